What follows belongs to an exercise in optimizing a design on an open flow for small area; a production flow would make more cautious choices. Only simulation tests tie the RTL to the original design; equivalence was not proved. The runs stand in the order in which they began. Some may have run side by side, so a run need not build on the results above it, and the first need not be the original design. Not every run is shown, and edits may drop behaviour that the tests do not exercise. Power is estimated from default activity; no workload was simulated.

==> design.v <==
package arena_pkg;
	typedef logic signed [10:0] coord_t;
	typedef logic [9:0] rail_t;
	typedef logic [6:0] score_t;
	typedef logic [3:0] digit_t;
	typedef logic [7:0] channel_t;
	localparam int H_TOTAL = 800;
	localparam int V_TOTAL = 525;
	localparam int H_SYNC_END = 95;
	localparam int V_SYNC_END = 1;
	localparam coord_t ACTIVE_X_MIN = 143;  
	localparam coord_t ACTIVE_X_MAX = 784;
	localparam coord_t ACTIVE_Y_MIN = 34;
	localparam coord_t ACTIVE_Y_MAX = 515;
	localparam coord_t FIELD_X_END = 660;  
	localparam coord_t BORDER_LEFT = 144;
	localparam coord_t BORDER_RIGHT = 659;
	localparam coord_t BORDER_TOP = 35;
	localparam coord_t BORDER_BOTTOM = 513;
	localparam coord_t HALF_LINE_Y = 275;
	localparam coord_t BLUE_GOAL1_X = 300;
	localparam coord_t BLUE_GOAL1_Y = 470;
	localparam coord_t BLUE_GOAL2_X = 400;
	localparam coord_t BLUE_GOAL2_Y = 430;
	localparam coord_t BLUE_GOAL3_X = 500;
	localparam coord_t BLUE_GOAL3_Y = 470;
	localparam coord_t RED_GOAL1_X = 300;
	localparam coord_t RED_GOAL1_Y = 80;
	localparam coord_t RED_GOAL2_X = 400;
	localparam coord_t RED_GOAL2_Y = 120;
	localparam coord_t RED_GOAL3_X = 500;
	localparam coord_t RED_GOAL3_Y = 80;
	localparam int GOAL_RING = 2;  
	localparam coord_t BLUE_VER_X = 240;
	localparam coord_t BLUE_HOR_Y = 370;
	localparam coord_t RED_VER_X = 560;
	localparam coord_t RED_HOR_Y = 180;
	localparam int BLUE_TENS_X = 676;
	localparam int BLUE_ONES_X = 698;
	localparam int RED_TENS_X = 738;
	localparam int RED_ONES_X = 762;
	localparam int SCORE_Y = 100;
	localparam channel_t BOARD_R = 200;  
	localparam channel_t BOARD_G = 210;
	localparam channel_t BOARD_B = 200;
endpackage
module raster_timing (
	input  logic clk,
	input  logic rst_n,
	input  logic pix_en,
	output logic [9:0] x,
	output logic [9:0] y,
	output logic hor_sync,
	output logic ver_sync
);
	logic x_end;
	logic y_end;
	logic [10:0] xc;
	logic [10:0] yc;
	logic x_clr;
	logic y_clr;
	assign x_end = x[9] & x[8] & (&x[4:0]);  
	assign y_end = y[9] & y[3] & y[2];       
	assign xc[0] = pix_en;
	assign yc[0] = pix_en & x_end;
	for (genvar i = 0; i < 10; i++) begin : g_carry
		assign xc[i + 1] = xc[i] & x[i];
		assign yc[i + 1] = yc[i] & y[i];
	end
	assign x_clr = !rst_n || (pix_en && x_end);
	assign y_clr = !rst_n || (yc[0] && y_end);
	always_ff @(posedge clk) begin
		x <= x_clr ? 10'd0 : x ^ xc[9:0];
		y <= y_clr ? 10'd0 : y ^ yc[9:0];
	end
	assign hor_sync = x[9] | x[8] | x[7] | (x[6] & x[5]);  
	assign ver_sync = |y[9:1];                               
endmodule
module pitch_painter (
	input  logic [9:0] x,
	input  logic [9:0] y,
	input  arena_pkg::rail_t team1_ver_pos,
	input  arena_pkg::rail_t team1_hor_pos,
	input  arena_pkg::rail_t team2_ver_pos,
	input  arena_pkg::rail_t team2_hor_pos,
	input  arena_pkg::coord_t ball_x,
	input  arena_pkg::coord_t ball_y,
	input  arena_pkg::coord_t bludger_x,
	input  arena_pkg::coord_t bludger_y,
	output logic red_shape,
	output logic blue_shape,
	output logic line_hit,
	output logic ball_hit,
	output logic bludger_hit
);
	function automatic logic ge_k(input logic [9:0] v, input int k);
		logic r;
		r = 1'b1;
		for (int i = 0; i < 10; i++)
			r = k[i] ? (v[i] & r) : (v[i] | r);
		ge_k = r;
	endfunction
	function automatic logic ge6_k(input logic [5:0] v, input int k);
		logic r;
		r = 1'b1;
		for (int i = 0; i < 6; i++)
			r = k[i] ? (v[i] & r) : (v[i] | r);
		ge6_k = r;
	endfunction
	function automatic logic [9:0] sub10(input logic [9:0] a, input logic [9:0] b);
		logic c;
		c = 1'b1;
		for (int i = 0; i < 10; i++) begin
			sub10[i] = a[i] ^ !b[i] ^ c;
			c = (a[i] & !b[i]) | (a[i] & c) | (!b[i] & c);
		end
	endfunction
	function automatic logic [5:0] add6(input logic [5:0] a, input logic [5:0] b);
		logic c;
		c = 1'b0;
		for (int i = 0; i < 6; i++) begin
			add6[i] = a[i] ^ b[i] ^ c;
			c = (a[i] & b[i]) | (a[i] & c) | (b[i] & c);
		end
	endfunction
	function automatic logic le5(input logic [4:0] a, input logic [4:0] b, input logic eq);
		logic r;
		r = eq;
		for (int i = 0; i < 5; i++)
			r = (!a[i] & b[i]) | (!(a[i] ^ b[i]) & r);
		le5 = r;
	endfunction
	function automatic logic le6(input logic [5:0] a, input logic [5:0] b);
		logic r;
		r = 1'b1;
		for (int i = 0; i < 6; i++)
			r = (!a[i] & b[i]) | (!(a[i] ^ b[i]) & r);
		le6 = r;
	endfunction
	function automatic logic [2:0] near4(input logic [9:0] d);
		logic in_r;
		in_r = ((d[9:3] == 7'h00) && (!d[2] || (d[1:0] == 2'd0))) ||
			((d[9:3] == 7'h7f) && d[2]);
		near4 = {in_r, in_r && ((d[2:0] == 3'd3) || (d[2:0] == 3'd4) || (d[2:0] == 3'd5)),
			in_r && (d[2:0] == 3'd4)};
	endfunction
	function automatic logic small_disc(input logic [9:0] px, input logic [9:0] py,
			input logic [10:0] cx, input logic [10:0] cy);
		logic [2:0] nx;
		logic [2:0] ny;
		nx = near4(sub10(px, cx[9:0]));
		ny = near4(sub10(py, cy[9:0]));
		small_disc = !cx[10] && !cy[10] && nx[2] && ny[2] && !(nx[1] && ny[1] && (nx[0] || ny[0]));
	endfunction
	function automatic logic in_span(input logic [9:0] d, input logic [4:0] f);
		in_span = ((d[9:5] == 5'h1f) || (d[9:5] == 5'h00)) && le5(d[4:0] ^ {5{d[9]}}, f, !d[9]);
	endfunction
	logic v_red;
	logic v_near;
	logic [4:0] v_f;
	logic v_hit;
	assign v_near = (ge_k(x, 216) && !ge_k(x, 265)) ||
		(ge_k(x, 536) && !ge_k(x, 585));
	assign v_f[0] = (ge_k(x, 217) && !ge_k(x, 220)) ||
		(ge_k(x, 222) && !ge_k(x, 223)) ||
		(ge_k(x, 224) && !ge_k(x, 226)) ||
		(ge_k(x, 227) && !ge_k(x, 229)) ||
		(ge_k(x, 231) && !ge_k(x, 234)) ||
		(ge_k(x, 247) && !ge_k(x, 250)) ||
		(ge_k(x, 252) && !ge_k(x, 254)) ||
		(ge_k(x, 255) && !ge_k(x, 257)) ||
		(ge_k(x, 258) && !ge_k(x, 259)) ||
		(ge_k(x, 261) && !ge_k(x, 264)) ||
		(ge_k(x, 537) && !ge_k(x, 540)) ||
		(ge_k(x, 542) && !ge_k(x, 543)) ||
		(ge_k(x, 544) && !ge_k(x, 546)) ||
		(ge_k(x, 547) && !ge_k(x, 549)) ||
		(ge_k(x, 551) && !ge_k(x, 554)) ||
		(ge_k(x, 567) && !ge_k(x, 570)) ||
		(ge_k(x, 572) && !ge_k(x, 574)) ||
		(ge_k(x, 575) && !ge_k(x, 577)) ||
		(ge_k(x, 578) && !ge_k(x, 579)) ||
		(ge_k(x, 581) && !ge_k(x, 584));
	assign v_f[1] = (!ge_k(x, 217)) ||
		(ge_k(x, 218) && !ge_k(x, 219)) ||
		(ge_k(x, 220) && !ge_k(x, 221)) ||
		(ge_k(x, 223) && !ge_k(x, 226)) ||
		(ge_k(x, 229) && !ge_k(x, 234)) ||
		(ge_k(x, 247) && !ge_k(x, 252)) ||
		(ge_k(x, 255) && !ge_k(x, 258)) ||
		(ge_k(x, 260) && !ge_k(x, 261)) ||
		(ge_k(x, 262) && !ge_k(x, 263)) ||
		(ge_k(x, 264) && !ge_k(x, 537)) ||
		(ge_k(x, 538) && !ge_k(x, 539)) ||
		(ge_k(x, 540) && !ge_k(x, 541)) ||
		(ge_k(x, 543) && !ge_k(x, 546)) ||
		(ge_k(x, 549) && !ge_k(x, 554)) ||
		(ge_k(x, 567) && !ge_k(x, 572)) ||
		(ge_k(x, 575) && !ge_k(x, 578)) ||
		(ge_k(x, 580) && !ge_k(x, 581)) ||
		(ge_k(x, 582) && !ge_k(x, 583)) ||
		(ge_k(x, 584));
	assign v_f[2] = (!ge_k(x, 217)) ||
		(ge_k(x, 219) && !ge_k(x, 221)) ||
		(ge_k(x, 226) && !ge_k(x, 234)) ||
		(ge_k(x, 247) && !ge_k(x, 255)) ||
		(ge_k(x, 260) && !ge_k(x, 262)) ||
		(ge_k(x, 264) && !ge_k(x, 537)) ||
		(ge_k(x, 539) && !ge_k(x, 541)) ||
		(ge_k(x, 546) && !ge_k(x, 554)) ||
		(ge_k(x, 567) && !ge_k(x, 575)) ||
		(ge_k(x, 580) && !ge_k(x, 582)) ||
		(ge_k(x, 584));
	assign v_f[3] = (ge_k(x, 217) && !ge_k(x, 221)) ||
		(ge_k(x, 234) && !ge_k(x, 247)) ||
		(ge_k(x, 260) && !ge_k(x, 264)) ||
		(ge_k(x, 537) && !ge_k(x, 541)) ||
		(ge_k(x, 554) && !ge_k(x, 567)) ||
		(ge_k(x, 580) && !ge_k(x, 584));
	assign v_f[4] = (ge_k(x, 221) && !ge_k(x, 260)) ||
		(ge_k(x, 541) && !ge_k(x, 580));
	assign v_red = x[9];
	assign v_hit = v_near && in_span(sub10(y, v_red ? team2_ver_pos : team1_ver_pos), v_f);
	logic h_blue;
	logic h_near;
	logic [4:0] h_f;
	logic h_hit;
	assign h_near = (ge_k(y, 156) && !ge_k(y, 205)) ||
		(ge_k(y, 346) && !ge_k(y, 395));
	assign h_f[0] = (ge_k(y, 157) && !ge_k(y, 160)) ||
		(ge_k(y, 162) && !ge_k(y, 163)) ||
		(ge_k(y, 164) && !ge_k(y, 166)) ||
		(ge_k(y, 167) && !ge_k(y, 169)) ||
		(ge_k(y, 171) && !ge_k(y, 174)) ||
		(ge_k(y, 187) && !ge_k(y, 190)) ||
		(ge_k(y, 192) && !ge_k(y, 194)) ||
		(ge_k(y, 195) && !ge_k(y, 197)) ||
		(ge_k(y, 198) && !ge_k(y, 199)) ||
		(ge_k(y, 201) && !ge_k(y, 204)) ||
		(ge_k(y, 347) && !ge_k(y, 350)) ||
		(ge_k(y, 352) && !ge_k(y, 353)) ||
		(ge_k(y, 354) && !ge_k(y, 356)) ||
		(ge_k(y, 357) && !ge_k(y, 359)) ||
		(ge_k(y, 361) && !ge_k(y, 364)) ||
		(ge_k(y, 377) && !ge_k(y, 380)) ||
		(ge_k(y, 382) && !ge_k(y, 384)) ||
		(ge_k(y, 385) && !ge_k(y, 387)) ||
		(ge_k(y, 388) && !ge_k(y, 389)) ||
		(ge_k(y, 391) && !ge_k(y, 394));
	assign h_f[1] = (!ge_k(y, 157)) ||
		(ge_k(y, 158) && !ge_k(y, 159)) ||
		(ge_k(y, 160) && !ge_k(y, 161)) ||
		(ge_k(y, 163) && !ge_k(y, 166)) ||
		(ge_k(y, 169) && !ge_k(y, 174)) ||
		(ge_k(y, 187) && !ge_k(y, 192)) ||
		(ge_k(y, 195) && !ge_k(y, 198)) ||
		(ge_k(y, 200) && !ge_k(y, 201)) ||
		(ge_k(y, 202) && !ge_k(y, 203)) ||
		(ge_k(y, 204) && !ge_k(y, 347)) ||
		(ge_k(y, 348) && !ge_k(y, 349)) ||
		(ge_k(y, 350) && !ge_k(y, 351)) ||
		(ge_k(y, 353) && !ge_k(y, 356)) ||
		(ge_k(y, 359) && !ge_k(y, 364)) ||
		(ge_k(y, 377) && !ge_k(y, 382)) ||
		(ge_k(y, 385) && !ge_k(y, 388)) ||
		(ge_k(y, 390) && !ge_k(y, 391)) ||
		(ge_k(y, 392) && !ge_k(y, 393)) ||
		(ge_k(y, 394));
	assign h_f[2] = (!ge_k(y, 157)) ||
		(ge_k(y, 159) && !ge_k(y, 161)) ||
		(ge_k(y, 166) && !ge_k(y, 174)) ||
		(ge_k(y, 187) && !ge_k(y, 195)) ||
		(ge_k(y, 200) && !ge_k(y, 202)) ||
		(ge_k(y, 204) && !ge_k(y, 347)) ||
		(ge_k(y, 349) && !ge_k(y, 351)) ||
		(ge_k(y, 356) && !ge_k(y, 364)) ||
		(ge_k(y, 377) && !ge_k(y, 385)) ||
		(ge_k(y, 390) && !ge_k(y, 392)) ||
		(ge_k(y, 394));
	assign h_f[3] = (ge_k(y, 157) && !ge_k(y, 161)) ||
		(ge_k(y, 174) && !ge_k(y, 187)) ||
		(ge_k(y, 200) && !ge_k(y, 204)) ||
		(ge_k(y, 347) && !ge_k(y, 351)) ||
		(ge_k(y, 364) && !ge_k(y, 377)) ||
		(ge_k(y, 390) && !ge_k(y, 394));
	assign h_f[4] = (ge_k(y, 161) && !ge_k(y, 200)) ||
		(ge_k(y, 351) && !ge_k(y, 390));
	assign h_blue = y[9] | y[8];
	assign h_hit = h_near && in_span(sub10(x, h_blue ? team1_hor_pos : team2_hor_pos), h_f);
	logic g_xin;
	logic g_mid;
	logic g_c1;
	logic g_c2;
	logic g_blue;
	logic g_left;
	logic [5:0] g_kx;
	logic [5:0] ax;
	logic g_yino;
	logic g_yinm;
	logic g_upo;
	logic g_upm;
	logic g_up;
	logic [5:0] g_ky;
	logic [5:0] ay;
	logic [5:0] lo;
	logic [5:0] hi;
	logic g_ring;
	logic g_post;
	logic g_hit;
	assign g_xin = (ge_k(x, 259) && !ge_k(x, 342)) ||
		(ge_k(x, 359) && !ge_k(x, 442)) ||
		(ge_k(x, 459) && !ge_k(x, 542));
	assign g_c1 = (ge_k(x, 352) && !ge_k(x, 448));
	assign g_c2 = (ge_k(x, 448));
	assign g_left = (!ge_k(x, 300)) ||
		(ge_k(x, 352) && !ge_k(x, 400)) ||
		(ge_k(x, 448) && !ge_k(x, 500));
	assign g_mid = g_c1;
	assign g_kx = g_c2 ? (g_left ? 6'd53 : 6'd12) : g_c1 ? (g_left ? 6'd17 : 6'd48) : (g_left ? 6'd45 : 6'd20);
	assign ax = add6(x[5:0] ^ {6{g_left}}, g_kx);
	assign g_yino = (ge_k(y, 39) && !ge_k(y, 122)) ||
		(ge_k(y, 429) && !ge_k(y, 512));
	assign g_yinm = (ge_k(y, 79) && !ge_k(y, 162)) ||
		(ge_k(y, 389) && !ge_k(y, 472));
	assign g_upo = (!ge_k(y, 80)) ||
		(ge_k(y, 256) && !ge_k(y, 470));
	assign g_upm = (!ge_k(y, 120)) ||
		(ge_k(y, 256) && !ge_k(y, 430));
	assign g_blue = y[9] | y[8];
	assign g_up = g_mid ? g_upm : g_upo;
	assign g_ky = g_blue ? (g_mid ? (g_up ? 6'd47 : 6'd18) : (g_up ? 6'd23 : 6'd42)) : (g_mid ? (g_up ? 6'd57 : 6'd8) : (g_up ? 6'd17 : 6'd48));
	assign ay = add6(y[5:0] ^ {6{g_up}}, g_ky);
	assign lo[0] = (!ge6_k(ay, 1)) ||
		(ge6_k(ay, 9) && !ge6_k(ay, 13)) ||
		(ge6_k(ay, 15) && !ge6_k(ay, 17)) ||
		(ge6_k(ay, 19) && !ge6_k(ay, 21)) ||
		(ge6_k(ay, 22) && !ge6_k(ay, 24)) ||
		(ge6_k(ay, 25) && !ge6_k(ay, 26)) ||
		(ge6_k(ay, 27) && !ge6_k(ay, 28)) ||
		(ge6_k(ay, 29) && !ge6_k(ay, 30)) ||
		(ge6_k(ay, 32) && !ge6_k(ay, 39));
	assign lo[1] = (!ge6_k(ay, 9)) ||
		(ge6_k(ay, 15) && !ge6_k(ay, 19)) ||
		(ge6_k(ay, 22) && !ge6_k(ay, 25)) ||
		(ge6_k(ay, 27) && !ge6_k(ay, 29)) ||
		(ge6_k(ay, 31) && !ge6_k(ay, 32)) ||
		(ge6_k(ay, 33) && !ge6_k(ay, 34)) ||
		(ge6_k(ay, 35) && !ge6_k(ay, 36));
	assign lo[2] = (!ge6_k(ay, 15)) ||
		(ge6_k(ay, 22) && !ge6_k(ay, 27)) ||
		(ge6_k(ay, 31) && !ge6_k(ay, 33)) ||
		(ge6_k(ay, 35) && !ge6_k(ay, 37));
	assign lo[3] = (ge6_k(ay, 22) && !ge6_k(ay, 31)) ||
		(ge6_k(ay, 35) && !ge6_k(ay, 38));
	assign lo[4] = (ge6_k(ay, 22) && !ge6_k(ay, 35));
	assign lo[5] = (!ge6_k(ay, 22));
	assign hi[0] = (!ge6_k(ay, 10)) ||
		(ge6_k(ay, 13) && !ge6_k(ay, 16)) ||
		(ge6_k(ay, 18) && !ge6_k(ay, 20)) ||
		(ge6_k(ay, 22) && !ge6_k(ay, 24)) ||
		(ge6_k(ay, 25) && !ge6_k(ay, 26)) ||
		(ge6_k(ay, 28) && !ge6_k(ay, 29)) ||
		(ge6_k(ay, 30) && !ge6_k(ay, 31)) ||
		(ge6_k(ay, 32) && !ge6_k(ay, 34)) ||
		(ge6_k(ay, 35) && !ge6_k(ay, 40)) ||
		(ge6_k(ay, 41));
	assign hi[1] = (ge6_k(ay, 13) && !ge6_k(ay, 18)) ||
		(ge6_k(ay, 22) && !ge6_k(ay, 25)) ||
		(ge6_k(ay, 28) && !ge6_k(ay, 30)) ||
		(ge6_k(ay, 32) && !ge6_k(ay, 33)) ||
		(ge6_k(ay, 35) && !ge6_k(ay, 36)) ||
		(ge6_k(ay, 37) && !ge6_k(ay, 38)) ||
		(ge6_k(ay, 39) && !ge6_k(ay, 40));
	assign hi[2] = (ge6_k(ay, 13) && !ge6_k(ay, 22)) ||
		(ge6_k(ay, 28) && !ge6_k(ay, 32)) ||
		(ge6_k(ay, 35) && !ge6_k(ay, 37)) ||
		(ge6_k(ay, 39) && !ge6_k(ay, 41));
	assign hi[3] = (!ge6_k(ay, 13)) ||
		(ge6_k(ay, 28) && !ge6_k(ay, 35)) ||
		(ge6_k(ay, 39));
	assign hi[4] = (ge6_k(ay, 28) && !ge6_k(ay, 39));
	assign hi[5] = (!ge6_k(ay, 28));
	assign g_ring = g_xin && (g_mid ? g_yinm : g_yino) && le6(lo, ax) && le6(ax, hi);
	assign g_post = (((ge_k(x, 298) && !ge_k(x, 303)) ||
		(ge_k(x, 498) && !ge_k(x, 503))) && ((!ge_k(y, 41)) ||
		(ge_k(y, 510)))) || (((ge_k(x, 398) && !ge_k(x, 403))) && ((!ge_k(y, 81)) ||
		(ge_k(y, 470))));
	assign g_hit = g_ring || g_post;
	assign red_shape = (g_hit && !h_blue) || (v_hit && v_red) || (h_hit && !h_blue);
	assign blue_shape = (g_hit && h_blue) || (v_hit && !v_red) || (h_hit && h_blue);
	assign ball_hit = small_disc(x, y, ball_x, ball_y);
	assign bludger_hit = small_disc(x, y, bludger_x, bludger_y);
	assign line_hit = ((!ge_k(x, 145)) ||
		(ge_k(x, 659))) || ((!ge_k(y, 36)) ||
		(ge_k(y, 275) && !ge_k(y, 276)) ||
		(ge_k(y, 513) && !ge_k(y, 514)));
endmodule
module segment_digit (
	input  arena_pkg::digit_t value,
	output logic [6:0] lit
);
	assign lit[6] = !(value == 4'd1 || value == 4'd4);
	assign lit[5] = !(value == 4'd5 || value == 4'd6);
	assign lit[4] = value != 4'd2;
	assign lit[3] = !(value == 4'd1 || value == 4'd4 || value == 4'd7);
	assign lit[2] = value == 4'd0 || value == 4'd2 || value == 4'd6 || value == 4'd8;
	assign lit[1] = !(value == 4'd1 || value == 4'd2 || value == 4'd3 || value == 4'd7);
	assign lit[0] = !(value == 4'd0 || value == 4'd1 || value == 4'd7);
endmodule
module score_board (
	input  logic [9:0] x,
	input  logic [9:0] y,
	input  arena_pkg::score_t team1_score,
	input  arena_pkg::score_t team2_score,
	output logic blue_digit_hit,
	output logic red_digit_hit
);
	function automatic logic ge_k(input logic [9:0] v, input int k);
		logic r;
		r = 1'b1;
		for (int i = 0; i < 10; i++)
			r = k[i] ? (v[i] & r) : (v[i] | r);
		ge_k = r;
	endfunction
	logic red_side;
	logic ones_sel;
	logic [6:0] score;
	logic [3:0] tens;
	logic [3:0] ones;
	logic [6:0] lit;
	logic col_l;
	logic col_m;
	logic col_r;
	logic row_t;
	logic row_u;
	logic row_m;
	logic row_l;
	logic row_b;
	logic hit;
	assign red_side = (ge_k(x, 718));
	assign ones_sel = (ge_k(x, 688) && !ge_k(x, 720)) ||
		(ge_k(x, 752));
	assign score = red_side ? team2_score : team1_score;
	always_comb begin
		case (score[6:1])
			6'd0: begin tens = 4'd0; ones = 4'd0; end
			6'd1: begin tens = 4'd0; ones = 4'd1; end
			6'd2: begin tens = 4'd0; ones = 4'd2; end
			6'd3: begin tens = 4'd0; ones = 4'd3; end
			6'd4: begin tens = 4'd0; ones = 4'd4; end
			6'd5: begin tens = 4'd0; ones = 4'd5; end
			6'd6: begin tens = 4'd0; ones = 4'd6; end
			6'd7: begin tens = 4'd0; ones = 4'd7; end
			6'd8: begin tens = 4'd0; ones = 4'd8; end
			6'd9: begin tens = 4'd0; ones = 4'd9; end
			6'd10: begin tens = 4'd1; ones = 4'd0; end
			6'd11: begin tens = 4'd1; ones = 4'd1; end
			6'd12: begin tens = 4'd1; ones = 4'd2; end
			6'd13: begin tens = 4'd1; ones = 4'd3; end
			6'd14: begin tens = 4'd1; ones = 4'd4; end
			6'd15: begin tens = 4'd1; ones = 4'd5; end
			6'd16: begin tens = 4'd1; ones = 4'd6; end
			6'd17: begin tens = 4'd1; ones = 4'd7; end
			6'd18: begin tens = 4'd1; ones = 4'd8; end
			6'd19: begin tens = 4'd1; ones = 4'd9; end
			6'd20: begin tens = 4'd2; ones = 4'd0; end
			6'd21: begin tens = 4'd2; ones = 4'd1; end
			6'd22: begin tens = 4'd2; ones = 4'd2; end
			6'd23: begin tens = 4'd2; ones = 4'd3; end
			6'd24: begin tens = 4'd2; ones = 4'd4; end
			6'd25: begin tens = 4'd2; ones = 4'd5; end
			6'd26: begin tens = 4'd2; ones = 4'd6; end
			6'd27: begin tens = 4'd2; ones = 4'd7; end
			6'd28: begin tens = 4'd2; ones = 4'd8; end
			6'd29: begin tens = 4'd2; ones = 4'd9; end
			6'd30: begin tens = 4'd3; ones = 4'd0; end
			6'd31: begin tens = 4'd3; ones = 4'd1; end
			6'd32: begin tens = 4'd3; ones = 4'd2; end
			6'd33: begin tens = 4'd3; ones = 4'd3; end
			6'd34: begin tens = 4'd3; ones = 4'd4; end
			6'd35: begin tens = 4'd3; ones = 4'd5; end
			6'd36: begin tens = 4'd3; ones = 4'd6; end
			6'd37: begin tens = 4'd3; ones = 4'd7; end
			6'd38: begin tens = 4'd3; ones = 4'd8; end
			6'd39: begin tens = 4'd3; ones = 4'd9; end
			6'd40: begin tens = 4'd4; ones = 4'd0; end
			6'd41: begin tens = 4'd4; ones = 4'd1; end
			6'd42: begin tens = 4'd4; ones = 4'd2; end
			6'd43: begin tens = 4'd4; ones = 4'd3; end
			6'd44: begin tens = 4'd4; ones = 4'd4; end
			6'd45: begin tens = 4'd4; ones = 4'd5; end
			6'd46: begin tens = 4'd4; ones = 4'd6; end
			6'd47: begin tens = 4'd4; ones = 4'd7; end
			6'd48: begin tens = 4'd4; ones = 4'd8; end
			6'd49: begin tens = 4'd4; ones = 4'd9; end
			6'd50: begin tens = 4'd5; ones = 4'd0; end
			6'd51: begin tens = 4'd5; ones = 4'd1; end
			6'd52: begin tens = 4'd5; ones = 4'd2; end
			6'd53: begin tens = 4'd5; ones = 4'd3; end
			6'd54: begin tens = 4'd5; ones = 4'd4; end
			6'd55: begin tens = 4'd5; ones = 4'd5; end
			6'd56: begin tens = 4'd5; ones = 4'd6; end
			6'd57: begin tens = 4'd5; ones = 4'd7; end
			6'd58: begin tens = 4'd5; ones = 4'd8; end
			6'd59: begin tens = 4'd5; ones = 4'd9; end
			6'd60: begin tens = 4'd6; ones = 4'd0; end
			6'd61: begin tens = 4'd6; ones = 4'd1; end
			6'd62: begin tens = 4'd6; ones = 4'd2; end
			6'd63: begin tens = 4'd6; ones = 4'd3; end
			default: begin tens = 4'd0; ones = 4'd0; end
		endcase
	end
	segment_digit u_dec (.value(ones_sel ? ones : tens), .lit(lit));
	assign col_l = (ge_k(x, 666) && !ge_k(x, 669)) ||
		(ge_k(x, 688) && !ge_k(x, 691)) ||
		(ge_k(x, 728) && !ge_k(x, 731)) ||
		(ge_k(x, 752) && !ge_k(x, 755));
	assign col_m = (ge_k(x, 669) && !ge_k(x, 684)) ||
		(ge_k(x, 691) && !ge_k(x, 706)) ||
		(ge_k(x, 731) && !ge_k(x, 746)) ||
		(ge_k(x, 755) && !ge_k(x, 770));
	assign col_r = (ge_k(x, 684) && !ge_k(x, 687)) ||
		(ge_k(x, 706) && !ge_k(x, 709)) ||
		(ge_k(x, 746) && !ge_k(x, 749)) ||
		(ge_k(x, 770) && !ge_k(x, 773));
	assign row_t = (ge_k(y, 81) && !ge_k(y, 84));
	assign row_u = (ge_k(y, 84) && !ge_k(y, 99));
	assign row_m = (ge_k(y, 99) && !ge_k(y, 102));
	assign row_l = (ge_k(y, 102) && !ge_k(y, 117));
	assign row_b = (ge_k(y, 117) && !ge_k(y, 120));
	assign hit = (col_m && row_t && lit[6]) || (col_r && row_u && lit[5]) ||
		(col_r && row_l && lit[4]) || (col_m && row_b && lit[3]) ||
		(col_l && row_l && lit[2]) || (col_l && row_u && lit[1]) ||
		(col_m && row_m && lit[0]);
	assign red_digit_hit = hit && red_side;
	assign blue_digit_hit = hit && !red_side;
endmodule
module pixel_composer (
	input  logic clk,
	input  logic rst_n,
	input  logic pix_en,
	input  logic [9:0] x,
	input  logic [9:0] y,
	input  logic red_shape,
	input  logic blue_shape,
	input  logic line_hit,
	input  logic ball_hit,
	input  logic bludger_hit,
	input  logic blue_digit_hit,
	input  logic red_digit_hit,
	output arena_pkg::channel_t red,
	output arena_pkg::channel_t green,
	output arena_pkg::channel_t blue
);
	function automatic logic ge_k(input logic [9:0] v, input int k);
		logic r;
		r = 1'b1;
		for (int i = 0; i < 10; i++)
			r = k[i] ? (v[i] & r) : (v[i] | r);
		ge_k = r;
	endfunction
	logic y_act;
	logic field;
	logic board;
	logic r_d;
	logic g_d;
	logic b_d;
	logic k_d;
	logic r_q;
	logic g_q;
	logic b_q;
	logic k_q;
	assign y_act = (ge_k(y, 35) && !ge_k(y, 515));
	assign field = y_act && ((ge_k(x, 144) && !ge_k(x, 660)));
	assign board = y_act && ((ge_k(x, 661) && !ge_k(x, 784)));
	assign r_d = (field && (red_shape || line_hit || ball_hit || bludger_hit)) ||
		(board && red_digit_hit);
	assign g_d = field && (line_hit || bludger_hit) && !ball_hit;
	assign b_d = (field && (blue_shape || line_hit || ball_hit) && !bludger_hit) ||
		(board && blue_digit_hit && !red_digit_hit);
	assign k_d = board && !red_digit_hit && !blue_digit_hit;
	always_ff @(posedge clk) begin
		if (!rst_n) begin
			r_q <= 1'b0;
			g_q <= 1'b0;
			b_q <= 1'b0;
			k_q <= 1'b0;
		end else if (pix_en) begin
			r_q <= r_d;
			g_q <= g_d;
			b_q <= b_d;
			k_q <= k_d;
		end
	end
	assign red = {r_q | k_q, r_q | k_q, r_q, r_q, r_q | k_q, r_q, r_q, r_q};
	assign green = {g_q | k_q, g_q | k_q, g_q, g_q | k_q, g_q, g_q, g_q | k_q, g_q};
	assign blue = {b_q | k_q, b_q | k_q, b_q, b_q, b_q | k_q, b_q, b_q, b_q};
endmodule
module arena_display (
	input  logic clk,
	input  logic rst_n,
	input  logic pix_en,
	input  arena_pkg::rail_t team1_ver_pos,
	input  arena_pkg::rail_t team1_hor_pos,
	input  arena_pkg::rail_t team2_ver_pos,
	input  arena_pkg::rail_t team2_hor_pos,
	input  arena_pkg::coord_t ball_x,
	input  arena_pkg::coord_t ball_y,
	input  arena_pkg::coord_t bludger_x,
	input  arena_pkg::coord_t bludger_y,
	input  arena_pkg::score_t team1_score,
	input  arena_pkg::score_t team2_score,
	output logic hor_sync,
	output logic ver_sync,
	output arena_pkg::channel_t red,
	output arena_pkg::channel_t green,
	output arena_pkg::channel_t blue
);
	logic [9:0] x;
	logic [9:0] y;
	logic red_shape;
	logic blue_shape;
	logic line_hit;
	logic ball_hit;
	logic bludger_hit;
	logic blue_digit_hit;
	logic red_digit_hit;
	raster_timing u_timing (
		.clk(clk), .rst_n(rst_n), .pix_en(pix_en), .x(x), .y(y),
		.hor_sync(hor_sync), .ver_sync(ver_sync)
	);
	pitch_painter u_painter (
		.x(x), .y(y),
		.team1_ver_pos(team1_ver_pos), .team1_hor_pos(team1_hor_pos),
		.team2_ver_pos(team2_ver_pos), .team2_hor_pos(team2_hor_pos),
		.ball_x(ball_x), .ball_y(ball_y), .bludger_x(bludger_x), .bludger_y(bludger_y),
		.red_shape(red_shape), .blue_shape(blue_shape), .line_hit(line_hit),
		.ball_hit(ball_hit), .bludger_hit(bludger_hit)
	);
	score_board u_board (
		.x(x), .y(y), .team1_score(team1_score), .team2_score(team2_score),
		.blue_digit_hit(blue_digit_hit), .red_digit_hit(red_digit_hit)
	);
	pixel_composer u_composer (
		.clk(clk), .rst_n(rst_n), .pix_en(pix_en), .x(x), .y(y),
		.red_shape(red_shape), .blue_shape(blue_shape), .line_hit(line_hit),
		.ball_hit(ball_hit), .bludger_hit(bludger_hit),
		.blue_digit_hit(blue_digit_hit), .red_digit_hit(red_digit_hit),
		.red(red), .green(green), .blue(blue)
	);
endmodule
==> run.sh <==
#!/bin/bash
# synth_recipe.tcl (not shown) runs the flow's synth.tcl, then flattens the netlist and writes it again
# the make line also repeats each setting of config.mk as NAME=value (left out here)
make -C /OpenROAD-flow-scripts/flow DESIGN_CONFIG=/design/flow/config.mk WORK_HOME=/design/flow/orfs CLKGATE_MAP_FILE= SYNTH_SCRIPT=/design/flow/synth_recipe.tcl finish
==> config.mk <==
export PLATFORM = sky130hd
export DESIGN_NAME = arena_display
export DESIGN_NICKNAME = arena_display
export VERILOG_FILES = /design/flow/design.v
export SDC_FILE = /design/flow/constraint.sdc
export NUM_CORES = 4
export LEC_CHECK = 0
export ABC_AREA = 1
export CAP_MARGIN = 20
export CORE_MARGIN = 2
export CORE_UTILIZATION = 40
export SLEW_MARGIN = 20
==> constraint.sdc <==
create_clock -name core_clock -period 14.0 [get_ports {clk}]
set_input_delay 2.8000 -clock core_clock [delete_from_list [all_inputs] [get_ports {clk}]]
set_output_delay 2.8000 -clock core_clock [all_outputs]
set_load 0.01 [all_outputs]
==> results of run 1 <==
## kinds of logic (layout without fill, tap and decap cells)
logic type / after synthesis / count (layout) / synth area share (%)
XOR/XNOR: 34 / 34 / 3.67
AO/OA/AOI/OAI: 217 / 217 / 17.2
flip-flops: 24 / 24 / 5.91
multiplexers: 17 / 17 / 2.09
buffers and inverters: 298 / 381 / 15.8
AND/OR/NAND/NOR: 612 / 612 / 33.8
adder cells (fa/ha/maj): 107 / 107 / 21.6
## through the flow
stage          hold slack [ns]  power [mW]  instance area, um^2
3_5_place_dp             0.506       0.195                 9420
5_1_grt                  0.562       0.296                 9530
4_1_cts                  0.520       0.280                 9530
2_1_floorplan            0.454       0.146                 8120
6_report                 0.510       0.277                 9530
3_3_place_gp             0.501       0.193                 9420
## sequential cells by signal, summed over array words and instances, names as in the netlist
name	count
u_composer.b_q	1
u_composer.g_q	1
u_composer.k_q	1
u_composer.r_q	1
u_timing.x	10
u_timing.y	10
## layout make-up
| class | instances | area [um^2] |
|---|---|---|
| Multi-Input combinational cell | 987 | 6360 |
| Tap cell | 270 | 338 |
| Fill cell | 2105 | 10600 |
| Clock inverter | 1 | 30.0 |
| Timing Repair Buffer | 133 | 1310 |
| Clock buffer | 3 | 75.1 |
| Sequential cell | 24 | 480 |
| Inverter | 244 | 931 |
## worst min-delay path, cell delays in order (launching register included)
cell     delay (ns)
dfxtp_1        0.34
nand2_1        0.07
a21oi_1        0.06
## where the power goes
group	leakage, nW	internal, mW	switching (mW)	total, mW
Clock	0.0511	0.0570	0.0269	0.0839
Combinational	4.48	0.0617	0.0594	0.121
Sequential	0.194	0.0691	0.00280	0.0719
Total	4.73	0.188	0.0890	0.277
## placed cells by master, fill, tap and decap left out, drive strengths merged, types with 23 or more instances in the layout
cell type	Yosys	routed
ha	52	52
inv	239	239
nand2	279	279
o21ai	76	76
clkdlybuf4s50	0	124
xor2	23	23
a21oi	46	46
nor2	167	167
nand4	33	33
fa	55	55
nor3	29	29
nand3	80	80
dfxtp	24	24
## metal layers
metal	part of all wire, %	track usage, %	vias to the layer above
met1	41	35.6	4189
li1	-	-	4466
met5	0	0	-
met2	47	47.1	565
met4	3.3	9.32	0
met3	9.3	4.25	97
## worst max-delay path by stage
| stage | startpoint | end | depth (start not counted) |
|---|---|---|---|
| after CTS | team2_ver_pos[0] | u_composer.r_q | 31 |
| after detailed placement | team2_ver_pos[0] | u_composer.r_q | 31 |
| after global placement | team2_ver_pos[0] | u_composer.r_q | 31 |
| after global routing | team1_ver_pos[0] | u_composer.b_q | 31 |
| after floorplan | team2_hor_pos[0] | u_composer.b_q | 30 |
| final | team2_ver_pos[0] | u_composer.r_q | 31 |
==> metrics.md, run 1 <==
| Metric | Value |
|---|---|
| Status | complete, no violations |
| Post-Syn Instances | 1309 |
| Clock root buffer | clkbuf_16 |
| # setup viols final | 0 |
| GP Congestion | approximately 0.99 |
| Buf/Inv on CP | 5 |
| Hold buffers post-CTS | 0 |
| Syn nets | between 1500 and 2000 |
| R2r worst-path depth | 33 |
| #FFs+latches synth | 24 |
| Tmin final | roughly 9.1 ns |
| Maximum clock frequency | ~0.11 GHz |
| Worst VDD drop | approximately 0.000042 V |
| Initial Util | between 40% and 50% |
| RSZ-0062 raised after global routing | false |
| Netlist cell types | 62 |
| Endpoints failing hold | 0 |
| Post-Route WL | around 30000 um |
| Worst Path Required | between 10 and 15 ns |
| Synth top area cells | fa_1, nand2_1, inv_1 |
| Vias | approximately 9300 |
| I/O pin count | 127 |
| Setup bufs post-CTS | 0 |
| Hold Path Origin | u_composer.k_q |
| Worst Setup Path Type | input port to register |
| Top-count cell post-synth | nand2_1 |
| Dpl ws | between 4 and 5 ns |
| CTS Buf Count | 3 |
| Final WS setup | roughly 4.9 ns |
| Cell Count, Final, Fillers Out | 1662 |
| R2r setup slk | between 6 and 7 ns |
| CTS clk-pin slew, worst paths | 0.07 ns |
| Slew @ Worst Pin | roughly 0.9 ns |
| WHS Endpoint | u_composer.k_q |
| Reg-to-reg startpoint | u_timing.y[9] |
| Vias in the first global route | between 8000 and 9000 |
| DRT iter0 DRCs | between 900 and 1000 |
| Die area | 0.0215 mm^2 |
| Max incr delay on CP | roughly 0.73 ns |
| Family with the most delay on the worst path | adder cells |
| PostCTS Resize Cnt | 0 |
| IO buf count | roughly 120 |
| Crit path top cell by count | nand2_1 |
| Initial antenna violation count | 0 |
| Max-slew violation count | 0 |
| Antenna Cells | 0 |
| Largest net degree at the start of global routing | 34 |
| Wirelength per Cell | approximately 18 um |
| Reg2reg end | u_composer.b_q |
| CP Launch Type | input port |
| Final worst-path cycle share | about two thirds |
| CTS tree | done |
| Layout cell share with drive strength beyond 1 | approximately 5.4% |
| Average size of a mapped cell | around 6.2 um^2 |
| CTS Sinks | 24 |
| Setup_tns | 0 ns |
| Clock Latency Late Sink | around 0.27 ns |
| Top cell type's share of synthesized area | a little over an eighth |
| Area Overhead vs Synth | 17.3% |
| Core ar. | between 0.02 and 0.025 mm^2 |
| Max-capacitance violation count | 0 |
| Post-route ant nets | 0 |
| Synth warnings | 4 |
| Cells after DPL | ~1700 |
| Leakage power | approximately 4.7 nW |
| Worst setup EP type | register |
| Slew HR | between 30% and 40% |
| WP data arrival | between 9 and 10 ns |
| Area leader, netlist | fa_1 |
| Post-synth top cells | nand2_1, inv_1, nor2_1, nand3_1, o21ai_0 |
| Hold path depth | 2 |
| Top FF cell, synth | dfxtp_1 |
| Hold crit path type | register to register |
| Post-layout nets | about 1600 |
| Die height | about 150 um |
| Setup Skew | between 0.002 and 0.003 ns |
| Util after Layout | 47.4% |
| Critical-path maximum fanout | 7 |
| First-pass GRT wire length | 47400 um |
| TritonRoute pass-1 iters | 8 |
| H-tree depth | 1 |
| Mapped Area | between 0.008 and 0.009 mm^2 |
| Post-synth ARST share | 0% |
| Register area share after synthesis | just under 6% |
| Cell Pwr Density | just under 30 mW/mm^2 |
| Number of synthesized flops with an enable pin | 0 |
| Die X | 147 um |
| Slowest-stage cell, CP | xnor2_1 |
| Residual DRC | 0 |
| HPWL after DPL | between 20000 and 25000 um |
| GRT Residual Overflow | 0 |
| # rows | 52 |
| Tot GR Track Use | between 20% and 30% |
| Via/cell ratio | 5.61 |
| CTS Buffer Depth | 2 |
==> run 2: changes to the inputs <==
==> design.v (replaced) <==
package arena_pkg;
	typedef logic signed [10:0] coord_t;
	typedef logic [9:0] rail_t;
	typedef logic [6:0] score_t;
	typedef logic [3:0] digit_t;
	typedef logic [7:0] channel_t;
	localparam int H_TOTAL = 800;
	localparam int V_TOTAL = 525;
	localparam int H_SYNC_END = 95;
	localparam int V_SYNC_END = 1;
	localparam coord_t ACTIVE_X_MIN = 143;  
	localparam coord_t ACTIVE_X_MAX = 784;
	localparam coord_t ACTIVE_Y_MIN = 34;
	localparam coord_t ACTIVE_Y_MAX = 515;
	localparam coord_t FIELD_X_END = 660;  
	localparam coord_t BORDER_LEFT = 144;
	localparam coord_t BORDER_RIGHT = 659;
	localparam coord_t BORDER_TOP = 35;
	localparam coord_t BORDER_BOTTOM = 513;
	localparam coord_t HALF_LINE_Y = 275;
	localparam coord_t BLUE_GOAL1_X = 300;
	localparam coord_t BLUE_GOAL1_Y = 470;
	localparam coord_t BLUE_GOAL2_X = 400;
	localparam coord_t BLUE_GOAL2_Y = 430;
	localparam coord_t BLUE_GOAL3_X = 500;
	localparam coord_t BLUE_GOAL3_Y = 470;
	localparam coord_t RED_GOAL1_X = 300;
	localparam coord_t RED_GOAL1_Y = 80;
	localparam coord_t RED_GOAL2_X = 400;
	localparam coord_t RED_GOAL2_Y = 120;
	localparam coord_t RED_GOAL3_X = 500;
	localparam coord_t RED_GOAL3_Y = 80;
	localparam int GOAL_RING = 2;  
	localparam coord_t BLUE_VER_X = 240;
	localparam coord_t BLUE_HOR_Y = 370;
	localparam coord_t RED_VER_X = 560;
	localparam coord_t RED_HOR_Y = 180;
	localparam int BLUE_TENS_X = 676;
	localparam int BLUE_ONES_X = 698;
	localparam int RED_TENS_X = 738;
	localparam int RED_ONES_X = 762;
	localparam int SCORE_Y = 100;
	localparam channel_t BOARD_R = 200;  
	localparam channel_t BOARD_G = 210;
	localparam channel_t BOARD_B = 200;
endpackage
module raster_timing (
	input  logic clk,
	input  logic rst_n,
	input  logic pix_en,
	output logic [9:0] x,
	output logic [9:0] y,
	output logic hor_sync,
	output logic ver_sync
);
	function automatic logic ge_k(input logic [9:0] v, input int k);
		logic r;
		r = 1'b1;
		for (int i = 0; i < 10; i++)
			r = k[i] ? (v[i] & r) : (v[i] | r);
		ge_k = r;
	endfunction
	logic x_end;
	logic y_end;
	logic [10:0] xc;
	logic [10:0] yc;
	logic x_clr;
	logic y_clr;
	assign x_end = x[9] & x[8] & x[5] & (&x[3:0]);  
	assign y_end = y[9] & y[3] & y[2];              
	assign xc[0] = pix_en;
	assign yc[0] = pix_en & x_end;
	for (genvar i = 0; i < 10; i++) begin : g_carry
		assign xc[i + 1] = xc[i] & x[i];
		assign yc[i + 1] = yc[i] & y[i];
	end
	assign x_clr = !rst_n || (pix_en && x_end);
	assign y_clr = !rst_n || (yc[0] && y_end);
	always_ff @(posedge clk) begin
		x <= x_clr ? 10'd16 : x ^ xc[9:0];
		y <= y_clr ? 10'd0 : y ^ yc[9:0];
	end
	assign hor_sync = (ge_k(x, 112));  
	assign ver_sync = |y[9:1];   
endmodule
module pitch_painter (
	input  logic [9:0] x,
	input  logic [9:0] y,
	input  arena_pkg::rail_t team1_ver_pos,
	input  arena_pkg::rail_t team1_hor_pos,
	input  arena_pkg::rail_t team2_ver_pos,
	input  arena_pkg::rail_t team2_hor_pos,
	input  arena_pkg::coord_t ball_x,
	input  arena_pkg::coord_t ball_y,
	input  arena_pkg::coord_t bludger_x,
	input  arena_pkg::coord_t bludger_y,
	output logic red_shape,
	output logic blue_shape,
	output logic line_hit,
	output logic ball_hit,
	output logic bludger_hit
);
	function automatic logic ge_k(input logic [9:0] v, input int k);
		logic r;
		r = 1'b1;
		for (int i = 0; i < 10; i++)
			r = k[i] ? (v[i] & r) : (v[i] | r);
		ge_k = r;
	endfunction
	function automatic logic [9:0] sub10(input logic [9:0] a, input logic [9:0] b);
		logic c;
		c = 1'b1;
		for (int i = 0; i < 10; i++) begin
			sub10[i] = a[i] ^ !b[i] ^ c;
			c = (a[i] & !b[i]) | (a[i] & c) | (!b[i] & c);
		end
	endfunction
	function automatic logic [5:0] add6(input logic [5:0] a, input logic [5:0] b);
		logic c;
		c = 1'b0;
		for (int i = 0; i < 6; i++) begin
			add6[i] = a[i] ^ b[i] ^ c;
			c = (a[i] & b[i]) | (a[i] & c) | (b[i] & c);
		end
	endfunction
	function automatic logic le5(input logic [4:0] a, input logic [4:0] b, input logic eq);
		logic r;
		r = eq;
		for (int i = 0; i < 5; i++)
			r = (!a[i] & b[i]) | (!(a[i] ^ b[i]) & r);
		le5 = r;
	endfunction
	function automatic logic le6(input logic [5:0] a, input logic [5:0] b);
		logic r;
		r = 1'b1;
		for (int i = 0; i < 6; i++)
			r = (!a[i] & b[i]) | (!(a[i] ^ b[i]) & r);
		le6 = r;
	endfunction
	function automatic logic in_span(input logic [9:0] e, input logic [4:0] f);
		logic pos;
		logic neg;
		pos = e[9:5] == 5'h00;
		neg = e[9:5] == 5'h1f;
		in_span = (pos || neg) && le5(e[4:0] ^ {5{neg}}, f, !neg);
	endfunction
	function automatic logic in_span16(input logic [9:0] e, input logic [4:0] f);
		logic pos;
		logic neg;
		pos = ((e[9:5] == 5'h00) && !e[4]) || ((e[9:5] == 5'h1f) && e[4]);
		neg = ((e[9:5] == 5'h1f) && !e[4]) || ((e[9:5] == 5'h1e) && e[4]);
		in_span16 = (pos || neg) && le5({!e[4], e[3:0]} ^ {5{neg}}, f, !neg);
	endfunction
	function automatic logic small_disc(input logic [9:0] ex, input logic [9:0] ey,
			input logic cx_neg, input logic cy_neg);
		logic xin;
		logic x3;
		logic x4;
		logic yin;
		logic y3;
		logic y4;
		xin = (ex[9:5] == 5'h1f) && (ex[4:0] >= 5'd12) && (ex[4:0] <= 5'd20);
		x3 = (ex[4:0] == 5'd12) || (ex[4:0] == 5'd13) || (ex[4:0] == 5'd19) || (ex[4:0] == 5'd20);
		x4 = (ex[4:0] == 5'd12) || (ex[4:0] == 5'd20);
		yin = ((ey[9:3] == 7'h00) && (!ey[2] || (ey[1:0] == 2'd0))) ||
			((ey[9:3] == 7'h7f) && ey[2]);
		y3 = (ey[2:0] == 3'd3) || (ey[2:0] == 3'd4) || (ey[2:0] == 3'd5);
		y4 = ey[2:0] == 3'd4;
		small_disc = !cx_neg && !cy_neg && xin && yin && !(x3 && y3 && (x4 || y4));
	endfunction
	logic v_red;
	logic v_win;
	logic v_s;
	logic [5:0] v_a;
	logic [5:0] v_t;
	logic v_hit;
	assign v_red = x[9];
	assign v_win = v_red ? ((x[8:5] == 4'b0001) || (x[8:5] == 4'b0010)) :
		((x[8:5] == 4'b0111) || (x[8:5] == 4'b1000));
	assign v_s = x[5];
	assign v_a = add6({1'b0, x[4:0] ^ {5{v_s}}}, {5'd0, v_s});
	assign v_t[0] = (!v_a[5] && !v_a[4] && v_a[3] && !v_a[1]) || (!v_a[5] && v_a[4] && !v_a[3] && !v_a[2] && !v_a[0]) || (!v_a[5] && v_a[4] && !v_a[3] && v_a[2] && v_a[0]) || (!v_a[5] && !v_a[4] && v_a[2] && v_a[1] && v_a[0]) || (!v_a[5] && v_a[4] && !v_a[3] && v_a[1] && !v_a[0]);
	assign v_t[1] = (!v_a[5] && !v_a[4] && v_a[2] && v_a[1] && v_a[0]) || (!v_a[5] && !v_a[4] && v_a[3] && !v_a[2]) || (!v_a[5] && v_a[4] && !v_a[3] && !v_a[2] && !v_a[1]) || (!v_a[5] && v_a[4] && !v_a[3] && v_a[2] && !v_a[0]) || (!v_a[5] && v_a[4] && !v_a[2] && !v_a[1] && !v_a[0]);
	assign v_t[2] = (!v_a[5] && !v_a[4] && !v_a[3] && v_a[2] && v_a[1] && v_a[0]) || (!v_a[5] && !v_a[4] && v_a[3] && !v_a[2]) || (!v_a[5] && !v_a[4] && v_a[3] && !v_a[1]) || (!v_a[5] && v_a[3] && !v_a[2] && !v_a[1] && !v_a[0]) || (!v_a[5] && v_a[4] && !v_a[3] && v_a[2] && !v_a[1]) || (!v_a[5] && !v_a[4] && v_a[3] && !v_a[0]);
	assign v_t[3] = (!v_a[5] && !v_a[4] && !v_a[3] && !v_a[2]) || (!v_a[5] && v_a[4] && !v_a[3] && v_a[2]) || (!v_a[5] && !v_a[3] && v_a[2] && !v_a[1]) || (!v_a[5] && !v_a[3] && v_a[2] && !v_a[0]);
	assign v_t[4] = (!v_a[5] && !v_a[4]) || (!v_a[5] && !v_a[3] && !v_a[2]);
	assign v_t[5] = (!v_a[5] && !v_a[4]) || (!v_a[5] && !v_a[3]) || (!v_a[5] && !v_a[2] && !v_a[1] && !v_a[0]);
	assign v_hit = v_win && v_t[5] &&
		in_span(sub10(v_red ? team2_ver_pos : team1_ver_pos, y), v_t[4:0]);
	logic h_blue;
	logic h_win;
	logic h_up;
	logic [5:0] h_a;
	logic [5:0] h_t;
	logic h_hit;
	assign h_blue = y[8];
	assign h_win = (ge_k(y, 128) && !ge_k(y, 224)) ||
		(ge_k(y, 320) && !ge_k(y, 416));
	assign h_up = (!ge_k(y, 180)) ||
		(ge_k(y, 256) && !ge_k(y, 370));
	assign h_a = add6(y[5:0] ^ {6{h_up}}, h_blue ? (h_up ? 6'd51 : 6'd14) : (h_up ? 6'd53 : 6'd12));
	assign h_t[0] = (!h_a[5] && !h_a[4] && h_a[3] && !h_a[1]) || (!h_a[5] && h_a[4] && !h_a[3] && !h_a[2] && !h_a[0]) || (!h_a[5] && h_a[4] && !h_a[3] && h_a[2] && h_a[0]) || (!h_a[5] && !h_a[4] && h_a[2] && h_a[1] && h_a[0]) || (!h_a[5] && h_a[4] && !h_a[3] && h_a[1] && !h_a[0]);
	assign h_t[1] = (!h_a[5] && !h_a[4] && h_a[2] && h_a[1] && h_a[0]) || (!h_a[5] && !h_a[4] && h_a[3] && !h_a[2]) || (!h_a[5] && h_a[4] && !h_a[3] && !h_a[2] && !h_a[1]) || (!h_a[5] && h_a[4] && !h_a[3] && h_a[2] && !h_a[0]) || (!h_a[5] && h_a[4] && !h_a[2] && !h_a[1] && !h_a[0]);
	assign h_t[2] = (!h_a[5] && !h_a[4] && !h_a[3] && h_a[2] && h_a[1] && h_a[0]) || (!h_a[5] && !h_a[4] && h_a[3] && !h_a[2]) || (!h_a[5] && !h_a[4] && h_a[3] && !h_a[1]) || (!h_a[5] && h_a[3] && !h_a[2] && !h_a[1] && !h_a[0]) || (!h_a[5] && h_a[4] && !h_a[3] && h_a[2] && !h_a[1]) || (!h_a[5] && !h_a[4] && h_a[3] && !h_a[0]);
	assign h_t[3] = (!h_a[5] && !h_a[4] && !h_a[3] && !h_a[2]) || (!h_a[5] && h_a[4] && !h_a[3] && h_a[2]) || (!h_a[5] && !h_a[3] && h_a[2] && !h_a[1]) || (!h_a[5] && !h_a[3] && h_a[2] && !h_a[0]);
	assign h_t[4] = (!h_a[5] && !h_a[4]) || (!h_a[5] && !h_a[3] && !h_a[2]);
	assign h_t[5] = (!h_a[5] && !h_a[4]) || (!h_a[5] && !h_a[3]) || (!h_a[5] && !h_a[2] && !h_a[1] && !h_a[0]);
	assign h_hit = h_win && h_t[5] &&
		in_span16(sub10(h_blue ? team1_hor_pos : team2_hor_pos, x), h_t[4:0]);
	logic g_xw;
	logic g_c1;
	logic g_c2;
	logic g_left;
	logic [5:0] g_kx;
	logic [5:0] ax;
	logic g_blue;
	logic g_yw;
	logic g_up;
	logic [5:0] g_ky;
	logic [5:0] ay;
	logic [5:0] lo;
	logic [5:0] hi;
	logic g_ring;
	logic g_post;
	logic g_hit;
	assign g_xw = (ge_k(x, 256) && !ge_k(x, 576));
	assign g_c1 = (ge_k(x, 368) && !ge_k(x, 464));
	assign g_c2 = (ge_k(x, 464));
	assign g_left = (!ge_k(x, 316)) ||
		(ge_k(x, 368) && !ge_k(x, 416)) ||
		(ge_k(x, 464) && !ge_k(x, 516));
	assign g_kx = g_c2 ? (g_left ? 6'd5 : 6'd60) : g_c1 ? (g_left ? 6'd33 : 6'd32) : (g_left ? 6'd61 : 6'd4);
	assign ax = add6(x[5:0] ^ {6{g_left}}, g_kx);
	assign g_blue = y[9] | y[8];
	assign g_yw = g_c1 ? ((ge_k(y, 64) && !ge_k(y, 176)) ||
		(ge_k(y, 384) && !ge_k(y, 480))) : ((!ge_k(y, 128)) ||
		(ge_k(y, 416)));
	assign g_up = g_c1 ? ((!ge_k(y, 120)) ||
		(ge_k(y, 256) && !ge_k(y, 430))) : ((!ge_k(y, 80)) ||
		(ge_k(y, 256) && !ge_k(y, 470)));
	assign g_ky = g_blue ? (g_c1 ? (g_up ? 6'd47 : 6'd18) : (g_up ? 6'd23 : 6'd42)) : (g_c1 ? (g_up ? 6'd57 : 6'd8) : (g_up ? 6'd17 : 6'd48));
	assign ay = add6(y[5:0] ^ {6{g_up}}, g_ky);
	assign lo[0] = (!ay[3] && !ay[2] && !ay[1] && !ay[0]) || (!ay[5] && ay[3] && !ay[2] && ay[0]) || (!ay[4] && ay[3] && !ay[2] && ay[1]) || (!ay[4] && ay[3] && ay[2] && !ay[1] && !ay[0]) || (!ay[4] && ay[3] && ay[1] && ay[0]) || (ay[4] && ay[3] && !ay[1] && ay[0]) || (ay[5] && !ay[3] && !ay[1]) || (ay[5] && !ay[2] && ay[1]) || (ay[4] && !ay[3] && ay[2] && !ay[0]) || (ay[4] && !ay[3] && ay[1] && ay[0]) || (ay[5] && ay[1] && !ay[0]);
	assign lo[1] = (!ay[5] && !ay[4] && !ay[3]) || (!ay[5] && !ay[2] && !ay[1] && !ay[0]) || (ay[4] && ay[3] && ay[1] && ay[0]) || (ay[4] && ay[3] && !ay[1] && !ay[0]) || (!ay[4] && !ay[3] && !ay[2] && ay[0]) || (!ay[5] && ay[2] && ay[1] && ay[0]) || (ay[4] && !ay[3] && ay[1] && !ay[0]) || (ay[4] && !ay[3] && !ay[2] && !ay[1]);
	assign lo[2] = (ay[4] && ay[2] && ay[1] && ay[0]) || (!ay[5] && !ay[4] && !ay[3]) || (!ay[5] && !ay[4] && !ay[1]) || (!ay[5] && ay[3] && !ay[2] && !ay[0]) || (!ay[4] && !ay[3] && !ay[1] && !ay[0]) || (!ay[4] && !ay[2] && ay[1] && ay[0]) || (!ay[5] && !ay[4] && !ay[0]) || (ay[4] && ay[3] && !ay[2] && !ay[1]) || (ay[4] && !ay[3] && ay[2] && ay[1]);
	assign lo[3] = (ay[5] && !ay[2] && ay[1] && ay[0]) || (ay[5] && ay[2] && !ay[1]) || (ay[4] && !ay[3] && ay[2] && ay[1]) || (ay[4] && ay[3] && !ay[2]) || (ay[4] && ay[3] && !ay[1]) || (ay[4] && ay[3] && !ay[0]);
	assign lo[4] = (ay[5] && !ay[3] && !ay[2] && !ay[1]) || (ay[4] && ay[2] && ay[1]) || (ay[4] && ay[3]) || (ay[5] && !ay[2] && ay[1] && !ay[0]);
	assign lo[5] = (!ay[5] && !ay[4]) || (ay[4] && !ay[3] && !ay[2]) || (!ay[5] && !ay[3] && !ay[1]);
	assign hi[0] = (!ay[5] && !ay[4] && !ay[2] && !ay[1]) || (ay[3] && !ay[2] && !ay[1] && ay[0]) || (ay[4] && ay[3] && ay[2] && !ay[0]) || (!ay[4] && !ay[3] && ay[2]) || (!ay[5] && !ay[3] && ay[1]) || (ay[5] && ay[0]) || (!ay[4] && ay[2] && ay[1]) || (!ay[4] && ay[2] && ay[0]) || (!ay[4] && !ay[3] && !ay[1]);
	assign hi[1] = (ay[5] && !ay[3] && !ay[2] && !ay[1] && !ay[0]) || (ay[5] && ay[1] && ay[0]) || (ay[5] && ay[2] && ay[0]) || (!ay[4] && ay[3] && ay[2] && ay[1]) || (ay[4] && !ay[3] && !ay[2] && !ay[1]) || (ay[4] && !ay[3] && ay[2] && ay[1]) || (ay[4] && ay[3] && ay[2] && !ay[1]) || (ay[4] && ay[3] && !ay[1] && !ay[0]) || (ay[3] && ay[2] && !ay[1] && ay[0]);
	assign hi[2] = (ay[3] && ay[2] && ay[0]) || (ay[5] && ay[1] && ay[0]) || (ay[5] && ay[2] && !ay[1] && !ay[0]) || (ay[5] && ay[3] && !ay[0]) || (ay[3] && ay[2] && ay[1]) || (ay[4] && !ay[3] && !ay[2]) || (ay[4] && ay[2] && !ay[1]);
	assign hi[3] = (!ay[5] && !ay[4] && !ay[3]) || (ay[4] && ay[3] && ay[2]) || (!ay[4] && ay[3] && !ay[2]) || (!ay[4] && !ay[2] && !ay[0]) || (!ay[4] && !ay[2] && !ay[1]) || (!ay[4] && ay[3] && !ay[1] && !ay[0]) || (ay[5] && ay[2] && ay[1] && ay[0]);
	assign hi[4] = (ay[4] && ay[3] && ay[2]) || (ay[5] && !ay[3] && !ay[1]) || (ay[5] && !ay[2] && ay[1]) || (ay[5] && ay[2] && !ay[0]);
	assign hi[5] = (!ay[5] && !ay[3]) || (!ay[5] && !ay[4]) || (ay[4] && !ay[2]);
	assign g_ring = g_yw && ((!ay[5]) || (!ay[4] && !ay[3]) || (!ay[4] && !ay[2] && !ay[1])) && le6(lo, ax) && le6(ax, hi);
	assign g_post = (ax[5:2] == 4'd0) && (ax[1:0] != 2'd3) && (g_c1 ? ((!ge_k(y, 81)) ||
		(ge_k(y, 470))) : ((!ge_k(y, 41)) ||
		(ge_k(y, 510))));
	assign g_hit = g_xw && (g_ring || g_post);
	assign red_shape = (g_hit && !g_blue) || (v_hit && v_red) || (h_hit && !h_blue);
	assign blue_shape = (g_hit && g_blue) || (v_hit && !v_red) || (h_hit && h_blue);
	assign ball_hit = small_disc(sub10(ball_x[9:0], x), sub10(ball_y[9:0], y), ball_x[10], ball_y[10]);
	assign bludger_hit = small_disc(sub10(bludger_x[9:0], x), sub10(bludger_y[9:0], y),
		bludger_x[10], bludger_y[10]);
	assign line_hit = ((!ge_k(x, 161)) ||
		(ge_k(x, 675))) || ((!ge_k(y, 36)) ||
		(ge_k(y, 275) && !ge_k(y, 276)) ||
		(ge_k(y, 513) && !ge_k(y, 514)));
endmodule
module score_board (
	input  logic [9:0] x,
	input  logic [9:0] y,
	input  arena_pkg::score_t team1_score,
	input  arena_pkg::score_t team2_score,
	output logic blue_digit_hit,
	output logic red_digit_hit
);
	function automatic logic ge_k(input logic [9:0] v, input int k);
		logic r;
		r = 1'b1;
		for (int i = 0; i < 10; i++)
			r = k[i] ? (v[i] & r) : (v[i] | r);
		ge_k = r;
	endfunction
	function automatic logic [4:0] add5(input logic [4:0] a, input logic [4:0] b);
		logic c;
		c = 1'b0;
		for (int i = 0; i < 5; i++) begin
			add5[i] = a[i] ^ b[i] ^ c;
			c = (a[i] & b[i]) | (a[i] & c) | (b[i] & c);
		end
	endfunction
	logic red_side;
	logic ones_sel;
	logic [5:0] half;
	logic [4:0] dx;
	logic [5:0] d5;
	logic [3:0] digit;
	logic [6:0] lit;  
	logic col_l;
	logic col_m;
	logic col_r;
	logic row_t;
	logic row_u;
	logic row_m;
	logic row_l;
	logic row_b;
	logic hit;
	assign red_side = (ge_k(x, 736));
	assign ones_sel = (ge_k(x, 704) && !ge_k(x, 736)) ||
		(ge_k(x, 768));
	assign half = red_side ? team2_score[6:1] : team1_score[6:1];  
	assign d5[0] = (!half[5] && !half[4] && half[3] && half[1]) || (!half[5] && !half[4] && half[3] && half[2]) || (!half[5] && half[4] && !half[3] && !half[2]) || (!half[5] && half[3] && half[2] && half[1]) || (half[5] && !half[4] && !half[3]) || (half[5] && !half[3] && half[2]) || (half[5] && half[4] && half[3] && !half[2]) || (half[5] && !half[3] && half[1]);
	assign d5[1] = (!half[5] && half[4] && half[2]) || (!half[5] && half[4] && half[3]) || (half[5] && !half[4] && !half[3]) || (half[4] && half[3] && half[2]);
	assign d5[2] = (half[5] && half[3]) || (half[5] && half[4]);
	assign d5[3] = (!half[5] && !half[4] && !half[3] && half[1]) || (!half[5] && !half[4] && half[3] && half[2] && !half[1]) || (!half[5] && half[4] && !half[3] && !half[2] && !half[1]) || (!half[5] && !half[3] && half[2] && half[1]) || (!half[5] && half[4] && half[3] && !half[2] && half[1]) || (half[5] && !half[4] && !half[3] && !half[1]) || (half[5] && !half[4] && half[3] && half[1]) || (half[5] && !half[3] && half[2] && !half[1]) || (half[5] && half[4] && half[3] && !half[2] && !half[1]) || (half[5] && half[3] && half[2] && half[1]);
	assign d5[4] = (!half[5] && half[4] && !half[2] && !half[1]) || (!half[5] && half[4] && half[3] && !half[2]) || (half[5] && !half[4] && !half[3] && !half[2] && half[1]) || (half[5] && half[4] && !half[3] && half[2] && half[1]) || (half[4] && half[3] && !half[2] && !half[1]) || (half[5] && !half[4] && half[2] && !half[1]) || (!half[5] && !half[4] && !half[3] && half[2]) || (!half[4] && half[3] && half[2] && half[1]);
	assign d5[5] = (half[5] && !half[4] && !half[3] && half[2] && half[1]) || (!half[5] && !half[4] && half[3] && !half[2] && !half[1]) || (half[5] && half[4] && !half[3] && !half[2] && !half[1]) || (!half[5] && half[4] && !half[3] && !half[2] && half[1]) || (half[5] && half[4] && half[3] && !half[2] && half[1]) || (!half[5] && half[4] && half[3] && half[2] && !half[1]);
	assign digit = ones_sel ? {d5[5:3], half[0]} : {1'b0, d5[2:0]};
	assign lit[0] = (!digit[2] && digit[1]) || (digit[2] && !digit[1]) || (digit[3]) || (digit[2] && !digit[0]);
	assign lit[1] = (!digit[1] && !digit[0]) || (digit[3]) || (digit[2] && !digit[1]) || (digit[2] && !digit[0]);
	assign lit[2] = (!digit[2] && !digit[0]) || (digit[1] && !digit[0]);
	assign lit[3] = (!digit[2] && !digit[0]) || (digit[3]) || (!digit[2] && digit[1]) || (digit[2] && !digit[1] && digit[0]) || (digit[1] && !digit[0]);
	assign lit[4] = (!digit[1]) || (digit[0]) || (digit[2]);
	assign lit[5] = (!digit[2]) || (!digit[1] && !digit[0]) || (digit[1] && digit[0]);
	assign lit[6] = (!digit[2] && !digit[0]) || (digit[1]) || (digit[3]) || (digit[2] && digit[0]);
	assign dx = add5(x[4:0], red_side ? (ones_sel ? 5'd22 : 5'd14) : (ones_sel ? 5'd22 : 5'd12));
	assign col_l = (dx[4] && dx[3] && !dx[2] && !dx[1] && !dx[0]) || (dx[4] && !dx[3] && dx[2] && dx[1]);
	assign col_m = (!dx[4] && !dx[3]) || (dx[4] && dx[3] && dx[0]) || (dx[4] && dx[3] && dx[1]) || (dx[4] && dx[3] && dx[2]);
	assign col_r = (!dx[4] && dx[3] && !dx[2] && !dx[1]) || (!dx[4] && dx[3] && !dx[2] && !dx[0]);
	assign row_t = (ge_k(y, 81) && !ge_k(y, 84));
	assign row_u = (ge_k(y, 84) && !ge_k(y, 99));
	assign row_m = (ge_k(y, 99) && !ge_k(y, 102));
	assign row_l = (ge_k(y, 102) && !ge_k(y, 117));
	assign row_b = (ge_k(y, 117) && !ge_k(y, 120));
	assign hit = (col_m && row_t && lit[6]) || (col_r && row_u && lit[5]) ||
		(col_r && row_l && lit[4]) || (col_m && row_b && lit[3]) ||
		(col_l && row_l && lit[2]) || (col_l && row_u && lit[1]) ||
		(col_m && row_m && lit[0]);
	assign red_digit_hit = hit && red_side;
	assign blue_digit_hit = hit && !red_side;
endmodule
module pixel_composer (
	input  logic clk,
	input  logic rst_n,
	input  logic pix_en,
	input  logic [9:0] x,
	input  logic [9:0] y,
	input  logic red_shape,
	input  logic blue_shape,
	input  logic line_hit,
	input  logic ball_hit,
	input  logic bludger_hit,
	input  logic blue_digit_hit,
	input  logic red_digit_hit,
	output arena_pkg::channel_t red,
	output arena_pkg::channel_t green,
	output arena_pkg::channel_t blue
);
	function automatic logic ge_k(input logic [9:0] v, input int k);
		logic r;
		r = 1'b1;
		for (int i = 0; i < 10; i++)
			r = k[i] ? (v[i] & r) : (v[i] | r);
		ge_k = r;
	endfunction
	logic y_act;
	logic field;
	logic board;
	logic r_d;
	logic g_d;
	logic b_d;
	logic k_d;
	logic r_q;
	logic g_q;
	logic b_q;
	logic k_q;
	assign y_act = (ge_k(y, 35) && !ge_k(y, 515));
	assign field = y_act && ((ge_k(x, 160) && !ge_k(x, 676)));
	assign board = y_act && ((ge_k(x, 677) && !ge_k(x, 800)));
	assign r_d = (field && (red_shape || line_hit || ball_hit || bludger_hit)) ||
		(board && red_digit_hit);
	assign g_d = field && (line_hit || bludger_hit) && !ball_hit;
	assign b_d = (field && (blue_shape || line_hit || ball_hit) && !bludger_hit) ||
		(board && blue_digit_hit && !red_digit_hit);
	assign k_d = board && !red_digit_hit && !blue_digit_hit;
	always_ff @(posedge clk) begin
		if (!rst_n) begin
			r_q <= 1'b0;
			g_q <= 1'b0;
			b_q <= 1'b0;
			k_q <= 1'b0;
		end else if (pix_en) begin
			r_q <= r_d;
			g_q <= g_d;
			b_q <= b_d;
			k_q <= k_d;
		end
	end
	assign red = {r_q | k_q, r_q | k_q, r_q, r_q, r_q | k_q, r_q, r_q, r_q};
	assign green = {g_q | k_q, g_q | k_q, g_q, g_q | k_q, g_q, g_q, g_q | k_q, g_q};
	assign blue = {b_q | k_q, b_q | k_q, b_q, b_q, b_q | k_q, b_q, b_q, b_q};
endmodule
module arena_display (
	input  logic clk,
	input  logic rst_n,
	input  logic pix_en,
	input  arena_pkg::rail_t team1_ver_pos,
	input  arena_pkg::rail_t team1_hor_pos,
	input  arena_pkg::rail_t team2_ver_pos,
	input  arena_pkg::rail_t team2_hor_pos,
	input  arena_pkg::coord_t ball_x,
	input  arena_pkg::coord_t ball_y,
	input  arena_pkg::coord_t bludger_x,
	input  arena_pkg::coord_t bludger_y,
	input  arena_pkg::score_t team1_score,
	input  arena_pkg::score_t team2_score,
	output logic hor_sync,
	output logic ver_sync,
	output arena_pkg::channel_t red,
	output arena_pkg::channel_t green,
	output arena_pkg::channel_t blue
);
	logic [9:0] x;
	logic [9:0] y;
	logic red_shape;
	logic blue_shape;
	logic line_hit;
	logic ball_hit;
	logic bludger_hit;
	logic blue_digit_hit;
	logic red_digit_hit;
	raster_timing u_timing (
		.clk(clk), .rst_n(rst_n), .pix_en(pix_en), .x(x), .y(y),
		.hor_sync(hor_sync), .ver_sync(ver_sync)
	);
	pitch_painter u_painter (
		.x(x), .y(y),
		.team1_ver_pos(team1_ver_pos), .team1_hor_pos(team1_hor_pos),
		.team2_ver_pos(team2_ver_pos), .team2_hor_pos(team2_hor_pos),
		.ball_x(ball_x), .ball_y(ball_y), .bludger_x(bludger_x), .bludger_y(bludger_y),
		.red_shape(red_shape), .blue_shape(blue_shape), .line_hit(line_hit),
		.ball_hit(ball_hit), .bludger_hit(bludger_hit)
	);
	score_board u_board (
		.x(x), .y(y), .team1_score(team1_score), .team2_score(team2_score),
		.blue_digit_hit(blue_digit_hit), .red_digit_hit(red_digit_hit)
	);
	pixel_composer u_composer (
		.clk(clk), .rst_n(rst_n), .pix_en(pix_en), .x(x), .y(y),
		.red_shape(red_shape), .blue_shape(blue_shape), .line_hit(line_hit),
		.ball_hit(ball_hit), .bludger_hit(bludger_hit),
		.blue_digit_hit(blue_digit_hit), .red_digit_hit(red_digit_hit),
		.red(red), .green(green), .blue(blue)
	);
endmodule
==> run 2 against run 1 <==
  * Largest cell class unchanged
  * Non-clock buffer count decreased by 7
  * Clock power decreased by 0.6%
  * Total power decreased by 6.9%
  * Still clean
  * Fmax increased by 4.3%
  * Sequential cell count unchanged
  * Sequential share of layout area increased by 0.91 points
  * Critical path depth increased by 3
  * Worst hold slack improved by 0.020 ns
==> metrics.md, run 2 <==
| Metric | Value |
|---|---|
| Status | complete, no violations |
| Vias in the first global route | around 6400 |
| CTS Buf Count | 3 |
| Post-route ant nets | 0 |
| R2r setup slk | just over 7 ns |
| WP data arrival | 8.88 ns |
| Worst setup EP type | register |
| Largest net degree at the start of global routing | 25 |
| TritonRoute pass-1 iters | 5 |
| Setup bufs post-CTS | 0 |
| Reg-to-reg startpoint | u_timing.x[5] |
| Worst VDD drop | 0.0000408 V |
| Number of synthesized flops with an enable pin | 0 |
| Clock root buffer | clkbuf_16 |
| Max-capacitance violation count | 0 |
| # rows | 47 |
| CTS clk-pin slew, worst paths | around 0.06 ns |
| Hold Path Origin | u_composer.g_q |
| Max incr delay on CP | about 0.42 ns |
| Die height | ~130 um |
| Worst Path Required | between 10 and 15 ns |
| Clock Latency Late Sink | around 0.26 ns |
| Initial antenna violation count | 0 |
| Residual DRC | 0 |
| I/O pin count | roughly 130 |
| Setup Skew | 0.00394 ns |
| Hold buffers post-CTS | 0 |
| Slew HR | slightly above 50% |
| Post-layout nets | roughly 1300 |
| H-tree depth | 1 |
| Worst Setup Path Type | input port to register |
| Core ar. | between 0.015 and 0.02 mm^2 |
| Wirelength per Cell | ~15 um |
| Tmin final | 8.69 ns |
| Endpoints failing hold | 0 |
| #FFs+latches synth | 24 |
| Initial Util | about two fifths |
| WHS Endpoint | u_composer.g_q |
| CTS tree | done |
| Die X | 133 um |
| Top FF cell, synth | dfxtp_1 |
| Top Registers | u_timing.x: 10 flops, u_timing.y: 10 flops |
| Cell Pwr Density | ~32 mW/mm^2 |
| Die area | between 0.015 and 0.02 mm^2 |
| Register area share after synthesis | just over 7% |
| CTS Sinks | 24 |
| Maximum clock frequency | 0.115 GHz |
| PostCTS Resize Cnt | 0 |
| HPWL after DPL | between 15000 and 20000 um |
| Post-Route WL | between 15000 and 20000 um |
| Mapped Area | between 0.006 and 0.007 mm^2 |
| Hold path depth | 2 |
| GRT Residual Overflow | 0 |
| RSZ-0062 raised after global routing | false |
| Netlist cell types | 62 |
| Final worst-path cycle share | 62.0% |
| Most frequent cells in the layout | nand2_1, inv_1, clkdlybuf4s50_1 |
| Area leader, netlist | fa_1 |
| Hold crit path type | register to register |
| Post-synth ARST share | 0% |
| Via/cell ratio | slightly above 5 |
| Critical-path maximum fanout | 4 |
| Post-Syn Instances | between 900 and 1000 |
| Buf/Inv on CP | 3 |
| Util after Layout | 49.0% |
| Max-slew violation count | 0 |
| Area Overhead vs Synth | 20.7% |
| Synth top area cells | fa_1, ha_1, nand2_1 |
| Syn nets | roughly 1200 |
| Post-synth top cells | nand2_1, inv_1, nor2_1, nand3_1, ha_1 |
| Synth warnings | 4 |
| Crit path top cell by count | nand2_1 |
| Tot GR Track Use | roughly 23% |
| Commonest non-fill, non-tap cell in the layout | nand2_1 |
| Family with the most delay on the worst path | adder cells |
| Leakage power | between 3 and 4 nW |
| DRT iter0 DRCs | 497 |
| Antenna Cells | 0 |
| First-pass GRT wire length | about 32000 um |
| GP Congestion | around 0.97 |
| Top-count cell post-synth | nand2_1 |
| Slowest-stage cell, CP | fa_1 |
| Reg2reg end | u_composer.r_q |
| Top cell type's share of synthesized area | 17.4% |
| Setup_tns | 0 ns |
| R2r worst-path depth | 36 |
| Average size of a mapped cell | 6.83 um^2 |
| CP Launch Type | input port |
| Layout cell share with drive strength beyond 1 | around 6.5% |
| # setup viols final | 0 |
| IO buf count | ~120 |
| Total power draw | around 0.26 mW |
| Slew @ Worst Pin | approximately 0.73 ns |
| CTS Buffer Depth | 2 |
| Vias | around 6600 |
-- run 2: worst max path at each step --
stage	startpoint	to	depth (start not counted)
after floorplan	team1_hor_pos[0]	u_composer.b_q	33
after global placement	team1_hor_pos[0]	u_composer.r_q	34
after detailed placement	team1_hor_pos[0]	u_composer.b_q	34
after CTS	team1_hor_pos[0]	u_composer.b_q	34
after global routing	team1_hor_pos[0]	u_composer.b_q	34
final	team1_hor_pos[0]	u_composer.r_q	34
-- run 2: metrics by stage --
step | hold slack, ns | area, um^2 | setup WS (ns) | cells
floorplan | 0.490 | 6690 | 6.10 | 979
global placement | 0.524 | 7970 | 5.04 | 1285
detailed placement | 0.527 | 7970 | 4.97 | 1285
CTS | 0.538 | 8070 | 5.24 | 1289
global route | 0.576 | 8070 | 4.69 | 1289
finish | 0.531 | 8070 | 5.31 | 1289
-- run 2: cell type report --
class	count	area, um^2
Multi-Input combinational cell	748	5320
Clock inverter	1	30.0
Tap cell	220	275
Timing Repair Buffer	126	1260
Inverter	167	632
Clock buffer	3	75.1
Fill cell	1718	8390
Sequential cell	24	480
-- run 2: logic make-up (layout without fill, tap and decap cells) --
| logic type | Yosys count | in the layout | share of synthesized area (%) |
|---|---|---|---|
| adder cells (fa/ha/maj) | 117 | 117 | 28.4 |
| buffers and inverters | 207 | 297 | 13.2 |
| flip-flops | 24 | 24 | 7.18 |
| multiplexers | 12 | 12 | 1.81 |
| XOR/XNOR | 43 | 43 | 5.74 |
| AO/OA/AOI/OAI | 141 | 141 | 14.4 |
| AND/OR/NAND/NOR | 435 | 435 | 29.3 |
-- run 2: tightest hold or removal path, stage by stage (launching register included) --
cell	delay (ns)
dfxtp_1	0.35
nand2_1	0.08
a21oi_1	0.05
-- run 2: report_power, final --
part	switching, mW	internal (mW)	total [mW]
registers	0.00240	0.0688	0.0712
clock network	0.0265	0.0569	0.0834
logic	0.0496	0.0535	0.103
total	0.0785	0.179	0.258
-- run 2: metal layers --
metal  routed length [um]  vias to the layer above  track usage, %  share of wire [%]
li1                     -                     3360               -                  -
met1                 8950                     3016            31.4                 46
met2                 9390                      221            38.9                 48
met3                  955                       22            1.41                4.9
met4                  296                        0            4.26                1.5
met5                    0                        -               0                  0
==> run 3: changes to the inputs <==
==> flow/run.sh (new file) <==
#!/bin/bash
# The standard layout, with the port buffers made from the smallest buffer
# cell instead of the one buffer_ports picks by default.
set -euo pipefail
export BUFFER_PORTS_ARGS="-buffer_cell sky130_fd_sc_hd__buf_1"
bash standard.sh > standard_flow.log 2>&1
==> standard.sh (new file) <==
#!/bin/bash
# synth_recipe.tcl (not shown) runs the flow's synth.tcl, then flattens the netlist and writes it again
# the make line also repeats each setting of config.mk as NAME=value (left out here)
make -C /OpenROAD-flow-scripts/flow DESIGN_CONFIG=/design/flow/config.mk WORK_HOME=/design/flow/orfs CLKGATE_MAP_FILE= SYNTH_SCRIPT=/design/flow/synth_recipe.tcl "${@:-finish}"
removed: run.sh
==> run 3 against run 2 <==
  * Register-to-register slack gained 0.07 ns
  * Cell count did not move
  * Combinational power decreased by 17%
  * Utilization decreased by 4.7 points
  * Clock skew down 0.0012 ns
  * First-iteration DRC count down 5.6%
  * Routed wire length is 2.7% lower
  * Die area unchanged
  * Fmax increased by 3.7%
  * Largest cell class unchanged
  * Largest power group unchanged
==> metrics.md, run 3 <==
| Metric | Value |
|---|---|
| Average size of a mapped cell | ~6.8 um^2 |
| Post-layout nets | 1288 |
| Mapped Area | roughly 0.0067 mm^2 |
| Cell Pwr Density | about 33 mW/mm^2 |
| Critical-path maximum fanout | 4 |
| Clock power frac | 34.7% |
| I/O pin count | roughly 130 |
| Vias | 6658 |
| Final instance area | roughly 0.0073 mm^2 |
| Total power draw | approximately 0.24 mW |
| Switch share | approximately 33% |
| Residual DRC | 0 |
| Int Pwr | approximately 0.16 mW |
| Fill count | around 1800 |
| Area Overhead vs Synth | 9.09% |
| Simple-Gate Fraction of Synth Area | 29.3% |
| Largest net degree at the start of global routing | 18 |
| Leakage power | 3.27 nW |
| RSZ-0062 raised after global routing | false |
| First-pass GRT wire length | approximately 31000 um |
| Buf/Inv on CP | 3 |
| Max-capacitance violation count | 0 |
| Post-route ant nets | 0 |
| Number of synthesized flops with an enable pin | 0 |
| Slew HR | 50.5% |
| Initial antenna violation count | 0 |
| GRT Residual Overflow | 0 |
| Clock root buffer | clkbuf_16 |
| Dpl cell area | approximately 0.0072 mm^2 |
| Register area share after synthesis | slightly above 7% |
| Final worst-path cycle share | 59.8% |
| Die height | about 130 um |
| Slowest-stage cell, CP | fa_1 |
| Antenna Cells | 0 |
| Worst Path Required | about 14 ns |
| Core ar. | 0.0165 mm^2 |
| Top-count cell post-synth | nand2_1 |
| Top FF cell, synth | dfxtp_1 |
| HPWL after DPL | 16100 um |
| XOR/XNOR Fraction of Synth Area | under 10% |
| Layout cell share with drive strength beyond 1 | roughly 6.5% |
| Setup bufs post-CTS | 0 |
| Comb pwr share | 35.6% |
| Status | complete, no violations |
| Adder-cell area share of the yosys netlist | 28.4% |
| CTS tree | done |
| GP Congestion | around 0.94 |
| Dpl ws | 5.34 ns |
| #FFs+latches synth | 24 |
| CTS clk-pin slew, worst paths | approximately 0.060 ns |
| CTS Buffer Depth | 2 |
| Tmin final | ~8.4 ns |
| Post-synth top cells | nand2_1, inv_1, nor2_1, nand3_1, ha_1 |
| Vias in the first global route | 6234 |
| Most frequent cells in the layout | nand2_1, inv_1, buf_1 |
| Worst setup EP type | register |
| Setup Skew | between 0.002 and 0.003 ns |
| Cell Count, Final, Fillers Out | around 1300 |
| Worst VDD drop | approximately 0.00004 V |
| # setup viols final | 0 |
| Switching power | 0.0782 mW |
| Via/cell ratio | ~5.2 |
| IO buf count | roughly 120 |
| Family with the most delay on the worst path | adder cells |
| WP data arrival | between 8 and 9 ns |
| CTS Buf Count | 3 |
| Post-Syn Instances | slightly below 1000 |
| Part of the power in registers | 29.7% |
| Multi-input gate area | 0.00532 mm^2 |
| CP Launch Type | input port |
| DRT iter0 DRCs | around 470 |
| Top Registers | u_timing.x: 10 flops, u_timing.y: 10 flops |
| Area leader, netlist | fa_1 |
| Worst Setup Path Type | input port to register |
| Netlist cell types | 62 |
| CTS Sinks | 24 |
| Syn nets | 1197 |
| Post-synth ARST share | 0% |
| Max incr delay on CP | 0.42 ns |
| Multiplexer area fraction after synthesis | 1.81% |
| TritonRoute pass-1 iters | 5 |
| Synth top area cells | fa_1, ha_1, nand2_1 |
| H-tree depth | 1 |
| Synth warnings | 4 |
| Commonest non-fill, non-tap cell in the layout | nand2_1 |
| Complex-gate fraction of the synthesized area | approximately 14% |
| Max-slew violation count | 0 |
| Maximum clock frequency | roughly 0.12 GHz |
| Die area | 0.0178 mm^2 |
| Crit path top cell by count | nand2_1 |
| Hold buffers post-CTS | 0 |
| PostCTS Resize Cnt | 0 |
| Clock Latency Late Sink | between 0.2 and 0.3 ns |
| Setup_tns | 0 ns |
| Endpoints failing hold | 0 |
| Tot GR Track Use | 21.5% |
| Main combinational cell family by area after synthesis | simple AND/OR/NAND/NOR gates |
| Wirelength per Cell | 14.8 um |
| Register area | a little under 500 um^2 |
| Initial Util | 40.6% |
| Die X | approximately 130 um |
| Top cell type's share of synthesized area | between 10% and 20% |
| Final WS setup | around 5.6 ns |
| Post-Route WL | 19100 um |
| Slew @ Worst Pin | about 0.74 ns |
| # rows | 47 |
| Cells after DPL | around 1300 |
| Hold crit path type | register to register |
## run 3: cell types whose count changed in the layout (fill, tap and decap cells not counted), sizes merged
| cell | change |
|---|---|
| buf | +124 |
| clkdlybuf4s50 | -124 |
## run 3: cells by family (layout without fill, tap and decap cells)
group           Yosys count  in the layout
compound gates          141            141
flops                    24             24
buf+inv                 207            297
fa+ha+maj               117            117
mux                      12             12
xor+xnor                 43             43
simple gates            435            435
## run 3: cell type report
class | count | area share (%)
Clock buffer | 3 | 1.03
Inverter | 167 | 8.66
Timing Repair Buffer | 126 | 6.58
Clock inverter | 1 | 0.412
Sequential cell | 24 | 6.58
Tap cell | 220 | 3.77
Multi-Input combinational cell | 748 | 73.0
## run 3: worst paths after layout
kind / cells past startpoint / startpoint / end / slack (ns)
setup / recovery: 34 / team1_hor_pos[0] / u_composer.b_q / 5.63
hold / removal: 2 / u_composer.g_q / u_composer.g_q / 0.53
setup reg to reg: 36 / u_timing.x[5] / u_composer.b_q / 7.29
hold reg to reg: 2 / u_composer.g_q / u_composer.g_q / 0.53
## run 3: worst min-delay path: stages, from the launching register on
cell     delay, ns
dfxtp_1       0.35
nand2_1       0.08
a21oi_1       0.05
## run 3: power by group through the flow
stage	Combinational (mW)	Clock [mW]	Sequential, mW
after floorplan	0.0596	0	0.0714
after global placement	0.0842	0	0.0728
after detailed placement	0.0854	0	0.0728
after CTS	0.0860	0.0839	0.0713
after global routing	0.0998	0.0875	0.0713
final	0.0853	0.0832	0.0713
## run 3: through the flow
step / util, % / hold slack, ns
floorplan: - / 0.490
global placement: 43.7 / 0.528
detailed placement: 43.7 / 0.530
CTS: 44.3 / 0.540
global route: 44.3 / 0.553
finish: 44.3 / 0.529
## run 3: layer usage
metal  wire length [um]  vias to the layer above  track usage, %
met2               9180                      224            37.4
li1                   -                     3367               -
met3               1170                       29            2.36
met1               8460                     3038            29.4
met5                  0                        -               0
met4                259                        0            3.43
==> run 4: changes to the inputs <==
==> flow/run.sh (replaced) <==
#!/bin/bash
# The standard layout with two changes:
#  - synthesis maps the logic with a stronger ABC area script (flow/abc_area.script)
#    and without Yosys's full-adder extraction; the flip-flops are mapped by the
#    standard dfflibmap step, so they keep the standard synthesis's names and cells;
#  - port buffers use the smallest buffer cell.
# Each make run writes its full output to a log file here; ORFS keeps its
# per-step logs under orfs/logs.
set -euo pipefail
W=$PWD
rm -rf "$W/orfs_scripts"
cp -r "$FLOW_HOME/scripts" "$W/orfs_scripts"
cp "$W/flow/abc_area.script" "$W/orfs_scripts/abc_area.script"
export BUFFER_PORTS_ARGS="-buffer_cell sky130_fd_sc_hd__buf_1"
SCRIPTS_DIR="$W/orfs_scripts" ADDER_MAP_FILE= bash standard.sh synth > "$W/synth_make.log" 2>&1
bash standard.sh > "$W/layout_make.log" 2>&1
==> flow/abc_area.script (new file) <==
strash
&get -n
&deepsyn -T 20
&put
dch -f
map -a
strash
&get -n
&deepsyn -T 20
&put
dch -f
map -a
topo
==> run 4 against run 3 <==
  * Cell area fell by 13%
  * Die area fell by 15%
  * First-iteration DRC count increased by 59%
  * Cell count is 2.6% higher
  * Utilization is 1.3 points higher
  * Worst hold slack worse by 0.030 ns
  * Highest routed layer unchanged
  * Register-to-register slack lost 0.88 ns
  * Clock-buffer cell count is the same
==> metrics.md, run 4 <==
| Metric | Value |
|---|---|
| #FFs+latches synth | 24 |
| Commonest non-fill, non-tap cell in the layout | nor2_1 |
| PostCTS Resize Cnt | 0 |
| Cells after DPL | around 1300 |
| Maximum clock frequency | 0.132 GHz |
| Fill count | between 1500 and 2000 |
| CTS clk-pin slew, worst paths | 0.06 ns |
| TritonRoute pass-1 iters | 5 |
| Top cell type's share of synthesized area | approximately 15% |
| Register area share after synthesis | around 8.5% |
| CTS Buffer Depth | 2 |
| Wirelength per Cell | between 10 and 15 um |
| Syn nets | approximately 1100 |
| Layout cell share with drive strength beyond 1 | 3.33% |
| IO buf count | ~120 |
| Final instance area | approximately 0.0063 mm^2 |
| Die X | between 100 and 150 um |
| Residual DRC | 0 |
| Cell Count, Final, Fillers Out | 1322 |
| Post-Syn Instances | between 1000 and 1500 |
| Worst setup EP type | register |
| Largest net degree at the start of global routing | 20 |
| DRT iter0 DRCs | around 750 |
| Top FF cell, synth | dfxtp_1 |
| Clock Latency Late Sink | ~0.27 ns |
| Endpoints failing hold | 0 |
| Synth top area cells | nor2_1, nand2_1, clkinv_1 |
| Via/cell ratio | ~5.4 |
| Antenna Cells | 0 |
| Worst Setup Path Type | register to register |
| Cell Pwr Density | roughly 40 mW/mm^2 |
| Worst Path Required | 14.14 ns |
| WP data arrival | around 7.7 ns |
| Final WS setup | between 6 and 7 ns |
| Core ar. | 0.0139 mm^2 |
| Tmin final | 7.59 ns |
| Status | complete, no violations |
| Top Registers | u_timing.x: 10 flops, u_timing.y: 10 flops |
| Slew HR | about two fifths |
| Post-layout nets | roughly 1200 |
| Post-Route WL | between 15000 and 20000 um |
| Initial Util | approximately two fifths |
| Max incr delay on CP | ~0.7 ns |
| Die area | 0.0152 mm^2 |
| Initial antenna violation count | 0 |
| Slew @ Worst Pin | 0.897 ns |
| Dpl cell area | between 0.006 and 0.007 mm^2 |
| Area Overhead vs Synth | 11.6% |
| Max-capacitance violation count | 0 |
| First-pass GRT wire length | around 30000 um |
| GP Congestion | 0.995 |
| Setup bufs post-CTS | 0 |
| Critical-path maximum fanout | 17 |
| Hold crit path type | register to register |
| CTS Buf Count | 3 |
| Top-count cell post-synth | nor2_1 |
| Area leader, netlist | nor2_1 |
| Die height | ~120 um |
| # rows | between 40 and 50 |
| Synth warnings | 4 |
| Mapped Area | 0.00568 mm^2 |
| Average size of a mapped cell | between 5 and 6 um^2 |
| # setup viols final | 0 |
| Post-synth ARST share | 0% |
| Post-synth top cells | nor2_1, nand2_1, clkinv_1, o21ai_0, a21oi_1 |
| Max-slew violation count | 0 |
| Tot GR Track Use | 25.1% |
| HPWL after DPL | 15300 um |
| Netlist cell types | 41 |
| Vias | 7160 |
| Most frequent cells in the layout | nor2_1, nand2_1, clkinv_1 |
| Number of synthesized flops with an enable pin | 0 |
| GRT Residual Overflow | 0 |
| Clock root buffer | clkbuf_16 |
| Setup Skew | roughly 0.0045 ns |
| Hold buffers post-CTS | 0 |
| Dpl ws | about 6.5 ns |
| Worst VDD drop | about 0.000043 V |
| Slowest-stage cell, CP | dfxtp_1 |
| Post-route ant nets | 0 |
| Setup_tns | 0 ns |
| H-tree depth | 1 |
| CTS tree | done |
| I/O pin count | 127 |
| CP Launch Type | register |
| Final worst-path cycle share | between 50% and 60% |
| Vias in the first global route | around 6000 |
| RSZ-0062 raised after global routing | false |
| Crit path top cell by count | nor2_1 |
| CTS Sinks | 24 |
| Leakage power | 2.30 nW |
run 4: critical path: cells and delay by family, from the launching register on:
kind	cells	cell delay (ns)
XOR/XNOR	1	0.21
flip-flops	1	0.70
AO/OA/AOI/OAI	15	3.13
buffers and inverters	2	0.81
AND/OR/NAND/NOR	11	2.62
run 4: final cells by class:
| cell class | instances | area, um^2 | share of cell area [%] |
|---|---|---|---|
| multi-input combinational | 838 | 4480 | 70.7 |
| inverter | 149 | 559 | 8.83 |
| timing repair buffer | 127 | 488 | 7.70 |
| sequential | 24 | 480 | 7.58 |
| tap | 180 | 225 | 3.55 |
| clock buffer | 3 | 75.1 | 1.18 |
| clock inverter | 1 | 30.0 | 0.474 |
run 4: metrics by stage:
| stage | power (mW) | util, % | hold WS (ns) |
|---|---|---|---|
| finish | 0.252 | 45.6 | 0.499 |
| global route | 0.270 | 45.6 | 0.533 |
| detailed placement | 0.169 | 44.9 | 0.497 |
| CTS | 0.252 | 45.6 | 0.506 |
| global placement | 0.169 | 44.9 | 0.492 |
| floorplan | 0.145 | - | 0.453 |
run 4: routing by layer:
layer / track usage [%] / up-vias / wire [um] / share of wire (%)
li1: - / 3672 / - / -
met1: 34.3 / 3124 / 8560 / 45
met2: 42.2 / 322 / 8410 / 44
met3: 2.81 / 42 / 1580 / 8.3
met4: 5.89 / 0 / 397 / 2.1
met5: 0 / - / 0 / 0
run 4: report_power, final:
part           switching [mW]  internal [mW]
Clock                  0.0258         0.0569
Sequential            0.00218         0.0692
Combinational          0.0593         0.0386
run 4: final timing paths:
kind                       start              to  slack [ns]  cells after the start
hold / removal    u_composer.k_q  u_composer.k_q        0.50                      2
setup / recovery   u_timing.x[5]  u_composer.r_q        6.41                     29
hold reg to reg   u_composer.k_q  u_composer.k_q        0.50                      2
setup reg to reg   u_timing.x[5]  u_composer.r_q        6.41                     29
run 4: cell families (layout without fill, tap and decap cells):
kind of cell             after synthesis  after routing  synth area share [%]
multiplexers                          13             13                  2.29
AO/OA/AOI/OAI                        237            237                  24.7
adder cells (fa/ha/maj)               10             10                  1.76
buffers and inverters                170            280                  12.6
flip-flops                            24             24                  8.47
XOR/XNOR                              95             95                  14.7
AND/OR/NAND/NOR                      483            483                  35.5
==> run 5: changes to the inputs <==
--- a/design.v
+++ b/design.v
@@ -219,4 +219,7 @@
 	logic [5:0] g_ky;
 	logic [5:0] ay;
+	logic g_swap;
+	logic [5:0] g_n;
+	logic [5:0] g_m;
 	logic [5:0] lo;
 	logic [5:0] hi;
@@ -241,17 +244,20 @@
 	assign g_ky = g_blue ? (g_c1 ? (g_up ? 6'd47 : 6'd18) : (g_up ? 6'd23 : 6'd42)) : (g_c1 ? (g_up ? 6'd57 : 6'd8) : (g_up ? 6'd17 : 6'd48));
 	assign ay = add6(y[5:0] ^ {6{g_up}}, g_ky);
-	assign lo[0] = (!ay[3] && !ay[2] && !ay[1] && !ay[0]) || (!ay[5] && ay[3] && !ay[2] && ay[0]) || (!ay[4] && ay[3] && !ay[2] && ay[1]) || (!ay[4] && ay[3] && ay[2] && !ay[1] && !ay[0]) || (!ay[4] && ay[3] && ay[1] && ay[0]) || (ay[4] && ay[3] && !ay[1] && ay[0]) || (ay[5] && !ay[3] && !ay[1]) || (ay[5] && !ay[2] && ay[1]) || (ay[4] && !ay[3] && ay[2] && !ay[0]) || (ay[4] && !ay[3] && ay[1] && ay[0]) || (ay[5] && ay[1] && !ay[0]);
-	assign lo[1] = (!ay[5] && !ay[4] && !ay[3]) || (!ay[5] && !ay[2] && !ay[1] && !ay[0]) || (ay[4] && ay[3] && ay[1] && ay[0]) || (ay[4] && ay[3] && !ay[1] && !ay[0]) || (!ay[4] && !ay[3] && !ay[2] && ay[0]) || (!ay[5] && ay[2] && ay[1] && ay[0]) || (ay[4] && !ay[3] && ay[1] && !ay[0]) || (ay[4] && !ay[3] && !ay[2] && !ay[1]);
-	assign lo[2] = (ay[4] && ay[2] && ay[1] && ay[0]) || (!ay[5] && !ay[4] && !ay[3]) || (!ay[5] && !ay[4] && !ay[1]) || (!ay[5] && ay[3] && !ay[2] && !ay[0]) || (!ay[4] && !ay[3] && !ay[1] && !ay[0]) || (!ay[4] && !ay[2] && ay[1] && ay[0]) || (!ay[5] && !ay[4] && !ay[0]) || (ay[4] && ay[3] && !ay[2] && !ay[1]) || (ay[4] && !ay[3] && ay[2] && ay[1]);
-	assign lo[3] = (ay[5] && !ay[2] && ay[1] && ay[0]) || (ay[5] && ay[2] && !ay[1]) || (ay[4] && !ay[3] && ay[2] && ay[1]) || (ay[4] && ay[3] && !ay[2]) || (ay[4] && ay[3] && !ay[1]) || (ay[4] && ay[3] && !ay[0]);
-	assign lo[4] = (ay[5] && !ay[3] && !ay[2] && !ay[1]) || (ay[4] && ay[2] && ay[1]) || (ay[4] && ay[3]) || (ay[5] && !ay[2] && ay[1] && !ay[0]);
-	assign lo[5] = (!ay[5] && !ay[4]) || (ay[4] && !ay[3] && !ay[2]) || (!ay[5] && !ay[3] && !ay[1]);
-	assign hi[0] = (!ay[5] && !ay[4] && !ay[2] && !ay[1]) || (ay[3] && !ay[2] && !ay[1] && ay[0]) || (ay[4] && ay[3] && ay[2] && !ay[0]) || (!ay[4] && !ay[3] && ay[2]) || (!ay[5] && !ay[3] && ay[1]) || (ay[5] && ay[0]) || (!ay[4] && ay[2] && ay[1]) || (!ay[4] && ay[2] && ay[0]) || (!ay[4] && !ay[3] && !ay[1]);
-	assign hi[1] = (ay[5] && !ay[3] && !ay[2] && !ay[1] && !ay[0]) || (ay[5] && ay[1] && ay[0]) || (ay[5] && ay[2] && ay[0]) || (!ay[4] && ay[3] && ay[2] && ay[1]) || (ay[4] && !ay[3] && !ay[2] && !ay[1]) || (ay[4] && !ay[3] && ay[2] && ay[1]) || (ay[4] && ay[3] && ay[2] && !ay[1]) || (ay[4] && ay[3] && !ay[1] && !ay[0]) || (ay[3] && ay[2] && !ay[1] && ay[0]);
-	assign hi[2] = (ay[3] && ay[2] && ay[0]) || (ay[5] && ay[1] && ay[0]) || (ay[5] && ay[2] && !ay[1] && !ay[0]) || (ay[5] && ay[3] && !ay[0]) || (ay[3] && ay[2] && ay[1]) || (ay[4] && !ay[3] && !ay[2]) || (ay[4] && ay[2] && !ay[1]);
-	assign hi[3] = (!ay[5] && !ay[4] && !ay[3]) || (ay[4] && ay[3] && ay[2]) || (!ay[4] && ay[3] && !ay[2]) || (!ay[4] && !ay[2] && !ay[0]) || (!ay[4] && !ay[2] && !ay[1]) || (!ay[4] && ay[3] && !ay[1] && !ay[0]) || (ay[5] && ay[2] && ay[1] && ay[0]);
-	assign hi[4] = (ay[4] && ay[3] && ay[2]) || (ay[5] && !ay[3] && !ay[1]) || (ay[5] && !ay[2] && ay[1]) || (ay[5] && ay[2] && !ay[0]);
-	assign hi[5] = (!ay[5] && !ay[3]) || (!ay[5] && !ay[4]) || (ay[4] && !ay[2]);
-	assign g_ring = g_yw && ((!ay[5]) || (!ay[4] && !ay[3]) || (!ay[4] && !ay[2] && !ay[1])) && le6(lo, ax) && le6(ax, hi);
+	assign lo[0] = (!g_n[3] && !g_n[2] && !g_n[1] && !g_n[0]) || (g_n[3] && !g_n[2] && g_n[0]) || (!g_n[4] && g_n[3] && !g_n[2] && g_n[1]) || (!g_n[4] && g_n[3] && g_n[2] && !g_n[1] && !g_n[0]) || (g_n[3] && g_n[1] && g_n[0]) || (g_n[4] && g_n[1] && g_n[0]) || (g_n[4] && g_n[3] && g_n[0]) || (g_n[4] && !g_n[3] && g_n[2] && !g_n[0]);
+	assign lo[1] = (!g_n[4] && !g_n[3]) || (!g_n[2] && !g_n[1] && !g_n[0]) || (g_n[2] && g_n[1] && g_n[0]) || (!g_n[3] && !g_n[2] && !g_n[1]) || (g_n[4] && g_n[3] && g_n[1] && g_n[0]) || (!g_n[3] && g_n[1] && !g_n[0]) || (g_n[4] && g_n[3] && !g_n[1] && !g_n[0]);
+	assign lo[2] = (!g_n[4] && !g_n[2]) || (!g_n[4] && !g_n[1]) || (g_n[3] && !g_n[2] && !g_n[1]) || (!g_n[3] && g_n[2] && g_n[1]) || (g_n[3] && g_n[1] && !g_n[0]);
+	assign lo[3] = (g_n[4] && g_n[2] && g_n[1]) || (g_n[4] && g_n[3]);
+	assign lo[4] = (g_n[4] && g_n[2] && g_n[1]) || (g_n[4] && g_n[3]);
+	assign lo[5] = (!g_n[4]) || (!g_n[3] && !g_n[2]) || (!g_n[3] && !g_n[1]);
+	assign hi[0] = (!g_n[4] && !g_n[3]) || (!g_n[4] && !g_n[2] && !g_n[1]) || (g_n[2] && g_n[1]) || (!g_n[3] && g_n[1]) || (g_n[3] && !g_n[2] && !g_n[1] && g_n[0]) || (g_n[4] && g_n[3] && g_n[2] && !g_n[0]) || (!g_n[4] && !g_n[1] && g_n[0]);
+	assign hi[1] = (g_n[3] && g_n[2] && g_n[0]) || (g_n[3] && g_n[2] && g_n[1]) || (g_n[4] && !g_n[3] && !g_n[2] && !g_n[1]) || (g_n[4] && g_n[2] && g_n[1]) || (g_n[4] && g_n[3] && !g_n[1] && !g_n[0]);
+	assign hi[2] = (g_n[3] && g_n[2] && g_n[0]) || (g_n[3] && g_n[2] && g_n[1]) || (g_n[4] && !g_n[3] && !g_n[2]) || (g_n[4] && g_n[2] && !g_n[1]);
+	assign hi[3] = (!g_n[4] && !g_n[3]) || (!g_n[4] && !g_n[2]) || (g_n[4] && g_n[3] && g_n[2]) || (!g_n[4] && !g_n[1] && !g_n[0]);
+	assign hi[4] = (g_n[4] && g_n[3] && g_n[2]);
+	assign hi[5] = (!g_n[4]) || (!g_n[3]) || (!g_n[2]);
+	assign g_swap = !le6(ay, ax);
+	assign g_n = g_swap ? ax : ay;
+	assign g_m = g_swap ? ay : ax;
+	assign g_ring = g_yw && ((!g_n[5] && !g_n[4]) || (!g_n[5] && !g_n[3]) || (!g_n[5] && !g_n[2]) || (!g_n[5] && !g_n[1])) && le6(lo, g_m) && le6(g_m, hi);
 	assign g_post = (ax[5:2] == 4'd0) && (ax[1:0] != 2'd3) && (g_c1 ? ((!ge_k(y, 81)) ||
 		(ge_k(y, 470))) : ((!ge_k(y, 41)) ||
==> flow/abc_area.script (replaced) <==
strash
&get -n
&deepsyn -T 20
&put
dch -f
map -a
strash
&get -n
&deepsyn -T 20
&put
dch -f
amap
topo
--- a/config.mk
+++ b/config.mk
@@ -10,3 +10,4 @@
 export CORE_MARGIN = 2
 export CORE_UTILIZATION = 40
+export CTS_BUF_LIST = sky130_fd_sc_hd__clkbuf_8
 export SLEW_MARGIN = 20
==> run 5 against run 4 <==
  * Clock-buffer cell count is the same
  * Clock power shrank 24%
  * Critical path type unchanged
  * Area after synthesis shrank 10%
  * Largest cell class unchanged
  * Setup slack lost 3.3 ns
  * Non-clock buffer count grew 3
  * Cell count shrank 7.9%
  * Sequential share of layout area grew 0.79 points
  * Combinational power shrank 7.4%
  * Critical path depth grew 13
  * Still clean on timing, DRC and antenna
==> metrics.md, run 5 <==
| Metric | Value |
|---|---|
| Comb pwr share | between 40% and 50% |
| Slowest-stage cell, CP | dfxtp_1 |
| Post-synth ARST share | 0% |
| Max-slew violation count | 0 |
| Commonest non-fill, non-tap cell in the layout | nor2_1 |
| Busiest grt layer | met2 |
| Synth top area cells | nor2_1, o21ai_0, dfxtp_1 |
| IO buf count | about 120 |
| CTS Sinks | 24 |
| Via/cell ratio | between 5 and 6 |
| CTS Buffer Depth | 2 |
| CTS tree | done |
| Max-capacitance violation count | 0 |
| Vias | ~6800 |
| Critical-path maximum fanout | 20 |
| TritonRoute pass-1 iters | 7 |
| GRT Residual Overflow | 0 |
| Slew HR | a little under two fifths |
| Post-Syn Instances | 932 |
| Part of the power in registers | a little under a third |
| Residual DRC | 0 |
| #FFs+latches synth | 24 |
| Initial antenna violation count | 0 |
| Mapped Area | slightly above 0.005 mm^2 |
| HPWL after DPL | 14200 um |
| Tot GR Track Use | between 20% and 30% |
| GP Congestion | between 0.9 and 1 |
| Maximum clock frequency | between 0.09 and 0.1 GHz |
| H-tree depth | 1 |
| Setup Skew | approximately 0.0054 ns |
| Layout cell share with drive strength beyond 1 | less than 1% |
| Initial Util | between 40% and 50% |
| Hold crit path type | register to register |
| Clock root buffer | clkbuf_8 |
| Worst Path Required | around 14 ns |
| Top cell type's share of synthesized area | 16.6% |
| Cells after DPL | about 1200 |
| Switching power | around 0.082 mW |
| Tmin final | 10.85 ns |
| CP Launch Type | register |
| Switch share | a little over a third |
| Synth warnings | 4 |
| Final worst-path cycle share | 77.5% |
| Clock Latency Late Sink | 0.28 ns |
| Setup_tns | 0 ns |
| Antenna Cells | 0 |
| Netlist cell types | 54 |
| Hold buffers post-CTS | 0 |
| # setup viols final | 0 |
| CTS Buf Count | 3 |
| Post-route ant nets | 0 |
| Post-Route WL | approximately 17000 um |
| Worst setup EP type | register |
| Clock power frac | between 20% and 30% |
| Post-layout nets | 1147 |
| Leakage power | around 1.8 nW |
| Worst VDD drop | roughly 0.000032 V |
| I/O pin count | 127 |
| Die X | 117 um |
| Top FF cell, synth | dfxtp_1 |
| First-pass GRT wire length | between 20000 and 30000 um |
| Grt met2 use | between 40% and 50% |
| Slew @ Worst Pin | a little over 0.9 ns |
| Total power draw | around 0.22 mW |
| Top Registers | u_timing.x: 10 flops, u_timing.y: 10 flops |
| Die area | around 0.014 mm^2 |
| Number of synthesized flops with an enable pin | 0 |
| Cell Pwr Density | about 39 mW/mm^2 |
| Max incr delay on CP | ~0.8 ns |
| PostCTS Resize Cnt | 0 |
| # rows | between 40 and 50 |
| Top-count cell post-synth | nor2_1 |
| Status | complete, no violations |
| WP data arrival | ~11 ns |
| Register area share after synthesis | 9.43% |
| Average size of a mapped cell | 5.47 um^2 |
| Vias in the first global route | roughly 5600 |
| Area Overhead vs Synth | 12.5% |
| Syn nets | between 1000 and 1500 |
| Cell Count, Final, Fillers Out | 1217 |
| Core ar. | 0.0125 mm^2 |
| DRT iter0 DRCs | 567 |
| Int Pwr | 0.142 mW |
| Area leader, netlist | nor2_1 |
| Crit path top cell by count | nor2_1 |
| RSZ-0062 raised after global routing | false |
| M3 GR Usage | slightly above 4% |
| Largest net degree at the start of global routing | 21 |
| Setup bufs post-CTS | 0 |
| Die height | between 100 and 150 um |
| Post-synth top cells | nor2_1, o21ai_0, nand2_1, a21oi_1, clkinv_1 |
| CTS clk-pin slew, worst paths | 0.09 ns |
| Endpoints failing hold | 0 |
| Met1 usage | between 30% and 40% |
| Worst Setup Path Type | register to register |
| Most frequent cells in the layout | nor2_1, buf_1, o21ai_0 |
| Wirelength per Cell | approximately 14 um |
## run 5: changes by cell type in the layout (fill, tap and decap cells not counted), moves of 24 or more
cell and delta:
a21oi_1 +35, clkinv_1 -65, nand2_1 -61, o21a_1 +25, o21ai_0 +26, o22ai_1 +41, or2_2 -24, xnor2_1 -40
xor2_1 -54
## run 5: logic make-up (layout without fill, tap and decap cells)
kind of cell,after synthesis,after routing,synth area share [%]
compound gates,394,394,47.7
xor+xnor,1,1,0.172
buf+inv,105,218,9.28
flops,24,24,9.43
simple gates,408,408,33.4
## run 5: layout make-up
type	count	area (um^2)
clock buffer	3	41.3
clock inverter	1	30.0
fill	1399	6780
inverter	84	315
tap	172	215
multi-input combinational	803	4140
sequential	24	480
timing repair buffer	130	510
## run 5: final timing paths
check                   end  cells after the start            from  slack (ns)
min          u_composer.g_q                      2  u_composer.g_q        0.56
min reg2reg  u_composer.g_q                      2  u_composer.g_q        0.56
max          u_composer.b_q                     42   u_timing.x[5]        3.15
max reg2reg  u_composer.b_q                     42   u_timing.x[5]        3.15
## run 5: per-stage QoR
step	utilization (%)	cell area [um^2]	worst slack (ns)	hold WS, ns
2_1_floorplan	-	5100	5.71	0.504
3_3_place_gp	45.3	5660	3.59	0.554
3_5_place_dp	45.3	5660	3.49	0.542
4_1_cts	45.8	5740	3.44	0.559
5_1_grt	45.8	5740	1.79	0.616
6_report	45.8	5740	3.15	0.557
## run 5: critical path, delay by kind of cell, from the launching register on
| kind | cells | cell delay [ns] |
|---|---|---|
| DFF | 1 | 0.78 |
| and+or+nand+nor | 16 | 3.74 |
| AOI/OAI and AO/OA | 20 | 4.18 |
| buffers and inverters | 6 | 2.07 |
## run 5: power by group through the flow
stage | combinational (mW) | clock, mW | sequential, mW
after floorplan | 0.0655 | 0 | 0.0720
after global placement | 0.0884 | 0 | 0.0727
after detailed placement | 0.0894 | 0 | 0.0728
after CTS | 0.0899 | 0.0639 | 0.0711
after global routing | 0.105 | 0.0669 | 0.0715
final | 0.0907 | 0.0626 | 0.0712
## run 5: per-layer routing
metal | part of all wire (%) | routed length [um] | up-vias
met3 | 7.2 | 1250 | 18
met2 | 44 | 7650 | 255
met5 | 0 | 0 | -
met4 | 1.2 | 216 | 0
li1 | - | - | 3638
met1 | 48 | 8270 | 2871
==> run 6: changes to the inputs <==
--- a/config.mk
+++ b/config.mk
@@ -7,7 +7,7 @@
 export LEC_CHECK = 0
 export ABC_AREA = 1
-export CAP_MARGIN = 20
+export CAP_MARGIN = 0
 export CORE_MARGIN = 2
 export CORE_UTILIZATION = 40
 export CTS_BUF_LIST = sky130_fd_sc_hd__clkbuf_8
-export SLEW_MARGIN = 20
+export SLEW_MARGIN = 0
==> run 6 against run 5 <==
  * Synthesized cell count did not move
  * Register-to-register slack about the same
  * Via count stayed put
  * Non-clock buffer count unchanged
  * Sequential power is essentially flat
  * Cell count stayed put
  * Worst hold slack stayed put
  * First-iteration DRC count is the same
  * Sequential cell count unchanged
  * Setup slack is the same
  * Largest cell class unchanged
==> metrics.md, run 6 <==
| Metric | Value |
|---|---|
| Post-synth top cells | nor2_1, o21ai_0, nand2_1, a21oi_1, clkinv_1 |
| # setup viols final | 0 |
| Top-count cell post-synth | nor2_1 |
| Fill count | around 1400 |
| Die area | approximately 0.014 mm^2 |
| First-pass GRT wire length | 27500 um |
| WP data arrival | roughly 11 ns |
| Clock Latency Late Sink | ~0.28 ns |
| Tot GR Track Use | roughly 25% |
| GP Congestion | 0.968 |
| Endpoints failing hold | 0 |
| GRT Residual Overflow | 0 |
| Register area | slightly below 500 um^2 |
| Post-route ant nets | 0 |
| I/O pin count | ~130 |
| Setup Skew | 0.00541 ns |
| HPWL after DPL | around 14000 um |
| Syn nets | slightly above 1000 |
| Post-Syn Instances | slightly above 900 |
| #FFs+latches synth | 24 |
| Post-synth ARST share | 0% |
| Vias | about 6800 |
| Area leader, netlist | nor2_1 |
| Post-Route WL | 17400 um |
| Tmin final | approximately 11 ns |
| Setup bufs post-CTS | 0 |
| Hold WS | roughly 0.56 ns |
| Worst Path Required | between 10 and 15 ns |
| DRT iter0 DRCs | approximately 570 |
| Clock root buffer | clkbuf_8 |
| Reg-to-reg startpoint | u_timing.x[5] |
| # rows | 41 |
| Hold path depth | 2 |
| Maximum clock frequency | around 0.092 GHz |
| Cell Pwr Density | approximately 39 mW/mm^2 |
| Slew HR | around 38% |
| Status | complete, no violations |
| Core ar. | about 0.013 mm^2 |
| Via/cell ratio | 5.57 |
| Commonest non-fill, non-tap cell in the layout | nor2_1 |
| Synth top area cells | nor2_1, o21ai_0, dfxtp_1 |
| Max incr delay on CP | ~0.78 ns |
| Top FF cell, synth | dfxtp_1 |
| Hold Path Origin | u_composer.g_q |
| Register area share after synthesis | a little under a tenth |
| PostCTS Resize Cnt | 0 |
| Worst Setup Path Type | register to register |
| Area Overhead vs Synth | 12.5% |
| CP Launch Type | register |
| Initial antenna violation count | 0 |
| IO buf count | about 120 |
| Reg2reg end | u_composer.b_q |
| Slew @ Worst Pin | approximately 0.9 ns |
| CTS Buffer Depth | 2 |
| Vias in the first global route | about 5600 |
| Setup_tns | 0 ns |
| Max-capacitance violation count | 0 |
| Slowest-stage cell, CP | dfxtp_1 |
| Top cell type's share of synthesized area | 16.6% |
| Number of synthesized flops with an enable pin | 0 |
| Layout cell share with drive strength beyond 1 | 0.957% |
| Hold buffers post-CTS | 0 |
| Initial Util | about two fifths |
| Die X | 117 um |
| Total power draw | 0.224 mW |
| TritonRoute pass-1 iters | 7 |
| Mapped Area | 0.00510 mm^2 |
| CTS tree | done |
| Top Registers | u_timing.x: 10 flops, u_timing.y: 10 flops |
| Hold crit path type | register to register |
| R2r setup slk | between 3 and 4 ns |
| Synth warnings | 4 |
| R2r worst-path depth | between 40 and 50 |
| Crit path top cell by count | nor2_1 |
| CTS Buf Count | 3 |
| Antenna Cells | 0 |
| Worst VDD drop | 0.0000317 V |
| CTS Sinks | 24 |
| CTS clk-pin slew, worst paths | approximately 0.090 ns |
| Netlist cell types | 54 |
| Wirelength per Cell | about 14 um |
| Critical-path maximum fanout | 20 |
| Final worst-path cycle share | around 78% |
| Die height | ~120 um |
| Leakage power | between 1.5 and 2 nW |
| Average size of a mapped cell | 5.47 um^2 |
| Worst setup EP type | register |
| Util after Layout | approximately 46% |
| Most frequent cells in the layout | nor2_1, buf_1, o21ai_0 |
| RSZ-0062 raised after global routing | false |
| WHS Endpoint | u_composer.g_q |
| Residual DRC | 0 |
| Max-slew violation count | 0 |
| Multi-input gate area | just over 0.004 mm^2 |
| H-tree depth | 1 |
| Largest net degree at the start of global routing | 21 |
| Post-layout nets | roughly 1100 |
-- run 6: cell counts in the layout (fill, tap and decap cells not counted) --
Identical to the previous run, type by type.
-- run 6: how the worst max path moves through the flow --
stage                        startpoint              to  slack [ns]  cells after the start
after floorplan           u_timing.x[5]  u_composer.b_q        5.71                     42
after global placement    u_timing.x[5]  u_composer.b_q        3.59                     42
after detailed placement  u_timing.x[5]  u_composer.b_q        3.49                     42
after CTS                 u_timing.x[5]  u_composer.b_q        3.44                     42
after global routing      u_timing.x[5]  u_composer.b_q        1.79                     42
final                     u_timing.x[5]  u_composer.b_q        3.15                     42
-- run 6: cells by family (layout without fill, tap and decap cells) --
logic type             count (synthesis)  count (layout)  synth area share (%)
AO/OA/AOI/OAI                        394             394                  47.7
XOR/XNOR                               1               1                 0.172
buffers and inverters                105             218                  9.28
AND/OR/NAND/NOR                      408             408                  33.4
flip-flops                            24              24                  9.43
-- run 6: through the flow --
step	instance area, um^2	cells	worst slack, ns
4_1_cts	5740	1217	3.44
2_1_floorplan	5100	932	5.71
6_report	5740	1217	3.15
5_1_grt	5740	1217	1.79
3_5_place_dp	5660	1213	3.49
3_3_place_gp	5660	1213	3.59
-- run 6: metal layers --
metal | vias up | global-route usage, % | routed length [um]
met1 | 2871 | 35.3 | 8270
met4 | 0 | 4.24 | 216
li1 | 3638 | - | -
met5 | - | 0 | 0
met2 | 255 | 41.4 | 7650
met3 | 18 | 4.07 | 1250
-- run 6: worst max-delay path, delay by kind of cell (launching register included) --
family	cells	cell delay, ns
AO/OA/AOI/OAI	20	4.18
AND/OR/NAND/NOR	16	3.74
buffers and inverters	6	2.07
flip-flops	1	0.78
-- run 6: report_power, final --
group	internal, mW	switching [mW]
logic	0.0348	0.0560
registers	0.0691	0.00206
clock network	0.0383	0.0242
total	0.142	0.0823
-- run 6: area by class of cell --
cell class | instances | share of cell area (%)
inverter | 84 | 5.50
clock buffer | 3 | 0.720
tap | 172 | 3.75
clock inverter | 1 | 0.524
timing repair buffer | 130 | 8.90
sequential | 24 | 8.38
multi-input combinational | 803 | 72.2
==> run 7: changes to the inputs <==
==> flow/run.sh (replaced) <==
#!/bin/bash
# The standard layout with two changes:
#  - synthesis maps the logic with a stronger ABC area script (flow/abc_area.script),
#    without Yosys's full-adder extraction and without the quick ABC pass inside
#    Yosys's synth command (SYNTH_ARGS=-noabc), so the final ABC run sees the
#    unmapped logic; the flip-flops are mapped by the
#    standard dfflibmap step, so they keep the standard synthesis's names and cells;
#  - port buffers use the smallest buffer cell.
# Each make run writes its full output to a log file here; ORFS keeps its
# per-step logs under orfs/logs.
set -euo pipefail
W=$PWD
rm -rf "$W/orfs_scripts"
cp -r "$FLOW_HOME/scripts" "$W/orfs_scripts"
cp "$W/flow/abc_area.script" "$W/orfs_scripts/abc_area.script"
export BUFFER_PORTS_ARGS="-buffer_cell sky130_fd_sc_hd__buf_1"
SCRIPTS_DIR="$W/orfs_scripts" ADDER_MAP_FILE= SYNTH_ARGS=-noabc bash standard.sh synth > "$W/synth_make.log" 2>&1
bash standard.sh > "$W/layout_make.log" 2>&1
--- a/config.mk
+++ b/config.mk
@@ -7,7 +7,7 @@
 export LEC_CHECK = 0
 export ABC_AREA = 1
-export CAP_MARGIN = 0
+export CAP_MARGIN = 20
 export CORE_MARGIN = 2
 export CORE_UTILIZATION = 40
 export CTS_BUF_LIST = sky130_fd_sc_hd__clkbuf_8
-export SLEW_MARGIN = 0
+export SLEW_MARGIN = 20
==> run 7 against run 6 <==
  * Total power rose by 12%
  * Register-to-register slack better by 1.8 ns
  * Fmax grew 20%
  * Still clean on timing, DRC and antenna
  * Cell area is 1.4% lower
  * Combinational power is 28% higher
  * Worst hold slack better by 0.0028 ns
  * Area after synthesis down 1.3%
==> metrics.md, run 7 <==
| Metric | Value |
|---|---|
| Post-Syn Instances | approximately 930 |
| Die height | around 120 um |
| Final WS setup | slightly below 5 ns |
| Top cell type's share of synthesized area | about 15% |
| RSZ-0062 raised after global routing | false |
| Final worst-path cycle share | 64.6% |
| Post-route ant nets | 0 |
| CTS Buf Count | 3 |
| Commonest non-fill, non-tap cell in the layout | nor2_1 |
| Simple-Gate Fraction of Synth Area | between 30% and 40% |
| CP Launch Type | register |
| Residual DRC | 0 |
| R2r setup slk | just under 5 ns |
| Area leader, netlist | nor2_1 |
| Initial Util | about two fifths |
| R2r worst-path depth | 35 |
| H-tree depth | 1 |
| Netlist cell types | 49 |
| Most frequent cells in the layout | nor2_1, o21ai_0, buf_1 |
| Vias in the first global route | around 5600 |
| Worst VDD drop | 0.0000306 V |
| Synth warnings | 4 |
| CTS clk-pin slew, worst paths | approximately 0.09 ns |
| Syn nets | 1034 |
| CTS Buffer Depth | 2 |
| Register area share after synthesis | roughly a tenth |
| Adder-cell area share of the yosys netlist | 0% |
| Largest net degree at the start of global routing | 26 |
| I/O pin count | approximately 130 |
| Total power draw | 0.250 mW |
| Hold path depth | 2 |
| Slew @ Worst Pin | 0.880 ns |
| #FFs+latches synth | 24 |
| Top-count cell post-synth | nor2_1 |
| Cell Pwr Density | 44.3 mW/mm^2 |
| Status | complete, no violations |
| Complex-gate fraction of the synthesized area | approximately 45% |
| Wirelength per Cell | 13.8 um |
| Post-synth top cells | nor2_1, o21ai_0, nand2_1, clkinv_1, a21oi_1 |
| Max-capacitance violation count | 0 |
| Util after Layout | between 40 and 50% |
| DRT iter0 DRCs | 630 |
| Fill count | roughly 1400 |
| Max-slew violation count | 0 |
| Max incr delay on CP | about 0.66 ns |
| Top Registers | u_timing.x: 10 flops, u_timing.y: 10 flops |
| Clock Latency Late Sink | 0.28 ns |
| Via/cell ratio | around 5.6 |
| Worst Setup Path Type | register to register |
| Die X | approximately 120 um |
| Dpl cell area | ~0.0056 mm^2 |
| Endpoints failing hold | 0 |
| Antenna Cells | 0 |
| Mapped Area | 0.00503 mm^2 |
| Area Overhead vs Synth | 12.5% |
| Reg2reg end | u_composer.r_q |
| Slowest-stage cell, CP | dfxtp_1 |
| Tot GR Track Use | 24.4% |
| GRT Residual Overflow | 0 |
| Core ar. | roughly 0.012 mm^2 |
| HPWL after DPL | 13600 um |
| Hold crit path type | register to register |
| Main combinational cell family by area after synthesis | compound AO/OA/AOI/OAI gates |
| First-pass GRT wire length | roughly 27000 um |
| Vias | between 6000 and 7000 |
| TritonRoute pass-1 iters | 5 |
| Die area | 0.0135 mm^2 |
| Post-layout nets | around 1100 |
| Tmin final | approximately 9.0 ns |
| Leakage power | about 1.9 nW |
| CTS tree | done |
| Reg-to-reg startpoint | u_timing.x[5] |
| # setup viols final | 0 |
| Hold Path Origin | u_composer.k_q |
| Number of synthesized flops with an enable pin | 0 |
| Clock root buffer | clkbuf_8 |
| Initial antenna violation count | 0 |
| Dpl ws | around 5.2 ns |
| Worst setup EP type | register |
| WP data arrival | a little over 9 ns |
| Synth top area cells | nor2_1, o21ai_0, dfxtp_1 |
| Final instance area | ~0.0057 mm^2 |
| # rows | 40 |
| Top FF cell, synth | dfxtp_1 |
| Average size of a mapped cell | around 5.4 um^2 |
| GP Congestion | roughly 1 |
| Worst Path Required | approximately 14 ns |
| Setup bufs post-CTS | 0 |
| Slew HR | approximately two fifths |
| Hold buffers post-CTS | 0 |
| Post-synth ARST share | 0% |
| Setup Skew | between 0.0015 and 0.002 ns |
| IO buf count | about 120 |
| Maximum clock frequency | about 0.11 GHz |
| Multiplexer area fraction after synthesis | 0% |
| Critical-path maximum fanout | 15 |
| CTS Sinks | 24 |
| XOR/XNOR Fraction of Synth Area | less than 1% |
| WHS Endpoint | u_composer.k_q |
| PostCTS Resize Cnt | 0 |
| Layout cell share with drive strength beyond 1 | less than 1% |
| Setup_tns | 0 ns |
| Crit path top cell by count | clkinv_1 |
| Post-Route WL | 16800 um |
==> run 7: power breakdown <==
part	total [mW]	internal, mW	leakage, nW	switching (mW)
logic	0.116	0.0433	1.62	0.0727
clock network	0.0636	0.0384	0.0357	0.0252
registers	0.0709	0.0688	0.194	0.00206
total	0.250	0.150	1.85	0.100
==> run 7: kinds of logic after synthesis <==
kind of cell           count (synthesis)
AND/OR/NAND/NOR                      408
XOR/XNOR                               3
buffers and inverters                121
flip-flops                            24
AO/OA/AOI/OAI                        377
==> run 7: worst max path at each step <==
stage                              from  depth (start not counted)  slack [ns]             end
after floorplan           u_timing.x[5]                         35        6.83  u_composer.r_q
final                     u_timing.x[5]                         35        4.95  u_composer.r_q
after CTS                 u_timing.x[5]                         35        5.12  u_composer.r_q
after global placement    u_timing.x[5]                         35        5.05  u_composer.r_q
after detailed placement  u_timing.x[5]                         35        5.20  u_composer.r_q
after global routing      u_timing.x[5]                         35        3.97  u_composer.r_q
==> run 7: per-layer routing <==
| metal | GRT usage (%) | share of wire, % | wire (um) | up-vias |
|---|---|---|---|---|
| met5 | 0 | 0 | 0 | - |
| met4 | 2.70 | 1.2 | 195 | 0 |
| met3 | 3.06 | 7.3 | 1220 | 19 |
| met2 | 41.4 | 44 | 7420 | 273 |
| met1 | 34.2 | 47 | 7920 | 2884 |
| li1 | - | - | - | 3635 |
==> run 7: metrics by stage <==
stage / hold slack, ns / std cells
3_3_place_gp: 0.529 / 1209
4_1_cts: 0.563 / 1213
3_5_place_dp: 0.538 / 1209
2_1_floorplan: 0.475 / 933
6_report: 0.560 / 1213
5_1_grt: 0.611 / 1213
==> run 7: area by class of cell <==
cell class | instances | area [um^2] | share of cell area [%]
well taps | 168 | 210 | 3.72
multi-input cells | 788 | 4020 | 71.0
repair buffers | 129 | 503 | 8.89
clock buffers | 3 | 41.3 | 0.730
flip-flops and latches | 24 | 480 | 8.49
inverters | 100 | 375 | 6.63
clock inverters | 1 | 30.0 | 0.531
==> run 7: worst max-delay path: cells and delay by family, from the launching register on <==
family                 cells  cell delay (ns)
AOI/OAI and AO/OA         15             3.85
and+or+nand+nor           12             2.07
buffers and inverters      8             2.34
DFF                        1             0.66
==> run 8: changes to the inputs <==
--- a/flow/run.sh
+++ b/flow/run.sh
@@ -15,4 +15,5 @@
 cp "$W/flow/abc_area.script" "$W/orfs_scripts/abc_area.script"
 export BUFFER_PORTS_ARGS="-buffer_cell sky130_fd_sc_hd__buf_1"
+export CTS_ARGS="-repair_clock_nets -buf_list sky130_fd_sc_hd__clkbuf_8 -dont_use_dummy_load"
 SCRIPTS_DIR="$W/orfs_scripts" ADDER_MAP_FILE= SYNTH_ARGS=-noabc bash standard.sh synth > "$W/synth_make.log" 2>&1
 bash standard.sh > "$W/layout_make.log" 2>&1
==> run 8 against run 7 <==
  * Clock power down 34%
  * Die area did not move
  * Register-to-register slack got worse by 0.07 ns
  * Setup slack worse by 0.068 ns
  * Area after synthesis unchanged
  * Synthesized cell count stayed put
  * Still clean
  * Highest routed layer unchanged
  * Combinational power barely moved
  * Sequential share of layout area hardly changed
  * First-iteration DRC count shrank 8.6%
  * Non-clock buffer count is the same
  * Worst hold slack improved by 0.0027 ns
==> metrics.md, run 8 <==
| Metric | Value |
|---|---|
| Status | complete, no violations |
| Cell Pwr Density | roughly 41 mW/mm^2 |
| Post-route ant nets | 0 |
| DRT iter0 DRCs | approximately 580 |
| Reg-to-reg startpoint | u_timing.x[5] |
| Initial Util | 41.4% |
| WHS Endpoint | u_composer.k_q |
| Die area | roughly 0.013 mm^2 |
| Post-Syn Instances | a little over 900 |
| PostCTS Resize Cnt | 0 |
| GRT Residual Overflow | 0 |
| Hold buffers post-CTS | 0 |
| Fill count | approximately 1400 |
| Top-count cell post-synth | nor2_1 |
| Final worst-path cycle share | between 60 and 70% |
| Worst Path Required | roughly 14 ns |
| Most frequent cells in the layout | nor2_1, o21ai_0, buf_1 |
| Largest net degree at the start of global routing | 26 |
| HPWL after DPL | between 10000 and 15000 um |
| Max-capacitance violation count | 0 |
| Syn nets | between 1000 and 1500 |
| Post-synth top cells | nor2_1, o21ai_0, nand2_1, clkinv_1, a21oi_1 |
| #FFs+latches synth | 24 |
| Crit path top cell by count | clkinv_1 |
| Number of synthesized flops with an enable pin | 0 |
| R2r setup slk | 4.88 ns |
| # setup viols final | 0 |
| Endpoints failing hold | 0 |
| Register area share after synthesis | 9.55% |
| Family with the most delay on the worst path | compound AO/OA/AOI/OAI gates |
| Top cell type's share of synthesized area | between 10% and 20% |
| Max incr delay on CP | 0.67 ns |
| Hold Path Origin | u_composer.k_q |
| Commonest non-fill, non-tap cell in the layout | nor2_1 |
| Wirelength per Cell | roughly 14 um |
| Slowest-stage cell, CP | dfxtp_1 |
| Register area | about 480 um^2 |
| Post-Route WL | approximately 17000 um |
| Worst VDD drop | between 0.00003 and 0.00004 V |
| Maximum clock frequency | between 0.1 and 0.15 GHz |
| Critical-path maximum fanout | 15 |
| Average size of a mapped cell | 5.39 um^2 |
| CTS Buf Count | 3 |
| CTS tree | done |
| Util after Layout | 46.3% |
| Tot GR Track Use | roughly 24% |
| Layout cell share with drive strength beyond 1 | 0.766% |
| Post-layout nets | around 1100 |
| RSZ-0062 raised after global routing | false |
| # rows | 40 |
| WP data arrival | between 9 and 10 ns |
| Reg2reg end | u_composer.r_q |
| Worst setup EP type | register |
| Multi-input gate area | around 0.0040 mm^2 |
| Area Overhead vs Synth | 11.9% |
| Initial antenna violation count | 0 |
| Hold path depth | 2 |
| Leakage power | 1.84 nW |
| First-pass GRT wire length | about 27000 um |
| Die X | 116 um |
| Slew @ Worst Pin | 0.920 ns |
| Vias | approximately 6800 |
| CTS clk-pin slew, worst paths | about 0.090 ns |
| Synth top area cells | nor2_1, o21ai_0, dfxtp_1 |
| Setup bufs post-CTS | 0 |
| Core ar. | around 0.012 mm^2 |
| Slew HR | roughly two fifths |
| Die height | around 120 um |
| H-tree depth | 1 |
| Top FF cell, synth | dfxtp_1 |
| Post-synth ARST share | 0% |
| Netlist cell types | 49 |
| Antenna Cells | 0 |
| Hold crit path type | register to register |
| GP Congestion | 0.978 |
| Critical path origin | u_timing.x[5] |
| Setup Skew | around 0.016 ns |
| Clock root buffer | clkbuf_8 |
| CTS Sinks | 24 |
| Total power draw | 0.229 mW |
| Max-slew violation count | 0 |
| CP Launch Type | register |
| Mapped Area | about 0.0050 mm^2 |
| Clock Latency Late Sink | between 0.2 and 0.3 ns |
| I/O pin count | approximately 130 |
| Top Registers | u_timing.x: 10 flops, u_timing.y: 10 flops |
| Via/cell ratio | about 5.6 |
| Residual DRC | 0 |
| Vias in the first global route | around 5600 |
| Tmin final | 9.12 ns |
| CTS Buffer Depth | 2 |
| Synth warnings | 4 |
| TritonRoute pass-1 iters | 5 |
| R2r worst-path depth | 35 |
| Area leader, netlist | nor2_1 |
| Buf/Inv on CP | 8 |
| Setup_tns | 0 ns |
| Worst Setup Path Type | register to register |
| IO buf count | ~120 |
## run 8: cell counts after synthesis
No cell type changed its count.
## run 8: cell type report
type	instances	share of cell area [%]
multi-input combinational	788	71.4
inverter	100	6.67
sequential	24	8.54
tap	168	3.73
timing repair buffer	129	8.94
clock buffer	3	0.734
## run 8: cells by family after synthesis
kind of cell / Yosys count / synth area share [%]
simple gates: 408 / 34.2
compound gates: 377 / 45.2
buf+inv: 121 / 10.6
xor+xnor: 3 / 0.522
flops: 24 / 9.55
## run 8: where the power goes
part / switching, mW / total [mW] / internal [mW] / leakage, nW
Clock: 0.0227 / 0.0420 / 0.0193 / 0.0216
Sequential: 0.00204 / 0.0709 / 0.0688 / 0.194
Combinational: 0.0728 / 0.116 / 0.0433 / 1.62
## run 8: worst max-delay path by stage
stage	to	cells after the start
detailed placement	u_composer.r_q	35
floorplan	u_composer.r_q	35
global placement	u_composer.r_q	35
CTS	u_composer.r_q	35
finish	u_composer.r_q	35
global route	u_composer.r_q	35
## run 8: stage by stage
step	hold WS, ns	setup slack (ns)	instances	area (um^2)
detailed placement	0.538	5.20	1209	5590
floorplan	0.475	6.83	933	5030
finish	0.562	4.88	1212	5630
global placement	0.529	5.05	1209	5590
global route	0.611	3.97	1212	5630
CTS	0.563	5.12	1212	5630
## run 8: worst min-delay path: stages (launching register included)
cell and delay, ns:
dfxtp_1 0.38, a32oi_1 0.07, nor2_1 0.08
## run 8: per-layer routing
layer | global-route usage [%] | wire [um]
met1 | 34.2 | 7840
met2 | 41.4 | 7510
met3 | 3.06 | 1310
met4 | 2.70 | 172
met5 | 0 | 0
==> run 9: changes to the inputs <==
--- a/flow/run.sh
+++ b/flow/run.sh
@@ -15,5 +15,5 @@
 cp "$W/flow/abc_area.script" "$W/orfs_scripts/abc_area.script"
 export BUFFER_PORTS_ARGS="-buffer_cell sky130_fd_sc_hd__buf_1"
-export CTS_ARGS="-repair_clock_nets -buf_list sky130_fd_sc_hd__clkbuf_8 -dont_use_dummy_load"
+export CTS_ARGS="-sink_clustering_enable -repair_clock_nets -buf_list sky130_fd_sc_hd__clkbuf_8 -dont_use_dummy_load"
 SCRIPTS_DIR="$W/orfs_scripts" ADDER_MAP_FILE= SYNTH_ARGS=-noabc bash standard.sh synth > "$W/synth_make.log" 2>&1
 bash standard.sh > "$W/layout_make.log" 2>&1
==> run 9 against run 8 <==
  * Routed wire length stayed put
  * Setup slack stayed put
  * Global-route usage stayed put
  * Critical path type unchanged
  * Sequential cell count stayed put
  * Critical path depth stayed put
  * Clock power hardly changed
  * Area after synthesis stayed put
  * Still clean
==> metrics.md, run 9 <==
| Metric | Value |
|---|---|
| Status | complete, no violations |
| Largest net degree at the start of global routing | 26 |
| WP data arrival | slightly above 9 ns |
| R2r worst-path depth | 35 |
| Cell Pwr Density | a little over 40 mW/mm^2 |
| Tot GR Track Use | roughly 24% |
| Cells after DPL | roughly 1200 |
| M3 GR Usage | 3.06% |
| Mapped Area | around 0.0050 mm^2 |
| HPWL after DPL | between 10000 and 15000 um |
| Post-layout nets | 1147 |
| Main combinational cell family by area after synthesis | compound AO/OA/AOI/OAI gates |
| Hold buffers post-CTS | 0 |
| Worst Path Required | 14.18 ns |
| Post-Syn Instances | 933 |
| CTS Buffer Depth | 2 |
| Post-synth ARST share | 0% |
| Core ar. | 0.0122 mm^2 |
| Area leader, netlist | nor2_1 |
| Die area | around 0.013 mm^2 |
| Residual DRC | 0 |
| Leakage power | 1.84 nW |
| Via/cell ratio | between 5 and 6 |
| Slew @ Worst Pin | about 0.92 ns |
| Area Overhead vs Synth | 11.9% |
| GP Congestion | ~1 |
| Final instance area | 0.00563 mm^2 |
| Vias | a little under 7000 |
| I/O pin count | between 100 and 150 |
| Register area share after synthesis | under 10% |
| Antenna Cells | 0 |
| Max-slew violation count | 0 |
| IO buf count | 124 |
| Top-count cell post-synth | nor2_1 |
| Multiplexer area fraction after synthesis | 0% |
| Post-synth top cells | nor2_1, o21ai_0, nand2_1, clkinv_1, a21oi_1 |
| Top FF cell, synth | dfxtp_1 |
| Critical-path maximum fanout | 15 |
| Top Registers | u_timing.x: 10 flops, u_timing.y: 10 flops |
| Commonest non-fill, non-tap cell in the layout | nor2_1 |
| Hold path depth | 2 |
| Syn nets | between 1000 and 1500 |
| CTS clk-pin slew, worst paths | 0.09 ns |
| Post-Route WL | approximately 17000 um |
| Clock Latency Late Sink | about 0.28 ns |
| Cell Count, Final, Fillers Out | 1212 |
| Most frequent cells in the layout | nor2_1, o21ai_0, buf_1 |
| Crit path top cell by count | clkinv_1 |
| # rows | 40 |
| Top cell type's share of synthesized area | around 15% |
| H-tree depth | 1 |
| Netlist cell types | 49 |
| Simple-Gate Fraction of Synth Area | between 30% and 40% |
| GRT Residual Overflow | 0 |
| Grt met2 use | 41.4% |
| PostCTS Resize Cnt | 0 |
| Synth top area cells | nor2_1, o21ai_0, dfxtp_1 |
| #FFs+latches synth | 24 |
| Wirelength per Cell | 13.9 um |
| Total power draw | 0.229 mW |
| Endpoints failing hold | 0 |
| Synth warnings | 4 |
| Maximum clock frequency | ~0.11 GHz |
| Number of synthesized flops with an enable pin | 0 |
| Average size of a mapped cell | about 5.4 um^2 |
| Max incr delay on CP | between 0.6 and 0.7 ns |
| Setup bufs post-CTS | 0 |
| CTS Buf Count | 3 |
| TritonRoute pass-1 iters | 5 |
| RSZ-0062 raised after global routing | false |
| Complex-gate fraction of the synthesized area | about 45% |
| Die X | between 100 and 150 um |
| First-pass GRT wire length | ~27000 um |
| # setup viols final | 0 |
| CP Launch Type | register |
| Busiest grt layer | met2 |
| CTS Sinks | 24 |
| Clock root buffer | clkbuf_8 |
| R2r setup slk | a little under 5 ns |
| Post-route ant nets | 0 |
| Initial antenna violation count | 0 |
| Hold crit path type | register to register |
| DRT iter0 DRCs | 576 |
| Setup_tns | 0 ns |
| Tmin final | 9.12 ns |
| CTS tree | done |
| Initial Util | ~41% |
| Fill count | between 1000 and 1500 |
| Vias in the first global route | 5584 |
| Slowest-stage cell, CP | dfxtp_1 |
| Die height | ~120 um |
| Adder-cell area share of the yosys netlist | 0% |
| Worst setup EP type | register |
| Layout cell share with drive strength beyond 1 | less than 1% |
| Multi-input gate area | approximately 0.0040 mm^2 |
| Met1 usage | 34.2% |
| Final worst-path cycle share | between 60% and 70% |
| Dpl cell area | roughly 0.0056 mm^2 |
| Final WS setup | between 4 and 5 ns |
| Slew HR | a little under two fifths |
| Worst VDD drop | 0.0000304 V |
| Register area | around 480 um^2 |
| Max-capacitance violation count | 0 |
| Worst Setup Path Type | register to register |
| Dpl ws | around 5.2 ns |
| Setup Skew | roughly 0.016 ns |
| XOR/XNOR Fraction of Synth Area | 0.522% |
-- run 9: cell counts after synthesis --
No cell type changed its count.
-- run 9: critical path: cells and delay by family (launching register included) --
kind | cells | cell delay [ns]
and+or+nand+nor | 12 | 2.08
AOI/OAI and AO/OA | 15 | 3.91
buffers and inverters | 8 | 2.36
DFF | 1 | 0.67
-- run 9: worst paths after layout --
path,startpoint,endpoint
setup / recovery,u_timing.x[5],u_composer.r_q
hold / removal,u_composer.k_q,u_composer.k_q
setup reg to reg,u_timing.x[5],u_composer.r_q
hold reg to reg,u_composer.k_q,u_composer.k_q
-- run 9: layout make-up --
cell class	count	share of cell area, %
inverter	100	6.67
sequential	24	8.54
clock buffer	3	0.734
tap	168	3.73
multi-input combinational	788	71.4
timing repair buffer	129	8.94
-- run 9: logic make-up (layout without fill, tap and decap cells) --
| logic type | after synthesis | after routing |
|---|---|---|
| compound gates | 377 | 377 |
| xor+xnor | 3 | 3 |
| buf+inv | 121 | 232 |
| flops | 24 | 24 |
| simple gates | 408 | 408 |
-- run 9: where the power goes --
group          internal, mW  switching, mW  leakage [nW]
registers            0.0688        0.00204         0.194
clock network        0.0193         0.0227        0.0216
logic                0.0433         0.0728          1.62
-- run 9: routing by layer --
| layer | vias to the layer above | routed length [um] | part of all wire, % |
|---|---|---|---|
| li1 | 3636 | - | - |
| met1 | 2849 | 7840 | 47 |
| met2 | 293 | 7510 | 45 |
| met3 | 25 | 1310 | 7.8 |
| met4 | 0 | 172 | 1.0 |
| met5 | - | 0 | 0 |
-- run 9: metrics by stage --
stage          hold slack (ns)  util [%]
6_report                 0.562      46.3
5_1_grt                  0.611      46.3
4_1_cts                  0.563      46.3
3_5_place_dp             0.538      45.9
3_3_place_gp             0.529      45.9
2_1_floorplan            0.475         -
==> run 10: changes to the inputs <==
==> flow/run.sh (replaced) <==
#!/bin/bash
set -euo pipefail
W=$PWD
rm -rf "$W/orfs_scripts"
cp -r "$FLOW_HOME/scripts" "$W/orfs_scripts"
cp "$W/flow/abc_area.script" "$W/orfs_scripts/abc_area.script"
export BUFFER_PORTS_ARGS="-buffer_cell sky130_fd_sc_hd__buf_1"
export CTS_ARGS="-sink_clustering_enable -repair_clock_nets -buf_list sky130_fd_sc_hd__clkbuf_8 -dont_use_dummy_load"
SCRIPTS_DIR="$W/orfs_scripts" ADDER_MAP_FILE= SYNTH_ARGS=-noabc bash standard.sh synth > "$W/synth_make.log" 2>&1
bash standard.sh > "$W/layout_make.log" 2>&1
==> run 10 against run 9 <==
  * Still clean
  * Register-to-register slack hardly changed
  * Die area is the same
  * Via count did not move
  * Clock skew did not move
  * Routed wire length did not move
  * Cell count unchanged
  * Largest power group unchanged
==> metrics.md, run 10 <==
| Metric | Value |
|---|---|
| Status | complete, no violations |
| Critical-path maximum fanout | 15 |
| Hold Path Origin | u_composer.k_q |
| Total power draw | around 0.23 mW |
| Mapped Area | roughly 0.0050 mm^2 |
| Most frequent cells in the layout | nor2_1, o21ai_0, buf_1 |
| Core ar. | ~0.012 mm^2 |
| Final worst-path cycle share | ~65% |
| Reg2reg end | u_composer.r_q |
| Post-layout nets | between 1000 and 1500 |
| R2r setup slk | about 4.9 ns |
| CTS tree | done |
| Top FF cell, synth | dfxtp_1 |
| Layout cell share with drive strength beyond 1 | less than 1% |
| Worst VDD drop | between 0.00003 and 0.00004 V |
| Area leader, netlist | nor2_1 |
| Via/cell ratio | ~5.6 |
| Cells after DPL | ~1200 |
| Worst setup EP type | register |
| Netlist cell types | just under 50 |
| # setup viols final | 0 |
| HPWL after DPL | ~14000 um |
| Tot GR Track Use | 24.3% |
| Setup bufs post-CTS | 0 |
| Post-Route WL | between 15000 and 20000 um |
| Register area | 480 um^2 |
| Number of synthesized flops with an enable pin | 0 |
| Clock Latency Late Sink | ~0.28 ns |
| Max incr delay on CP | around 0.67 ns |
| Setup Skew | between 0.015 and 0.02 ns |
| First-pass GRT wire length | around 27000 um |
| Post-Syn Instances | around 930 |
| CTS Buf Count | 3 |
| Hold path depth | 2 |
| Top Registers | u_timing.x: 10 flops, u_timing.y: 10 flops |
| Slowest-stage cell, CP | dfxtp_1 |
| Final instance area | between 0.005 and 0.006 mm^2 |
| GP Congestion | slightly below 1 |
| CTS Sinks | 24 |
| Residual DRC | 0 |
| Post-route ant nets | 0 |
| Cell Count, Final, Fillers Out | around 1200 |
| Initial antenna violation count | 0 |
| Endpoints failing hold | 0 |
| WP data arrival | a little over 9 ns |
| Slew HR | 38.0% |
| TritonRoute pass-1 iters | 5 |
| Hold crit path type | register to register |
| Worst Path Required | 14.18 ns |
| Tmin final | about 9.1 ns |
| Die height | approximately 120 um |
| Max-slew violation count | 0 |
| Slew @ Worst Pin | 0.920 ns |
| Fill count | between 1000 and 1500 |
| Hold buffers post-CTS | 0 |
| H-tree depth | 1 |
| WHS Endpoint | u_composer.k_q |
| Multi-input gate area | approximately 0.0040 mm^2 |
| #FFs+latches synth | 24 |
| # rows | 40 |
| Commonest non-fill, non-tap cell in the layout | nor2_1 |
| Post-synth top cells | nor2_1, o21ai_0, nand2_1, clkinv_1, a21oi_1 |
| RSZ-0062 raised after global routing | false |
| Largest net degree at the start of global routing | 26 |
| Leakage power | roughly 1.8 nW |
| Vias in the first global route | roughly 5600 |
| Syn nets | just over 1000 |
| Clock root buffer | clkbuf_8 |
| PostCTS Resize Cnt | 0 |
| Top cell type's share of synthesized area | 15.1% |
| CP Launch Type | register |
| Synth top area cells | nor2_1, o21ai_0, dfxtp_1 |
| Maximum clock frequency | approximately 0.11 GHz |
| Vias | 6803 |
| CTS clk-pin slew, worst paths | around 0.090 ns |
| Area Overhead vs Synth | 11.9% |
| Antenna Cells | 0 |
| Die area | 0.0135 mm^2 |
| DRT iter0 DRCs | 576 |
| Cell Pwr Density | a little over 40 mW/mm^2 |
| Setup_tns | 0 ns |
| Synth warnings | 4 |
| Initial Util | between 40% and 50% |
| Max-capacitance violation count | 0 |
| Post-synth ARST share | 0% |
| IO buf count | 124 |
| Reg-to-reg startpoint | u_timing.x[5] |
| Top-count cell post-synth | nor2_1 |
| I/O pin count | approximately 130 |
| CTS Buffer Depth | 2 |
| Average size of a mapped cell | roughly 5.4 um^2 |
| Die X | around 120 um |
| GRT Residual Overflow | 0 |
| Wirelength per Cell | between 10 and 15 um |
| Worst Setup Path Type | register to register |
| Crit path top cell by count | clkinv_1 |
| Dpl cell area | between 0.005 and 0.006 mm^2 |
| Critical path origin | u_timing.x[5] |
| R2r worst-path depth | 35 |
| Register area share after synthesis | about a tenth |
## run 10: cell counts after synthesis
Identical to the previous run, type by type.
## run 10: worst max-delay path by stage
stage / slack [ns] / depth (start not counted) / end
finish: 4.88 / 35 / u_composer.r_q
global route: 3.97 / 35 / u_composer.r_q
floorplan: 6.83 / 35 / u_composer.r_q
detailed placement: 5.20 / 35 / u_composer.r_q
CTS: 5.12 / 35 / u_composer.r_q
global placement: 5.05 / 35 / u_composer.r_q
## run 10: critical path: cells and delay by family, from the launching register on
family	cells	cell delay (ns)
AO/OA/AOI/OAI	15	3.91
buffers and inverters	8	2.36
AND/OR/NAND/NOR	12	2.08
flip-flops	1	0.67
## run 10: cells by family after synthesis
| logic type | synth area share (%) |
|---|---|
| AND/OR/NAND/NOR | 34.2 |
| AO/OA/AOI/OAI | 45.2 |
| buffers and inverters | 10.6 |
| flip-flops | 9.55 |
| XOR/XNOR | 0.522 |
## run 10: metal layers
metal | global-route usage (%) | vias to the layer above | routed length, um
met2 | 41.4 | 293 | 7510
met3 | 3.06 | 25 | 1310
met5 | 0 | - | 0
met1 | 34.2 | 2849 | 7840
met4 | 2.70 | 0 | 172
li1 | - | 3636 | -
## run 10: metrics by stage
step	utilization, %	setup WS, ns	hold slack, ns
2_1_floorplan	-	6.83	0.475
3_3_place_gp	45.9	5.05	0.529
3_5_place_dp	45.9	5.20	0.538
4_1_cts	46.3	5.12	0.563
5_1_grt	46.3	3.97	0.611
6_report	46.3	4.88	0.562
## run 10: report_power, final
group,total [mW],internal [mW],switching [mW],leakage (nW)
registers,0.0709,0.0688,0.00204,0.194
logic,0.116,0.0433,0.0728,1.62
clock network,0.0420,0.0193,0.0227,0.0216
## run 10: area by class of cell
type,instances,area share [%]
Sequential cell,24,8.54
Inverter,100,6.67
Multi-Input combinational cell,788,71.4
Tap cell,168,3.73
Clock buffer,3,0.734
Timing Repair Buffer,129,8.94
==> run 11: changes to the inputs <==
==> flow/abc_area.script (replaced) <==
strash
&get -n
&deepsyn -T 20
&put
dch -f
amap
strash
&get -n
&deepsyn -T 20
&put
dch -f
amap
strash
&get -n
&deepsyn -T 20
&put
dch -f
amap
topo
==> run 11 against run 10 <==
  * Area after synthesis down 2.3%
  * Cell count down 4.1%
  * Worst hold slack better by 0.0080 ns
  * Critical endpoint is now u_composer.b_q
  * Utilization down 0.48 points
  * Routed wire length down 3.7%
  * Sequential power about the same
  * Register-to-register slack better by 1.3 ns
  * First-iteration DRC count down 10%
  * Critical path depth up 3
  * Highest routed layer unchanged
  * Non-clock buffer count up 1
==> metrics.md, run 11 <==
| Metric | Value |
|---|---|
| Clock Latency Late Sink | 0.28 ns |
| Register area share after synthesis | under 10% |
| Main combinational cell family by area after synthesis | compound AO/OA/AOI/OAI gates |
| R2r setup slk | 6.15 ns |
| Post-layout nets | roughly 1100 |
| WP data arrival | about 8.1 ns |
| First-pass GRT wire length | around 27000 um |
| Slew HR | approximately 48% |
| Vias | 6636 |
| Via/cell ratio | about 5.7 |
| Hold crit path type | register to register |
| Worst setup EP type | register |
| Clock root buffer | clkbuf_8 |
| Post-Syn Instances | 903 |
| PostCTS Resize Cnt | 0 |
| Core ar. | 0.0120 mm^2 |
| Fill count | around 1300 |
| Multiplexer area fraction after synthesis | 0% |
| Initial antenna violation count | 0 |
| Die area | ~0.013 mm^2 |
| H-tree depth | 1 |
| XOR/XNOR Fraction of Synth Area | 0.356% |
| Top FF cell, synth | dfxtp_1 |
| Die X | between 100 and 150 um |
| Most frequent cells in the layout | nor2_1, o21ai_0, buf_1 |
| Endpoints failing hold | 0 |
| CP Launch Type | register |
| Area leader, netlist | nor2_1 |
| Tmin final | between 7 and 8 ns |
| #FFs+latches synth | 24 |
| CTS tree | done |
| Area Overhead vs Synth | 11.9% |
| Commonest non-fill, non-tap cell in the layout | nor2_1 |
| Slew @ Worst Pin | between 0.7 and 0.8 ns |
| CTS Buf Count | 3 |
| IO buf count | 124 |
| Adder-cell area share of the yosys netlist | 0% |
| Worst Setup Path Type | register to register |
| Max-capacitance violation count | 0 |
| # rows | 40 |
| Maximum clock frequency | 0.127 GHz |
| Top cell type's share of synthesized area | 15.0% |
| Layout cell share with drive strength beyond 1 | less than 1% |
| Simple-Gate Fraction of Synth Area | between 30% and 40% |
| Tot GR Track Use | 24.2% |
| # setup viols final | 0 |
| Post-route ant nets | 0 |
| DRT iter0 DRCs | around 520 |
| Hold buffers post-CTS | 0 |
| Max-slew violation count | 0 |
| Status | complete, no violations |
| Post-synth top cells | nor2_1, o21ai_0, nand2_1, clkinv_1, a21oi_1 |
| Synth warnings | 4 |
| CTS Sinks | 24 |
| Setup Skew | 0.0103 ns |
| Average size of a mapped cell | roughly 5.4 um^2 |
| Post-synth ARST share | 0% |
| Post-Route WL | about 16000 um |
| Initial Util | 40.9% |
| Synth top area cells | nor2_1, o21ai_0, dfxtp_1 |
| Leakage power | 1.76 nW |
| Cells after DPL | roughly 1200 |
| Max incr delay on CP | approximately 0.68 ns |
| RSZ-0062 raised after global routing | false |
| Residual DRC | 0 |
| Worst VDD drop | ~0.000033 V |
| Antenna Cells | 0 |
| Mapped Area | roughly 0.005 mm^2 |
| Syn nets | approximately 1000 |
| Die height | roughly 110 um |
| Top-count cell post-synth | nor2_1 |
| CTS clk-pin slew, worst paths | 0.09 ns |
| Top Registers | u_timing.x: 10 flops, u_timing.y: 10 flops |
| Cell Pwr Density | approximately 41 mW/mm^2 |
| Critical-path maximum fanout | 15 |
| Final worst-path cycle share | between 50% and 60% |
| Slowest-stage cell, CP | dfxtp_1 |
| Wirelength per Cell | between 10 and 15 um |
| Cell Count, Final, Fillers Out | between 1000 and 1500 |
| Largest net degree at the start of global routing | 23 |
| Netlist cell types | 49 |
| Vias in the first global route | 5548 |
| Setup_tns | 0 ns |
| GP Congestion | between 0.9 and 1 |
| GRT Residual Overflow | 0 |
| Worst Path Required | around 14 ns |
| I/O pin count | 127 |
| Complex-gate fraction of the synthesized area | 46.9% |
| Setup bufs post-CTS | 0 |
| Crit path top cell by count | clkinv_1 |
| CTS Buffer Depth | 2 |
| TritonRoute pass-1 iters | 5 |
| HPWL after DPL | around 13000 um |
| Number of synthesized flops with an enable pin | 0 |
## run 11: area by class of cell
class / count / area (um^2) / area share, %
multi-input cells: 770 / 3950 / 71.9
repair buffers: 130 / 510 / 9.28
flip-flops and latches: 24 / 480 / 8.74
inverters: 88 / 330 / 6.01
well taps: 147 / 184 / 3.34
clock buffers: 3 / 41.3 / 0.751
## run 11: final timing paths
kind | start | end | cells after the start
max | u_timing.x[5] | u_composer.b_q | 38
min reg2reg | u_composer.g_q | u_composer.g_q | 2
max reg2reg | u_timing.x[5] | u_composer.b_q | 38
min | u_composer.g_q | u_composer.g_q | 2
## run 11: worst max-delay path, delay by kind of cell, from the launching register on
family	cells	cell delay [ns]
compound gates	17	3.44
buf+inv	11	1.96
simple gates	10	1.72
flops	1	0.68
## run 11: logic make-up (layout without fill, tap and decap cells)
logic type,count (synthesis),count (layout)
AOI/OAI and AO/OA,384,384
and+or+nand+nor,384,384
buffers and inverters,109,221
DFF,24,24
xor gates and xnor gates,2,2
## run 11: routing by layer
layer  wire length (um)  track usage [%]
met5                  0                0
met4                332             4.90
met3               1060             3.16
met2               6950             38.3
met1               7870             35.1
## run 11: report_power, final
| part | switching [mW] | internal [mW] |
|---|---|---|
| combinational | 0.0699 | 0.0439 |
| sequential | 0.00182 | 0.0688 |
| clock | 0.0237 | 0.0194 |
| total | 0.0954 | 0.132 |
## run 11: through the flow
stage	area, um^2	hold WS [ns]	worst slack [ns]	power [mW]	utilization (%)
2_1_floorplan	4920	0.504	7.17	0.154	-
3_3_place_gp	5450	0.553	6.36	0.183	45.4
3_5_place_dp	5450	0.562	6.30	0.184	45.4
4_1_cts	5500	0.579	6.26	0.227	45.8
5_1_grt	5500	0.618	5.23	0.248	45.8
6_report	5500	0.570	6.15	0.228	45.8
==> run 12: changes to the inputs <==
==> flow/run.sh (replaced) <==
#!/bin/bash
set -euo pipefail
W=$PWD
rm -rf "$W/orfs_scripts"
cp -r "$FLOW_HOME/scripts" "$W/orfs_scripts"
cp "$W/flow/abc_area.script" "$W/orfs_scripts/abc_area.script"
export BUFFER_PORTS_ARGS="-buffer_cell sky130_fd_sc_hd__buf_1"
export CTS_ARGS="-sink_clustering_enable -repair_clock_nets -buf_list sky130_fd_sc_hd__clkbuf_8 -dont_use_dummy_load"
SCRIPTS_DIR="$W/orfs_scripts" ADDER_MAP_FILE= SYNTH_ARGS=-noabc SYNTH_INSBUF=0 bash standard.sh synth > "$W/synth_make.log" 2>&1
bash standard.sh > "$W/layout_make.log" 2>&1
--- a/config.mk
+++ b/config.mk
@@ -11,3 +11,4 @@
 export CORE_UTILIZATION = 40
 export CTS_BUF_LIST = sky130_fd_sc_hd__clkbuf_8
+export GPL_TIMING_DRIVEN = 0
 export SLEW_MARGIN = 20
==> run 12 against run 11 <==
  * Total power is 0.83% lower
  * Routed wire length is 2.0% lower
  * Global-route usage is 0.14 points higher
  * Cell count is 0.86% lower
  * First-iteration DRC count is 7.5% lower
  * Critical path depth is 1 lower
  * Sequential power hardly changed
  * Still clean
  * Combinational power hardly changed
  * Worst hold slack better by 0.0083 ns
  * Utilization is 1.6 points higher
  * Critical endpoint unchanged
  * Clock-buffer cell count stayed put
  * Area after synthesis is 3.2% lower
==> metrics.md, run 12 <==
| Metric | Value |
|---|---|
| Area leader, netlist | nor2_1 |
| Area Overhead vs Synth | 14.6% |
| Post-route ant nets | 0 |
| Worst Setup Path Type | register to register |
| Met1 usage | around 34% |
| Post-synth top cells | nor2_1, o21ai_0, nand2_1, clkinv_1, a21oi_1 |
| CTS tree | done |
| Tmin final | roughly 8.8 ns |
| Largest net degree at the start of global routing | 24 |
| # setup viols final | 0 |
| WP data arrival | approximately 9 ns |
| HPWL after DPL | 13000 um |
| Slowest-stage cell, CP | o21ai_0 |
| CTS clk-pin slew, worst paths | around 0.080 ns |
| Crit path top cell by count | clkinv_1 |
| Wirelength per Cell | 13.8 um |
| Vias in the first global route | 5524 |
| Via/cell ratio | 5.79 |
| Max incr delay on CP | between 0.8 and 0.9 ns |
| Cells after DPL | roughly 1100 |
| Status | complete, no violations |
| Worst VDD drop | about 0.00003 V |
| Post-Syn Instances | slightly below 900 |
| CTS Sinks | 24 |
| Initial Util | 41.3% |
| Synth warnings | 4 |
| Initial antenna violation count | 0 |
| Mapped Area | between 0.004 and 0.005 mm^2 |
| RSZ-0062 raised after global routing | false |
| Total power draw | 0.226 mW |
| GRT Residual Overflow | 0 |
| Die X | 113 um |
| Most frequent cells in the layout | nor2_1, o21ai_0, buf_1 |
| Util after Layout | around 47% |
| # rows | 39 |
| Grt met2 use | between 40% and 50% |
| Leakage power | 1.73 nW |
| TritonRoute pass-1 iters | 21 |
| Number of synthesized flops with an enable pin | 0 |
| Post-layout nets | about 1100 |
| Worst Path Required | between 10 and 15 ns |
| PostCTS Resize Cnt | 0 |
| Vias | around 6700 |
| Top FF cell, synth | dfxtp_1 |
| #FFs+latches synth | 24 |
| R2r setup slk | between 5 and 6 ns |
| I/O pin count | 127 |
| Hold buffers post-CTS | 0 |
| Cell Count, Final, Fillers Out | 1152 |
| Post-synth ARST share | 0% |
| Setup Skew | 0.00348 ns |
| Top Registers | u_timing.x: 10 flops, u_timing.y: 10 flops |
| Max-slew violation count | 0 |
| Worst setup EP type | register |
| Setup_tns | 0 ns |
| Average size of a mapped cell | 5.40 um^2 |
| Final worst-path cycle share | a little over three fifths |
| Reg-to-reg startpoint | u_timing.x[5] |
| Reg2reg end | u_composer.b_q |
| Register area share after synthesis | roughly a tenth |
| H-tree depth | 1 |
| Slew @ Worst Pin | ~1.0 ns |
| Maximum clock frequency | roughly 0.11 GHz |
| Multi-input gate area | around 0.0040 mm^2 |
| Top-count cell post-synth | nor2_1 |
| Cell Pwr Density | just over 40 mW/mm^2 |
| DRT iter0 DRCs | 479 |
| Top cell type's share of synthesized area | ~16% |
| CTS Buf Count | 3 |
| Hold crit path type | register to register |
| Core ar. | roughly 0.012 mm^2 |
| Residual DRC | 0 |
| Syn nets | 983 |
| Fill count | 1327 |
| Crit path to | u_composer.b_q |
| R2r worst-path depth | 37 |
| M3 GR Usage | about 3.3% |
| GP Congestion | ~0.96 |
| Clock Latency Late Sink | between 0.2 and 0.3 ns |
| Tot GR Track Use | between 20% and 30% |
| Netlist cell types | 48 |
| Synth top area cells | nor2_1, o21ai_0, dfxtp_1 |
| Register area | slightly below 500 um^2 |
| Critical path origin | u_timing.x[5] |
| CP Launch Type | register |
| Clock root buffer | clkbuf_8 |
| Antenna Cells | 0 |
| Die height | approximately 110 um |
| Die area | around 0.013 mm^2 |
| Commonest non-fill, non-tap cell in the layout | nor2_1 |
| Critical-path maximum fanout | 15 |
| Max-capacitance violation count | 0 |
| Setup bufs post-CTS | 0 |
| Slew HR | 31.0% |
| Endpoints failing hold | 0 |
| First-pass GRT wire length | between 20000 and 30000 um |
| Post-Route WL | ~16000 um |
| Layout cell share with drive strength beyond 1 | less than 1% |
| CTS Buffer Depth | 2 |
| Hold WS | between 0.5 and 0.6 ns |
| IO buf count | ~120 |
| Busiest grt layer | met2 |
run 12: changes by cell type in the layout (fill, tap and decap cells not counted), sizes merged:
cell,delta
buf,-6
run 12: worst max-delay path: cells and delay by family, from the launching register on:
family | cells | cell delay (ns)
compound gates | 17 | 4.19
flops | 1 | 0.68
buf+inv | 10 | 2.09
simple gates | 10 | 1.75
run 12: how the worst min path moves through the flow:
| stage | depth (start not counted) | startpoint | to | slack, ns |
|---|---|---|---|---|
| floorplan | 2 | u_composer.k_q | u_composer.k_q | 0.50 |
| global placement | 2 | u_composer.g_q | u_composer.g_q | 0.55 |
| detailed placement | 2 | u_composer.k_q | u_composer.k_q | 0.57 |
| CTS | 2 | u_composer.g_q | u_composer.g_q | 0.58 |
| global route | 2 | u_composer.k_q | u_composer.k_q | 0.61 |
| finish | 2 | u_composer.g_q | u_composer.g_q | 0.58 |
run 12: area by class of cell:
class / count / area share [%]
flip-flops and latches: 24 / 8.81
repair buffers: 124 / 8.53
inverters: 88 / 6.05
multi-input cells: 770 / 72.6
well taps: 143 / 3.28
clock buffers: 3 / 0.757
run 12: logic make-up (layout without fill, tap and decap cells):
kind of cell | after synthesis | in the layout | synth area share, %
AO/OA/AOI/OAI | 384 | 384 | 48.5
XOR/XNOR | 2 | 2 | 0.368
buffers and inverters | 88 | 215 | 6.94
flip-flops | 24 | 24 | 10.1
AND/OR/NAND/NOR | 384 | 384 | 34.1
run 12: metrics by stage:
step                      setup slack, ns  cell area, um^2
after floorplan                      7.17             4760
after global placement               5.49             5400
after global routing                 4.07             5460
after detailed placement             5.40             5410
final                                5.22             5460
after CTS                            5.34             5450
run 12: where the power goes:
group | switching [mW] | internal, mW | leakage, nW
clock network | 0.0225 | 0.0193 | 0.0216
registers | 0.00175 | 0.0688 | 0.194
logic | 0.0701 | 0.0433 | 1.52
total | 0.0943 | 0.131 | 1.73
run 12: routing by layer:
metal / vias up / part of all wire, %
met2: 265 / 45
met5: - / 0
li1: 3541 / -
met1: 2835 / 46
met3: 27 / 8.2
met4: 0 / 1.1
==> run 13: changes to the inputs <==
--- a/flow/run.sh
+++ b/flow/run.sh
@@ -1,3 +1,10 @@
 #!/bin/bash
+# The standard layout with these changes:
+#  - synthesis maps the logic with a stronger ABC area script (flow/abc_area.script),
+#    without Yosys's full-adder extraction and without the quick ABC pass inside
+#    Yosys's synth command (SYNTH_ARGS=-noabc), so the final ABC run sees the
+#    unmapped logic; the flip-flops are mapped by the
+#    standard dfflibmap step, so they keep the standard synthesis's names and cells;
+#  - port buffers use the smallest buffer cell;
 set -euo pipefail
 W=$PWD
==> run 13 against run 12 <==
  * Routed wire length is the same
  * Sequential power barely moved
  * Critical path depth did not move
  * Synthesized cell count did not move
  * Largest cell class unchanged
  * Critical path type unchanged
  * Largest power group unchanged
  * Clock-buffer cell count unchanged
  * Combinational power about the same
  * Area after synthesis unchanged
  * Still clean
  * Die area is the same
  * Setup slack did not move
==> metrics.md, run 13 <==
| Metric | Value |
|---|---|
| WHS Endpoint | u_composer.g_q |
| Post-synth ARST share | 0% |
| CP Launch Type | register |
| Top cell type's share of synthesized area | roughly 16% |
| Vias in the first global route | between 5000 and 6000 |
| Die height | 113 um |
| HPWL after DPL | 13000 um |
| Util after Layout | around 47% |
| Synth warnings | 4 |
| Hold WS | 0.579 ns |
| Worst VDD drop | a little over 0.00003 V |
| CTS tree | done |
| R2r worst-path depth | 37 |
| Core ar. | 0.0115 mm^2 |
| Total power draw | 0.226 mW |
| Slew HR | 31.0% |
| Synth top area cells | nor2_1, o21ai_0, dfxtp_1 |
| Hold buffers post-CTS | 0 |
| Layout cell share with drive strength beyond 1 | less than 1% |
| GP Congestion | 0.960 |
| Vias | about 6700 |
| Syn nets | a little under 1000 |
| Top-count cell post-synth | nor2_1 |
| Number of synthesized flops with an enable pin | 0 |
| Top Registers | u_timing.x: 10 flops, u_timing.y: 10 flops |
| Commonest non-fill, non-tap cell in the layout | nor2_1 |
| Largest net degree at the start of global routing | 24 |
| Tot GR Track Use | between 20% and 30% |
| Post-route ant nets | 0 |
| Hold Path Origin | u_composer.g_q |
| Max-capacitance violation count | 0 |
| Hold crit path type | register to register |
| Reg-to-reg startpoint | u_timing.x[5] |
| Initial Util | between 40 and 50% |
| Endpoints failing hold | 0 |
| Critical-path maximum fanout | 15 |
| Top FF cell, synth | dfxtp_1 |
| Final worst-path cycle share | between 60% and 70% |
| Reg2reg end | u_composer.b_q |
| Hold path depth | 2 |
| Setup Skew | ~0.0035 ns |
| First-pass GRT wire length | between 20000 and 30000 um |
| Post-synth top cells | nor2_1, o21ai_0, nand2_1, clkinv_1, a21oi_1 |
| R2r setup slk | between 5 and 6 ns |
| Mapped Area | roughly 0.0048 mm^2 |
| Max-slew violation count | 0 |
| Antenna Cells | 0 |
| Die X | approximately 110 um |
| #FFs+latches synth | 24 |
| Residual DRC | 0 |
| Cell Count, Final, Fillers Out | 1152 |
| Leakage power | about 1.7 nW |
| RSZ-0062 raised after global routing | false |
| Area Overhead vs Synth | 14.6% |
| Final WS setup | between 5 and 6 ns |
| Worst Setup Path Type | register to register |
| Post-Route WL | between 15000 and 20000 um |
| Netlist cell types | 48 |
| Clock Latency Late Sink | roughly 0.27 ns |
| Final instance area | around 0.0055 mm^2 |
| Initial antenna violation count | 0 |
| Via/cell ratio | between 5 and 6 |
| Slowest-stage cell, CP | o21ai_0 |
| # rows | 39 |
| Dpl ws | 5.40 ns |
| Cells after DPL | approximately 1100 |
| Post-layout nets | 1112 |
| Post-Syn Instances | a little under 900 |
| Average size of a mapped cell | 5.40 um^2 |
| Die area | around 0.013 mm^2 |
| Slew @ Worst Pin | roughly 1 ns |
| Status | complete, no violations |
| Area leader, netlist | nor2_1 |
| Worst Path Required | 14.22 ns |
| Maximum clock frequency | approximately 0.11 GHz |
| CTS Buf Count | 3 |
| I/O pin count | about 130 |
| Worst setup EP type | register |
| Clock root buffer | clkbuf_8 |
| DRT iter0 DRCs | around 480 |
| TritonRoute pass-1 iters | 21 |
| Max incr delay on CP | roughly 0.83 ns |
| Setup_tns | 0 ns |
| IO buf count | 124 |
| CTS Sinks | 24 |
| Tmin final | between 8 and 9 ns |
| Cell Pwr Density | about 41 mW/mm^2 |
| Crit path top cell by count | clkinv_1 |
| Setup bufs post-CTS | 0 |
| H-tree depth | 1 |
| PostCTS Resize Cnt | 0 |
| # setup viols final | 0 |
| Register area share after synthesis | about 10% |
| Wirelength per Cell | roughly 14 um |
| Dpl cell area | 0.00541 mm^2 |
| Most frequent cells in the layout | nor2_1, o21ai_0, buf_1 |
| CTS Buffer Depth | 2 |
| CTS clk-pin slew, worst paths | approximately 0.08 ns |
| WP data arrival | approximately 9 ns |
| GRT Residual Overflow | 0 |
-- run 13: cells by family after synthesis --
group | Yosys count | share of synthesized area, %
compound gates | 384 | 48.5
xor+xnor | 2 | 0.368
buf+inv | 88 | 6.94
flops | 24 | 10.1
simple gates | 384 | 34.1
-- run 13: final cells by class --
cell class / count / area (um^2)
Inverter: 88 / 330
Timing Repair Buffer: 124 / 465
Multi-Input combinational cell: 770 / 3960
Clock buffer: 3 / 41.3
Fill cell: 1327 / 6060
Tap cell: 143 / 179
Sequential cell: 24 / 480
-- run 13: where the power goes --
| part | leakage [nW] | internal [mW] | switching, mW | total (mW) |
|---|---|---|---|---|
| clock network | 0.0216 | 0.0193 | 0.0225 | 0.0418 |
| logic | 1.52 | 0.0433 | 0.0701 | 0.113 |
| registers | 0.194 | 0.0688 | 0.00175 | 0.0706 |
| total | 1.73 | 0.131 | 0.0943 | 0.226 |
-- run 13: how the worst max path moves through the flow --
stage / from / end / depth (start not counted) / slack (ns)
floorplan: u_timing.x[5] / u_composer.r_q / 38 / 7.17
global placement: u_timing.x[5] / u_composer.b_q / 37 / 5.49
detailed placement: u_timing.x[5] / u_composer.b_q / 37 / 5.40
CTS: u_timing.x[5] / u_composer.b_q / 37 / 5.34
global route: u_timing.x[5] / u_composer.r_q / 38 / 4.07
finish: u_timing.x[5] / u_composer.b_q / 37 / 5.22
-- run 13: worst max-delay path: cells and delay by family (launching register included) --
| kind | cells | cell delay, ns |
|---|---|---|
| compound gates | 17 | 4.19 |
| buf+inv | 10 | 2.09 |
| simple gates | 10 | 1.75 |
| flops | 1 | 0.68 |
-- run 13: metal layers --
layer | global-route usage, % | share of wire [%] | vias up
li1 | - | - | 3541
met4 | 3.82 | 1.1 | 0
met3 | 3.27 | 8.2 | 27
met2 | 40.4 | 45 | 265
met5 | 0 | 0 | -
met1 | 34.2 | 46 | 2835

afterwards: timing with drivers on the ports:
The flow's constraints put no driver on any port. The routed layouts listed below were extracted and timed again, unchanged, in two steps. Step 1, drivers: a clkbuf_16 drives clk and a buf_2 each remaining input, both assumed. Step 2 adds t to the input delays and takes it off the output delays; t is the mean of the earliest and latest rising clock arrival at the registers after step 1. Input paths then give back, and output paths get back, about the clock's delay inside the block. a / b / c = ideal / step 1 / step 2; a / b = the first two.
run	t (ns)	setup WS [ns]	worst setup path after step 2	worst register clock-pin slew, ns	worst slew at a driven data input, ns
run 1	0.302	4.938 / 4.940 / 4.638	input to register	0.07 / 0.07	0.05
run 2	0.296	5.314 / 5.327 / 5.031	input to register	0.07 / 0.07	0.06
run 3	0.292	5.626 / 5.635 / 5.343	input to register	0.07 / 0.07	0.06
run 4	0.304	6.412 / 6.412 / 6.412	register to register	0.06 / 0.06	0.03
run 5	0.309	3.150 / 3.150 / 3.150	register to register	0.09 / 0.09	0.04
run 6	0.309	3.150 / 3.150 / 3.150	register to register	0.09 / 0.09	0.04
run 7	0.312	4.952 / 4.952 / 4.952	register to register	0.09 / 0.09	0.04
run 8	0.306	4.884 / 4.884 / 4.884	register to register	0.09 / 0.09	0.04
run 9	0.306	4.884 / 4.884 / 4.884	register to register	0.09 / 0.09	0.04
run 10	0.306	4.884 / 4.884 / 4.884	register to register	0.09 / 0.09	0.04
run 11	0.305	6.155 / 6.155 / 6.155	register to register	0.09 / 0.09	0.03
run 12	0.296	5.215 / 5.215 / 5.215	register to register	0.08 / 0.08	0.04
run 13	0.296	5.215 / 5.215 / 5.215	register to register	0.08 / 0.08	0.04
After both steps setup and hold are still met in every run listed. The setup slack of run 1, which loses most, moves by +0.002 ns with the drivers and by -0.300 ns with both steps.
